This is an optimization exercise on Yosys and OpenROAD, whose aim is a short achievable clock period and few clock cycles, not a production implementation.
Where RTL was checked, it was by simulation tests only, not by an equivalence proof against the original.
The runs stand in the order in which they began. Some may have run side by side, so a run need not build on the results above it, and the first need not be the original design.
Not every run is shown, and edits may drop behaviour that the tests do not exercise.
Function not checked in runs 2 and 3: the RTL went through the layout flow alone.

File: flow/design.v
`timescale 1ns/1ns
module reg_file (
    input  logic                      clk,
    input  logic                      rst,
    input  logic [5-1:0] rs1_addr,
    input  logic [5-1:0] rs2_addr,
    input  logic [5-1:0] rd_addr,
    input  logic [32-1:0]       rd_data,
    input  logic                      rd_write,
    output logic [32-1:0]       rs1_data,
    output logic [32-1:0]       rs2_data
);
    logic [32-1:0] regs [0:32-1];
    logic                wr_en;
    assign wr_en = rd_write && (rd_addr != '0);  
    always_ff @(posedge clk or posedge rst) begin
        if (rst) begin
            for (int i = 0; i < 32; i++) begin
                regs[i] <= '0;
            end
        end else if (wr_en) begin
            regs[rd_addr] <= rd_data;
        end
    end
    assign rs1_data = (wr_en && rd_addr == rs1_addr) ? rd_data : regs[rs1_addr];
    assign rs2_data = (wr_en && rd_addr == rs2_addr) ? rd_data : regs[rs2_addr];
endmodule
`timescale 1ns/1ns
module decode_unit (
    input  logic [32-1:0]       inst,
    output logic [8:0]                ctrl,
    output logic [32-1:0]       imm,
    output logic [5-1:0] rs1,
    output logic [5-1:0] rs2,
    output logic [5-1:0] rd
);
    localparam logic [6:0] OPC_OP     = 7'b0110011;
    localparam logic [6:0] OPC_OP_IMM = 7'b0010011;
    localparam logic [6:0] OPC_LOAD   = 7'b0000011;
    localparam logic [6:0] OPC_STORE  = 7'b0100011;
    localparam logic [6:0] OPC_BRANCH = 7'b1100011;
    localparam logic [6:0] OPC_LUI    = 7'b0110111;
    localparam logic [3:0] ALU_ADD    = 4'd0;
    localparam logic [3:0] ALU_SUB    = 4'd1;
    localparam logic [3:0] ALU_SLL    = 4'd2;
    localparam logic [3:0] ALU_SLT    = 4'd3;
    localparam logic [3:0] ALU_SLTU   = 4'd4;
    localparam logic [3:0] ALU_XOR    = 4'd5;
    localparam logic [3:0] ALU_SRL    = 4'd6;
    localparam logic [3:0] ALU_SRA    = 4'd7;
    localparam logic [3:0] ALU_OR     = 4'd8;
    localparam logic [3:0] ALU_AND    = 4'd9;
    localparam logic [3:0] ALU_PASS_B = 4'd10;  
    logic [6:0] opcode;
    logic [2:0] funct3;
    logic       funct7_b5;
    logic [3:0] arith_r;
    logic [3:0] arith_i;
    assign opcode    = inst[6:0];
    assign funct3    = inst[14:12];
    assign funct7_b5 = inst[30];
    assign rd        = inst[11:7];
    assign rs1       = inst[19:15];
    assign rs2       = inst[24:20];
    always_comb begin
        case (funct3)
            3'b000:  arith_r = funct7_b5 ? ALU_SUB : ALU_ADD;
            3'b001:  arith_r = ALU_SLL;
            3'b010:  arith_r = ALU_SLT;
            3'b011:  arith_r = ALU_SLTU;
            3'b100:  arith_r = ALU_XOR;
            3'b101:  arith_r = funct7_b5 ? ALU_SRA : ALU_SRL;
            3'b110:  arith_r = ALU_OR;
            default: arith_r = ALU_AND;
        endcase
        arith_i = (funct3 == 3'b000) ? ALU_ADD : arith_r;  
    end
    always_comb begin
        ctrl = '0;  
        case (opcode)
            OPC_OP:     ctrl = {5'b10000, arith_r};
            OPC_OP_IMM: ctrl = {5'b10001, arith_i};
            OPC_LOAD:   ctrl = {5'b11011, ALU_ADD};  
            OPC_STORE:  ctrl = {5'b00101, ALU_ADD};
            OPC_LUI:    ctrl = {5'b10001, ALU_PASS_B};
            default:    ctrl = '0;  
        endcase
    end
    always_comb begin
        case (opcode)
            OPC_OP_IMM,
            OPC_LOAD:   imm = {{20{inst[31]}}, inst[31:20]};
            OPC_STORE:  imm = {{20{inst[31]}}, inst[31:25], inst[11:7]};
            OPC_BRANCH: imm = {{20{inst[31]}}, inst[7], inst[30:25], inst[11:8], 1'b0};
            OPC_LUI:    imm = {inst[31:12], 12'b0};
            default:    imm = '0;
        endcase
    end
endmodule
`timescale 1ns/1ns
module branch_hazard_unit (
    input  logic [32-1:0]       inst,
    input  logic [32-1:0]       pc,
    input  logic [32-1:0]       imm,
    input  logic [32-1:0]       rs1_data,
    input  logic [32-1:0]       rs2_data,
    input  logic [5-1:0] ex_rd,
    input  logic                      ex_reg_write,
    input  logic                      ex_mem_read,
    input  logic [32-1:0]       ex_result,
    input  logic [5-1:0] mem_rd,
    input  logic                      mem_reg_write,
    input  logic                      mem_mem_read,
    input  logic [32-1:0]       mem_result,
    input  logic [5-1:0] wb_rd,
    input  logic                      wb_reg_write,
    input  logic [32-1:0]       wb_data,
    output logic                      stall,
    output logic                      branch_taken,
    output logic [32-1:0]       branch_target
);
    localparam logic [6:0] OPC_OP     = 7'b0110011;
    localparam logic [6:0] OPC_OP_IMM = 7'b0010011;
    localparam logic [6:0] OPC_LOAD   = 7'b0000011;
    localparam logic [6:0] OPC_STORE  = 7'b0100011;
    localparam logic [6:0] OPC_BRANCH = 7'b1100011;
    logic [6:0]                opcode;
    logic [5-1:0] rs1;
    logic [5-1:0] rs2;
    logic                      is_branch;
    logic                      uses_rs1;
    logic                      uses_rs2;
    logic                      load_ex_hit;
    logic                      load_mem_hit;
    logic                      cond;
    logic [32-1:0]       op_a;
    logic [32-1:0]       op_b;
    assign opcode    = inst[6:0];
    assign rs1       = inst[19:15];
    assign rs2       = inst[24:20];
    assign is_branch = (opcode == OPC_BRANCH);
    assign uses_rs1  = (opcode == OPC_OP) || (opcode == OPC_OP_IMM) || (opcode == OPC_LOAD) ||
                       (opcode == OPC_STORE) || (opcode == OPC_BRANCH);
    assign uses_rs2  = (opcode == OPC_OP) || (opcode == OPC_STORE) || (opcode == OPC_BRANCH);
    always_comb begin
        op_a = rs1_data;
        if (rs1 != '0) begin
            if (ex_reg_write && ex_rd == rs1) op_a = ex_result;
            else if (mem_reg_write && mem_rd == rs1) op_a = mem_result;
            else if (wb_reg_write && wb_rd == rs1) op_a = wb_data;
        end
        op_b = rs2_data;
        if (rs2 != '0) begin
            if (ex_reg_write && ex_rd == rs2) op_b = ex_result;
            else if (mem_reg_write && mem_rd == rs2) op_b = mem_result;
            else if (wb_reg_write && wb_rd == rs2) op_b = wb_data;
        end
    end
    always_comb begin
        case (inst[14:12])
            3'b000:  cond = (op_a == op_b);                    
            3'b001:  cond = (op_a != op_b);                    
            3'b100:  cond = ($signed(op_a) < $signed(op_b));   
            3'b101:  cond = ($signed(op_a) >= $signed(op_b));  
            3'b110:  cond = (op_a < op_b);                     
            3'b111:  cond = (op_a >= op_b);                    
            default: cond = 1'b0;
        endcase
    end
    assign load_ex_hit = ex_mem_read && (ex_rd != '0) &&
                         ((uses_rs1 && ex_rd == rs1) || (uses_rs2 && ex_rd == rs2));
    assign load_mem_hit = is_branch && mem_mem_read && (mem_rd != '0) &&
                          (mem_rd == rs1 || mem_rd == rs2);
    assign stall         = load_ex_hit || load_mem_hit;
    assign branch_taken  = is_branch && cond && !stall;
    assign branch_target = pc + imm;
endmodule
`timescale 1ns/1ns
module execute_unit (
    input  logic [8:0]                ctrl,
    input  logic [5-1:0] rs1_addr,
    input  logic [5-1:0] rs2_addr,
    input  logic [32-1:0]       rs1_data,
    input  logic [32-1:0]       rs2_data,
    input  logic [32-1:0]       imm,
    input  logic [5-1:0] mem_rd,
    input  logic                      mem_reg_write,
    input  logic [32-1:0]       mem_result,
    input  logic [5-1:0] wb_rd,
    input  logic                      wb_reg_write,
    input  logic [32-1:0]       wb_data,
    output logic [32-1:0]       alu_result,
    output logic [32-1:0]       store_data
);
    localparam logic [3:0] ALU_ADD    = 4'd0;
    localparam logic [3:0] ALU_SUB    = 4'd1;
    localparam logic [3:0] ALU_SLL    = 4'd2;
    localparam logic [3:0] ALU_SLT    = 4'd3;
    localparam logic [3:0] ALU_SLTU   = 4'd4;
    localparam logic [3:0] ALU_XOR    = 4'd5;
    localparam logic [3:0] ALU_SRL    = 4'd6;
    localparam logic [3:0] ALU_SRA    = 4'd7;
    localparam logic [3:0] ALU_OR     = 4'd8;
    localparam logic [3:0] ALU_AND    = 4'd9;
    localparam logic [3:0] ALU_PASS_B = 4'd10;  
    logic [32-1:0] op_a;
    logic [32-1:0] rs2_fwd;
    logic [32-1:0] op_b;
    logic [4:0]          shamt;
    always_comb begin
        op_a = rs1_data;
        if (rs1_addr != '0) begin
            if (mem_reg_write && mem_rd == rs1_addr) op_a = mem_result;
            else if (wb_reg_write && wb_rd == rs1_addr) op_a = wb_data;
        end
        rs2_fwd = rs2_data;
        if (rs2_addr != '0) begin
            if (mem_reg_write && mem_rd == rs2_addr) rs2_fwd = mem_result;
            else if (wb_reg_write && wb_rd == rs2_addr) rs2_fwd = wb_data;
        end
    end
    assign op_b       = ctrl[4] ? imm : rs2_fwd;
    assign shamt      = op_b[4:0];
    assign store_data = rs2_fwd;  
    always_comb begin
        case (ctrl[3:0])
            ALU_ADD:    alu_result = op_a + op_b;
            ALU_SUB:    alu_result = op_a - op_b;
            ALU_SLL:    alu_result = op_a << shamt;
            ALU_SLT:    alu_result = {31'b0, $signed(op_a) < $signed(op_b)};
            ALU_SLTU:   alu_result = {31'b0, op_a < op_b};
            ALU_XOR:    alu_result = op_a ^ op_b;
            ALU_SRL:    alu_result = op_a >> shamt;
            ALU_SRA:    alu_result = $signed(op_a) >>> shamt;
            ALU_OR:     alu_result = op_a | op_b;
            ALU_AND:    alu_result = op_a & op_b;
            ALU_PASS_B: alu_result = op_b;
            default:    alu_result = '0;
        endcase
    end
endmodule
`timescale 1ns/1ns
module riscv_pipe_top (
    input  logic                clk,
    input  logic                rst,
    output logic [32-1:0] imem_addr,
    input  logic [32-1:0] imem_data,
    output logic [32-1:0] dmem_addr,
    output logic                dmem_read,
    output logic                dmem_write,
    output logic [32-1:0] dmem_wdata,
    input  logic [32-1:0] dmem_rdata
);
    localparam int C_REG_WRITE  = 8;
    localparam int C_MEM_READ   = 7;
    localparam int C_MEM_WRITE  = 6;
    localparam int C_MEM_TO_REG = 5;
    logic [32-1:0]       pc;
    logic [32-1:0]       if_id_pc;
    logic [32-1:0]       if_id_inst;
    logic [8:0]                id_ex_ctrl;
    logic [5-1:0] id_ex_rs1;
    logic [5-1:0] id_ex_rs2;
    logic [5-1:0] id_ex_rd;
    logic [32-1:0]       id_ex_rs1_data;
    logic [32-1:0]       id_ex_rs2_data;
    logic [32-1:0]       id_ex_imm;
    logic [8:0]                ex_mem_ctrl;
    logic [5-1:0] ex_mem_rd;
    logic [32-1:0]       ex_mem_result;
    logic [32-1:0]       ex_mem_store_data;
    logic                      mem_wb_reg_write;
    logic                      mem_wb_mem_to_reg;
    logic [5-1:0] mem_wb_rd;
    logic [32-1:0]       mem_wb_result;
    logic [32-1:0]       mem_wb_rdata;
    logic [8:0]                dec_ctrl;
    logic [32-1:0]       dec_imm;
    logic [5-1:0] dec_rs1;
    logic [5-1:0] dec_rs2;
    logic [5-1:0] dec_rd;
    logic [32-1:0]       rf_rs1_data;
    logic [32-1:0]       rf_rs2_data;
    logic                      stall;
    logic                      branch_taken;
    logic [32-1:0]       branch_target;
    logic [32-1:0]       alu_result;
    logic [32-1:0]       store_data;
    logic [32-1:0]       wb_data;
    assign imem_addr = pc;
    always_ff @(posedge clk or posedge rst) begin
        if (rst) begin
            pc         <= 32'h0000_0000;
            if_id_inst <= 32'h0000_0013;
        end else if (branch_taken) begin
            pc         <= branch_target;
            if_id_inst <= 32'h0000_0013;  
        end else if (!stall) begin
            pc         <= pc + 32'd4;
            if_id_inst <= imem_data;
        end
    end
    always_ff @(posedge clk) begin
        if (!stall) if_id_pc <= pc;
    end
    decode_unit i_decode (
        .inst (if_id_inst),
        .ctrl (dec_ctrl),
        .imm  (dec_imm),
        .rs1  (dec_rs1),
        .rs2  (dec_rs2),
        .rd   (dec_rd)
    );
    reg_file i_reg_file (
        .clk      (clk),
        .rst      (rst),
        .rs1_addr (dec_rs1),
        .rs2_addr (dec_rs2),
        .rd_addr  (mem_wb_rd),
        .rd_data  (wb_data),
        .rd_write (mem_wb_reg_write),
        .rs1_data (rf_rs1_data),
        .rs2_data (rf_rs2_data)
    );
    branch_hazard_unit i_branch_hazard (
        .inst          (if_id_inst),
        .pc            (if_id_pc),
        .imm           (dec_imm),
        .rs1_data      (rf_rs1_data),
        .rs2_data      (rf_rs2_data),
        .ex_rd         (id_ex_rd),
        .ex_reg_write  (id_ex_ctrl[C_REG_WRITE]),
        .ex_mem_read   (id_ex_ctrl[C_MEM_READ]),
        .ex_result     (alu_result),
        .mem_rd        (ex_mem_rd),
        .mem_reg_write (ex_mem_ctrl[C_REG_WRITE]),
        .mem_mem_read  (ex_mem_ctrl[C_MEM_READ]),
        .mem_result    (ex_mem_result),
        .wb_rd         (mem_wb_rd),
        .wb_reg_write  (mem_wb_reg_write),
        .wb_data       (wb_data),
        .stall         (stall),
        .branch_taken  (branch_taken),
        .branch_target (branch_target)
    );
    always_ff @(posedge clk or posedge rst) begin
        if (rst) id_ex_ctrl <= '0;
        else     id_ex_ctrl <= stall ? 9'b0 : dec_ctrl;  
    end
    always_ff @(posedge clk) begin
        id_ex_rs1      <= dec_rs1;
        id_ex_rs2      <= dec_rs2;
        id_ex_rd       <= dec_rd;
        id_ex_rs1_data <= rf_rs1_data;
        id_ex_rs2_data <= rf_rs2_data;
        id_ex_imm      <= dec_imm;
    end
    execute_unit i_execute (
        .ctrl          (id_ex_ctrl),
        .rs1_addr      (id_ex_rs1),
        .rs2_addr      (id_ex_rs2),
        .rs1_data      (id_ex_rs1_data),
        .rs2_data      (id_ex_rs2_data),
        .imm           (id_ex_imm),
        .mem_rd        (ex_mem_rd),
        .mem_reg_write (ex_mem_ctrl[C_REG_WRITE]),
        .mem_result    (ex_mem_result),
        .wb_rd         (mem_wb_rd),
        .wb_reg_write  (mem_wb_reg_write),
        .wb_data       (wb_data),
        .alu_result    (alu_result),
        .store_data    (store_data)
    );
    always_ff @(posedge clk or posedge rst) begin
        if (rst) ex_mem_ctrl <= '0;
        else     ex_mem_ctrl <= id_ex_ctrl;
    end
    always_ff @(posedge clk) begin
        ex_mem_rd         <= id_ex_rd;
        ex_mem_result     <= alu_result;
        ex_mem_store_data <= store_data;
    end
    assign dmem_addr  = ex_mem_result;
    assign dmem_read  = ex_mem_ctrl[C_MEM_READ];
    assign dmem_write = ex_mem_ctrl[C_MEM_WRITE];
    assign dmem_wdata = ex_mem_store_data;
    always_ff @(posedge clk or posedge rst) begin
        if (rst) begin
            mem_wb_reg_write  <= 1'b0;
            mem_wb_mem_to_reg <= 1'b0;
        end else begin
            mem_wb_reg_write  <= ex_mem_ctrl[C_REG_WRITE];
            mem_wb_mem_to_reg <= ex_mem_ctrl[C_MEM_TO_REG];
        end
    end
    always_ff @(posedge clk) begin
        mem_wb_rd     <= ex_mem_rd;
        mem_wb_result <= ex_mem_result;
        mem_wb_rdata  <= dmem_rdata;
    end
    assign wb_data = mem_wb_mem_to_reg ? mem_wb_rdata : mem_wb_result;
endmodule
File: flow/config.mk
export PLATFORM = sky130hd
export DESIGN_NAME = riscv_pipe_top
export DESIGN_NICKNAME = riscv_pipe_top
export VERILOG_FILES = /design/flow/design.v
export SDC_FILE = /design/flow/constraint.sdc
export NUM_CORES = 4
export LEC_CHECK = 0
export CAP_MARGIN = 20
export CELL_PAD_IN_SITES_DETAIL_PLACEMENT = 2
export CELL_PAD_IN_SITES_GLOBAL_PLACEMENT = 2
export CORE_MARGIN = 2
export CORE_UTILIZATION = 30
export SLEW_MARGIN = 20
File: flow/constraint.sdc
create_clock -name core_clock -period 11.0 [get_ports {clk}]
set_input_delay 2.2000 -clock core_clock [delete_from_list [all_inputs] [get_ports {clk}]]
set_output_delay 2.2000 -clock core_clock [all_outputs]
set_load 0.01 [all_outputs]
File: flow/run.sh
#!/bin/bash
# synth_recipe.tcl (not shown) runs the flow's synth.tcl, then flattens the netlist and writes it again
# the make line also repeats each setting of config.mk as NAME=value (left out here)
make -C /OpenROAD-flow-scripts/flow DESIGN_CONFIG=/design/flow/config.mk WORK_HOME=/design/flow/orfs CLKGATE_MAP_FILE= SYNTH_SCRIPT=/design/flow/synth_recipe.tcl finish
==> summary.txt, run 1 <==
- The run finished with no timing, DRC or antenna violations.
- The kind of end point of the critical path is a flop.
- The number of distinct library cells after synthesis is 107.
- The biggest area contributor in the post-synthesis netlist is sky130_fd_sc_hd__dfrtp_1.
- The path type of the worst setup path is reg2reg.
- The count of final max-slew check failures is 0.
- The sum of routed wire length over all layers is 469 mm.
- The floorplan has between 150 and 200 rows.
- Clock-pin slew was measured on the worst setup and hold paths at 0.06 ns.
- The buffers inserted during post-CTS setup optimization is 0.
- The count of final hold-check violations is 0.
- After clock tree synthesis, the repair step resized 0 gates.
- The area of the core is 0.246 mm².
- The slew at the pin with the worst max-slew slack is 1.25 ns.
- The global-route wire length before repair is 650 mm.
- The starting DRC count in detailed routing is around 9,400.
- In this run, synthesis produced a sequential element count of 1,382.
- The worst pin sits at a relative slew slack of 16.2%.
- The worst hold path cell count is 0.
- The wire length per cell after detailed routing is 40.1 µm.
- The register with the most flip-flops in the layout has 1,024 of them.
- Setup repair after global routing left no endpoint under its margin.
- Once the floorplan was initialized, standard cells occupied 30.2% of the core.
- For this design, the sink count on the clock tree is 1,382.
- In this run the tool buffered the top-level ports with around 160 buffer cells.
- The slack of the worst reg-to-reg path is ~0.50 ns.
- The area fraction of the dominant cell type after synthesis is 37.1%.
- By area the synthesized netlist is led by sky130_fd_sc_hd__dfrtp_1, sky130_fd_sc_hd__dfxtp_1, sky130_fd_sc_hd__a22oi_1, sky130_fd_sc_hd__a21oi_1, sky130_fd_sc_hd__nor2_1.
- The total global routing overflow is 0.
- Counting every net in the synthesized netlist gives 8,679.
- The class of the tightest hold or removal check is reg2reg.
- The final-stage net count is 8,563.
- At the end of routability-driven placement, the weighted congestion stood at 0.952.
- Derived from the worst setup path, the maximum achievable clock frequency is 95.2 MHz.
- Sequential cells were found to cover 45.2% of the synthesized design area.
- The slowest cell on the critical path is sky130_fd_sc_hd__dfxtp_1.
- The clock latency on the worst-skew pair is 0.87 ns.
- The die covers 0.251 mm².
- Setup violations remaining at the end of the flow were counted as 0.
- The cell that appears most often on the critical path is sky130_fd_sc_hd__a21oi_1.
- The maximum buffer depth of the clock tree is 3.
- The clock tree synthesis step divided the H-tree into 4 levels.
- For this run, asynchronously set or reset flops after synthesis account for 79.7%.
- The number of flops mapped to enable cells by yosys is 32.
- The kind of start point of the critical path is a flop.
- Summing over every cut layer, the via total after detailed routing is ~77,000.
- The critical path arrival is ~11 ns.
- The first detailed-routing pass ran for 6 iterations.
- Entering global routing, the biggest net connects 166 pins.
- The worst path needs about 11 ns of the cycle, external delays included.
- Max-cap violations in this run came to 0.
- The placed wire-length estimate is about 310 mm.
- The number of standard cells after synthesis is between 8,000 and 9,000.
- The share of layout cells above drive strength 1 is 11.0%.
- Ranked by flip-flop count, first place goes to i_reg_file.regs.
- Leaving out fill and tap cells, the most frequent cells in the layout are sky130_fd_sc_hd__dfrtp_1, sky130_fd_sc_hd__a21oi_1, sky130_fd_sc_hd__nor2_1.
- The highest fanout seen on the critical path is 46.
- The vertical die dimension is 501 µm.
- The most used flip-flop cell after synthesis is sky130_fd_sc_hd__dfrtp_1.
- The average via count per standard cell is about 6.5.
- The clock arrives with ~0.036 ns of skew.
- Of the available clock period, the critical path in the final layout requires 95.5%.
- TritonCTS built the clock tree.
- The filler cells instantiated in the layout total 26,800.
- In this run the horizontal extent of the chip is 501 µm.
- The leading cell type in the layout, fill and taps excluded is sky130_fd_sc_hd__dfrtp_1.
- The clock root buffer is sky130_fd_sc_hd__clkbuf_16.
- The post-cts hold buffer count is 0.
- The highest cell delay on the worst timing path is 0.67 ns.
- The mapped cell area is 0.0741 mm².
- The layout overhead on the synthesized area is 17.0%.
- During synthesis, Yosys emitted a total of 6 warnings.
- The via count of the first global-routing pass was 78,100.
- The number of antenna violations at the first check in global routing came to 26.
- The number of routed nets with antenna violations is 0.
- The cell count of the worst reg-to-reg path is 37.
- Global routing used 36.6% of the available tracks.
- STA puts the critical path data required time at approximately 12 ns.
- Clock tree synthesis inserted a total of 169 buffers.
- Summed over all failing endpoints, the final setup total negative slack is 0 ns.
- The remaining design rule violation count is 0.
- The average instance in the mapped netlist occupies 8.77 µm².
- around 160 I/O pins were placed.
[routing by layer]
metal	global-route usage, %	vias up	routed length (µm)
li1	-	30800	-
met1	51.7	40700	207000
met2	53.3	3971	198000
met3	7.71	1055	40700
met4	16.2	2	23900
met5	0	-	11
[cells by family (layout without fill, tap and decap cells)]
group / count (synthesis) / after routing / synth area share (%)
muxes: 266 / 266 / 3.76
xor gates and xnor gates: 82 / 82 / 0.969
and+or+nand+nor: 2460 / 2460 / 14.4
buffers and inverters: 930 / 950 / 4.93
adders and majority gates: 164 / 164 / 2.80
AOI/OAI and AO/OA: 3165 / 3165 / 27.9
DFF: 1382 / 1382 / 45.2
other: 0 / 16 / 0
[critical path, delay by kind of cell (launching register included)]
kind,cells,cell delay [ns]
compound gates,16,4.38
flops,1,0.67
xor+xnor,1,0.19
fa+ha+maj,2,0.62
buf+inv,5,1.11
simple gates,12,2.96
mux,1,0.37
[worst paths after layout]
path / start / to
min in group asynchronous: rst / i_reg_file.regs[1][21]$_DFFE_PP0P_
worst min-delay path: id_ex_ctrl[6]$_DFF_PP0_ / ex_mem_ctrl[6]$_DFF_PP0_
worst min register to register: id_ex_ctrl[6]$_DFF_PP0_ / ex_mem_ctrl[6]$_DFF_PP0_
worst max register to register: mem_wb_rd[0]$_DFF_P_ / pc[4]$_DFFE_PP0P_
worst max-delay path: mem_wb_rd[0]$_DFF_P_ / pc[4]$_DFFE_PP0P_
max in group asynchronous: rst / if_id_inst[26]$_DFFE_PP0P_
[Yosys cell counts (all sizes together) (81+ instances only)]
master  number
dfxtp      249
nand2      848
nand3      194
nor3        81
dfrtp     1098
ha         161
a221oi     157
a22o       121
inv        145
mux2i      211
a22oi      643
nand4      132
o21ai      703
a21o        89
buf        133
a21oi      906
clkbuf     650
nor2       933
[stage by stage]
stage	hold slack [ns]	setup slack, ns	instance area, µm²	utilization, %	cells
after floorplan	0.326	-6.39	74100	-	8449
after global placement	0.355	0.271	80800	32.9	11400
after detailed placement	0.346	0.103	80800	32.9	11400
after CTS	0.373	0.000267	86600	35.3	11700
after global routing	0.380	0.147	86700	35.3	11700
final	0.369	0.497	86700	35.3	11700
[layout make-up]
cell class              instances  area, µm²  area share, %
flip-flops and latches       1382      33500           38.6
clock buffers                 241       4920           5.68
diodes                         16       40.0         0.0462
clock inverters                66        908           1.05
multi-input cells            6137      38300           44.2
well taps                    3220       4030           4.64
inverters                     147        567          0.653
repair buffers                496       4450           5.14
Testbench counts, summed over its fixed seeds: cycles 118,411.
Power of run 1 is not shown: the default activity estimate is doubtful for this run.
==> run 2, diff against run 1 <==
==> flow/design.v (replaced) <==
`timescale 1ns/1ns
module reg_file (
    input  logic                      clk,
    input  logic                      rst,
    input  logic [5-1:0] rs1_addr,
    input  logic [5-1:0] rs2_addr,
    input  logic [5-1:0] rd_addr,
    input  logic [32-1:0]       rd_data,
    input  logic                      rd_write,
    output logic [32-1:0]       rs1_data,
    output logic [32-1:0]       rs2_data
);
    logic [32-1:0] regs [1:32-1];
    always_ff @(posedge clk or posedge rst) begin
        if (rst) begin
            for (int i = 1; i < 32; i++) regs[i] <= '0;
        end else if (rd_write && rd_addr != '0) begin
            regs[rd_addr] <= rd_data;
        end
    end
    assign rs1_data = (rs1_addr == '0) ? '0 : regs[rs1_addr];
    assign rs2_data = (rs2_addr == '0) ? '0 : regs[rs2_addr];
endmodule
`timescale 1ns/1ns
module riscv_pipe_top (
    input  logic                clk,
    input  logic                rst,
    output logic [32-1:0] imem_addr,
    input  logic [32-1:0] imem_data,
    output logic [32-1:0] dmem_addr,
    output logic                dmem_read,
    output logic                dmem_write,
    output logic [32-1:0] dmem_wdata,
    input  logic [32-1:0] dmem_rdata
);
    localparam int BTB_IDX = 5;            
    localparam int BTB_TAG = 4;
    localparam int BTB_TGT = 12;           
    localparam int BTB_N   = 1 << BTB_IDX;
    localparam logic [6:0] OPC_OP     = 7'b0110011;
    localparam logic [6:0] OPC_OP_IMM = 7'b0010011;
    localparam logic [6:0] OPC_LOAD   = 7'b0000011;
    localparam logic [6:0] OPC_STORE  = 7'b0100011;
    localparam logic [6:0] OPC_BRANCH = 7'b1100011;
    localparam logic [6:0] OPC_LUI    = 7'b0110111;
    logic [31:0]        pc;
    logic               if_id_valid;
    logic [31:0]        if_id_inst;
    logic [31:0]        if_id_pc;
    logic               if_id_pred;       
    logic [31:1]        if_id_ptgt;       
    logic               if_id_hit;        
    logic [1:0]         if_id_cnt;
    logic               id_ex_valid;
    logic               id_ex_we;
    logic [4:0]         id_ex_rd;
    logic               id_ex_load;
    logic               id_ex_store;
    logic               id_ex_branch;
    logic [31:0]        id_ex_a;
    logic [31:0]        id_ex_b;
    logic [31:0]        id_ex_s;
    logic               id_ex_fwd_a;
    logic               id_ex_fwd_b;
    logic               id_ex_fwd_s;
    logic               id_ex_sub;
    logic               id_ex_op_add, id_ex_op_sll, id_ex_op_sr, id_ex_op_slt, id_ex_op_sltu;
    logic               id_ex_op_xor, id_ex_op_or, id_ex_op_and;
    logic               id_ex_sra;
    logic               id_ex_br_eq, id_ex_br_lt, id_ex_br_ltu, id_ex_br_inv;
    logic               id_ex_pred;
    logic [31:0]        id_ex_pc4;
    logic [31:0]        id_ex_tgt;
    logic [31:0]        id_ex_pc;
    logic               id_ex_hit;
    logic [1:0]         id_ex_cnt;
    logic               ex_mem_load;
    logic               ex_mem_store;
    logic               ex_mem_we;
    logic [4:0]         ex_mem_rd;
    logic [31:0]        ex_mem_res;
    logic [31:0]        ex_mem_sdata;
    logic               mem_wb_we;
    logic [4:0]         mem_wb_rd;
    logic [31:0]        mem_wb_val;
    logic [1:0]         btb_cnt [0:BTB_N-1];
    logic [BTB_TAG-1:0] btb_tag [0:BTB_N-1];
    logic [BTB_TGT:1]   btb_tgt [0:BTB_N-1];
    logic [BTB_IDX-1:0] f_idx;
    logic               f_hit;
    logic [1:0]         f_cnt;
    logic               f_pred;
    logic [31:1]        f_tgt;
    assign imem_addr = pc;
    assign f_idx     = pc[BTB_IDX+1:2];
    assign f_hit     = (btb_tag[f_idx] == pc[BTB_IDX+BTB_TAG+1:BTB_IDX+2]);
    assign f_cnt     = btb_cnt[f_idx];
    assign f_pred    = f_hit && f_cnt[1];
    assign f_tgt     = {pc[31:BTB_TGT+1], btb_tgt[f_idx]};
    logic [6:0]  d_opc;
    logic [2:0]  d_f3;
    logic [4:0]  d_rs1, d_rs2, d_rd;
    logic        d_is_op, d_is_opi, d_is_load, d_is_store, d_is_br, d_is_lui;
    logic        d_use1, d_use2, d_we;
    logic [31:0] d_imm_i, d_imm_s, d_imm_b, d_imm_u;
    logic [31:0] d_tgt, d_pc4;
    logic [31:0] rf_rs1, rf_rs2;
    logic [31:0] d_v1, d_v2;
    logic        d_ex1, d_ex2;
    logic        stall;
    logic        d_tgt_ok;
    logic        id_ex_pgood;
    logic        id_redirect;
    logic [31:0] id_redirect_pc;
    logic        d_pred;
    logic        ex_redirect;
    logic [31:0] ex_redirect_pc;
    assign d_opc    = if_id_inst[6:0];
    assign d_f3     = if_id_inst[14:12];
    assign d_rd     = if_id_inst[11:7];
    assign d_rs1    = if_id_inst[19:15];
    assign d_rs2    = if_id_inst[24:20];
    assign d_is_op    = if_id_valid && d_opc == OPC_OP;
    assign d_is_opi   = if_id_valid && d_opc == OPC_OP_IMM;
    assign d_is_load  = if_id_valid && d_opc == OPC_LOAD;
    assign d_is_store = if_id_valid && d_opc == OPC_STORE;
    assign d_is_br    = if_id_valid && d_opc == OPC_BRANCH;
    assign d_is_lui   = if_id_valid && d_opc == OPC_LUI;
    assign d_use1 = (d_is_op || d_is_opi || d_is_load || d_is_store || d_is_br) && d_rs1 != 5'd0;
    assign d_use2 = (d_is_op || d_is_store || d_is_br) && d_rs2 != 5'd0;
    assign d_we   = (d_is_op || d_is_opi || d_is_load || d_is_lui) && d_rd != 5'd0;
    assign d_imm_i = {{20{if_id_inst[31]}}, if_id_inst[31:20]};
    assign d_imm_s = {{20{if_id_inst[31]}}, if_id_inst[31:25], if_id_inst[11:7]};
    assign d_imm_b = {{20{if_id_inst[31]}}, if_id_inst[7], if_id_inst[30:25], if_id_inst[11:8], 1'b0};
    assign d_imm_u = {if_id_inst[31:12], 12'b0};
    assign d_tgt   = if_id_pc + d_imm_b;
    assign d_pc4   = if_id_pc + 32'd4;
    reg_file i_reg_file (
        .clk      (clk),
        .rst      (rst),
        .rs1_addr (d_rs1),
        .rs2_addr (d_rs2),
        .rd_addr  (mem_wb_rd),
        .rd_data  (mem_wb_val),
        .rd_write (mem_wb_we),
        .rs1_data (rf_rs1),
        .rs2_data (rf_rs2)
    );
    assign d_ex1 = id_ex_we && id_ex_rd == d_rs1;
    assign d_ex2 = id_ex_we && id_ex_rd == d_rs2;
    always_comb begin
        if (ex_mem_we && ex_mem_rd == d_rs1)      d_v1 = ex_mem_load ? dmem_rdata : ex_mem_res;
        else if (mem_wb_we && mem_wb_rd == d_rs1) d_v1 = mem_wb_val;
        else                                      d_v1 = rf_rs1;
        if (ex_mem_we && ex_mem_rd == d_rs2)      d_v2 = ex_mem_load ? dmem_rdata : ex_mem_res;
        else if (mem_wb_we && mem_wb_rd == d_rs2) d_v2 = mem_wb_val;
        else                                      d_v2 = rf_rs2;
    end
    assign stall = id_ex_load && ((d_use1 && d_ex1) || (d_use2 && d_ex2));
    always_comb begin
        d_tgt_ok       = (if_id_ptgt == d_tgt[31:1]);
        id_redirect    = 1'b0;
        id_redirect_pc = d_tgt;
        d_pred         = if_id_pred;
        if (if_id_valid && !d_is_br && if_id_pred) begin
            id_redirect    = 1'b1;                
            id_redirect_pc = d_pc4;
            d_pred         = 1'b0;
        end else if (d_is_br && !if_id_hit && if_id_inst[31]) begin
            id_redirect    = 1'b1;                
            d_pred         = 1'b1;
            d_tgt_ok       = 1'b1;
        end
    end
    logic [31:0] x_a, x_b, x_s;
    logic [32:0] x_sum;
    logic        x_eq, x_lt, x_ltu;
    logic [31:0] x_sll, x_sr;
    logic [31:0] x_res;
    logic        x_cond, x_taken;
    assign x_a = id_ex_fwd_a ? ex_mem_res : id_ex_a;
    assign x_b = id_ex_fwd_b ? ex_mem_res : id_ex_b;
    assign x_s = id_ex_fwd_s ? ex_mem_res : id_ex_s;
    assign x_sum = {1'b0, x_a} + {1'b0, x_b ^ {32{id_ex_sub}}} + {32'b0, id_ex_sub};
    assign x_eq  = (x_a == x_b);
    assign x_ltu = !x_sum[32];
    assign x_lt  = (x_a[31] ^ x_b[31]) ? x_a[31] : x_sum[31];
    assign x_sll = x_a << x_b[4:0];
    assign x_sr  = $signed({id_ex_sra & x_a[31], x_a}) >>> x_b[4:0];
    assign x_res = ({32{id_ex_op_add}}  & x_sum[31:0])
                 | ({32{id_ex_op_sll}}  & x_sll)
                 | ({32{id_ex_op_sr}}   & x_sr)
                 | ({32{id_ex_op_slt}}  & {31'b0, x_lt})
                 | ({32{id_ex_op_sltu}} & {31'b0, x_ltu})
                 | ({32{id_ex_op_xor}}  & (x_a ^ x_b))
                 | ({32{id_ex_op_or}}   & (x_a | x_b))
                 | ({32{id_ex_op_and}}  & (x_a & x_b));
    assign x_cond  = (id_ex_br_eq ? x_eq : id_ex_br_lt ? x_lt : id_ex_br_ltu ? x_ltu : 1'b0) ^ id_ex_br_inv;
    assign x_taken = id_ex_branch && x_cond;
    assign ex_redirect    = id_ex_branch && (x_cond ? !id_ex_pgood : id_ex_pred);
    assign ex_redirect_pc = x_cond ? id_ex_tgt : id_ex_pc4;
    always_ff @(posedge clk or posedge rst) begin
        if (rst) begin
            pc          <= 32'h0000_0000;
            if_id_valid <= 1'b0;
        end else if (ex_redirect) begin
            pc          <= ex_redirect_pc;
            if_id_valid <= 1'b0;
        end else if (stall) begin
            pc          <= pc;
        end else if (id_redirect) begin
            pc          <= id_redirect_pc;
            if_id_valid <= 1'b0;
        end else begin
            pc          <= f_pred ? {f_tgt, 1'b0} : pc + 32'd4;
            if_id_valid <= 1'b1;
        end
    end
    always_ff @(posedge clk) begin
        if (!stall) begin
            if_id_inst <= imem_data;
            if_id_pc   <= pc;
            if_id_pred <= f_pred;
            if_id_ptgt <= f_tgt;
            if_id_hit  <= f_hit;
            if_id_cnt  <= f_cnt;
        end
    end
    always_ff @(posedge clk or posedge rst) begin
        if (rst) begin
            id_ex_valid  <= 1'b0;
            id_ex_we     <= 1'b0;
            id_ex_load   <= 1'b0;
            id_ex_store  <= 1'b0;
            id_ex_branch <= 1'b0;
        end else if (ex_redirect || stall) begin
            id_ex_valid  <= 1'b0;
            id_ex_we     <= 1'b0;
            id_ex_load   <= 1'b0;
            id_ex_store  <= 1'b0;
            id_ex_branch <= 1'b0;
        end else begin
            id_ex_valid  <= if_id_valid;
            id_ex_we     <= d_we;
            id_ex_load   <= d_is_load;
            id_ex_store  <= d_is_store;
            id_ex_branch <= d_is_br;
        end
    end
    always_ff @(posedge clk) begin
        id_ex_rd     <= d_rd;
        id_ex_a      <= d_is_lui ? 32'b0 : d_v1;
        id_ex_b      <= (d_is_op || d_is_br) ? d_v2 :
                        d_is_lui             ? d_imm_u :
                        d_is_store           ? d_imm_s : d_imm_i;
        id_ex_s      <= d_v2;
        id_ex_fwd_a  <= d_use1 && d_ex1;
        id_ex_fwd_b  <= (d_is_op || d_is_br) && d_use2 && d_ex2;
        id_ex_fwd_s  <= d_is_store && d_use2 && d_ex2;
        id_ex_sub    <= d_is_br || ((d_is_op || d_is_opi) && (d_f3 == 3'b010 || d_f3 == 3'b011)) ||
                        (d_is_op && d_f3 == 3'b000 && if_id_inst[30]);
        id_ex_op_add  <= d_is_load || d_is_store || d_is_lui || ((d_is_op || d_is_opi) && d_f3 == 3'b000);
        id_ex_op_sll  <= (d_is_op || d_is_opi) && d_f3 == 3'b001;
        id_ex_op_slt  <= (d_is_op || d_is_opi) && d_f3 == 3'b010;
        id_ex_op_sltu <= (d_is_op || d_is_opi) && d_f3 == 3'b011;
        id_ex_op_xor  <= (d_is_op || d_is_opi) && d_f3 == 3'b100;
        id_ex_op_sr   <= (d_is_op || d_is_opi) && d_f3 == 3'b101;
        id_ex_op_or   <= (d_is_op || d_is_opi) && d_f3 == 3'b110;
        id_ex_op_and  <= (d_is_op || d_is_opi) && d_f3 == 3'b111;
        id_ex_sra     <= if_id_inst[30];
        id_ex_br_eq   <= d_f3[2:1] == 2'b00;
        id_ex_br_lt   <= d_f3[2:1] == 2'b10;
        id_ex_br_ltu  <= d_f3[2:1] == 2'b11;
        id_ex_br_inv  <= d_f3[0] && d_f3[2:1] != 2'b01;
        id_ex_pred    <= d_pred;
        id_ex_pgood   <= d_pred && d_tgt_ok;
        id_ex_pc4     <= d_pc4;
        id_ex_tgt     <= d_tgt;
        id_ex_pc      <= if_id_pc;
        id_ex_hit     <= if_id_hit;
        id_ex_cnt     <= if_id_cnt;
    end
    logic               u_cnt_we;
    logic               u_tgt_we;
    logic [BTB_IDX-1:0] u_idx;
    logic [1:0]         u_cnt;
    logic [BTB_TAG-1:0] u_tag;
    logic [BTB_TGT:1]   u_tgt;
    always_ff @(posedge clk or posedge rst) begin
        if (rst) begin
            u_cnt_we <= 1'b0;
            u_tgt_we <= 1'b0;
        end else begin
            u_cnt_we <= id_ex_branch && (id_ex_hit || x_taken);
            u_tgt_we <= id_ex_branch && x_taken;
        end
    end
    always_ff @(posedge clk) begin
        u_idx <= id_ex_pc[BTB_IDX+1:2];
        u_tag <= id_ex_pc[BTB_IDX+BTB_TAG+1:BTB_IDX+2];
        u_tgt <= id_ex_tgt[BTB_TGT:1];
        if (!id_ex_hit)                          u_cnt <= 2'b10;
        else if (x_taken && id_ex_cnt != 2'b11)  u_cnt <= id_ex_cnt + 2'b01;
        else if (!x_taken && id_ex_cnt != 2'b00) u_cnt <= id_ex_cnt - 2'b01;
        else                                     u_cnt <= id_ex_cnt;
    end
    always_ff @(posedge clk or posedge rst) begin
        if (rst) begin
            for (int i = 0; i < BTB_N; i++) btb_cnt[i] <= 2'b00;
        end else if (u_cnt_we) begin
            btb_cnt[u_idx] <= u_cnt;
        end
    end
    always_ff @(posedge clk) begin
        if (u_tgt_we) begin
            btb_tag[u_idx] <= u_tag;
            btb_tgt[u_idx] <= u_tgt;
        end
    end
    always_ff @(posedge clk or posedge rst) begin
        if (rst) begin
            ex_mem_load  <= 1'b0;
            ex_mem_store <= 1'b0;
            ex_mem_we    <= 1'b0;
        end else begin
            ex_mem_load  <= id_ex_load;
            ex_mem_store <= id_ex_store;
            ex_mem_we    <= id_ex_we;
        end
    end
    always_ff @(posedge clk) begin
        ex_mem_rd    <= id_ex_rd;
        ex_mem_res   <= x_res;
        ex_mem_sdata <= x_s;
    end
    assign dmem_addr  = ex_mem_res;
    assign dmem_read  = ex_mem_load;
    assign dmem_write = ex_mem_store;
    assign dmem_wdata = ex_mem_sdata;
    always_ff @(posedge clk or posedge rst) begin
        if (rst) mem_wb_we <= 1'b0;
        else     mem_wb_we <= ex_mem_we;
    end
    always_ff @(posedge clk) begin
        mem_wb_rd  <= ex_mem_rd;
        mem_wb_val <= ex_mem_load ? dmem_rdata : ex_mem_res;
    end
endmodule
==> flow/flow/run.sh (new file) <==
#!/bin/bash
# Standard layout, with repair_timing aiming for setup slack well above zero.
set -uo pipefail
bash standard.sh SETUP_SLACK_MARGIN=7.5 finish > standard_flow.log 2>&1
==> flow/standard.sh (new file) <==
#!/bin/bash
# synth_recipe.tcl (not shown) runs the flow's synth.tcl, then flattens the netlist and writes it again
# the make line also repeats each setting of config.mk as NAME=value (left out here)
make -C /OpenROAD-flow-scripts/flow DESIGN_CONFIG=/design/flow/config.mk WORK_HOME=/design/flow/orfs CLKGATE_MAP_FILE= SYNTH_SCRIPT=/design/flow/synth_recipe.tcl "${@:-finish}"
--- a/flow/config.mk
+++ b/flow/config.mk
@@ -5,9 +5,11 @@
 export SDC_FILE = /design/flow/constraint.sdc
 export NUM_CORES = 4
 export LEC_CHECK = 0
+export ABC_CLOCK_PERIOD_IN_PS = 3000
 export CAP_MARGIN = 20
 export CELL_PAD_IN_SITES_DETAIL_PLACEMENT = 2
 export CELL_PAD_IN_SITES_GLOBAL_PLACEMENT = 2
 export CORE_MARGIN = 2
 export CORE_UTILIZATION = 30
 export SLEW_MARGIN = 20
+export TNS_END_PERCENT = 100
removed: flow/run.sh
==> run 2 against run 1 <==
Net effect: still clean; final cell count rose by 12%; sequential cell count increased by 633; first-iteration DRC count increased by 5.0%; fmax rose by 130%; largest cell class is now registers.
==> summary.txt, run 2 <==
- The count of final hold-check violations is 0 (unchanged).
- The register clock-pin slew on the reported worst setup and hold paths was 0.07 ns (was 0.06 ns).
- The leading cell type in the layout, fill and taps excluded is sky130_fd_sc_hd__mux2_2 (was sky130_fd_sc_hd__dfrtp_1).
- The worst slew slack as a fraction of its limit came to 12.1% (was 16.2%).
- RSZ-0062 raised after global routing: true (was false).
- The highest fanout seen on the critical path is 7 (was 46).
- The start point of the worst min-delay path is id_ex_pc[6]$_DFF_P_ (was id_ex_ctrl[6]$_DFF_PP0_).
- The maximum buffer depth of the clock tree is 4 (was 3).
- The number of max-cap violations is 0 (unchanged).
- The number of antenna violations at the first check in global routing is 31 (was 26).
- The worst setup slack before clock tree synthesis is 4.13 ns (was 0.103 ns).
- The vertical die dimension came to 575 µm (was 501 µm).
- The filler cell count is 32,500 (was 26,800).
- The maximum number of pins on one net before global-route repair is 169 (was 166).
- The class of the tightest hold or removal check is reg2reg (unchanged).
- The count of endpoints failing setup in the final report is 0 (unchanged).
- The total global routing overflow is 0 (unchanged).
- The critical path arrival came to 5.43 ns (was 11.26 ns).
- The slack of the worst reg-to-reg path is 6.39 ns (was 0.50 ns).
- Commonest non-fill, non-tap cells in the layout: sky130_fd_sc_hd__mux2_2, sky130_fd_sc_hd__dfrtp_1, sky130_fd_sc_hd__edfxtp_1 (was sky130_fd_sc_hd__dfrtp_1, sky130_fd_sc_hd__a21oi_1, sky130_fd_sc_hd__nor2_1).
- The via count of the first global-routing pass is 85,100 (was 78,100).
- The most flop-heavy register is i_reg_file.regs (unchanged).
- The remaining design rule violation count was 0 (unchanged).
- The final weighted congestion in routability-driven placement came to 0.885 (was 0.952).
- The global-route wire length before repair is 726 mm (was 650 mm).
- The TritonCTS clock tree is built (unchanged).
- The largest registers in the layout are i_reg_file.regs x992, btb_tgt x384, btb_tag x128.
- The number of distinct library cells after synthesis is 99 (was 107).
- The most common flop cell mapped by yosys is sky130_fd_sc_hd__dfrtp_1 (unchanged).
- The overall track demand over capacity in global routing is 31.3% (was 36.6%).
- The beginning of the critical path is id_ex_fwd_b$_DFF_P_ (was mem_wb_rd[0]$_DFF_P_).
- The number of standard cells after synthesis is 8,056 (was 8,449).
- The period utilization is 41.9% (was 95.5%).
- The area fraction of the dominant cell type after synthesis is 28.1% (was 37.1%).
- The share of layout cells above drive strength 1 is 37.6% (was 11.0%).
- The worst setup margin was 6.39 ns (was 0.497 ns).
- The wire length per cell after detailed routing was 41.0 µm (was 40.1 µm).
- The total number of placement rows is 209 (was 182).
- The clock sink count was 2,015 (was 1,382).
- The area of the core is 0.324 mm² (was 0.246 mm²).
- The post-synthesis net count is 8,260 (was 8,679).
- The part of the Yosys area used for sequential elements is 53.0% (was 45.2%).
- The number of flops mapped to enable cells by yosys is 592 (was 32).
- The layout overhead on the synthesized area came to 27.0% (was 17.0%).
- The largest area contributor in the netlist is sky130_fd_sc_hd__dfrtp_1 (unchanged).
- The number of levels in the clock H-tree was 4 (unchanged).
- The placed wire-length estimate is 306 mm (was 312 mm).
- The count of yosys warnings during synthesis is 4 (was 6).
- The most common cell in the synthesized netlist is sky130_fd_sc_hd__mux2_2 (was sky130_fd_sc_hd__dfrtp_1).
- The mapped cell area is 0.0977 mm² (was 0.0741 mm²).
- The detailed-router iteration count before antenna repair is 9 (was 6).
- The kind of end point of the critical path is a flop (unchanged).
- The sum of routed wire length over all layers is 538 mm (was 469 mm).
- The endpoint required time on the critical path is 11.82 ns (was 11.76 ns).
- Most frequent cells after synthesis: sky130_fd_sc_hd__mux2_2, sky130_fd_sc_hd__dfrtp_1, sky130_fd_sc_hd__a22oi_1 (was sky130_fd_sc_hd__dfrtp_1, sky130_fd_sc_hd__nor2_1, sky130_fd_sc_hd__a21oi_1).
- The reg-to-reg startpoint is id_ex_fwd_b$_DFF_P_ (was mem_wb_rd[0]$_DFF_P_).
- The vias after detailed routing is 82,000 (was 76,500).
- The fraction of the core area covered by cells at the end of the flow came to 38.3% (was 35.3%).
- The starting DRC count in detailed routing is 9,891 (was 9,421).
- The slew at the pin with the worst max-slew slack is 1.32 ns (was 1.25 ns).
- The path type of the worst setup path is reg2reg (unchanged).
- The worst setup skew after layout is 0.107 ns (was 0.0362 ns).
- The die span in x came to 575 µm (was 501 µm).
- The number of ports placed on the die boundary is 164 (unchanged).
- The synthesized area divided by synthesized cell count is 12.1 µm² (was 8.77 µm²).
- The number of flip-flops under the largest register name is 992 (was 1,024).
- The clock root buffer is sky130_fd_sc_hd__clkbuf_16 (unchanged).
- The number of routed nets with antenna violations is 0 (unchanged).
- The final period demand of the worst path is 4.61 ns (was 10.50 ns).
- The final-stage net count is 8,766 (was 8,563).
- Synth top area cells: sky130_fd_sc_hd__dfrtp_1, sky130_fd_sc_hd__edfxtp_1, sky130_fd_sc_hd__mux2_2, sky130_fd_sc_hd__dfxtp_1, sky130_fd_sc_hd__a22oi_1 (was sky130_fd_sc_hd__dfrtp_1, sky130_fd_sc_hd__dfxtp_1, sky130_fd_sc_hd__a22oi_1, sky130_fd_sc_hd__a21oi_1, sky130_fd_sc_hd__nor2_1).
- The count of final max-slew check failures is 0 (unchanged).
- Run status: finished clean (unchanged).
- The kind of start point of the critical path is a flop (unchanged).
- The effective utilization at floorplan is 30.2% (about the same).
- The clock latency on the worst-skew pair came to 0.95 ns (was 0.87 ns).
- The maximum achievable frequency came to 217 MHz (was 95.2 MHz).
- The share of synthesized registers carrying an async set or reset is 54.5% (was 79.7%).
- The full die area is 0.330 mm² (was 0.251 mm²).
- The number of buffers added on ports is 163 (unchanged).
- The clock buffer count from CTS came to 233 (was 169).
- The average via count per standard cell is 6.26 (was 6.54).
- The total of flip-flops plus latches after synthesis came to 2,015 (was 1,382).
[run 2: cell count changes in the layout (fill, tap and decap cells not counted), sizes merged, moves of 133 or more]
cell / previous run / this run
edfxtp: 32 / 592
mux4: 0 / 133
a21oi: 906 / 274
nand2: 848 / 409
mux2: 55 / 1113
o21ai: 703 / 208
buf: 333 / 849
nor2: 933 / 358
[run 2: final cells by class]
type | instances | area [µm²] | share of cell area [%]
multi-input cells | 5179 | 46900 | 37.8
repair inverters | 1 | 5.00 | 0.00403
flip-flops and latches | 2015 | 52000 | 41.9
diodes | 19 | 47.5 | 0.0383
inverters | 184 | 712 | 0.574
clock buffers | 329 | 6690 | 5.39
clock inverters | 101 | 1230 | 0.988
well taps | 4325 | 5410 | 4.36
repair buffers | 948 | 11000 | 8.85
[run 2: cells by family (layout without fill, tap and decap cells)]
logic type	count (synthesis)	in the layout	share of synthesized area, %
AO/OA/AOI/OAI	1904	1905	14.3
XOR/XNOR	163	163	1.56
adder cells (fa/ha/maj)	138	138	1.78
buffers and inverters	863	1563	3.54
flip-flops	2015	2015	53.0
multiplexers	1511	1511	18.6
other	0	19	0
AND/OR/NAND/NOR	1462	1462	7.26
[run 2: path summary, 6_finish.rpt]
kind	end	cells past startpoint
min in group asynchronous	i_reg_file.regs[24][24]$_DFFE_PP0P_	2
hold / removal	u_idx[4]$_DFF_P_	0
setup / recovery	pc[18]$_DFFE_PP0P_	23
hold reg to reg	u_idx[4]$_DFF_P_	0
max in group asynchronous	i_reg_file.regs[12][1]$_DFFE_PP0P_	4
setup reg to reg	pc[18]$_DFFE_PP0P_	23
[run 2: stage by stage]
step	TNS (ns)	hold slack, ns	instances	area, µm²
final	0	0.331	13100	124000
after global routing	0	0.341	13100	124000
after CTS	0	0.331	12900	121000
after detailed placement	0	0.314	12100	105000
after global placement	0	0.315	12100	105000
after floorplan	-6992.94	0.310	8056	98100
[run 2: what timing repair did]
action,in CTS,in global routing
gates resized for setup,1355,354
gates cloned,37,11
pin swaps,149,176
hold buffers,0,0
setup endpoints to repair,1068,734
hold endpoints to repair,0,0
setup buffers,317,158
[run 2: worst max-delay path, stage by stage, from the launching register on]
cell,delay (ns)
sky130_fd_sc_hd__dfxtp_4,0.37
sky130_fd_sc_hd__buf_12,0.13
sky130_fd_sc_hd__buf_12,0.12
sky130_fd_sc_hd__buf_16,0.15
sky130_fd_sc_hd__mux2i_4,0.29
sky130_fd_sc_hd__xnor2_2,0.14
sky130_fd_sc_hd__ha_2,0.32
sky130_fd_sc_hd__o21a_1,0.14
sky130_fd_sc_hd__o21a_1,0.24
sky130_fd_sc_hd__o22ai_4,0.29
sky130_fd_sc_hd__o21ai_4,0.12
sky130_fd_sc_hd__o211a_1,0.24
sky130_fd_sc_hd__a2111oi_4,0.39
sky130_fd_sc_hd__buf_4,0.18
sky130_fd_sc_hd__a21oi_1,0.05
sky130_fd_sc_hd__nor4b_4,0.13
sky130_fd_sc_hd__buf_4,0.17
sky130_fd_sc_hd__buf_12,0.13
sky130_fd_sc_hd__buf_4,0.14
sky130_fd_sc_hd__buf_12,0.13
sky130_fd_sc_hd__buf_12,0.12
sky130_fd_sc_hd__buf_12,0.14
sky130_fd_sc_hd__mux2i_1,0.18
sky130_fd_sc_hd__mux2i_1,0.12
[run 2: layer usage]
metal / vias up / part of all wire (%) / global-route usage, %
met5: - / 0.036 / 0
met4: 14 / 7.7 / 19.9
met3: 1580 / 8.5 / 6.82
met2: 4552 / 45 / 48.9
met1: 43900 / 39 / 39.2
li1: 32000 / - / -
Power of run 2 is not shown: the default activity estimate is doubtful for this run.
==> run 3, diff against run 2 <==
==> flow/run.sh (new file) <==
#!/bin/bash
# synth_recipe.tcl (not shown) runs the flow's synth.tcl, then flattens the netlist and writes it again
# the make line also repeats each setting of config.mk as NAME=value (left out here)
make -C /OpenROAD-flow-scripts/flow DESIGN_CONFIG=/design/flow/config.mk WORK_HOME=/design/flow/orfs CLKGATE_MAP_FILE= SYNTH_SCRIPT=/design/flow/synth_recipe.tcl finish
--- a/flow/config.mk
+++ b/flow/config.mk
@@ -11,5 +11,6 @@
 export CELL_PAD_IN_SITES_GLOBAL_PLACEMENT = 2
 export CORE_MARGIN = 2
 export CORE_UTILIZATION = 30
+export SETUP_SLACK_MARGIN = 5
 export SLEW_MARGIN = 20
 export TNS_END_PERCENT = 100
removed: flow/flow/run.sh
removed: flow/standard.sh
==> run 3 against run 2 <==
Net effect: still clean; sequential share of layout area rose by 3.7 points; global-route usage decreased by 1.7 points; wire length decreased by 6.7%.
==> summary.txt, run 3 <==
- The non-filler instance count after layout is 12,600 (was 13,100).
- The mapped cell area is 0.0977 mm² (unchanged).
- The area fraction of the dominant cell type after synthesis is 28.1% (unchanged).
- The clock root buffer was sky130_fd_sc_hd__clkbuf_16 (unchanged).
- The global-route wire length before repair is 691 mm (was 726 mm).
- The total number of placement rows is 209 (unchanged).
- The count of buffer and inverter cells on the critical path is 4 (was 10).
- The count of yosys warnings during synthesis was 4 (unchanged).
- Run status: finished clean (unchanged).
- The slowest cell on the critical path is sky130_fd_sc_hd__buf_6 (was sky130_fd_sc_hd__a2111oi_4).
- The slew at the pin with the worst max-slew slack is 1.28 ns (was 1.32 ns).
- The family of cells with the greatest summed delay on the critical path is compound AO/OA/AOI/OAI gates (unchanged).
- The class of the tightest hold or removal check is reg2reg (unchanged).
- The wire length per cell after detailed routing came to 39.8 µm (was 41.0 µm).
- The starting DRC count in detailed routing is 9,081 (was 9,891).
- The worst slew slack as a fraction of its limit is 15.0% (was 12.1%).
- The via count of the first global-routing pass is 82,400 (was 85,100).
- The most flop-heavy register was i_reg_file.regs (unchanged).
- The kind of end point of the critical path is a flop (unchanged).
- The kind of start point of the critical path is a flop (unchanged).
- The average via count per standard cell is 6.20 (was 6.26).
- The synthesized area divided by synthesized cell count is 12.1 µm² (unchanged).
- The count of final max-slew check failures is 0 (unchanged).
- The final weighted congestion in routability-driven placement was 0.885 (about the same).
- The full die area is 0.330 mm² (unchanged).
- The worst setup skew after layout is 0.107 ns (about the same).
- The final period demand of the worst path came to 5.69 ns (was 4.61 ns).
- The most common flop cell mapped by yosys is sky130_fd_sc_hd__dfrtp_1 (unchanged).
- The number of flip-flops under the largest register name came to 992 (unchanged).
- The share of synthesized registers carrying an async set or reset is 54.5% (unchanged).
- Registers with the most flip-flops: i_reg_file.regs x992, btb_tgt x384, btb_tag x128 (unchanged).
- Most frequent cells after synthesis: sky130_fd_sc_hd__mux2_2, sky130_fd_sc_hd__dfrtp_1, sky130_fd_sc_hd__a22oi_1 (unchanged).
- The number of buffers added on ports is 163 (unchanged).
- The maximum buffer depth of the clock tree is 4 (unchanged).
- The effective utilization at floorplan is 30.2% (unchanged).
- The number of standard cells after synthesis came to 8,056 (unchanged).
- The number of ports placed on the die boundary is 164 (unchanged).
- The final worst hold slack is 0.313 ns (was 0.331 ns).
- The remaining design rule violation count is 0 (unchanged).
- Synth top area cells: sky130_fd_sc_hd__dfrtp_1, sky130_fd_sc_hd__edfxtp_1, sky130_fd_sc_hd__mux2_2, sky130_fd_sc_hd__dfxtp_1, sky130_fd_sc_hd__a22oi_1 (unchanged).
- The register clock-pin slew on the reported worst setup and hold paths came to 0.06 ns (was 0.07 ns).
- The vias after detailed routing is 78,000 (was 82,000).
- The maximum number of pins on one net before global-route repair is 167 (was 169).
- The number of routed nets with antenna violations is 0 (unchanged).
- The clock latency on the worst-skew pair was 0.94 ns (was 0.95 ns).
- The highest fanout seen on the critical path is 51 (was 7).
- The overall track demand over capacity in global routing was 29.6% (was 31.3%).
- The total placed cells including tap cells is 12,100 (about the same).
- The number of distinct library cells after synthesis was 99 (unchanged).
- The number of levels in the clock H-tree is 4 (unchanged).
- The layout overhead on the synthesized area is 16.1% (was 27.0%).
- The path type of the worst setup path is reg2reg (unchanged).
- The area of the core is 0.324 mm² (unchanged).
- The vertical die dimension came to 575 µm (unchanged).
- The filler cell count came to 33,300 (was 32,500).
- The detailed-router iteration count before antenna repair came to 7 (was 9).
- The share of layout cells above drive strength 1 was 25.8% (was 37.6%).
- The clock sink count was 2,015 (unchanged).
- The leading cell type in the layout, fill and taps excluded is sky130_fd_sc_hd__mux2_2 (unchanged).
- The period utilization came to 51.8% (was 41.9%).
- The total global routing overflow came to 0 (unchanged).
- The clock buffer count from CTS is 232 (was 233).
- The highest cell delay on the worst timing path came to 0.46 ns (was 0.39 ns).
- The post-route setup TNS is 0 ns (unchanged).
- RSZ-0062 raised after global routing: false (was true).
- Chain of cells forming the critical path: buf_8, mux2i_4, buf_6, xnor2_1, ha_1, o211ai_1, a21o_1, o21a_1, o21ai_2, a31oi_2, o2111ai_1, nor4bb_1, nor4b_4, buf_4, mux2i_4, buf_6, mux2_4 (was buf_12, buf_12, buf_16, mux2i_4, xnor2_2, ha_2, o21a_1, o21a_1, o22ai_4, o21ai_4, o211a_1, a2111oi_4, buf_4, a21oi_1, nor4b_4, buf_4, buf_12, buf_4, buf_12, buf_12, buf_12, mux2i_1, mux2i_1).
- The largest area contributor in the netlist is sky130_fd_sc_hd__dfrtp_1 (unchanged).
- The part of the Yosys area used for sequential elements was 53.0% (unchanged).
- The number of max-cap violations is 0 (unchanged).
- The sum of routed wire length over all layers came to 502 mm (was 538 mm).
- The most common cell in the synthesized netlist was sky130_fd_sc_hd__mux2_2 (unchanged).
- The critical path arrival is 6.49 ns (was 5.43 ns).
- The maximum achievable frequency is 176 MHz (was 217 MHz).
- The total of flip-flops plus latches after synthesis is 2,015 (unchanged).
- The placed wire-length estimate is 314 mm (was 306 mm).
- The die span in x is 575 µm (unchanged).
- The endpoint required time on the critical path came to 11.80 ns (was 11.82 ns).
- The post-synthesis net count is 8,260 (unchanged).
- The TritonCTS clock tree is built (unchanged).
- The number of flops mapped to enable cells by yosys is 592 (unchanged).
- The number of antenna violations at the first check in global routing is 47 (was 31).
- Commonest non-fill, non-tap cells in the layout: sky130_fd_sc_hd__mux2_2, sky130_fd_sc_hd__dfrtp_1, sky130_fd_sc_hd__a22oi_1 (was sky130_fd_sc_hd__mux2_2, sky130_fd_sc_hd__dfrtp_1, sky130_fd_sc_hd__edfxtp_1).
- The count of final hold-check violations is 0 (unchanged).
- The count of endpoints failing setup in the final report is 0 (unchanged).
- The final-stage net count came to 8,258 (was 8,766).
## run 3: worst paths after layout
kind                                      from                                   to  slack, ns  cells past startpoint
max in group asynchronous                  rst  i_reg_file.regs[17][30]$_DFFE_PP0P_       7.07                      4
setup reg to reg           id_ex_fwd_b$_DFF_P_                    pc[0]$_DFFE_PP0P_       5.31                     17
min in group asynchronous                  rst                id_ex_store$_DFF_PP0_       1.68                      2
hold / removal             id_ex_pc[6]$_DFF_P_                     u_idx[4]$_DFF_P_       0.31                      0
hold reg to reg            id_ex_pc[6]$_DFF_P_                     u_idx[4]$_DFF_P_       0.31                      0
setup / recovery           id_ex_fwd_b$_DFF_P_                    pc[0]$_DFFE_PP0P_       5.31                     17
## run 3: cells by family (layout without fill, tap and decap cells)
kind of cell / after synthesis / after routing / synth area share [%]
buffers and inverters: 863 / 1053 / 3.54
XOR/XNOR: 163 / 163 / 1.56
other: 0 / 18 / 0
AND/OR/NAND/NOR: 1462 / 1462 / 7.26
AO/OA/AOI/OAI: 1904 / 1904 / 14.3
flip-flops: 2015 / 2015 / 53.0
adder cells (fa/ha/maj): 138 / 138 / 1.78
multiplexers: 1511 / 1511 / 18.6
## run 3: timing repair
action                                  in CTS  in global routing
pin swaps                                    0                  1
endpoints found under the setup margin      39                 34
setup buffers                                0                  1
gates resized for setup                      6                  2
hold buffers                                 0                  0
## run 3: layout make-up
type	instances	area, µm²	share of cell area (%)
flip-flops and latches	2015	51800	45.7
multi-input cells	5178	43400	38.3
clock inverters	97	1370	1.21
repair buffers	443	4010	3.53
inverters	184	697	0.614
clock buffers	329	6670	5.88
well taps	4325	5410	4.77
diodes	18	45.0	0.0397
## run 3: metrics by stage
step / util, % / cell area, µm² / setup WS (ns)
2_1_floorplan: - / 97700 / -6.36
3_3_place_gp: 32.5 / 105000 / 4.47
3_5_place_dp: 32.5 / 105000 / 4.44
4_1_cts: 35.0 / 113000 / 5.04
5_1_grt: 35.0 / 113000 / 5.14
6_report: 35.0 / 113000 / 5.31
## run 3: layer usage
metal	track usage [%]	share of wire (%)
met5	0	0.015
met3	5.63	7.7
met4	17.3	6.8
met2	46.5	45
met1	38.0	40
Power of run 3 is not shown: the default activity estimate is doubtful for this run.
==> run 4, diff against run 3 <==
--- a/flow/design.v
+++ b/flow/design.v
@@ -22,6 +22,37 @@
     assign rs2_data = (rs2_addr == '0) ? '0 : regs[rs2_addr];
 endmodule
 `timescale 1ns/1ns
+module ks_add32 (
+    input  logic [31:0] a,
+    input  logic [31:0] b,
+    input  logic        cin,
+    output logic [31:0] sum,
+    output logic        cout
+);
+    logic [31:0] g [0:5];
+    logic [31:0] p [0:5];
+    logic [31:0] p0;
+    assign p0 = a ^ b;
+    always_comb begin
+        g[0] = a & b;
+        p[0] = p0;
+        g[0][0] = (a[0] & b[0]) | (p0[0] & cin);
+        for (int l = 0; l < 5; l++) begin
+            for (int i = 0; i < 32; i++) begin
+                if (i >= (1 << l)) begin
+                    g[l+1][i] = g[l][i] | (p[l][i] & g[l][i - (1 << l)]);
+                    p[l+1][i] = p[l][i] & p[l][i - (1 << l)];
+                end else begin
+                    g[l+1][i] = g[l][i];
+                    p[l+1][i] = p[l][i];
+                end
+            end
+        end
+    end
+    assign sum  = p0 ^ {g[5][30:0], cin};
+    assign cout = g[5][31];
+endmodule
+`timescale 1ns/1ns
 module riscv_pipe_top (
     input  logic                clk,
     input  logic                rst,
@@ -51,7 +82,6 @@
     logic [31:1]        if_id_ptgt;       
     logic               if_id_hit;        
     logic [1:0]         if_id_cnt;
-    logic               id_ex_valid;
     logic               id_ex_we;
     logic [4:0]         id_ex_rd;
     logic               id_ex_load;
@@ -60,15 +90,16 @@
     logic [31:0]        id_ex_a;
     logic [31:0]        id_ex_b;
     logic [31:0]        id_ex_s;
-    logic               id_ex_fwd_a;
-    logic               id_ex_fwd_b;
-    logic               id_ex_fwd_s;
+    logic               id_ex_fa_alu, id_ex_fa_ld;    
+    logic               id_ex_fb_alu, id_ex_fb_ld;    
+    logic               id_ex_fs_alu, id_ex_fs_ld;    
     logic               id_ex_sub;
     logic               id_ex_op_add, id_ex_op_sll, id_ex_op_sr, id_ex_op_slt, id_ex_op_sltu;
     logic               id_ex_op_xor, id_ex_op_or, id_ex_op_and;
     logic               id_ex_sra;
     logic               id_ex_br_eq, id_ex_br_lt, id_ex_br_ltu, id_ex_br_inv;
     logic               id_ex_pred;
+    logic               id_ex_pgood;
     logic [31:0]        id_ex_pc4;
     logic [31:0]        id_ex_tgt;
     logic [31:0]        id_ex_pc;
@@ -77,9 +108,19 @@
     logic               ex_mem_load;
     logic               ex_mem_store;
     logic               ex_mem_we;
+    logic               ex_mem_branch;
     logic [4:0]         ex_mem_rd;
     logic [31:0]        ex_mem_res;
+    logic [31:0]        ex_mem_addr;
     logic [31:0]        ex_mem_sdata;
+    logic               ex_mem_cond;
+    logic               ex_mem_pred;
+    logic               ex_mem_pgood;
+    logic [31:0]        ex_mem_pc4;
+    logic [31:0]        ex_mem_tgt;
+    logic [31:0]        ex_mem_pc;
+    logic               ex_mem_hit;
+    logic [1:0]         ex_mem_cnt;
     logic               mem_wb_we;
     logic [4:0]         mem_wb_rd;
     logic [31:0]        mem_wb_val;
@@ -93,7 +134,7 @@
     logic [31:1]        f_tgt;
     assign imem_addr = pc;
     assign f_idx     = pc[BTB_IDX+1:2];
-    assign f_hit     = (btb_tag[f_idx] == pc[BTB_IDX+BTB_TAG+1:BTB_IDX+2]);
+    assign f_hit     = (btb_cnt[f_idx] != 2'b00) && (btb_tag[f_idx] == pc[BTB_IDX+BTB_TAG+1:BTB_IDX+2]);
     assign f_cnt     = btb_cnt[f_idx];
     assign f_pred    = f_hit && f_cnt[1];
     assign f_tgt     = {pc[31:BTB_TGT+1], btb_tgt[f_idx]};
@@ -105,16 +146,19 @@
     logic [31:0] d_imm_i, d_imm_s, d_imm_b, d_imm_u;
     logic [31:0] d_tgt, d_pc4;
     logic [31:0] rf_rs1, rf_rs2;
+    logic [31:0] d_mem_val;
     logic [31:0] d_v1, d_v2;
     logic        d_ex1, d_ex2;
-    logic        stall;
     logic        d_tgt_ok;
-    logic        id_ex_pgood;
+    logic        d_pred;
     logic        id_redirect;
     logic [31:0] id_redirect_pc;
-    logic        d_pred;
-    logic        ex_redirect;
-    logic [31:0] ex_redirect_pc;
+    logic        mem_miss;
+    logic [31:0] mem_next;
+    logic        mem_resume_id, mem_resume_if;
+    logic        kill_ex, kill_id;
+    logic        mem_redirect;
+    logic [31:0] mem_redirect_pc;
     assign d_opc    = if_id_inst[6:0];
     assign d_f3     = if_id_inst[14:12];
     assign d_rd     = if_id_inst[11:7];
@@ -146,22 +190,22 @@
         .rs1_data (rf_rs1),
         .rs2_data (rf_rs2)
     );
-    assign d_ex1 = id_ex_we && id_ex_rd == d_rs1;
-    assign d_ex2 = id_ex_we && id_ex_rd == d_rs2;
+    assign d_ex1     = id_ex_we && id_ex_rd == d_rs1;
+    assign d_ex2     = id_ex_we && id_ex_rd == d_rs2;
+    assign d_mem_val = ex_mem_load ? dmem_rdata : ex_mem_res;
     always_comb begin
-        if (ex_mem_we && ex_mem_rd == d_rs1)      d_v1 = ex_mem_load ? dmem_rdata : ex_mem_res;
+        if (ex_mem_we && ex_mem_rd == d_rs1)      d_v1 = d_mem_val;
         else if (mem_wb_we && mem_wb_rd == d_rs1) d_v1 = mem_wb_val;
         else                                      d_v1 = rf_rs1;
-        if (ex_mem_we && ex_mem_rd == d_rs2)      d_v2 = ex_mem_load ? dmem_rdata : ex_mem_res;
+        if (ex_mem_we && ex_mem_rd == d_rs2)      d_v2 = d_mem_val;
         else if (mem_wb_we && mem_wb_rd == d_rs2) d_v2 = mem_wb_val;
         else                                      d_v2 = rf_rs2;
     end
-    assign stall = id_ex_load && ((d_use1 && d_ex1) || (d_use2 && d_ex2));
     always_comb begin
-        d_tgt_ok       = (if_id_ptgt == d_tgt[31:1]);
         id_redirect    = 1'b0;
         id_redirect_pc = d_tgt;
         d_pred         = if_id_pred;
+        d_tgt_ok       = (if_id_ptgt == d_tgt[31:1]);
         if (if_id_valid && !d_is_br && if_id_pred) begin
             id_redirect    = 1'b1;                
             id_redirect_pc = d_pc4;
@@ -177,11 +221,19 @@
     logic        x_eq, x_lt, x_ltu;
     logic [31:0] x_sll, x_sr;
     logic [31:0] x_res;
-    logic        x_cond, x_taken;
-    assign x_a = id_ex_fwd_a ? ex_mem_res : id_ex_a;
-    assign x_b = id_ex_fwd_b ? ex_mem_res : id_ex_b;
-    assign x_s = id_ex_fwd_s ? ex_mem_res : id_ex_s;
-    assign x_sum = {1'b0, x_a} + {1'b0, x_b ^ {32{id_ex_sub}}} + {32'b0, id_ex_sub};
+    logic        x_cond;
+    always_comb begin
+        x_a = id_ex_fa_ld ? dmem_rdata : id_ex_fa_alu ? ex_mem_res : id_ex_a;
+        x_b = id_ex_fb_ld ? dmem_rdata : id_ex_fb_alu ? ex_mem_res : id_ex_b;
+        x_s = id_ex_fs_ld ? dmem_rdata : id_ex_fs_alu ? ex_mem_res : id_ex_s;
+    end
+    ks_add32 i_add (
+        .a    (x_a),
+        .b    (x_b ^ {32{id_ex_sub}}),
+        .cin  (id_ex_sub),
+        .sum  (x_sum[31:0]),
+        .cout (x_sum[32])
+    );
     assign x_eq  = (x_a == x_b);
     assign x_ltu = !x_sum[32];
     assign x_lt  = (x_a[31] ^ x_b[31]) ? x_a[31] : x_sum[31];
@@ -195,20 +247,23 @@
                  | ({32{id_ex_op_xor}}  & (x_a ^ x_b))
                  | ({32{id_ex_op_or}}   & (x_a | x_b))
                  | ({32{id_ex_op_and}}  & (x_a & x_b));
-    assign x_cond  = (id_ex_br_eq ? x_eq : id_ex_br_lt ? x_lt : id_ex_br_ltu ? x_ltu : 1'b0) ^ id_ex_br_inv;
-    assign x_taken = id_ex_branch && x_cond;
-    assign ex_redirect    = id_ex_branch && (x_cond ? !id_ex_pgood : id_ex_pred);
-    assign ex_redirect_pc = x_cond ? id_ex_tgt : id_ex_pc4;
+    assign x_cond = (id_ex_br_eq ? x_eq : id_ex_br_lt ? x_lt : id_ex_br_ltu ? x_ltu : 1'b0) ^ id_ex_br_inv;
+    assign mem_miss        = ex_mem_branch && (ex_mem_cond ? !ex_mem_pgood : ex_mem_pred);
+    assign mem_next        = ex_mem_cond ? ex_mem_tgt : ex_mem_pc4;
+    assign mem_resume_id   = if_id_valid && (if_id_pc == mem_next);
+    assign mem_resume_if   = (pc == mem_next);
+    assign kill_ex         = mem_miss;
+    assign kill_id         = mem_miss && !mem_resume_id;
+    assign mem_redirect    = mem_miss && !mem_resume_id && !mem_resume_if;
+    assign mem_redirect_pc = mem_next;
     always_ff @(posedge clk or posedge rst) begin
         if (rst) begin
             pc          <= 32'h0000_0000;
             if_id_valid <= 1'b0;
-        end else if (ex_redirect) begin
-            pc          <= ex_redirect_pc;
+        end else if (mem_redirect) begin
+            pc          <= mem_redirect_pc;
             if_id_valid <= 1'b0;
-        end else if (stall) begin
-            pc          <= pc;
-        end else if (id_redirect) begin
+        end else if (id_redirect && !kill_id) begin
             pc          <= id_redirect_pc;
             if_id_valid <= 1'b0;
         end else begin
@@ -217,30 +272,25 @@
         end
     end
     always_ff @(posedge clk) begin
-        if (!stall) begin
-            if_id_inst <= imem_data;
-            if_id_pc   <= pc;
-            if_id_pred <= f_pred;
-            if_id_ptgt <= f_tgt;
-            if_id_hit  <= f_hit;
-            if_id_cnt  <= f_cnt;
-        end
+        if_id_inst <= imem_data;
+        if_id_pc   <= pc;
+        if_id_pred <= f_pred;
+        if_id_ptgt <= f_tgt;
+        if_id_hit  <= f_hit;
+        if_id_cnt  <= f_cnt;
     end
     always_ff @(posedge clk or posedge rst) begin
         if (rst) begin
-            id_ex_valid  <= 1'b0;
             id_ex_we     <= 1'b0;
             id_ex_load   <= 1'b0;
             id_ex_store  <= 1'b0;
             id_ex_branch <= 1'b0;
-        end else if (ex_redirect || stall) begin
-            id_ex_valid  <= 1'b0;
+        end else if (kill_id) begin
             id_ex_we     <= 1'b0;
             id_ex_load   <= 1'b0;
             id_ex_store  <= 1'b0;
             id_ex_branch <= 1'b0;
         end else begin
-            id_ex_valid  <= if_id_valid;
             id_ex_we     <= d_we;
             id_ex_load   <= d_is_load;
             id_ex_store  <= d_is_store;
@@ -248,17 +298,20 @@
         end
     end
     always_ff @(posedge clk) begin
-        id_ex_rd     <= d_rd;
-        id_ex_a      <= d_is_lui ? 32'b0 : d_v1;
-        id_ex_b      <= (d_is_op || d_is_br) ? d_v2 :
-                        d_is_lui             ? d_imm_u :
-                        d_is_store           ? d_imm_s : d_imm_i;
-        id_ex_s      <= d_v2;
-        id_ex_fwd_a  <= d_use1 && d_ex1;
-        id_ex_fwd_b  <= (d_is_op || d_is_br) && d_use2 && d_ex2;
-        id_ex_fwd_s  <= d_is_store && d_use2 && d_ex2;
-        id_ex_sub    <= d_is_br || ((d_is_op || d_is_opi) && (d_f3 == 3'b010 || d_f3 == 3'b011)) ||
-                        (d_is_op && d_f3 == 3'b000 && if_id_inst[30]);
+        id_ex_rd      <= d_rd;
+        id_ex_a       <= d_is_lui ? 32'b0 : d_v1;
+        id_ex_b       <= (d_is_op || d_is_br) ? d_v2 :
+                         d_is_lui             ? d_imm_u :
+                         d_is_store           ? d_imm_s : d_imm_i;
+        id_ex_s       <= d_v2;
+        id_ex_fa_alu  <= d_use1 && d_ex1 && !id_ex_load && !kill_ex;
+        id_ex_fa_ld   <= d_use1 && d_ex1 &&  id_ex_load && !kill_ex;
+        id_ex_fb_alu  <= (d_is_op || d_is_br) && d_use2 && d_ex2 && !id_ex_load && !kill_ex;
+        id_ex_fb_ld   <= (d_is_op || d_is_br) && d_use2 && d_ex2 &&  id_ex_load && !kill_ex;
+        id_ex_fs_alu  <= d_is_store && d_use2 && d_ex2 && !id_ex_load && !kill_ex;
+        id_ex_fs_ld   <= d_is_store && d_use2 && d_ex2 &&  id_ex_load && !kill_ex;
+        id_ex_sub     <= d_is_br || ((d_is_op || d_is_opi) && (d_f3 == 3'b010 || d_f3 == 3'b011)) ||
+                         (d_is_op && d_f3 == 3'b000 && if_id_inst[30]);
         id_ex_op_add  <= d_is_load || d_is_store || d_is_lui || ((d_is_op || d_is_opi) && d_f3 == 3'b000);
         id_ex_op_sll  <= (d_is_op || d_is_opi) && d_f3 == 3'b001;
         id_ex_op_slt  <= (d_is_op || d_is_opi) && d_f3 == 3'b010;
@@ -280,69 +333,70 @@
         id_ex_hit     <= if_id_hit;
         id_ex_cnt     <= if_id_cnt;
     end
-    logic               u_cnt_we;
-    logic               u_tgt_we;
-    logic [BTB_IDX-1:0] u_idx;
-    logic [1:0]         u_cnt;
-    logic [BTB_TAG-1:0] u_tag;
-    logic [BTB_TGT:1]   u_tgt;
     always_ff @(posedge clk or posedge rst) begin
         if (rst) begin
-            u_cnt_we <= 1'b0;
-            u_tgt_we <= 1'b0;
+            ex_mem_load   <= 1'b0;
+            ex_mem_store  <= 1'b0;
+            ex_mem_we     <= 1'b0;
+            ex_mem_branch <= 1'b0;
+        end else if (kill_ex) begin
+            ex_mem_load   <= 1'b0;
+            ex_mem_store  <= 1'b0;
+            ex_mem_we     <= 1'b0;
+            ex_mem_branch <= 1'b0;
         end else begin
-            u_cnt_we <= id_ex_branch && (id_ex_hit || x_taken);
-            u_tgt_we <= id_ex_branch && x_taken;
+            ex_mem_load   <= id_ex_load;
+            ex_mem_store  <= id_ex_store;
+            ex_mem_we     <= id_ex_we;
+            ex_mem_branch <= id_ex_branch;
         end
     end
     always_ff @(posedge clk) begin
-        u_idx <= id_ex_pc[BTB_IDX+1:2];
-        u_tag <= id_ex_pc[BTB_IDX+BTB_TAG+1:BTB_IDX+2];
-        u_tgt <= id_ex_tgt[BTB_TGT:1];
-        if (!id_ex_hit)                          u_cnt <= 2'b10;
-        else if (x_taken && id_ex_cnt != 2'b11)  u_cnt <= id_ex_cnt + 2'b01;
-        else if (!x_taken && id_ex_cnt != 2'b00) u_cnt <= id_ex_cnt - 2'b01;
-        else                                     u_cnt <= id_ex_cnt;
+        ex_mem_rd    <= id_ex_rd;
+        ex_mem_res   <= x_res;
+        ex_mem_addr  <= x_sum[31:0];
+        ex_mem_sdata <= x_s;
+        ex_mem_cond  <= x_cond;
+        ex_mem_pred  <= id_ex_pred;
+        ex_mem_pgood <= id_ex_pgood;
+        ex_mem_pc4   <= id_ex_pc4;
+        ex_mem_tgt   <= id_ex_tgt;
+        ex_mem_pc    <= id_ex_pc;
+        ex_mem_hit   <= id_ex_hit;
+        ex_mem_cnt   <= id_ex_cnt;
+    end
+    assign dmem_addr  = ex_mem_addr;
+    assign dmem_read  = ex_mem_load;
+    assign dmem_write = ex_mem_store;
+    assign dmem_wdata = ex_mem_sdata;
+    logic [BTB_IDX-1:0] u_idx;
+    logic [1:0]         u_cnt;
+    assign u_idx = ex_mem_pc[BTB_IDX+1:2];
+    always_comb begin
+        if (!ex_mem_hit)                              u_cnt = 2'b10;
+        else if (ex_mem_cond && ex_mem_cnt != 2'b11)  u_cnt = ex_mem_cnt + 2'b01;
+        else if (!ex_mem_cond && ex_mem_cnt != 2'b01) u_cnt = ex_mem_cnt - 2'b01;
+        else                                          u_cnt = ex_mem_cnt;
     end
     always_ff @(posedge clk or posedge rst) begin
         if (rst) begin
             for (int i = 0; i < BTB_N; i++) btb_cnt[i] <= 2'b00;
-        end else if (u_cnt_we) begin
+        end else if (ex_mem_branch && (ex_mem_hit || ex_mem_cond)) begin
             btb_cnt[u_idx] <= u_cnt;
         end
     end
     always_ff @(posedge clk) begin
-        if (u_tgt_we) begin
-            btb_tag[u_idx] <= u_tag;
-            btb_tgt[u_idx] <= u_tgt;
+        if (ex_mem_branch && ex_mem_cond) begin
+            btb_tag[u_idx] <= ex_mem_pc[BTB_IDX+BTB_TAG+1:BTB_IDX+2];
+            btb_tgt[u_idx] <= ex_mem_tgt[BTB_TGT:1];
         end
     end
     always_ff @(posedge clk or posedge rst) begin
-        if (rst) begin
-            ex_mem_load  <= 1'b0;
-            ex_mem_store <= 1'b0;
-            ex_mem_we    <= 1'b0;
-        end else begin
-            ex_mem_load  <= id_ex_load;
-            ex_mem_store <= id_ex_store;
-            ex_mem_we    <= id_ex_we;
-        end
-    end
-    always_ff @(posedge clk) begin
-        ex_mem_rd    <= id_ex_rd;
-        ex_mem_res   <= x_res;
-        ex_mem_sdata <= x_s;
-    end
-    assign dmem_addr  = ex_mem_res;
-    assign dmem_read  = ex_mem_load;
-    assign dmem_write = ex_mem_store;
-    assign dmem_wdata = ex_mem_sdata;
-    always_ff @(posedge clk or posedge rst) begin
         if (rst) mem_wb_we <= 1'b0;
         else     mem_wb_we <= ex_mem_we;
     end
     always_ff @(posedge clk) begin
         mem_wb_rd  <= ex_mem_rd;
-        mem_wb_val <= ex_mem_load ? dmem_rdata : ex_mem_res;
+        mem_wb_val <= d_mem_val;
     end
 endmodule
==> flow/flow/run.sh (new file) <==
#!/bin/bash
# The standard layout (standard.sh, unchanged synthesis), with repair_timing
# told to keep setup slack well above zero so the achieved period shrinks.
# The make run's full output (every ORFS step's tool output) goes to standard_flow.log;
# each step's own log is also under orfs/logs/.
set -uo pipefail
bash standard.sh SETUP_SLACK_MARGIN=7.5 finish > standard_flow.log 2>&1
==> flow/standard.sh (new file) <==
#!/bin/bash
# synth_recipe.tcl (not shown) runs the flow's synth.tcl, then flattens the netlist and writes it again
# the make line also repeats each setting of config.mk as NAME=value (left out here)
make -C /OpenROAD-flow-scripts/flow DESIGN_CONFIG=/design/flow/config.mk WORK_HOME=/design/flow/orfs CLKGATE_MAP_FILE= SYNTH_SCRIPT=/design/flow/synth_recipe.tcl "${@:-finish}"
--- a/flow/config.mk
+++ b/flow/config.mk
@@ -11,6 +11,5 @@
 export CELL_PAD_IN_SITES_GLOBAL_PLACEMENT = 2
 export CORE_MARGIN = 2
 export CORE_UTILIZATION = 30
-export SETUP_SLACK_MARGIN = 5
 export SLEW_MARGIN = 20
 export TNS_END_PERCENT = 100
removed: flow/run.sh
==> run 4 against run 3 <==
Net effect: cell area up 9.6%; worst hold slack got worse by 0.036 ns; fmax grew 26%; via count is 5.0% higher; worst setup slack improved by 1.2 ns; core utilization grew 2.6 points; die area is 2.2% higher; global-route usage increased by 1.1 points; area after synthesis up 2.2%; critical path type is now in2reg; largest cell class unchanged; highest routed layer unchanged.
==> summary.txt, run 4 <==
- The worst hold path cell count came to 0 (unchanged).
- The endpoint required time on the critical path is 11.82 ns (was 11.80 ns).
- The mapped cell area is 0.0998 mm² (was 0.0977 mm²).
- Among the stages of the critical path, the cell type that occurs most often is sky130_fd_sc_hd__buf_6.
- The final-stage net count is 8,824 (was 8,258).
- The total of flip-flops plus latches after synthesis came to 2,104 (was 2,015).
- The placed wire-length estimate came to 321 mm (was 314 mm).
- The clock sink count is 2,104 (was 2,015).
- The maximum number of pins on one net before global-route repair came to 125 (was 167).
- The number of flip-flops under the largest register name is 992 (unchanged).
- The area fraction of the dominant cell type after synthesis is 27.5% (was 28.1%).
- The number of routed nets with antenna violations is 0 (unchanged).
- The count of final hold-check violations is 0 (unchanged).
- The synthesized area divided by synthesized cell count is 12.1 µm² (about the same).
- The endpoint of the worst-slack reg-to-reg timing path is ex_mem_cond$_DFF_P_ (was pc[0]$_DFFE_PP0P_).
- The overall track demand over capacity in global routing is 30.7% (was 29.6%).
- The vertical die dimension is 581 µm (was 575 µm).
- The clock buffer count from CTS was 243 (was 232).
- The number of ports placed on the die boundary was 164 (unchanged).
- The busiest layer in global routing is met2 (unchanged).
- The starting DRC count in detailed routing is 8,868 (was 9,081).
- The worst slew slack as a fraction of its limit is 14.5% (was 15.0%).
- The path type of the worst setup path is in2reg (was reg2reg).
- The effective utilization at floorplan is 30.2% (about the same).
- The kind of end point of the critical path is a flop (unchanged).
- The slack of the worst reg-to-reg path is 6.53 ns (was 5.31 ns).
- Chain of cells forming the critical path: buf_8, nand2_4, o21a_4, buf_12, xnor2_4, inv_2, fa_2, nor2b_4, o31a_1, o21ai_2, a311oi_4, nand2_2, a31oi_4, buf_6, o311a_1, o21a_1, buf_4, buf_6, nor2_4, xnor2_1 (was buf_8, mux2i_4, buf_6, xnor2_1, ha_1, o211ai_1, a21o_1, o21a_1, o21ai_2, a31oi_2, o2111ai_1, nor4bb_1, nor4b_4, buf_4, mux2i_4, buf_6, mux2_4).
- The detailed-router iteration count before antenna repair came to 6 (was 7).
- The number of flops mapped to enable cells by yosys is 512 (was 592).
- The storage element area is 0.0530 mm² (was 0.0518 mm²).
- The slew at the pin with the worst max-slew slack is 1.28 ns (about the same).
- The full die area is 0.337 mm² (was 0.330 mm²).
- The share of synthesized registers carrying an async set or reset is 52.2% (was 54.5%).
- The post-cts hold buffer count came to 0 (unchanged).
- The met1 usage in global routing is 39.4% (was 38.0%).
- The highest fanout seen on the critical path is 3 (was 51).
- The family of cells with the greatest summed delay on the critical path was compound AO/OA/AOI/OAI gates (unchanged).
- The fraction of the core area covered by cells at the end of the flow is 37.6% (was 35.0%).
- The slowest cell on the critical path is sky130_fd_sc_hd__fa_2 (was sky130_fd_sc_hd__buf_6).
- The maximum achievable frequency is 221 MHz (was 176 MHz).
- The met3 track demand over resource is 6.05% (was 5.63%).
- The period utilization is 41.1% (was 51.8%).
- The sum of routed wire length over all layers came to 535 mm (was 502 mm).
- RSZ-0062 raised after global routing: true (was false).
- The count of yosys warnings during synthesis came to 7 (was 4).
- The most common cell in the synthesized netlist is sky130_fd_sc_hd__dfrtp_1 (was sky130_fd_sc_hd__mux2_2).
- The remaining design rule violation count came to 0 (unchanged).
- The worst setup skew after layout was 0.117 ns (was 0.107 ns).
- The clock root buffer is sky130_fd_sc_hd__clkbuf_16 (unchanged).
- The number of cells on the critical path is 20 (was 17).
- The number of max-cap violations came to 0 (unchanged).
- The area of the core came to 0.331 mm² (was 0.324 mm²).
- The most common flop cell mapped by yosys is sky130_fd_sc_hd__dfrtp_1 (unchanged).
- Most frequent cells after synthesis: sky130_fd_sc_hd__dfrtp_1, sky130_fd_sc_hd__mux2_2, sky130_fd_sc_hd__clkbuf_1 (was sky130_fd_sc_hd__mux2_2, sky130_fd_sc_hd__dfrtp_1, sky130_fd_sc_hd__a22oi_1).
- The global-route wire length before repair is 731 mm (was 691 mm).
- The register clock-pin slew on the reported worst setup and hold paths is 0.06 ns (about the same).
- Registers with the most flip-flops: i_reg_file.regs x992, btb_tgt x384, btb_tag x128 (unchanged).
- The post-synthesis net count is 8,463 (was 8,260).
- The number of levels in the clock H-tree came to 4 (unchanged).
- The area taken by multi-input logic gates is 0.0481 mm² (was 0.0434 mm²).
- The leading cell type in the layout, fill and taps excluded is sky130_fd_sc_hd__dfrtp_1 (was sky130_fd_sc_hd__mux2_2).
- The count of buffer and inverter cells on the critical path is 6 (was 4).
- The highest cell delay on the worst timing path is 0.43 ns (was 0.46 ns).
- The wire length per cell after detailed routing was 40.5 µm (was 39.8 µm).
- The filler cell count is 33,500 (was 33,300).
- The hold-critical path endpoint is ex_mem_pc4[23]$_DFF_P_ (was u_idx[4]$_DFF_P_).
- The number of standard cells after synthesis is 8,261 (was 8,056).
- The reg-to-reg startpoint is id_ex_fb_ld$_DFF_P_ (was id_ex_fwd_b$_DFF_P_).
- The start point of the worst min-delay path was id_ex_pc4[23]$_DFF_P_ (was id_ex_pc[6]$_DFF_P_).
- The number of buffers added on ports is 163 (unchanged).
- The total number of placement rows came to 211 (was 209).
- The number of antenna violations at the first check in global routing came to 29 (was 47).
- The vias after detailed routing came to 81,900 (was 78,000).
- Commonest non-fill, non-tap cells in the layout: sky130_fd_sc_hd__dfrtp_1, sky130_fd_sc_hd__mux2_2, sky130_fd_sc_hd__edfxtp_1 (was sky130_fd_sc_hd__mux2_2, sky130_fd_sc_hd__dfrtp_1, sky130_fd_sc_hd__a22oi_1).
- The TritonCTS clock tree is built (unchanged).
- The clock latency on the worst-skew pair is 0.99 ns (was 0.94 ns).
- Run status: finished clean (unchanged).
- The average via count per standard cell is 6.20 (about the same).
- The kind of start point of the critical path is an input port (was flop).
- The layout overhead on the synthesized area came to 24.5% (was 16.1%).
- The via count of the first global-routing pass is 85,900 (was 82,400).
- The share of layout cells above drive strength 1 is 36.1% (was 25.8%).
- The count of endpoints failing setup in the final report was 0 (unchanged).
- Synth top area cells: sky130_fd_sc_hd__dfrtp_1, sky130_fd_sc_hd__edfxtp_1, sky130_fd_sc_hd__mux2_2, sky130_fd_sc_hd__dfxtp_1, sky130_fd_sc_hd__mux2i_1 (was sky130_fd_sc_hd__dfrtp_1, sky130_fd_sc_hd__edfxtp_1, sky130_fd_sc_hd__mux2_2, sky130_fd_sc_hd__dfxtp_1, sky130_fd_sc_hd__a22oi_1).
- The part of the Yosys area used for sequential elements is 52.8% (was 53.0%).
- The final period demand of the worst path is 4.52 ns (was 5.69 ns).
- The count of final max-slew check failures came to 0 (unchanged).
- The cell count of the worst reg-to-reg path is 15 (was 17).
- The final weighted congestion in routability-driven placement is 0.911 (was 0.885).
- The met2 track demand over resource in global routing was 48.1% (was 46.5%).
- The number of distinct library cells after synthesis came to 115 (was 99).
- The largest area contributor in the netlist is sky130_fd_sc_hd__dfrtp_1 (unchanged).
- The class of the tightest hold or removal check is reg2reg (unchanged).
- The critical path arrival is 5.34 ns (was 6.49 ns).
- The most flop-heavy register is i_reg_file.regs (unchanged).
- The die span in x came to 581 µm (was 575 µm).
- The total global routing overflow is 0 (unchanged).
- The maximum buffer depth of the clock tree was 4 (unchanged).
==> run 4: what timing repair did <==
| action | 4_1_cts | 5_1_grt |
|---|---|---|
| setup buffers | 230 | 89 |
| resized for setup | 1454 | 258 |
| gates cloned | 32 | 8 |
| endpoints found under the setup margin | 1236 | 807 |
| pin swaps | 153 | 140 |
==> run 4: how the worst max path moves through the flow <==
stage,from,to,slack [ns]
after floorplan,rst,btb_cnt[0][0]$_DFFE_PP0P_,-6.35
after global placement,dmem_rdata[1],ex_mem_res[22]$_DFF_P_,4.17
after detailed placement,dmem_rdata[1],ex_mem_res[22]$_DFF_P_,4.14
after CTS,dmem_rdata[0],ex_mem_res[18]$_DFF_P_,6.57
after global routing,dmem_rdata[1],ex_mem_res[30]$_DFF_P_,6.36
final,dmem_rdata[1],ex_mem_addr[18]$_DFF_P_,6.48
==> run 4: through the flow <==
stage	instances	hold WS, ns	worst slack (ns)	cell area (µm²)	TNS [ns]
after detailed placement	12400	0.313	4.14	107000	0
after floorplan	8261	0.310	-6.35	100000	-6971.21
after global placement	12400	0.310	4.17	107000	0
after global routing	13200	0.275	6.36	124000	0
final	13200	0.277	6.48	124000	0
after CTS	13100	0.266	6.57	122000	0
==> run 4: final cells by class <==
class | instances | share of cell area (%)
sequential | 2104 | 42.6
multi-input combinational | 5314 | 38.7
timing repair buffer | 819 | 7.18
clock buffer | 364 | 5.82
tap | 4366 | 4.39
clock inverter | 93 | 0.825
inverter | 139 | 0.451
antenna | 12 | 0.0242
timing repair inverter | 1 | 0.00604
==> run 4: cell families (layout without fill, tap and decap cells) <==
kind of cell	Yosys count	after routing	synth area share [%]
XOR/XNOR	259	259	2.32
flip-flops	2104	2104	52.8
adder cells (fa/ha/maj)	136	136	1.72
AND/OR/NAND/NOR	1473	1474	7.08
multiplexers	1529	1529	18.4
other	0	12	0
buffers and inverters	844	1416	3.42
AO/OA/AOI/OAI	1916	1916	14.2
==> run 4: metal layers <==
| metal | routed length [µm] | up-vias | part of all wire [%] |
|---|---|---|---|
| met3 | 42600 | 1529 | 8.0 |
| li1 | - | 32300 | - |
| met4 | 37700 | 14 | 7.0 |
| met1 | 214000 | 43800 | 40 |
| met2 | 240000 | 4227 | 45 |
| met5 | 81 | - | 0.015 |
Testbench counts for the RTL of run 4, summed over its fixed seeds: cycles 103,700.
Power of run 4 is not shown: the default activity estimate is doubtful for this run.
==> run 5, diff against run 4 <==
--- a/flow/design.v
+++ b/flow/design.v
@@ -227,16 +227,19 @@
         x_b = id_ex_fb_ld ? dmem_rdata : id_ex_fb_alu ? ex_mem_res : id_ex_b;
         x_s = id_ex_fs_ld ? dmem_rdata : id_ex_fs_alu ? ex_mem_res : id_ex_s;
     end
+    logic [31:0] x_s0;
+    logic        x_c0;
     ks_add32 i_add (
-        .a    (x_a),
-        .b    (x_b ^ {32{id_ex_sub}}),
-        .cin  (id_ex_sub),
-        .sum  (x_sum[31:0]),
-        .cout (x_sum[32])
+        .a    (x_a ^ {32{id_ex_sub}}),
+        .b    (x_b),
+        .cin  (1'b0),
+        .sum  (x_s0),
+        .cout (x_c0)
     );
+    assign x_sum = {x_c0, x_s0 ^ {32{id_ex_sub}}};
     assign x_eq  = (x_a == x_b);
-    assign x_ltu = !x_sum[32];
-    assign x_lt  = (x_a[31] ^ x_b[31]) ? x_a[31] : x_sum[31];
+    assign x_ltu = x_c0;
+    assign x_lt  = (x_a[31] ^ x_b[31]) ? x_a[31] : !x_s0[31];
     assign x_sll = x_a << x_b[4:0];
     assign x_sr  = $signed({id_ex_sra & x_a[31], x_a}) >>> x_b[4:0];
     assign x_res = ({32{id_ex_op_add}}  & x_sum[31:0])
==> run 5 against run 4 <==
Net effect: worst setup slack better by 0.032 ns; still clean on timing, DRC and antenna; die area is 0.28% lower; area after synthesis is 0.28% lower; global-route usage is 0.30 points lower.
==> summary.txt, run 5 <==
- Run status: finished clean (unchanged).
- The period utilization is 40.8% (was 41.1%).
- The maximum buffer depth of the clock tree is 4 (unchanged).
- The layout overhead on the synthesized area was 24.3% (was 24.5%).
- The kind of end point of the critical path is a flop (unchanged).
- The vias after detailed routing came to 82,100 (was 81,900).
- The total placed cells including tap cells is 12,400 (about the same).
- The number of standard cells after synthesis is 8,317 (was 8,261).
- The detailed-router iteration count before antenna repair came to 7 (was 6).
- The maximum achievable frequency was 223 MHz (was 221 MHz).
- The path type of the worst setup path was in2reg (unchanged).
- Chain of cells forming the critical path: clkdlybuf4s15_1, nand2_1, o21a_1, xnor2_1, ha_1, inv_1, o21bai_1, a21oi_1, o21bai_1, a2111o_1, nor3_2, a21oi_2, nand4_1, o311ai_2, xor2_1 (was buf_8, nand2_4, o21a_4, buf_12, xnor2_4, inv_2, fa_2, nor2b_4, o31a_1, o21ai_2, a311oi_4, nand2_2, a31oi_4, buf_6, o311a_1, o21a_1, buf_4, buf_6, nor2_4, xnor2_1).
- The kind of start point of the critical path is an input port (unchanged).
- The number of flops mapped to enable cells by yosys is 512 (unchanged).
- Registers with the most flip-flops: i_reg_file.regs x992, btb_tgt x384, btb_tag x128 (unchanged).
- The number of levels in the clock H-tree is 4 (unchanged).
- The post-route setup TNS is 0 ns (unchanged).
- The post-cts hold buffer count is 0 (unchanged).
- The effective utilization at floorplan is 30.1% (was 30.2%).
- The maximum number of pins on one net before global-route repair is 145 (was 125).
- The library cell appearing most often on the critical path is sky130_fd_sc_hd__o21bai_1 (was sky130_fd_sc_hd__buf_6).
- The non-filler instance count after layout is 13,200 (about the same).
- The die span in x came to 580 µm (was 581 µm).
- The clock root buffer is sky130_fd_sc_hd__clkbuf_16 (unchanged).
- The number of distinct library cells after synthesis is 92 (was 115).
- The clock buffer count from CTS was 242 (was 243).
- Most frequent cells after synthesis: sky130_fd_sc_hd__dfrtp_1, sky130_fd_sc_hd__mux2_2, sky130_fd_sc_hd__a22oi_1 (was sky130_fd_sc_hd__dfrtp_1, sky130_fd_sc_hd__mux2_2, sky130_fd_sc_hd__clkbuf_1).
- The slew at the pin with the worst max-slew slack is 1.33 ns (was 1.28 ns).
- The clock latency on the worst-skew pair is 0.95 ns (was 0.99 ns).
- The number of ports placed on the die boundary is 164 (unchanged).
- The placed wire-length estimate is 313 mm (was 321 mm).
- The most common cell in the synthesized netlist is sky130_fd_sc_hd__dfrtp_1 (unchanged).
- The area of the core came to 0.330 mm² (was 0.331 mm²).
- The critical path arrival is 5.30 ns (was 5.34 ns).
- The highest cell delay on the worst timing path is 0.42 ns (was 0.43 ns).
- The starting DRC count in detailed routing came to 9,321 (was 8,868).
- The endpoint required time on the critical path is 11.80 ns (was 11.82 ns).
- The TritonCTS clock tree is built (unchanged).
- The adder-cell area share of the yosys netlist came to 1.75% (was 1.72%).
- The number of max-cap violations was 0 (unchanged).
- The slowest cell on the critical path is sky130_fd_sc_hd__ha_1 (was sky130_fd_sc_hd__fa_2).
- The average via count per standard cell is 6.20 (about the same).
- The full die area was 0.336 mm² (was 0.337 mm²).
- The largest family of logic cells by synthesized area is multiplexers (unchanged).
- The global-route wire length before repair came to 723 mm (was 731 mm).
- The count of endpoints failing setup in the final report is 0 (unchanged).
- The total global routing overflow is 0 (unchanged).
- The total of flip-flops plus latches after synthesis is 2,104 (unchanged).
- The total number of placement rows is 211 (unchanged).
- The register clock-pin slew on the reported worst setup and hold paths is 0.06 ns (about the same).
- The post-synthesis net count was 8,521 (was 8,463).
- The class of the tightest hold or removal check is reg2reg (unchanged).
- The share of layout cells above drive strength 1 is 35.5% (was 36.1%).
- The count of final hold-check violations is 0 (unchanged).
- The mapped cell area is 0.0996 mm² (was 0.0998 mm²).
- The number of buffers added on ports came to 163 (unchanged).
- The share of synthesized registers carrying an async set or reset came to 52.2% (unchanged).
- The worst setup skew after layout is 0.106 ns (was 0.117 ns).
- The share of the synthesized area in compound gates (AO/OA/AOI/OAI) is 13.7% (was 14.2%).
- The count of final max-slew check failures is 0 (unchanged).
- The sum of routed wire length over all layers is 531 mm (was 535 mm).
- The mux contribution to synthesized area is 18.3% (was 18.4%).
- Synth top area cells: sky130_fd_sc_hd__dfrtp_1, sky130_fd_sc_hd__edfxtp_1, sky130_fd_sc_hd__mux2_2, sky130_fd_sc_hd__dfxtp_1, sky130_fd_sc_hd__a22oi_1 (was sky130_fd_sc_hd__dfrtp_1, sky130_fd_sc_hd__edfxtp_1, sky130_fd_sc_hd__mux2_2, sky130_fd_sc_hd__dfxtp_1, sky130_fd_sc_hd__mux2i_1).
- The largest area contributor in the netlist is sky130_fd_sc_hd__dfrtp_1 (unchanged).
- The number of routed nets with antenna violations is 0 (unchanged).
- Commonest non-fill, non-tap cells in the layout: sky130_fd_sc_hd__dfrtp_1, sky130_fd_sc_hd__mux2_2, sky130_fd_sc_hd__a22oi_1 (was sky130_fd_sc_hd__dfrtp_1, sky130_fd_sc_hd__mux2_2, sky130_fd_sc_hd__edfxtp_1).
- The synthesized area divided by synthesized cell count is 12.0 µm² (was 12.1 µm²).
- The overall track demand over capacity in global routing is 30.4% (was 30.7%).
- The area fraction of the dominant cell type after synthesis is 27.6% (was 27.5%).
- The post-synthesis xor/xnor area fraction came to 2.69% (was 2.32%).
- The clock sink count was 2,104 (unchanged).
- The most flop-heavy register is i_reg_file.regs (unchanged).
- The worst slew slack as a fraction of its limit is 11.2% (was 14.5%).
- The most common flop cell mapped by yosys is sky130_fd_sc_hd__dfrtp_1 (unchanged).
- The via count of the first global-routing pass is 85,500 (was 85,900).
- The part of the Yosys area used for sequential elements is 53.0% (was 52.8%).
- The count of yosys warnings during synthesis was 7 (unchanged).
- The final period demand of the worst path is 4.49 ns (was 4.52 ns).
- The simple logic cell fraction of the synthesized area is 7.07% (was 7.08%).
- The remaining design rule violation count came to 0 (unchanged).
- The final-stage net count was 8,858 (was 8,824).
- RSZ-0062 raised after global routing: true (unchanged).
- The final weighted congestion in routability-driven placement is 0.912 (was 0.911).
- The wire length per cell after detailed routing was 40.1 µm (was 40.5 µm).
- The number of flip-flops under the largest register name came to 992 (unchanged).
- The vertical die dimension is 580 µm (was 581 µm).
- The highest fanout seen on the critical path is 5 (was 3).
- The leading cell type in the layout, fill and taps excluded is sky130_fd_sc_hd__dfrtp_1 (unchanged).
- The number of antenna violations at the first check in global routing is 28 (was 29).
==> run 5: critical path, delay by kind of cell <==
kind	cells	cell delay (ns)
and+or+nand+nor	3	0.37
adders and majority gates	1	0.42
buffers and inverters	2	0.43
xor gates and xnor gates	2	0.30
AOI/OAI and AO/OA	7	1.57
==> run 5: per-layer routing <==
metal  vias up  part of all wire (%)  global-route usage (%)
li1      32100                     -                       -
met1     43900                    40                    39.5
met2      4491                    44                    46.9
met3      1492                   8.5                    5.96
met4        10                   7.2                    17.7
met5         -                 0.015                       0
==> run 5: layout make-up <==
cell class	count	area, µm²
inverter	178	718
tap	4366	5460
multi-input combinational	5340	47600
antenna	6	15.0
clock buffer	353	7190
timing repair buffer	788	8570
sequential	2104	53000
clock inverter	105	1220
fill	33400	206000
==> run 5: repair_timing <==
action / in CTS / in global routing
pin swaps: 140 / 138
resized for setup: 1361 / 372
setup buffers: 239 / 83
gates cloned: 28 / 9
endpoints found under the setup margin: 818 / 661
==> run 5: path summary, 6_finish.rpt <==
path / cells past startpoint / slack, ns / startpoint / endpoint
min in group asynchronous: 3 / 1.65 / rst / ex_mem_we$_DFF_PP0_
hold reg to reg: 0 / 0.26 / id_ex_tgt[1]$_DFF_P_ / ex_mem_tgt[1]$_DFF_P_
setup reg to reg: 16 / 6.70 / id_ex_sub$_DFF_P_ / ex_mem_res[0]$_DFF_P_
setup / recovery: 15 / 6.51 / dmem_rdata[24] / ex_mem_cond$_DFF_P_
max in group asynchronous: 6 / 7.72 / rst / i_reg_file.regs[8][22]$_DFFE_PP0P_
hold / removal: 0 / 0.26 / id_ex_tgt[1]$_DFF_P_ / ex_mem_tgt[1]$_DFF_P_
==> run 5: stage by stage <==
step / cell area [µm²] / hold slack (ns) / worst slack (ns) / utilization (%)
after global placement: 107000 / 0.310 / 4.23 / 32.4
after floorplan: 99800 / 0.310 / -6.35 / -
after global routing: 124000 / 0.277 / 6.47 / 37.5
final: 124000 / 0.260 / 6.51 / 37.5
after CTS: 121000 / 0.273 / 6.67 / 36.7
after detailed placement: 107000 / 0.313 / 4.24 / 32.4
==> run 5: cells by family (layout without fill, tap and decap cells) <==
| kind of cell | Yosys count | in the layout |
|---|---|---|
| xor gates and xnor gates | 301 | 301 |
| DFF | 2104 | 2104 |
| adders and majority gates | 138 | 138 |
| buffers and inverters | 875 | 1424 |
| other | 0 | 6 |
| AOI/OAI and AO/OA | 1886 | 1886 |
| and+or+nand+nor | 1496 | 1498 |
| muxes | 1517 | 1517 |
Testbench counts for the RTL of run 5, summed over its fixed seeds: cycles 103,700.
Power of run 5 is not shown: the default activity estimate is doubtful for this run.
==> run 6, diff against run 5 <==
--- a/flow/design.v
+++ b/flow/design.v
@@ -75,6 +75,8 @@
     localparam logic [6:0] OPC_BRANCH = 7'b1100011;
     localparam logic [6:0] OPC_LUI    = 7'b0110111;
     logic [31:0]        pc;
+    logic [31:0]        pc_next;
+    logic [31:0]        pc_out;           
     logic               if_id_valid;
     logic [31:0]        if_id_inst;
     logic [31:0]        if_id_pc;
@@ -87,12 +89,16 @@
     logic               id_ex_load;
     logic               id_ex_store;
     logic               id_ex_branch;
+    logic               id_ex_e_nofwd;    
+    logic               id_ex_e_zero;     
+    logic               id_ex_br_ltu_e;
     logic [31:0]        id_ex_a;
     logic [31:0]        id_ex_b;
     logic [31:0]        id_ex_s;
     logic               id_ex_fa_alu, id_ex_fa_ld;    
     logic               id_ex_fb_alu, id_ex_fb_ld;    
     logic               id_ex_fs_alu, id_ex_fs_ld;    
+    logic               id_ex_fa_sum, id_ex_fb_sum, id_ex_fs_sum;   
     logic               id_ex_sub;
     logic               id_ex_op_add, id_ex_op_sll, id_ex_op_sr, id_ex_op_slt, id_ex_op_sltu;
     logic               id_ex_op_xor, id_ex_op_or, id_ex_op_and;
@@ -109,8 +115,10 @@
     logic               ex_mem_store;
     logic               ex_mem_we;
     logic               ex_mem_branch;
+    logic               ex_mem_late;      
     logic [4:0]         ex_mem_rd;
-    logic [31:0]        ex_mem_res;
+    logic [31:0]        ex_mem_oth;       
+    logic               ex_mem_sum;       
     logic [31:0]        ex_mem_addr;
     logic [31:0]        ex_mem_sdata;
     logic               ex_mem_cond;
@@ -132,12 +140,25 @@
     logic [1:0]         f_cnt;
     logic               f_pred;
     logic [31:1]        f_tgt;
-    assign imem_addr = pc;
+    logic               f_bpred;
+    logic [31:1]        f_btgt;
+    assign imem_addr = pc_out;
     assign f_idx     = pc[BTB_IDX+1:2];
     assign f_hit     = (btb_cnt[f_idx] != 2'b00) && (btb_tag[f_idx] == pc[BTB_IDX+BTB_TAG+1:BTB_IDX+2]);
     assign f_cnt     = btb_cnt[f_idx];
-    assign f_pred    = f_hit && f_cnt[1];
-    assign f_tgt     = {pc[31:BTB_TGT+1], btb_tgt[f_idx]};
+    assign f_bpred   = f_hit && f_cnt[1];
+    assign f_btgt    = {pc[31:BTB_TGT+1], btb_tgt[f_idx]};
+    logic [13:0] f_lo;
+    logic [31:13] f_hi_inc, f_hi_dec;
+    logic        f_sbr;
+    logic [31:1] f_stgt;
+    assign f_sbr    = imem_data[6:0] == OPC_BRANCH && imem_data[31];
+    assign f_lo     = {1'b0, pc[12:0]} + {1'b0, imem_data[31], imem_data[7], imem_data[30:25], imem_data[11:8], 1'b0};
+    assign f_hi_inc = pc[31:13] + 19'd1;
+    assign f_hi_dec = pc[31:13] - 19'd1;
+    assign f_stgt   = {f_lo[13] ? pc[31:13] : f_hi_dec, f_lo[12:1]};
+    assign f_pred   = f_bpred || (!f_hit && f_sbr);
+    assign f_tgt    = f_hit ? f_btgt : f_stgt;
     logic [6:0]  d_opc;
     logic [2:0]  d_f3;
     logic [4:0]  d_rs1, d_rs2, d_rd;
@@ -158,6 +179,9 @@
     logic        mem_resume_id, mem_resume_if;
     logic        kill_ex, kill_id;
     logic        mem_redirect;
+    logic        d_fa_any, d_fb_any, d_fsum1, d_fsum2;
+    logic        x_early, x_cond_e, x_miss_e, x_resume_if, ex_redirect;
+    logic [31:0] ex_redirect_pc;
     logic [31:0] mem_redirect_pc;
     assign d_opc    = if_id_inst[6:0];
     assign d_f3     = if_id_inst[14:12];
@@ -192,7 +216,7 @@
     );
     assign d_ex1     = id_ex_we && id_ex_rd == d_rs1;
     assign d_ex2     = id_ex_we && id_ex_rd == d_rs2;
-    assign d_mem_val = ex_mem_load ? dmem_rdata : ex_mem_res;
+    assign d_mem_val = ex_mem_load ? dmem_rdata : ex_mem_sum ? ex_mem_addr : ex_mem_oth;
     always_comb begin
         if (ex_mem_we && ex_mem_rd == d_rs1)      d_v1 = d_mem_val;
         else if (mem_wb_we && mem_wb_rd == d_rs1) d_v1 = mem_wb_val;
@@ -201,6 +225,10 @@
         else if (mem_wb_we && mem_wb_rd == d_rs2) d_v2 = mem_wb_val;
         else                                      d_v2 = rf_rs2;
     end
+    assign d_fa_any = d_use1 && d_ex1 && !kill_ex;
+    assign d_fb_any = d_use2 && d_ex2 && !kill_ex;
+    assign d_fsum1  = d_use1 && d_ex1 && !kill_ex && !id_ex_load && id_ex_op_add;
+    assign d_fsum2  = d_use2 && d_ex2 && !kill_ex && !id_ex_load && id_ex_op_add;
     always_comb begin
         id_redirect    = 1'b0;
         id_redirect_pc = d_tgt;
@@ -210,7 +238,7 @@
             id_redirect    = 1'b1;                
             id_redirect_pc = d_pc4;
             d_pred         = 1'b0;
-        end else if (d_is_br && !if_id_hit && if_id_inst[31]) begin
+        end else if (d_is_br && !if_id_hit && !if_id_pred && if_id_inst[31]) begin
             id_redirect    = 1'b1;                
             d_pred         = 1'b1;
             d_tgt_ok       = 1'b1;
@@ -223,9 +251,9 @@
     logic [31:0] x_res;
     logic        x_cond;
     always_comb begin
-        x_a = id_ex_fa_ld ? dmem_rdata : id_ex_fa_alu ? ex_mem_res : id_ex_a;
-        x_b = id_ex_fb_ld ? dmem_rdata : id_ex_fb_alu ? ex_mem_res : id_ex_b;
-        x_s = id_ex_fs_ld ? dmem_rdata : id_ex_fs_alu ? ex_mem_res : id_ex_s;
+        x_a = id_ex_fa_ld ? dmem_rdata : id_ex_fa_sum ? ex_mem_addr : id_ex_fa_alu ? ex_mem_oth : id_ex_a;
+        x_b = id_ex_fb_ld ? dmem_rdata : id_ex_fb_sum ? ex_mem_addr : id_ex_fb_alu ? ex_mem_oth : id_ex_b;
+        x_s = id_ex_fs_ld ? dmem_rdata : id_ex_fs_sum ? ex_mem_addr : id_ex_fs_alu ? ex_mem_oth : id_ex_s;
     end
     logic [31:0] x_s0;
     logic        x_c0;
@@ -242,8 +270,7 @@
     assign x_lt  = (x_a[31] ^ x_b[31]) ? x_a[31] : !x_s0[31];
     assign x_sll = x_a << x_b[4:0];
     assign x_sr  = $signed({id_ex_sra & x_a[31], x_a}) >>> x_b[4:0];
-    assign x_res = ({32{id_ex_op_add}}  & x_sum[31:0])
-                 | ({32{id_ex_op_sll}}  & x_sll)
+    assign x_res = ({32{id_ex_op_sll}}  & x_sll)
                  | ({32{id_ex_op_sr}}   & x_sr)
                  | ({32{id_ex_op_slt}}  & {31'b0, x_lt})
                  | ({32{id_ex_op_sltu}} & {31'b0, x_ltu})
@@ -251,30 +278,45 @@
                  | ({32{id_ex_op_or}}   & (x_a | x_b))
                  | ({32{id_ex_op_and}}  & (x_a & x_b));
     assign x_cond = (id_ex_br_eq ? x_eq : id_ex_br_lt ? x_lt : id_ex_br_ltu ? x_ltu : 1'b0) ^ id_ex_br_inv;
-    assign mem_miss        = ex_mem_branch && (ex_mem_cond ? !ex_mem_pgood : ex_mem_pred);
+    logic x_eq_e, x_lt_e, x_ltu_e, x_cmp_e;
+    assign x_eq_e   = (id_ex_a == id_ex_b);
+    assign x_lt_e   = $signed(id_ex_a) < $signed(id_ex_b);
+    assign x_ltu_e  = id_ex_a < id_ex_b;
+    assign x_cmp_e  = id_ex_e_nofwd ? (id_ex_br_eq ? x_eq_e : id_ex_br_lt ? x_lt_e : id_ex_br_ltu_e ? x_ltu_e : 1'b0)
+                                    : (ex_mem_addr == 32'b0);
+    assign x_cond_e = x_cmp_e ^ id_ex_br_inv;
+    assign x_early  = id_ex_e_nofwd || id_ex_e_zero;
+    assign x_miss_e = id_ex_branch && x_early && !mem_miss && (x_cond_e ? !id_ex_pgood : id_ex_pred);
+    assign x_resume_if    = x_cond_e ? (pc == id_ex_tgt) : (pc == id_ex_pc4);
+    assign ex_redirect    = x_miss_e && !x_resume_if;
+    assign ex_redirect_pc = x_cond_e ? id_ex_tgt : id_ex_pc4;
+    assign mem_miss        = ex_mem_late && (ex_mem_cond ? !ex_mem_pgood : ex_mem_pred);
     assign mem_next        = ex_mem_cond ? ex_mem_tgt : ex_mem_pc4;
     assign mem_resume_id   = if_id_valid && (if_id_pc == mem_next);
     assign mem_resume_if   = (pc == mem_next);
     assign kill_ex         = mem_miss;
-    assign kill_id         = mem_miss && !mem_resume_id;
+    assign kill_id         = mem_miss ? !mem_resume_id : x_miss_e;
     assign mem_redirect    = mem_miss && !mem_resume_id && !mem_resume_if;
     assign mem_redirect_pc = mem_next;
+    always_comb begin
+        if (mem_redirect)                 pc_next = mem_redirect_pc;
+        else if (ex_redirect)             pc_next = ex_redirect_pc;
+        else if (id_redirect && !kill_id) pc_next = id_redirect_pc;
+        else                              pc_next = f_pred ? {f_tgt, 1'b0} : pc + 32'd4;
+    end
     always_ff @(posedge clk or posedge rst) begin
         if (rst) begin
             pc          <= 32'h0000_0000;
             if_id_valid <= 1'b0;
-        end else if (mem_redirect) begin
-            pc          <= mem_redirect_pc;
-            if_id_valid <= 1'b0;
-        end else if (id_redirect && !kill_id) begin
-            pc          <= id_redirect_pc;
-            if_id_valid <= 1'b0;
         end else begin
-            pc          <= f_pred ? {f_tgt, 1'b0} : pc + 32'd4;
-            if_id_valid <= 1'b1;
+            pc          <= pc_next;
+            if_id_valid <= !mem_redirect && !ex_redirect && !(id_redirect && !kill_id);
         end
     end
     always_ff @(posedge clk) begin
+        pc_out <= rst ? 32'h0000_0000 : pc_next;
+    end
+    always_ff @(posedge clk) begin
         if_id_inst <= imem_data;
         if_id_pc   <= pc;
         if_id_pred <= f_pred;
@@ -307,11 +349,17 @@
                          d_is_lui             ? d_imm_u :
                          d_is_store           ? d_imm_s : d_imm_i;
         id_ex_s       <= d_v2;
-        id_ex_fa_alu  <= d_use1 && d_ex1 && !id_ex_load && !kill_ex;
+        id_ex_e_nofwd <= !d_fa_any && !d_fb_any;
+        id_ex_e_zero  <= d_f3[2:1] == 2'b00 && ((d_rs2 == 5'd0 && d_fsum1) || (d_rs1 == 5'd0 && d_fsum2));
+        id_ex_br_ltu_e <= d_f3[2:1] == 2'b11;
+        id_ex_fa_alu  <= d_use1 && d_ex1 && !id_ex_load && !id_ex_op_add && !kill_ex;
+        id_ex_fa_sum  <= d_use1 && d_ex1 && !id_ex_load &&  id_ex_op_add && !kill_ex;
         id_ex_fa_ld   <= d_use1 && d_ex1 &&  id_ex_load && !kill_ex;
-        id_ex_fb_alu  <= (d_is_op || d_is_br) && d_use2 && d_ex2 && !id_ex_load && !kill_ex;
+        id_ex_fb_alu  <= (d_is_op || d_is_br) && d_use2 && d_ex2 && !id_ex_load && !id_ex_op_add && !kill_ex;
+        id_ex_fb_sum  <= (d_is_op || d_is_br) && d_use2 && d_ex2 && !id_ex_load &&  id_ex_op_add && !kill_ex;
         id_ex_fb_ld   <= (d_is_op || d_is_br) && d_use2 && d_ex2 &&  id_ex_load && !kill_ex;
-        id_ex_fs_alu  <= d_is_store && d_use2 && d_ex2 && !id_ex_load && !kill_ex;
+        id_ex_fs_alu  <= d_is_store && d_use2 && d_ex2 && !id_ex_load && !id_ex_op_add && !kill_ex;
+        id_ex_fs_sum  <= d_is_store && d_use2 && d_ex2 && !id_ex_load &&  id_ex_op_add && !kill_ex;
         id_ex_fs_ld   <= d_is_store && d_use2 && d_ex2 &&  id_ex_load && !kill_ex;
         id_ex_sub     <= d_is_br || ((d_is_op || d_is_opi) && (d_f3 == 3'b010 || d_f3 == 3'b011)) ||
                          (d_is_op && d_f3 == 3'b000 && if_id_inst[30]);
@@ -342,21 +390,25 @@
             ex_mem_store  <= 1'b0;
             ex_mem_we     <= 1'b0;
             ex_mem_branch <= 1'b0;
+            ex_mem_late   <= 1'b0;
         end else if (kill_ex) begin
             ex_mem_load   <= 1'b0;
             ex_mem_store  <= 1'b0;
             ex_mem_we     <= 1'b0;
             ex_mem_branch <= 1'b0;
+            ex_mem_late   <= 1'b0;
         end else begin
             ex_mem_load   <= id_ex_load;
             ex_mem_store  <= id_ex_store;
             ex_mem_we     <= id_ex_we;
             ex_mem_branch <= id_ex_branch;
+            ex_mem_late   <= id_ex_branch && !x_early;
         end
     end
     always_ff @(posedge clk) begin
         ex_mem_rd    <= id_ex_rd;
-        ex_mem_res   <= x_res;
+        ex_mem_oth   <= x_res;
+        ex_mem_sum   <= id_ex_op_add;
         ex_mem_addr  <= x_sum[31:0];
         ex_mem_sdata <= x_s;
         ex_mem_cond  <= x_cond;
==> run 6 against run 5 <==
Net effect: register-to-register slack lost 0.50 ns; worst hold slack improved by 0.061 ns; highest routed layer unchanged; critical path type unchanged; first-iteration DRC count grew 20%; sequential share of layout area shrank 2.6 points; core utilization increased by 0.44 points; die area rose by 7.3%; count of clock-buffer cells in the layout fell by 4; worst setup slack worse by 0.41 ns; clock skew is 0.043 ns lower; critical endpoint is now ex_mem_oth[0]$_DFF_P_; critical path depth rose by 4; still clean; fmax shrank 8.4%; non-clock buffer count grew 204.
==> summary.txt, run 6 <==
- Synth top area cells: sky130_fd_sc_hd__dfrtp_1, sky130_fd_sc_hd__edfxtp_1, sky130_fd_sc_hd__mux2_2, sky130_fd_sc_hd__dfxtp_1, sky130_fd_sc_hd__mux4_2 (was sky130_fd_sc_hd__dfrtp_1, sky130_fd_sc_hd__edfxtp_1, sky130_fd_sc_hd__mux2_2, sky130_fd_sc_hd__dfxtp_1, sky130_fd_sc_hd__a22oi_1).
- The most common cell in the synthesized netlist was sky130_fd_sc_hd__dfrtp_1 (unchanged).
- The number of buffers added on ports is 163 (unchanged).
- The clock buffer count from CTS is 244 (was 242).
- The highest cell delay on the worst timing path is 0.34 ns (was 0.42 ns).
- The clock root buffer is sky130_fd_sc_hd__clkbuf_16 (unchanged).
- The worst slew slack as a fraction of its limit is 14.1% (was 11.2%).
- The final-stage net count is 10,000 (was 8,858).
- The number of ports placed on the die boundary was 164 (unchanged).
- The kind of end point of the critical path is a flop (unchanged).
- The slack of the worst reg-to-reg path is 6.20 ns (was 6.70 ns).
- The wire length per cell after detailed routing is 39.5 µm (was 40.1 µm).
- Most frequent cells after synthesis: sky130_fd_sc_hd__dfrtp_1, sky130_fd_sc_hd__mux2_2, sky130_fd_sc_hd__clkbuf_1 (was sky130_fd_sc_hd__dfrtp_1, sky130_fd_sc_hd__mux2_2, sky130_fd_sc_hd__a22oi_1).
- The worst setup margin came to 6.10 ns (was 6.51 ns).
- The final period demand of the worst path came to 4.90 ns (was 4.49 ns).
- The worst setup slack before clock tree synthesis is 3.25 ns (was 4.24 ns).
- The synthesized area divided by synthesized cell count is 11.5 µm² (was 12.0 µm²).
- The detailed-router iteration count before antenna repair is 10 (was 7).
- The clock sink count is 2,162 (was 2,104).
- The effective utilization at floorplan was 30.1% (about the same).
- The maximum buffer depth of the clock tree was 4 (unchanged).
- The number of flops mapped to enable cells by yosys is 512 (unchanged).
- Registers with the most flip-flops: i_reg_file.regs x992, btb_tgt x384, btb_tag x128 (unchanged).
- The area fraction of the dominant cell type after synthesis was 25.7% (was 27.6%).
- The remaining design rule violation count is 0 (unchanged).
- The die span in x came to 601 µm (was 580 µm).
- The register clock-pin slew on the reported worst setup and hold paths is 0.07 ns (was 0.06 ns).
- RSZ-0062 raised after global routing: true (unchanged).
- Commonest non-fill, non-tap cells in the layout: sky130_fd_sc_hd__dfrtp_1, sky130_fd_sc_hd__mux2_2, sky130_fd_sc_hd__buf_4 (was sky130_fd_sc_hd__dfrtp_1, sky130_fd_sc_hd__mux2_2, sky130_fd_sc_hd__a22oi_1).
- The critical path arrival is 5.70 ns (was 5.30 ns).
- The most flop-heavy register is i_reg_file.regs (unchanged).
- The filler cell count was 36,200 (was 33,400).
- The count of final hold-check violations came to 0 (unchanged).
- The path type of the worst setup path is in2reg (unchanged).
- The total global routing overflow is 0 (unchanged).
- The final weighted congestion in routability-driven placement is 0.917 (was 0.912).
- The total of flip-flops plus latches after synthesis is 2,162 (was 2,104).
- The count of final max-slew check failures is 0 (unchanged).
- The maximum achievable frequency is 204 MHz (was 223 MHz).
- The share of layout cells above drive strength 1 is 36.1% (was 35.5%).
- The number of distinct library cells after synthesis is 101 (was 92).
- The number of antenna violations at the first check in global routing came to 27 (was 28).
- The largest area contributor in the netlist is sky130_fd_sc_hd__dfrtp_1 (unchanged).
- The mapped cell area is 0.107 mm² (was 0.0996 mm²).
- The starting DRC count in detailed routing is 11,200 (was 9,321).
- Run status: finished clean (unchanged).
- The number of routed nets with antenna violations was 0 (unchanged).
- The most common flop cell mapped by yosys is sky130_fd_sc_hd__dfrtp_1 (unchanged).
- The period utilization was 44.6% (was 40.8%).
- The vertical die dimension is 601 µm (was 580 µm).
- The TritonCTS clock tree is built (unchanged).
- The endpoint required time on the critical path is 11.80 ns (about the same).
- The count of endpoints failing setup in the final report is 0 (unchanged).
- The clock latency on the worst-skew pair was 0.98 ns (was 0.95 ns).
- The post-route setup TNS is 0 ns (unchanged).
- The post-synthesis net count is 9,513 (was 8,521).
- The slew at the pin with the worst max-slew slack came to 1.29 ns (was 1.33 ns).
- The placed instance area is 0.115 mm² (was 0.107 mm²).
- The vias after detailed routing is 91,900 (was 82,100).
- The average via count per standard cell is 6.23 (was 6.20).
- The worst setup skew after layout is 0.0626 ns (was 0.106 ns).
- The highest fanout seen on the critical path is 3 (was 5).
- The global-route wire length before repair was 795 mm (was 723 mm).
- The slowest cell on the critical path is sky130_fd_sc_hd__o41ai_4 (was sky130_fd_sc_hd__ha_1).
- The count of buffer and inverter cells on the critical path was 4 (was 2).
- The number of flip-flops under the largest register name is 992 (unchanged).
- The area of the core came to 0.355 mm² (was 0.330 mm²).
- The placed wire-length estimate is 350 mm (was 313 mm).
- The part of the Yosys area used for sequential elements is 50.4% (was 53.0%).
- The number of levels in the clock H-tree is 4 (unchanged).
- The maximum number of pins on one net before global-route repair is 112 (was 145).
- The fraction of the core area covered by cells at the end of the flow is 37.9% (was 37.5%).
- The overall track demand over capacity in global routing is 30.9% (was 30.4%).
- The leading cell type in the layout, fill and taps excluded is sky130_fd_sc_hd__dfrtp_1 (unchanged).
- The layout overhead on the synthesized area is 26.0% (was 24.3%).
- The family of cells with the greatest summed delay on the critical path is compound AO/OA/AOI/OAI gates (unchanged).
- The area of all placed cells without fillers is 0.135 mm² (was 0.124 mm²).
- The count of yosys warnings during synthesis is 7 (unchanged).
- The sum of routed wire length over all layers is 582 mm (was 531 mm).
- The kind of start point of the critical path is an input port (unchanged).
- The post-cts hold buffer count is 0 (unchanged).
- The number of max-cap violations is 0 (unchanged).
- The number of standard cells after synthesis came to 9,262 (was 8,317).
- The via count of the first global-routing pass was 95,500 (was 85,500).
- The class of the tightest hold or removal check is reg2reg (unchanged).
- The full die area is 0.361 mm² (was 0.336 mm²).
- The total number of placement rows was 219 (was 211).
- Chain of cells forming the critical path: buf_12, nand2_4, o31a_1, xnor2_1, ha_2, inv_2, fa_2, nor2b_2, o31a_1, o211ai_1, a22oi_2, buf_6, a21oi_4, a21oi_4, o41ai_4, o21ai_2, a311o_1, buf_4, a221o_1 (was clkdlybuf4s15_1, nand2_1, o21a_1, xnor2_1, ha_1, inv_1, o21bai_1, a21oi_1, o21bai_1, a2111o_1, nor3_2, a21oi_2, nand4_1, o311ai_2, xor2_1).
- The share of synthesized registers carrying an async set or reset came to 50.8% (was 52.2%).
[run 6: cell types whose count changed after synthesis, moves of 46 or more]
cell and change:
sky130_fd_sc_hd__a22oi_1 -242, sky130_fd_sc_hd__a22o_1 +130, sky130_fd_sc_hd__o21ai_0 +127, sky130_fd_sc_hd__a221oi_1 +125
sky130_fd_sc_hd__nor2b_1 +104, sky130_fd_sc_hd__a21oi_1 +70, sky130_fd_sc_hd__dfxtp_1 +57, sky130_fd_sc_hd__ha_1 +46
[run 6: worst paths after layout]
check | end | startpoint | depth (start not counted)
hold reg to reg | ex_mem_pc[8]$_DFF_P_ | id_ex_pc[8]$_DFF_P_ | 0
setup / recovery | ex_mem_oth[0]$_DFF_P_ | dmem_rdata[0] | 19
setup reg to reg | pc_out[13]$_SDFF_PP0_ | ex_mem_cond$_DFF_P_ | 15
max in group asynchronous | i_reg_file.regs[29][2]$_DFFE_PP0P_ | rst | 6
min in group asynchronous | pc[18]$_DFF_PP0_ | rst | 4
hold / removal | ex_mem_pc[8]$_DFF_P_ | id_ex_pc[8]$_DFF_P_ | 0
[run 6: metrics by stage]
step	hold slack [ns]	instances
after floorplan	0.310	9262
after global placement	0.312	13700
after detailed placement	0.314	13700
after CTS	0.318	14600
after global routing	0.327	14700
final	0.321	14700
[run 6: worst register-to-register path, stage by stage, from the launching register on]
cell and delay [ns]:
sky130_fd_sc_hd__dfxtp_2 0.32, sky130_fd_sc_hd__buf_6 0.30, sky130_fd_sc_hd__buf_12 0.32, sky130_fd_sc_hd__mux2i_1 0.70, sky130_fd_sc_hd__xnor2_1 0.13, sky130_fd_sc_hd__nor4_1 0.44
sky130_fd_sc_hd__nand4_1 0.52, sky130_fd_sc_hd__o21ai_2 0.39, sky130_fd_sc_hd__buf_6 0.39, sky130_fd_sc_hd__nand2_1 0.12, sky130_fd_sc_hd__o31a_1 0.20, sky130_fd_sc_hd__buf_12 0.17
sky130_fd_sc_hd__buf_16 0.16, sky130_fd_sc_hd__buf_8 0.17, sky130_fd_sc_hd__a211o_1 0.26, sky130_fd_sc_hd__o21ai_1 0.14
[run 6: timing repair]
action	in CTS	in global routing
hold endpoints to repair	0	0
pin swaps	237	224
setup buffers	325	158
gates cloned	27	8
setup endpoints to repair	1044	973
resized for setup	1759	454
[run 6: logic make-up after synthesis]
logic type | after synthesis | synth area share [%]
AOI/OAI and AO/OA | 2260 | 15.4
DFF | 2162 | 50.4
and+or+nand+nor | 1821 | 8.26
muxes | 1541 | 17.5
buffers and inverters | 957 | 3.46
xor gates and xnor gates | 336 | 2.80
adders and majority gates | 185 | 2.19
[run 6: cell type report]
class | count | area (µm²) | share of cell area [%]
Sequential cell | 2162 | 54300 | 40.3
Timing Repair Buffer | 992 | 10200 | 7.55
Antenna cell | 18 | 45.0 | 0.0334
Clock inverter | 109 | 1440 | 1.06
Inverter | 216 | 928 | 0.689
Clock buffer | 349 | 7020 | 5.21
Timing Repair inverter | 3 | 31.3 | 0.0232
Tap cell | 4751 | 5940 | 4.41
Multi-Input combinational cell | 6145 | 54900 | 40.8
[run 6: metal layers]
metal | track usage [%] | up-vias | part of all wire [%]
li1 | - | 36200 | -
met1 | 40.8 | 49300 | 41
met2 | 48.1 | 4892 | 45
met3 | 5.73 | 1541 | 7.9
met4 | 16.0 | 13 | 6.0
met5 | 0 | - | 0.029
Testbench counts for the RTL of run 6, summed over its fixed seeds: cycles 101,844.
Power of run 6 is not shown: the default activity estimate is doubtful for this run.
==> run 7, diff against run 6 <==
--- a/flow/config.mk
+++ b/flow/config.mk
@@ -7,9 +7,9 @@
 export LEC_CHECK = 0
 export ABC_CLOCK_PERIOD_IN_PS = 3000
 export CAP_MARGIN = 20
-export CELL_PAD_IN_SITES_DETAIL_PLACEMENT = 2
-export CELL_PAD_IN_SITES_GLOBAL_PLACEMENT = 2
+export CELL_PAD_IN_SITES_DETAIL_PLACEMENT = 1
+export CELL_PAD_IN_SITES_GLOBAL_PLACEMENT = 1
 export CORE_MARGIN = 2
-export CORE_UTILIZATION = 30
+export CORE_UTILIZATION = 45
 export SLEW_MARGIN = 20
 export TNS_END_PERCENT = 100
==> run 7 against run 6 <==
Net effect: non-clock buffer count down 103; first-iteration DRC count rose by 9.1%; die area is 33% lower; worst hold slack lost 0.0013 ns; final cell count decreased by 12%; fmax up 0.38%; clock skew increased by 0.035 ns; highest routed layer unchanged; wire length shrank 10%; core utilization up 17 points; via count down 1.3%.
==> summary.txt, run 7 <==
- The post-cts hold buffer count is 0 (unchanged).
- The detailed-router iteration count before antenna repair is 10 (unchanged).
- The number of distinct library cells after synthesis is 101 (unchanged).
- RSZ-0062 raised after global routing: true (unchanged).
- The most common cell in the synthesized netlist is sky130_fd_sc_hd__dfrtp_1 (unchanged).
- The maximum number of pins on one net before global-route repair is 158 (was 112).
- The area of the core is 0.236 mm² (was 0.355 mm²).
- Commonest non-fill, non-tap cells in the layout: sky130_fd_sc_hd__dfrtp_1, sky130_fd_sc_hd__mux2_2, sky130_fd_sc_hd__buf_4 (unchanged).
- The total number of placement rows is 178 (was 219).
- The starting DRC count in detailed routing is 12,200 (was 11,200).
- The remaining design rule violation count is 0 (unchanged).
- The number of buffers added on ports was 163 (unchanged).
- The slew at the pin with the worst max-slew slack is 1.32 ns (was 1.29 ns).
- The layout overhead on the synthesized area was 21.3% (was 26.0%).
- The clock root buffer is sky130_fd_sc_hd__clkbuf_16 (unchanged).
- The final-stage net count came to 9,905 (was 10,000).
- The final weighted congestion in routability-driven placement is 0.944 (was 0.917).
- The vias after detailed routing was 90,700 (was 91,900).
- The period utilization is 44.4% (was 44.6%).
- The full die area is 0.242 mm² (was 0.361 mm²).
- The count of yosys warnings during synthesis is 7 (unchanged).
- The slowest cell on the critical path is sky130_fd_sc_hd__o41ai_4 (unchanged).
- Chain of cells forming the critical path: buf_8, nand2_4, o31a_1, xnor2_2, ha_2, inv_2, fa_2, nor2b_2, o31a_1, o211ai_1, buf_4, a22oi_2, a21oi_2, a21oi_2, o41ai_4, o21ai_2, a311o_1, a31o_2, a31oi_4, xnor2_1 (was buf_12, nand2_4, o31a_1, xnor2_1, ha_2, inv_2, fa_2, nor2b_2, o31a_1, o211ai_1, a22oi_2, buf_6, a21oi_4, a21oi_4, o41ai_4, o21ai_2, a311o_1, buf_4, a221o_1).
- The maximum achievable frequency is 205 MHz (was 204 MHz).
- Synth top area cells: sky130_fd_sc_hd__dfrtp_1, sky130_fd_sc_hd__edfxtp_1, sky130_fd_sc_hd__mux2_2, sky130_fd_sc_hd__dfxtp_1, sky130_fd_sc_hd__mux4_2 (unchanged).
- The number of antenna violations at the first check in global routing is 18 (was 27).
- The number of flip-flops under the largest register name is 992 (unchanged).
- The kind of end point of the critical path is a flop (unchanged).
- The overall track demand over capacity in global routing is 41.9% (was 30.9%).
- Registers with the most flip-flops: i_reg_file.regs x992, btb_tgt x384, btb_tag x128 (unchanged).
- The mapped cell area came to 0.107 mm² (unchanged).
- The kind of start point of the critical path is an input port (unchanged).
- The share of synthesized registers carrying an async set or reset is 50.8% (unchanged).
- The maximum buffer depth of the clock tree is 3 (was 4).
- The highest fanout seen on the critical path is 3 (unchanged).
- The path type of the worst setup path is in2reg (unchanged).
- The die span in x is 491 µm (was 601 µm).
- The count of final hold-check violations was 0 (unchanged).
- The clock sink count is 2,162 (unchanged).
- The share of layout cells above drive strength 1 was 32.7% (was 36.1%).
- The placed wire-length estimate is 308 mm (was 350 mm).
- The post-synthesis net count is 9,513 (unchanged).
- The clock buffer count from CTS is 235 (was 244).
- The leading cell type in the layout, fill and taps excluded is sky130_fd_sc_hd__dfrtp_1 (unchanged).
- The clock latency on the worst-skew pair came to 0.96 ns (was 0.98 ns).
- The final worst hold slack is 0.319 ns (was 0.321 ns).
- The effective utilization at floorplan was 45.3% (was 30.1%).
- The most common flop cell mapped by yosys is sky130_fd_sc_hd__dfrtp_1 (unchanged).
- The class of the tightest hold or removal check is reg2reg (unchanged).
- The vertical die dimension came to 491 µm (was 601 µm).
- The synthesized area divided by synthesized cell count was 11.5 µm² (unchanged).
- The wire length per cell after detailed routing is 40.0 µm (was 39.5 µm).
- The most flop-heavy register is i_reg_file.regs (unchanged).
- The part of the Yosys area used for sequential elements is 50.4% (unchanged).
- The number of ports placed on the die boundary came to 164 (unchanged).
- The sum of routed wire length over all layers is 522 mm (was 582 mm).
- The average via count per standard cell is 6.96 (was 6.23).
- The TritonCTS clock tree is built (unchanged).
- Run status: finished clean (unchanged).
- The count of endpoints failing setup in the final report is 0 (unchanged).
- The largest area contributor in the netlist is sky130_fd_sc_hd__dfrtp_1 (unchanged).
- The area fraction of the dominant cell type after synthesis came to 25.7% (unchanged).
- The number of flops mapped to enable cells by yosys is 512 (unchanged).
- The number of routed nets with antenna violations is 0 (unchanged).
- The worst slew slack as a fraction of its limit is 12.0% (was 14.1%).
- The critical path arrival is 5.70 ns (about the same).
- The highest cell delay on the worst timing path was 0.37 ns (was 0.34 ns).
- The register clock-pin slew on the reported worst setup and hold paths is 0.07 ns (about the same).
- The number of standard cells after synthesis is 9,262 (unchanged).
- The total global routing overflow is 0 (unchanged).
- The endpoint required time on the critical path is 11.82 ns (was 11.80 ns).
- The count of final max-slew check failures is 0 (unchanged).
- The total of flip-flops plus latches after synthesis is 2,162 (unchanged).
- The number of max-cap violations is 0 (unchanged).
- The slack of the worst reg-to-reg path is 6.14 ns (was 6.20 ns).
- The worst setup skew after layout was 0.0973 ns (was 0.0626 ns).
- The global-route wire length before repair was 722 mm (was 795 mm).
- The number of levels in the clock H-tree is 4 (unchanged).
- The final period demand of the worst path was 4.88 ns (was 4.90 ns).
- The via count of the first global-routing pass is 91,700 (was 95,500).
- Most frequent cells after synthesis: sky130_fd_sc_hd__dfrtp_1, sky130_fd_sc_hd__mux2_2, sky130_fd_sc_hd__clkbuf_1 (unchanged).
run 7: cell counts after synthesis:
No cell type changed its count.
run 7: layer usage:
layer / up-vias / GRT usage (%) / wire [µm]
met4: 10 / 23.7 / 36800
met5: - / 0.238 / 112
li1: 36000 / - / -
met1: 47100 / 55.6 / 206000
met3: 1732 / 10.2 / 54300
met2: 5777 / 62.7 / 225000
run 7: path summary, 6_finish.rpt:
path	endpoint	startpoint	cells past startpoint
max	ex_mem_cond$_DFF_P_	dmem_rdata[0]	20
min	ex_mem_pc[7]$_DFF_P_	id_ex_pc[7]$_DFF_P_	0
max reg2reg	pc_out[2]$_SDFF_PP0_	ex_mem_cond$_DFF_P_	14
min reg2reg	ex_mem_pc[7]$_DFF_P_	id_ex_pc[7]$_DFF_P_	0
max in group asynchronous	i_reg_file.regs[29][29]$_DFFE_PP0P_	rst	5
min in group asynchronous	btb_cnt[23][1]$_DFFE_PP0P_	rst	3
run 7: cells by family (layout without fill, tap and decap cells):
group	count (synthesis)	in the layout	synth area share, %
compound gates	2260	2261	15.4
flops	2162	2162	50.4
simple gates	1821	1822	8.26
mux	1541	1541	17.5
buf+inv	957	1557	3.46
xor+xnor	336	336	2.80
fa+ha+maj	185	185	2.19
other cells	0	12	0
run 7: critical path: cells and delay by family:
family                     cells  cell delay (ns)
AOI/OAI and AO/OA             11             2.39
adders and majority gates      2             0.44
buffers and inverters          3             0.34
xor gates and xnor gates       2             0.24
and+or+nand+nor                2             0.09
run 7: metrics by stage:
stage	TNS [ns]	utilization, %	worst slack (ns)	instance area (µm²)	std cells
global placement	0	47.8	3.27	113000	12100
floorplan	-7073.43	-	-8.66	107000	9262
global route	0	55.0	6.08	130000	13000
finish	0	55.0	6.12	130000	13000
CTS	0	54.3	6.22	128000	12900
detailed placement	0	47.8	3.25	113000	12100
run 7: final cells by class:
type / count / area, µm²
Timing Repair inverter: 5 / 62.6
Multi-Input combinational cell: 6145 / 53100
Clock inverter: 119 / 1630
Inverter: 216 / 935
Antenna cell: 12 / 30.0
Tap cell: 3150 / 3940
Sequential cell: 2162 / 54200
Timing Repair Buffer: 889 / 9100
Fill cell: 23600 / 106000
Clock buffer: 328 / 6740
run 7: timing repair:
item	in CTS	in global routing
endpoints found under the setup margin	998	927
cloned	36	5
pin swaps	205	102
gates resized for setup	1396	259
hold endpoints to repair	0	0
setup buffers	317	82
Power of run 7 is not shown: the default activity estimate is doubtful for this run.
==> run 8, diff against run 7 <==
--- a/flow/design.v
+++ b/flow/design.v
@@ -75,8 +75,6 @@
     localparam logic [6:0] OPC_BRANCH = 7'b1100011;
     localparam logic [6:0] OPC_LUI    = 7'b0110111;
     logic [31:0]        pc;
-    logic [31:0]        pc_next;
-    logic [31:0]        pc_out;           
     logic               if_id_valid;
     logic [31:0]        if_id_inst;
     logic [31:0]        if_id_pc;
@@ -89,22 +87,20 @@
     logic               id_ex_load;
     logic               id_ex_store;
     logic               id_ex_branch;
-    logic               id_ex_e_nofwd;    
-    logic               id_ex_e_zero;     
-    logic               id_ex_br_ltu_e;
     logic [31:0]        id_ex_a;
     logic [31:0]        id_ex_b;
     logic [31:0]        id_ex_s;
     logic               id_ex_fa_alu, id_ex_fa_ld;    
     logic               id_ex_fb_alu, id_ex_fb_ld;    
     logic               id_ex_fs_alu, id_ex_fs_ld;    
-    logic               id_ex_fa_sum, id_ex_fb_sum, id_ex_fs_sum;   
     logic               id_ex_sub;
     logic               id_ex_op_add, id_ex_op_sll, id_ex_op_sr, id_ex_op_slt, id_ex_op_sltu;
     logic               id_ex_op_xor, id_ex_op_or, id_ex_op_and;
     logic               id_ex_sra;
     logic               id_ex_br_eq, id_ex_br_lt, id_ex_br_ltu, id_ex_br_inv;
     logic               id_ex_pred;
+    logic               id_ex_zok;        
+    logic               id_ex_zero;       
     logic               id_ex_pgood;
     logic [31:0]        id_ex_pc4;
     logic [31:0]        id_ex_tgt;
@@ -115,10 +111,8 @@
     logic               ex_mem_store;
     logic               ex_mem_we;
     logic               ex_mem_branch;
-    logic               ex_mem_late;      
     logic [4:0]         ex_mem_rd;
-    logic [31:0]        ex_mem_oth;       
-    logic               ex_mem_sum;       
+    logic [31:0]        ex_mem_res;
     logic [31:0]        ex_mem_addr;
     logic [31:0]        ex_mem_sdata;
     logic               ex_mem_cond;
@@ -140,25 +134,12 @@
     logic [1:0]         f_cnt;
     logic               f_pred;
     logic [31:1]        f_tgt;
-    logic               f_bpred;
-    logic [31:1]        f_btgt;
-    assign imem_addr = pc_out;
+    assign imem_addr = pc;
     assign f_idx     = pc[BTB_IDX+1:2];
     assign f_hit     = (btb_cnt[f_idx] != 2'b00) && (btb_tag[f_idx] == pc[BTB_IDX+BTB_TAG+1:BTB_IDX+2]);
     assign f_cnt     = btb_cnt[f_idx];
-    assign f_bpred   = f_hit && f_cnt[1];
-    assign f_btgt    = {pc[31:BTB_TGT+1], btb_tgt[f_idx]};
-    logic [13:0] f_lo;
-    logic [31:13] f_hi_inc, f_hi_dec;
-    logic        f_sbr;
-    logic [31:1] f_stgt;
-    assign f_sbr    = imem_data[6:0] == OPC_BRANCH && imem_data[31];
-    assign f_lo     = {1'b0, pc[12:0]} + {1'b0, imem_data[31], imem_data[7], imem_data[30:25], imem_data[11:8], 1'b0};
-    assign f_hi_inc = pc[31:13] + 19'd1;
-    assign f_hi_dec = pc[31:13] - 19'd1;
-    assign f_stgt   = {f_lo[13] ? pc[31:13] : f_hi_dec, f_lo[12:1]};
-    assign f_pred   = f_bpred || (!f_hit && f_sbr);
-    assign f_tgt    = f_hit ? f_btgt : f_stgt;
+    assign f_pred    = f_hit && f_cnt[1];
+    assign f_tgt     = {pc[31:BTB_TGT+1], btb_tgt[f_idx]};
     logic [6:0]  d_opc;
     logic [2:0]  d_f3;
     logic [4:0]  d_rs1, d_rs2, d_rd;
@@ -179,9 +160,6 @@
     logic        mem_resume_id, mem_resume_if;
     logic        kill_ex, kill_id;
     logic        mem_redirect;
-    logic        d_fa_any, d_fb_any, d_fsum1, d_fsum2;
-    logic        x_early, x_cond_e, x_miss_e, x_resume_if, ex_redirect;
-    logic [31:0] ex_redirect_pc;
     logic [31:0] mem_redirect_pc;
     assign d_opc    = if_id_inst[6:0];
     assign d_f3     = if_id_inst[14:12];
@@ -216,7 +194,7 @@
     );
     assign d_ex1     = id_ex_we && id_ex_rd == d_rs1;
     assign d_ex2     = id_ex_we && id_ex_rd == d_rs2;
-    assign d_mem_val = ex_mem_load ? dmem_rdata : ex_mem_sum ? ex_mem_addr : ex_mem_oth;
+    assign d_mem_val = ex_mem_load ? dmem_rdata : ex_mem_res;
     always_comb begin
         if (ex_mem_we && ex_mem_rd == d_rs1)      d_v1 = d_mem_val;
         else if (mem_wb_we && mem_wb_rd == d_rs1) d_v1 = mem_wb_val;
@@ -225,10 +203,17 @@
         else if (mem_wb_we && mem_wb_rd == d_rs2) d_v2 = mem_wb_val;
         else                                      d_v2 = rf_rs2;
     end
-    assign d_fa_any = d_use1 && d_ex1 && !kill_ex;
-    assign d_fb_any = d_use2 && d_ex2 && !kill_ex;
-    assign d_fsum1  = d_use1 && d_ex1 && !kill_ex && !id_ex_load && id_ex_op_add;
-    assign d_fsum2  = d_use2 && d_ex2 && !kill_ex && !id_ex_load && id_ex_op_add;
+    logic [31:0] d_za, d_zb;
+    logic        d_zok, d_zero;
+    logic        d_br_z, d_cond_z;
+    assign d_za   = d_is_lui ? 32'b0 : d_v1;
+    assign d_zb   = d_is_lui ? d_imm_u : d_is_opi ? d_imm_i : d_v2;
+    assign d_zok  = (d_is_lui || (d_is_opi && d_f3 == 3'b000) || (d_is_op && d_f3 == 3'b000 && !if_id_inst[30])) &&
+                    !(d_use1 && d_ex1 && !kill_ex) && !(d_is_op && d_use2 && d_ex2 && !kill_ex);
+    assign d_zero = ~|((d_za ^ d_zb) ^ {d_za[30:0] | d_zb[30:0], 1'b0});
+    assign d_br_z   = d_is_br && d_f3[2:1] == 2'b00 && id_ex_we && id_ex_zok && !kill_ex &&
+                      ((d_rs2 == 5'd0 && d_rs1 == id_ex_rd) || (d_rs1 == 5'd0 && d_rs2 == id_ex_rd));
+    assign d_cond_z = id_ex_zero ^ d_f3[0];
     always_comb begin
         id_redirect    = 1'b0;
         id_redirect_pc = d_tgt;
@@ -238,7 +223,12 @@
             id_redirect    = 1'b1;                
             id_redirect_pc = d_pc4;
             d_pred         = 1'b0;
-        end else if (d_is_br && !if_id_hit && !if_id_pred && if_id_inst[31]) begin
+        end else if (d_br_z && d_cond_z != if_id_pred) begin
+            id_redirect    = 1'b1;                
+            id_redirect_pc = d_cond_z ? d_tgt : d_pc4;
+            d_pred         = d_cond_z;
+            d_tgt_ok       = 1'b1;
+        end else if (d_is_br && !d_br_z && !if_id_hit && if_id_inst[31]) begin
             id_redirect    = 1'b1;                
             d_pred         = 1'b1;
             d_tgt_ok       = 1'b1;
@@ -251,9 +241,9 @@
     logic [31:0] x_res;
     logic        x_cond;
     always_comb begin
-        x_a = id_ex_fa_ld ? dmem_rdata : id_ex_fa_sum ? ex_mem_addr : id_ex_fa_alu ? ex_mem_oth : id_ex_a;
-        x_b = id_ex_fb_ld ? dmem_rdata : id_ex_fb_sum ? ex_mem_addr : id_ex_fb_alu ? ex_mem_oth : id_ex_b;
-        x_s = id_ex_fs_ld ? dmem_rdata : id_ex_fs_sum ? ex_mem_addr : id_ex_fs_alu ? ex_mem_oth : id_ex_s;
+        x_a = id_ex_fa_ld ? dmem_rdata : id_ex_fa_alu ? ex_mem_res : id_ex_a;
+        x_b = id_ex_fb_ld ? dmem_rdata : id_ex_fb_alu ? ex_mem_res : id_ex_b;
+        x_s = id_ex_fs_ld ? dmem_rdata : id_ex_fs_alu ? ex_mem_res : id_ex_s;
     end
     logic [31:0] x_s0;
     logic        x_c0;
@@ -270,7 +260,8 @@
     assign x_lt  = (x_a[31] ^ x_b[31]) ? x_a[31] : !x_s0[31];
     assign x_sll = x_a << x_b[4:0];
     assign x_sr  = $signed({id_ex_sra & x_a[31], x_a}) >>> x_b[4:0];
-    assign x_res = ({32{id_ex_op_sll}}  & x_sll)
+    assign x_res = ({32{id_ex_op_add}}  & x_sum[31:0])
+                 | ({32{id_ex_op_sll}}  & x_sll)
                  | ({32{id_ex_op_sr}}   & x_sr)
                  | ({32{id_ex_op_slt}}  & {31'b0, x_lt})
                  | ({32{id_ex_op_sltu}} & {31'b0, x_ltu})
@@ -278,45 +269,30 @@
                  | ({32{id_ex_op_or}}   & (x_a | x_b))
                  | ({32{id_ex_op_and}}  & (x_a & x_b));
     assign x_cond = (id_ex_br_eq ? x_eq : id_ex_br_lt ? x_lt : id_ex_br_ltu ? x_ltu : 1'b0) ^ id_ex_br_inv;
-    logic x_eq_e, x_lt_e, x_ltu_e, x_cmp_e;
-    assign x_eq_e   = (id_ex_a == id_ex_b);
-    assign x_lt_e   = $signed(id_ex_a) < $signed(id_ex_b);
-    assign x_ltu_e  = id_ex_a < id_ex_b;
-    assign x_cmp_e  = id_ex_e_nofwd ? (id_ex_br_eq ? x_eq_e : id_ex_br_lt ? x_lt_e : id_ex_br_ltu_e ? x_ltu_e : 1'b0)
-                                    : (ex_mem_addr == 32'b0);
-    assign x_cond_e = x_cmp_e ^ id_ex_br_inv;
-    assign x_early  = id_ex_e_nofwd || id_ex_e_zero;
-    assign x_miss_e = id_ex_branch && x_early && !mem_miss && (x_cond_e ? !id_ex_pgood : id_ex_pred);
-    assign x_resume_if    = x_cond_e ? (pc == id_ex_tgt) : (pc == id_ex_pc4);
-    assign ex_redirect    = x_miss_e && !x_resume_if;
-    assign ex_redirect_pc = x_cond_e ? id_ex_tgt : id_ex_pc4;
-    assign mem_miss        = ex_mem_late && (ex_mem_cond ? !ex_mem_pgood : ex_mem_pred);
+    assign mem_miss        = ex_mem_branch && (ex_mem_cond ? !ex_mem_pgood : ex_mem_pred);
     assign mem_next        = ex_mem_cond ? ex_mem_tgt : ex_mem_pc4;
     assign mem_resume_id   = if_id_valid && (if_id_pc == mem_next);
     assign mem_resume_if   = (pc == mem_next);
     assign kill_ex         = mem_miss;
-    assign kill_id         = mem_miss ? !mem_resume_id : x_miss_e;
+    assign kill_id         = mem_miss && !mem_resume_id;
     assign mem_redirect    = mem_miss && !mem_resume_id && !mem_resume_if;
     assign mem_redirect_pc = mem_next;
-    always_comb begin
-        if (mem_redirect)                 pc_next = mem_redirect_pc;
-        else if (ex_redirect)             pc_next = ex_redirect_pc;
-        else if (id_redirect && !kill_id) pc_next = id_redirect_pc;
-        else                              pc_next = f_pred ? {f_tgt, 1'b0} : pc + 32'd4;
-    end
     always_ff @(posedge clk or posedge rst) begin
         if (rst) begin
             pc          <= 32'h0000_0000;
             if_id_valid <= 1'b0;
+        end else if (mem_redirect) begin
+            pc          <= mem_redirect_pc;
+            if_id_valid <= 1'b0;
+        end else if (id_redirect && !kill_id) begin
+            pc          <= id_redirect_pc;
+            if_id_valid <= 1'b0;
         end else begin
-            pc          <= pc_next;
-            if_id_valid <= !mem_redirect && !ex_redirect && !(id_redirect && !kill_id);
+            pc          <= f_pred ? {f_tgt, 1'b0} : pc + 32'd4;
+            if_id_valid <= 1'b1;
         end
     end
     always_ff @(posedge clk) begin
-        pc_out <= rst ? 32'h0000_0000 : pc_next;
-    end
-    always_ff @(posedge clk) begin
         if_id_inst <= imem_data;
         if_id_pc   <= pc;
         if_id_pred <= f_pred;
@@ -349,17 +325,11 @@
                          d_is_lui             ? d_imm_u :
                          d_is_store           ? d_imm_s : d_imm_i;
         id_ex_s       <= d_v2;
-        id_ex_e_nofwd <= !d_fa_any && !d_fb_any;
-        id_ex_e_zero  <= d_f3[2:1] == 2'b00 && ((d_rs2 == 5'd0 && d_fsum1) || (d_rs1 == 5'd0 && d_fsum2));
-        id_ex_br_ltu_e <= d_f3[2:1] == 2'b11;
-        id_ex_fa_alu  <= d_use1 && d_ex1 && !id_ex_load && !id_ex_op_add && !kill_ex;
-        id_ex_fa_sum  <= d_use1 && d_ex1 && !id_ex_load &&  id_ex_op_add && !kill_ex;
+        id_ex_fa_alu  <= d_use1 && d_ex1 && !id_ex_load && !kill_ex;
         id_ex_fa_ld   <= d_use1 && d_ex1 &&  id_ex_load && !kill_ex;
-        id_ex_fb_alu  <= (d_is_op || d_is_br) && d_use2 && d_ex2 && !id_ex_load && !id_ex_op_add && !kill_ex;
-        id_ex_fb_sum  <= (d_is_op || d_is_br) && d_use2 && d_ex2 && !id_ex_load &&  id_ex_op_add && !kill_ex;
+        id_ex_fb_alu  <= (d_is_op || d_is_br) && d_use2 && d_ex2 && !id_ex_load && !kill_ex;
         id_ex_fb_ld   <= (d_is_op || d_is_br) && d_use2 && d_ex2 &&  id_ex_load && !kill_ex;
-        id_ex_fs_alu  <= d_is_store && d_use2 && d_ex2 && !id_ex_load && !id_ex_op_add && !kill_ex;
-        id_ex_fs_sum  <= d_is_store && d_use2 && d_ex2 && !id_ex_load &&  id_ex_op_add && !kill_ex;
+        id_ex_fs_alu  <= d_is_store && d_use2 && d_ex2 && !id_ex_load && !kill_ex;
         id_ex_fs_ld   <= d_is_store && d_use2 && d_ex2 &&  id_ex_load && !kill_ex;
         id_ex_sub     <= d_is_br || ((d_is_op || d_is_opi) && (d_f3 == 3'b010 || d_f3 == 3'b011)) ||
                          (d_is_op && d_f3 == 3'b000 && if_id_inst[30]);
@@ -377,6 +347,8 @@
         id_ex_br_ltu  <= d_f3[2:1] == 2'b11;
         id_ex_br_inv  <= d_f3[0] && d_f3[2:1] != 2'b01;
         id_ex_pred    <= d_pred;
+        id_ex_zok     <= d_zok;
+        id_ex_zero    <= d_zero;
         id_ex_pgood   <= d_pred && d_tgt_ok;
         id_ex_pc4     <= d_pc4;
         id_ex_tgt     <= d_tgt;
@@ -390,25 +362,21 @@
             ex_mem_store  <= 1'b0;
             ex_mem_we     <= 1'b0;
             ex_mem_branch <= 1'b0;
-            ex_mem_late   <= 1'b0;
         end else if (kill_ex) begin
             ex_mem_load   <= 1'b0;
             ex_mem_store  <= 1'b0;
             ex_mem_we     <= 1'b0;
             ex_mem_branch <= 1'b0;
-            ex_mem_late   <= 1'b0;
         end else begin
             ex_mem_load   <= id_ex_load;
             ex_mem_store  <= id_ex_store;
             ex_mem_we     <= id_ex_we;
             ex_mem_branch <= id_ex_branch;
-            ex_mem_late   <= id_ex_branch && !x_early;
         end
     end
     always_ff @(posedge clk) begin
         ex_mem_rd    <= id_ex_rd;
-        ex_mem_oth   <= x_res;
-        ex_mem_sum   <= id_ex_op_add;
+        ex_mem_res   <= x_res;
         ex_mem_addr  <= x_sum[31:0];
         ex_mem_sdata <= x_s;
         ex_mem_cond  <= x_cond;
--- a/flow/config.mk
+++ b/flow/config.mk
@@ -7,9 +7,9 @@
 export LEC_CHECK = 0
 export ABC_CLOCK_PERIOD_IN_PS = 3000
 export CAP_MARGIN = 20
-export CELL_PAD_IN_SITES_DETAIL_PLACEMENT = 1
-export CELL_PAD_IN_SITES_GLOBAL_PLACEMENT = 1
+export CELL_PAD_IN_SITES_DETAIL_PLACEMENT = 2
+export CELL_PAD_IN_SITES_GLOBAL_PLACEMENT = 2
 export CORE_MARGIN = 2
-export CORE_UTILIZATION = 45
+export CORE_UTILIZATION = 30
 export SLEW_MARGIN = 20
 export TNS_END_PERCENT = 100
==> run 8 against run 7 <==
Net effect: register-to-register slack gained 0.37 ns; worst setup slack gained 0.38 ns; global-route usage shrank 11 points; die area grew 42%; via count shrank 6.6%; worst hold slack lost 0.030 ns; critical path type unchanged; critical endpoint unchanged; highest routed layer unchanged.
==> summary.txt, run 8 <==
- The detailed-route wire length on metal 1 was 221 mm (was 206 mm).
- The number of buffers added on ports is 163 (unchanged).
- The final period demand of the worst path came to 4.50 ns (was 4.88 ns).
- The placed instance area is 0.109 mm² (was 0.113 mm²).
- Run status: finished clean (unchanged).
- The clock buffer count from CTS is 242 (was 235).
- The worst setup slack before clock tree synthesis is 4.47 ns (was 3.25 ns).
- The highest fanout seen on the critical path was 4 (was 3).
- The maximum buffer depth of the clock tree came to 4 (was 3).
- The number of ports placed on the die boundary is 164 (unchanged).
- The count of final max-slew check failures is 0 (unchanged).
- The endpoint of the most critical setup path is ex_mem_cond$_DFF_P_ (unchanged).
- The path type of the worst setup path is in2reg (unchanged).
- The final weighted congestion in routability-driven placement is 0.897 (was 0.944).
- The post-synthesis net count is 8,985 (was 9,513).
- The worst slew slack as a fraction of its limit came to 11.8% (was 12.0%).
- Registers with the most flip-flops: i_reg_file.regs x992, btb_tgt x384, btb_tag x128 (unchanged).
- The count of endpoints failing setup in the final report is 0 (unchanged).
- The via count of the first global-routing pass was 88,500 (was 91,700).
- The total number of placement rows is 213 (was 178).
- The critical path arrival came to 5.32 ns (was 5.70 ns).
- The number of max-cap violations is 0 (unchanged).
- The endpoint of the worst-slack reg-to-reg timing path is ex_mem_res[16]$_DFF_P_ (was pc_out[2]$_SDFF_PP0_).
- The number of flops mapped to enable cells by yosys is 512 (unchanged).
- The register clock-pin slew on the reported worst setup and hold paths is 0.06 ns (was 0.07 ns).
- The share of synthesized registers carrying an async set or reset is 52.1% (was 50.8%).
- The count of final hold-check violations is 0 (unchanged).
- The number of routed nets with antenna violations was 0 (unchanged).
- The effective utilization at floorplan is 30.2% (was 45.3%).
- The clock latency on the worst-skew pair is 0.95 ns (was 0.96 ns).
- The cell count of the worst reg-to-reg path came to 17 (was 14).
- The endpoint required time on the critical path is 11.82 ns (about the same).
- The number of antenna violations at the first check in global routing is 35 (was 18).
- Most frequent cells after synthesis: sky130_fd_sc_hd__dfrtp_1, sky130_fd_sc_hd__mux2_2, sky130_fd_sc_hd__a22oi_1 (was sky130_fd_sc_hd__dfrtp_1, sky130_fd_sc_hd__mux2_2, sky130_fd_sc_hd__clkbuf_1).
- RSZ-0062 raised after global routing: true (unchanged).
- The TritonCTS clock tree was built (unchanged).
- The mapped cell area is 0.102 mm² (was 0.107 mm²).
- The layout overhead on the synthesized area is 24.9% (was 21.3%).
- The number of flip-flops under the largest register name is 992 (unchanged).
- The kind of start point of the critical path is an input port (unchanged).
- The most common flop cell mapped by yosys is sky130_fd_sc_hd__dfrtp_1 (unchanged).
- The overall track demand over capacity in global routing came to 30.9% (was 41.9%).
- The slew at the pin with the worst max-slew slack is 1.32 ns (about the same).
- The part of the Yosys area used for sequential elements is 51.9% (was 50.4%).
- The sum of routed wire length over all layers is 546 mm (was 522 mm).
- The maximum number of pins on one net before global-route repair is 144 (was 158).
- The period utilization is 40.9% (was 44.4%).
- Commonest non-fill, non-tap cells in the layout: sky130_fd_sc_hd__mux2_2, sky130_fd_sc_hd__dfrtp_1, sky130_fd_sc_hd__a22oi_1 (was sky130_fd_sc_hd__dfrtp_1, sky130_fd_sc_hd__mux2_2, sky130_fd_sc_hd__buf_4).
- The count of yosys warnings during synthesis is 7 (unchanged).
- The top routing layer in use was met5 (unchanged).
- The filler cell count is 34,300 (was 23,600).
- The area of all placed cells without fillers is 0.127 mm² (was 0.130 mm²).
- The clock root buffer is sky130_fd_sc_hd__clkbuf_16 (unchanged).
- The number of standard cells after synthesis is 8,750 (was 9,262).
- The share of layout cells above drive strength 1 came to 34.7% (was 32.7%).
- The wire length per cell after detailed routing came to 39.4 µm (was 40.0 µm).
- The slack of the worst reg-to-reg path was 6.51 ns (was 6.14 ns).
- The average via count per standard cell is 6.11 (was 6.96).
- The total of flip-flops plus latches after synthesis was 2,106 (was 2,162).
- The global-route wire length before repair came to 744 mm (was 722 mm).
- The placed wire-length estimate is 320 mm (was 308 mm).
- The area of the core is 0.337 mm² (was 0.236 mm²).
- The largest area contributor in the netlist was sky130_fd_sc_hd__dfrtp_1 (unchanged).
- The area fraction of the dominant cell type after synthesis is 27.0% (was 25.7%).
- The maximum achievable frequency is 222 MHz (was 205 MHz).
- The clock sink count is 2,106 (was 2,162).
- The most flop-heavy register is i_reg_file.regs (unchanged).
- The amount of wire on met2 after detailed routing is 243 mm (was 225 mm).
- The most common cell in the synthesized netlist was sky130_fd_sc_hd__dfrtp_1 (unchanged).
- The kind of end point of the critical path is a flop (unchanged).
- The total global routing overflow was 0 (unchanged).
- The class of the tightest hold or removal check is reg2reg (unchanged).
- Synth top area cells: sky130_fd_sc_hd__dfrtp_1, sky130_fd_sc_hd__edfxtp_1, sky130_fd_sc_hd__mux2_2, sky130_fd_sc_hd__dfxtp_1, sky130_fd_sc_hd__a22oi_1 (was sky130_fd_sc_hd__dfrtp_1, sky130_fd_sc_hd__edfxtp_1, sky130_fd_sc_hd__mux2_2, sky130_fd_sc_hd__dfxtp_1, sky130_fd_sc_hd__mux4_2).
- The detailed-router iteration count before antenna repair is 8 (was 10).
- The final-stage net count is 9,361 (was 9,905).
- The vertical die dimension is 586 µm (was 491 µm).
- The worst setup margin came to 6.50 ns (was 6.12 ns).
- The reg-to-reg startpoint is ex_mem_res[0]$_DFF_P_ (was ex_mem_cond$_DFF_P_).
- The synthesized area divided by synthesized cell count is 11.6 µm² (was 11.5 µm²).
- The vias after detailed routing is 84,700 (was 90,700).
- The remaining design rule violation count is 0 (unchanged).
- The number of levels in the clock H-tree is 4 (unchanged).
- The leading cell type in the layout, fill and taps excluded is sky130_fd_sc_hd__mux2_2 (was sky130_fd_sc_hd__dfrtp_1).
- The full die area is 0.344 mm² (was 0.242 mm²).
- The die span in x came to 586 µm (was 491 µm).
- The worst setup skew after layout is 0.118 ns (was 0.0973 ns).
- The sum of met3 wire segment lengths after detailed routing was 44.6 mm (was 54.3 mm).
- The starting DRC count in detailed routing was 9,616 (was 12,200).
- The number of distinct library cells after synthesis was 98 (was 101).
- The beginning of the critical path was dmem_rdata[11] (was dmem_rdata[0]).
-- run 8: changes by cell type in the layout (fill, tap and decap cells not counted), moves of 80 or more --
cell,before,now
sky130_fd_sc_hd__a221oi_1,251,16
sky130_fd_sc_hd__a22oi_1,348,817
sky130_fd_sc_hd__nor2b_1,123,16
sky130_fd_sc_hd__nand2_1,404,656
sky130_fd_sc_hd__a21oi_1,307,217
sky130_fd_sc_hd__a22o_1,261,9
sky130_fd_sc_hd__nor2_1,358,243
sky130_fd_sc_hd__buf_4,520,440
-- run 8: how the worst min path moves through the flow --
stage                               start                endpoint  slack [ns]  depth (start not counted)
floorplan            id_ex_cnt[0]$_DFF_P_   ex_mem_cnt[0]$_DFF_P_        0.31                          0
global placement    id_ex_pc4[13]$_DFF_P_  ex_mem_pc4[13]$_DFF_P_        0.31                          0
finish              id_ex_tgt[16]$_DFF_P_  ex_mem_tgt[16]$_DFF_P_        0.29                          0
detailed placement    id_ex_pc[5]$_DFF_P_    ex_mem_pc[5]$_DFF_P_        0.31                          0
global route        id_ex_tgt[16]$_DFF_P_  ex_mem_tgt[16]$_DFF_P_        0.29                          0
CTS                 id_ex_tgt[16]$_DFF_P_  ex_mem_tgt[16]$_DFF_P_        0.28                          0
-- run 8: area by class of cell --
type	count	area [µm²]	area share, %
antenna	18	45.0	0.0355
clock buffer	350	7130	5.61
clock inverter	97	1060	0.831
inverter	193	798	0.628
multi-input combinational	5728	49600	39.0
sequential	2106	53000	41.7
tap	4515	5650	4.45
timing repair buffer	853	9710	7.65
timing repair inverter	2	25.0	0.0197
-- run 8: per-layer routing --
layer,up-vias,track usage (%)
met4,12,17.6
met2,4530,47.7
met5,-,0
met1,45100,40.2
li1,33500,-
met3,1564,6.27
-- run 8: repair_timing --
action                                  in CTS  in global routing
gates cloned                                35                  8
pin swaps                                  228                124
setup buffers                              278                 84
resized for setup                         1601                267
endpoints found under the setup margin    1014                697
hold buffers                                 0                  0
-- run 8: worst max-delay path, cell delays in order --
cell and delay, ns:
sky130_fd_sc_hd__buf_8 0.09, sky130_fd_sc_hd__nand2_2 0.04, sky130_fd_sc_hd__o21a_1 0.16, sky130_fd_sc_hd__buf_4 0.14, sky130_fd_sc_hd__buf_4 0.14, sky130_fd_sc_hd__inv_1 0.27
sky130_fd_sc_hd__ha_1 0.33, sky130_fd_sc_hd__nor4_1 0.66, sky130_fd_sc_hd__nand4_1 0.38, sky130_fd_sc_hd__nor3_1 0.59, sky130_fd_sc_hd__a211oi_2 0.11, sky130_fd_sc_hd__xnor2_1 0.20
-- run 8: kinds of logic (layout without fill, tap and decap cells) --
family,Yosys count,in the layout,share of synthesized area [%]
compound gates,1977,1978,13.5
xor+xnor,334,334,2.89
fa+ha+maj,169,169,2.09
buf+inv,919,1495,3.65
flops,2106,2106,51.9
mux,1508,1508,18.0
other cells,0,18,0
simple gates,1737,1739,7.93
-- run 8: per-stage QoR --
stage | hold WS [ns] | std cells | TNS (ns) | util (%)
6_report | 0.289 | 13900 | 0 | 37.7
5_1_grt | 0.292 | 13800 | 0 | 37.7
4_1_cts | 0.282 | 13800 | 0 | 37.1
3_5_place_dp | 0.313 | 13000 | 0 | 32.4
3_3_place_gp | 0.310 | 13000 | 0 | 32.4
2_1_floorplan | 0.310 | 8750 | -6971.21 | -
Testbench counts for the RTL of run 8, summed over its fixed seeds: cycles 102,292.
Power of run 8 is not shown: the default activity estimate is doubtful for this run.
==> run 9, diff against run 8 <==
--- a/flow/design.v
+++ b/flow/design.v
@@ -93,6 +93,7 @@
     logic               id_ex_fa_alu, id_ex_fa_ld;    
     logic               id_ex_fb_alu, id_ex_fb_ld;    
     logic               id_ex_fs_alu, id_ex_fs_ld;    
+    logic               id_ex_fa_sum, id_ex_fb_sum, id_ex_fs_sum;   
     logic               id_ex_sub;
     logic               id_ex_op_add, id_ex_op_sll, id_ex_op_sr, id_ex_op_slt, id_ex_op_sltu;
     logic               id_ex_op_xor, id_ex_op_or, id_ex_op_and;
@@ -112,10 +113,15 @@
     logic               ex_mem_we;
     logic               ex_mem_branch;
     logic [4:0]         ex_mem_rd;
-    logic [31:0]        ex_mem_res;
+    logic [31:0]        ex_mem_oth;       
+    logic               ex_mem_sum;       
     logic [31:0]        ex_mem_addr;
     logic [31:0]        ex_mem_sdata;
     logic               ex_mem_cond;
+    logic               ex_mem_late;      
+    logic               ex_mem_la, ex_mem_lb;
+    logic [31:0]        ex_mem_ca, ex_mem_cb;
+    logic               ex_mem_br_eq, ex_mem_br_lt, ex_mem_br_ltu, ex_mem_br_inv;
     logic               ex_mem_pred;
     logic               ex_mem_pgood;
     logic [31:0]        ex_mem_pc4;
@@ -194,7 +200,7 @@
     );
     assign d_ex1     = id_ex_we && id_ex_rd == d_rs1;
     assign d_ex2     = id_ex_we && id_ex_rd == d_rs2;
-    assign d_mem_val = ex_mem_load ? dmem_rdata : ex_mem_res;
+    assign d_mem_val = ex_mem_load ? dmem_rdata : ex_mem_sum ? ex_mem_addr : ex_mem_oth;
     always_comb begin
         if (ex_mem_we && ex_mem_rd == d_rs1)      d_v1 = d_mem_val;
         else if (mem_wb_we && mem_wb_rd == d_rs1) d_v1 = mem_wb_val;
@@ -214,6 +220,9 @@
     assign d_br_z   = d_is_br && d_f3[2:1] == 2'b00 && id_ex_we && id_ex_zok && !kill_ex &&
                       ((d_rs2 == 5'd0 && d_rs1 == id_ex_rd) || (d_rs1 == 5'd0 && d_rs2 == id_ex_rd));
     assign d_cond_z = id_ex_zero ^ d_f3[0];
+    logic stall;
+    assign stall = id_ex_load && !kill_ex && (d_is_op || d_is_opi) && d_f3[2:1] == 2'b01 &&
+                   ((d_use1 && d_ex1) || (d_is_op && d_use2 && d_ex2));
     always_comb begin
         id_redirect    = 1'b0;
         id_redirect_pc = d_tgt;
@@ -241,9 +250,9 @@
     logic [31:0] x_res;
     logic        x_cond;
     always_comb begin
-        x_a = id_ex_fa_ld ? dmem_rdata : id_ex_fa_alu ? ex_mem_res : id_ex_a;
-        x_b = id_ex_fb_ld ? dmem_rdata : id_ex_fb_alu ? ex_mem_res : id_ex_b;
-        x_s = id_ex_fs_ld ? dmem_rdata : id_ex_fs_alu ? ex_mem_res : id_ex_s;
+        x_a = id_ex_fa_ld ? dmem_rdata : id_ex_fa_sum ? ex_mem_addr : id_ex_fa_alu ? ex_mem_oth : id_ex_a;
+        x_b = id_ex_fb_ld ? dmem_rdata : id_ex_fb_sum ? ex_mem_addr : id_ex_fb_alu ? ex_mem_oth : id_ex_b;
+        x_s = id_ex_fs_ld ? dmem_rdata : id_ex_fs_sum ? ex_mem_addr : id_ex_fs_alu ? ex_mem_oth : id_ex_s;
     end
     logic [31:0] x_s0;
     logic        x_c0;
@@ -255,13 +264,17 @@
         .cout (x_c0)
     );
     assign x_sum = {x_c0, x_s0 ^ {32{id_ex_sub}}};
-    assign x_eq  = (x_a == x_b);
-    assign x_ltu = x_c0;
-    assign x_lt  = (x_a[31] ^ x_b[31]) ? x_a[31] : !x_s0[31];
+    logic [31:0] x_ac, x_bc;
+    always_comb begin
+        x_ac = id_ex_fa_sum ? ex_mem_addr : id_ex_fa_alu ? ex_mem_oth : id_ex_a;
+        x_bc = id_ex_fb_sum ? ex_mem_addr : id_ex_fb_alu ? ex_mem_oth : id_ex_b;
+    end
+    assign x_eq  = (x_ac == x_bc);
+    assign x_ltu = x_ac < x_bc;
+    assign x_lt  = $signed(x_ac) < $signed(x_bc);
     assign x_sll = x_a << x_b[4:0];
     assign x_sr  = $signed({id_ex_sra & x_a[31], x_a}) >>> x_b[4:0];
-    assign x_res = ({32{id_ex_op_add}}  & x_sum[31:0])
-                 | ({32{id_ex_op_sll}}  & x_sll)
+    assign x_res = ({32{id_ex_op_sll}}  & x_sll)
                  | ({32{id_ex_op_sr}}   & x_sr)
                  | ({32{id_ex_op_slt}}  & {31'b0, x_lt})
                  | ({32{id_ex_op_sltu}} & {31'b0, x_ltu})
@@ -269,10 +282,18 @@
                  | ({32{id_ex_op_or}}   & (x_a | x_b))
                  | ({32{id_ex_op_and}}  & (x_a & x_b));
     assign x_cond = (id_ex_br_eq ? x_eq : id_ex_br_lt ? x_lt : id_ex_br_ltu ? x_ltu : 1'b0) ^ id_ex_br_inv;
-    assign mem_miss        = ex_mem_branch && (ex_mem_cond ? !ex_mem_pgood : ex_mem_pred);
-    assign mem_next        = ex_mem_cond ? ex_mem_tgt : ex_mem_pc4;
-    assign mem_resume_id   = if_id_valid && (if_id_pc == mem_next);
-    assign mem_resume_if   = (pc == mem_next);
+    logic [31:0] m_a, m_b;
+    logic        m_cond;
+    assign m_a    = ex_mem_la ? mem_wb_val : ex_mem_ca;
+    assign m_b    = ex_mem_lb ? mem_wb_val : ex_mem_cb;
+    assign m_cond = ex_mem_late ? ((ex_mem_br_eq  ? (m_a == m_b) :
+                                    ex_mem_br_lt  ? ($signed(m_a) < $signed(m_b)) :
+                                    ex_mem_br_ltu ? (m_a < m_b) : 1'b0) ^ ex_mem_br_inv)
+                                : ex_mem_cond;
+    assign mem_miss        = ex_mem_branch && (m_cond ? !ex_mem_pgood : ex_mem_pred);
+    assign mem_next        = m_cond ? ex_mem_tgt : ex_mem_pc4;
+    assign mem_resume_id   = if_id_valid && (m_cond ? (if_id_pc == ex_mem_tgt) : (if_id_pc == ex_mem_pc4));
+    assign mem_resume_if   = m_cond ? (pc == ex_mem_tgt) : (pc == ex_mem_pc4);
     assign kill_ex         = mem_miss;
     assign kill_id         = mem_miss && !mem_resume_id;
     assign mem_redirect    = mem_miss && !mem_resume_id && !mem_resume_if;
@@ -284,6 +305,8 @@
         end else if (mem_redirect) begin
             pc          <= mem_redirect_pc;
             if_id_valid <= 1'b0;
+        end else if (stall && !kill_id) begin
+            pc          <= pc;
         end else if (id_redirect && !kill_id) begin
             pc          <= id_redirect_pc;
             if_id_valid <= 1'b0;
@@ -293,12 +316,14 @@
         end
     end
     always_ff @(posedge clk) begin
-        if_id_inst <= imem_data;
-        if_id_pc   <= pc;
-        if_id_pred <= f_pred;
-        if_id_ptgt <= f_tgt;
-        if_id_hit  <= f_hit;
-        if_id_cnt  <= f_cnt;
+        if (!(stall && !kill_id)) begin
+            if_id_inst <= imem_data;
+            if_id_pc   <= pc;
+            if_id_pred <= f_pred;
+            if_id_ptgt <= f_tgt;
+            if_id_hit  <= f_hit;
+            if_id_cnt  <= f_cnt;
+        end
     end
     always_ff @(posedge clk or posedge rst) begin
         if (rst) begin
@@ -306,7 +331,7 @@
             id_ex_load   <= 1'b0;
             id_ex_store  <= 1'b0;
             id_ex_branch <= 1'b0;
-        end else if (kill_id) begin
+        end else if (kill_id || stall) begin
             id_ex_we     <= 1'b0;
             id_ex_load   <= 1'b0;
             id_ex_store  <= 1'b0;
@@ -325,14 +350,16 @@
                          d_is_lui             ? d_imm_u :
                          d_is_store           ? d_imm_s : d_imm_i;
         id_ex_s       <= d_v2;
-        id_ex_fa_alu  <= d_use1 && d_ex1 && !id_ex_load && !kill_ex;
+        id_ex_fa_alu  <= d_use1 && d_ex1 && !id_ex_load && !id_ex_op_add && !kill_ex;
+        id_ex_fa_sum  <= d_use1 && d_ex1 && !id_ex_load &&  id_ex_op_add && !kill_ex;
         id_ex_fa_ld   <= d_use1 && d_ex1 &&  id_ex_load && !kill_ex;
-        id_ex_fb_alu  <= (d_is_op || d_is_br) && d_use2 && d_ex2 && !id_ex_load && !kill_ex;
+        id_ex_fb_alu  <= (d_is_op || d_is_br) && d_use2 && d_ex2 && !id_ex_load && !id_ex_op_add && !kill_ex;
+        id_ex_fb_sum  <= (d_is_op || d_is_br) && d_use2 && d_ex2 && !id_ex_load &&  id_ex_op_add && !kill_ex;
         id_ex_fb_ld   <= (d_is_op || d_is_br) && d_use2 && d_ex2 &&  id_ex_load && !kill_ex;
-        id_ex_fs_alu  <= d_is_store && d_use2 && d_ex2 && !id_ex_load && !kill_ex;
+        id_ex_fs_alu  <= d_is_store && d_use2 && d_ex2 && !id_ex_load && !id_ex_op_add && !kill_ex;
+        id_ex_fs_sum  <= d_is_store && d_use2 && d_ex2 && !id_ex_load &&  id_ex_op_add && !kill_ex;
         id_ex_fs_ld   <= d_is_store && d_use2 && d_ex2 &&  id_ex_load && !kill_ex;
-        id_ex_sub     <= d_is_br || ((d_is_op || d_is_opi) && (d_f3 == 3'b010 || d_f3 == 3'b011)) ||
-                         (d_is_op && d_f3 == 3'b000 && if_id_inst[30]);
+        id_ex_sub     <= d_is_op && d_f3 == 3'b000 && if_id_inst[30];
         id_ex_op_add  <= d_is_load || d_is_store || d_is_lui || ((d_is_op || d_is_opi) && d_f3 == 3'b000);
         id_ex_op_sll  <= (d_is_op || d_is_opi) && d_f3 == 3'b001;
         id_ex_op_slt  <= (d_is_op || d_is_opi) && d_f3 == 3'b010;
@@ -376,10 +403,20 @@
     end
     always_ff @(posedge clk) begin
         ex_mem_rd    <= id_ex_rd;
-        ex_mem_res   <= x_res;
+        ex_mem_oth   <= x_res;
+        ex_mem_sum   <= id_ex_op_add;
         ex_mem_addr  <= x_sum[31:0];
         ex_mem_sdata <= x_s;
         ex_mem_cond  <= x_cond;
+        ex_mem_late  <= id_ex_fa_ld || id_ex_fb_ld;
+        ex_mem_la    <= id_ex_fa_ld;
+        ex_mem_lb    <= id_ex_fb_ld;
+        ex_mem_ca    <= x_ac;
+        ex_mem_cb    <= x_bc;
+        ex_mem_br_eq  <= id_ex_br_eq;
+        ex_mem_br_lt  <= id_ex_br_lt;
+        ex_mem_br_ltu <= id_ex_br_ltu;
+        ex_mem_br_inv <= id_ex_br_inv;
         ex_mem_pred  <= id_ex_pred;
         ex_mem_pgood <= id_ex_pgood;
         ex_mem_pc4   <= id_ex_pc4;
@@ -392,26 +429,41 @@
     assign dmem_read  = ex_mem_load;
     assign dmem_write = ex_mem_store;
     assign dmem_wdata = ex_mem_sdata;
+    logic               u_cnt_we;
+    logic               u_tgt_we;
     logic [BTB_IDX-1:0] u_idx;
+    logic [BTB_TAG-1:0] u_tag;
+    logic [BTB_TGT:1]   u_tgt;
     logic [1:0]         u_cnt;
-    assign u_idx = ex_mem_pc[BTB_IDX+1:2];
-    always_comb begin
-        if (!ex_mem_hit)                              u_cnt = 2'b10;
-        else if (ex_mem_cond && ex_mem_cnt != 2'b11)  u_cnt = ex_mem_cnt + 2'b01;
-        else if (!ex_mem_cond && ex_mem_cnt != 2'b01) u_cnt = ex_mem_cnt - 2'b01;
-        else                                          u_cnt = ex_mem_cnt;
+    always_ff @(posedge clk or posedge rst) begin
+        if (rst) begin
+            u_cnt_we <= 1'b0;
+            u_tgt_we <= 1'b0;
+        end else begin
+            u_cnt_we <= ex_mem_branch && (ex_mem_hit || m_cond);
+            u_tgt_we <= ex_mem_branch && m_cond;
+        end
+    end
+    always_ff @(posedge clk) begin
+        u_idx <= ex_mem_pc[BTB_IDX+1:2];
+        u_tag <= ex_mem_pc[BTB_IDX+BTB_TAG+1:BTB_IDX+2];
+        u_tgt <= ex_mem_tgt[BTB_TGT:1];
+        if (!ex_mem_hit)                         u_cnt <= 2'b10;
+        else if (m_cond && ex_mem_cnt != 2'b11)  u_cnt <= ex_mem_cnt + 2'b01;
+        else if (!m_cond && ex_mem_cnt != 2'b01) u_cnt <= ex_mem_cnt - 2'b01;
+        else                                     u_cnt <= ex_mem_cnt;
     end
     always_ff @(posedge clk or posedge rst) begin
         if (rst) begin
             for (int i = 0; i < BTB_N; i++) btb_cnt[i] <= 2'b00;
-        end else if (ex_mem_branch && (ex_mem_hit || ex_mem_cond)) begin
+        end else if (u_cnt_we) begin
             btb_cnt[u_idx] <= u_cnt;
         end
     end
     always_ff @(posedge clk) begin
-        if (ex_mem_branch && ex_mem_cond) begin
-            btb_tag[u_idx] <= ex_mem_pc[BTB_IDX+BTB_TAG+1:BTB_IDX+2];
-            btb_tgt[u_idx] <= ex_mem_tgt[BTB_TGT:1];
+        if (u_tgt_we) begin
+            btb_tag[u_idx] <= u_tag;
+            btb_tgt[u_idx] <= u_tgt;
         end
     end
     always_ff @(posedge clk or posedge rst) begin
==> run 9 against run 8 <==
Net effect: non-clock buffer count rose by 349; final cell count rose by 7.2%; die area rose by 5.9%; wire length rose by 9.6%; worst hold slack improved by 0.033 ns; worst setup slack got worse by 0.74 ns; area after synthesis rose by 5.9%; synthesized cell count rose by 4.3%; clock skew fell by 0.053 ns; fmax fell by 14%; sequential cell count rose by 100; largest cell class unchanged.
==> summary.txt, run 9 <==
- The highest fanout seen on the critical path is 7 (was 4).
- The slack of the worst reg-to-reg path is 5.76 ns (was 6.51 ns).
- The area of the core is 0.358 mm² (was 0.337 mm²).
- The endpoint required time on the critical path is 11.84 ns (was 11.82 ns).
- The library cell appearing most often on the critical path was sky130_fd_sc_hd__buf_12 (was sky130_fd_sc_hd__buf_4).
- The average via count per standard cell is 6.19 (was 6.11).
- The total number of placement rows is 220 (was 213).
- The final-stage net count is 10,200 (was 9,361).
- The total global routing overflow is 0 (unchanged).
- The maximum number of pins on one net before global-route repair came to 160 (was 144).
- The worst setup skew after layout is 0.0646 ns (was 0.118 ns).
- The number of standard cells after synthesis is 9,128 (was 8,750).
- The maximum buffer depth of the clock tree is 4 (unchanged).
- The part of the Yosys area used for sequential elements came to 51.6% (was 51.9%).
- The vias after detailed routing is 91,900 (was 84,700).
- The final weighted congestion in routability-driven placement is 0.932 (was 0.897).
- The count of yosys warnings during synthesis was 7 (unchanged).
- The path type of the worst setup path is reg2reg (was in2reg).
- The class of the tightest hold or removal check is reg2reg (unchanged).
- The family of cells with the greatest summed delay on the critical path is buffers and inverters (was simple AND/OR/NAND/NOR gates).
- The count of final max-slew check failures is 0 (unchanged).
- The placed wire-length estimate came to 343 mm (was 320 mm).
- The slowest cell on the critical path is sky130_fd_sc_hd__nor3_4 (was sky130_fd_sc_hd__nor4_1).
- The post-synthesis net count is 9,426 (was 8,985).
- The number of flip-flops under the largest register name is 992 (unchanged).
- The number of routed nets with antenna violations was 0 (unchanged).
- The number of levels in the clock H-tree is 5 (was 4).
- The total of flip-flops plus latches after synthesis is 2,206 (was 2,106).
- The count of final hold-check violations came to 0 (unchanged).
- The overall track demand over capacity in global routing is 31.2% (was 30.9%).
- The clock sink count was 2,206 (was 2,106).
- The area of all placed cells without fillers is 0.140 mm² (was 0.127 mm²).
- The reg-to-reg startpoint is ex_mem_la$_DFF_P_ (was ex_mem_res[0]$_DFF_P_).
- Most frequent cells after synthesis: sky130_fd_sc_hd__mux2_2, sky130_fd_sc_hd__dfrtp_1, sky130_fd_sc_hd__edfxtp_1 (was sky130_fd_sc_hd__dfrtp_1, sky130_fd_sc_hd__mux2_2, sky130_fd_sc_hd__a22oi_1).
- The synthesized area divided by synthesized cell count is 11.8 µm² (was 11.6 µm²).
- The mapped cell area was 0.108 mm² (was 0.102 mm²).
- The number of distinct library cells after synthesis is 97 (was 98).
- The most common cell in the synthesized netlist is sky130_fd_sc_hd__mux2_2 (was sky130_fd_sc_hd__dfrtp_1).
- The clock latency on the worst-skew pair is 0.94 ns (was 0.95 ns).
- The global-route wire length before repair was 802 mm (was 744 mm).
- The number of max-cap violations was 0 (unchanged).
- Run status: finished clean (unchanged).
- The detailed-router iteration count before antenna repair came to 10 (was 8).
- The leading cell type in the layout, fill and taps excluded is sky130_fd_sc_hd__mux2_2 (unchanged).
- The number of buffers added on ports is 163 (unchanged).
- Registers with the most flip-flops: i_reg_file.regs x992, btb_tgt x384, btb_tag x128 (unchanged).
- The remaining design rule violation count came to 0 (unchanged).
- The sum of routed wire length over all layers is 599 mm (was 546 mm).
- The number of flops mapped to enable cells by yosys is 592 (was 512).
- The number of antenna violations at the first check in global routing is 44 (was 35).
- The period utilization is 47.6% (was 40.9%).
- The share of synthesized registers carrying an async set or reset is 49.9% (was 52.1%).
- The post-cts hold buffer count is 0 (unchanged).
- The maximum achievable frequency is 191 MHz (was 222 MHz).
- The layout overhead on the synthesized area is 30.1% (was 24.9%).
- The fraction of the core area covered by cells at the end of the flow came to 39.1% (was 37.7%).
- The starting DRC count in detailed routing is 11,200 (was 9,616).
- Commonest non-fill, non-tap cells in the layout: sky130_fd_sc_hd__mux2_2, sky130_fd_sc_hd__dfrtp_1, sky130_fd_sc_hd__buf_4 (was sky130_fd_sc_hd__mux2_2, sky130_fd_sc_hd__dfrtp_1, sky130_fd_sc_hd__a22oi_1).
- The die span in x is 603 µm (was 586 µm).
- The final period demand of the worst path was 5.24 ns (was 4.50 ns).
- The area fraction of the dominant cell type after synthesis is 25.6% (was 27.0%).
- The clock root buffer is sky130_fd_sc_hd__clkbuf_16 (unchanged).
- The number of ports placed on the die boundary is 164 (unchanged).
- The largest area contributor in the netlist is sky130_fd_sc_hd__dfrtp_1 (unchanged).
- Synth top area cells: sky130_fd_sc_hd__dfrtp_1, sky130_fd_sc_hd__edfxtp_1, sky130_fd_sc_hd__mux2_2, sky130_fd_sc_hd__dfxtp_1, sky130_fd_sc_hd__mux4_2 (was sky130_fd_sc_hd__dfrtp_1, sky130_fd_sc_hd__edfxtp_1, sky130_fd_sc_hd__mux2_2, sky130_fd_sc_hd__dfxtp_1, sky130_fd_sc_hd__a22oi_1).
- The clock buffer count from CTS is 270 (was 242).
- The most common flop cell mapped by yosys is sky130_fd_sc_hd__dfrtp_1 (unchanged).
- The endpoint of the worst-slack reg-to-reg timing path is pc[24]$_DFFE_PP0P_ (was ex_mem_res[16]$_DFF_P_).
- The placed instance area is 0.116 mm² (was 0.109 mm²).
- The most flop-heavy register was i_reg_file.regs (unchanged).
- The vertical die dimension is 603 µm (was 586 µm).
- The via count of the first global-routing pass is 94,900 (was 88,500).
- The highest cell delay on the worst timing path is 0.44 ns (was 0.66 ns).
- The endpoint of the most critical setup path is pc[24]$_DFFE_PP0P_ (was ex_mem_cond$_DFF_P_).
- The beginning of the critical path is ex_mem_la$_DFF_P_ (was dmem_rdata[11]).
- The share of layout cells above drive strength 1 is 38.6% (was 34.7%).
- The count of buffer and inverter cells on the critical path is 8 (was 4).
- Chain of cells forming the critical path: buf_12, mux2_2, ha_1, nand4_1, nor3_2, a221oi_2, buf_4, buf_4, a31oi_4, buf_12, mux2_4, buf_6, nor3_4, a21oi_4, o221ai_4, a2111oi_4, buf_4, a21boi_4, buf_12, buf_12, mux2_2, mux2i_1 (was buf_8, nand2_2, o21a_1, buf_4, buf_4, inv_1, ha_1, nor4_1, nand4_1, nor3_1, a211oi_2, xnor2_1).
- RSZ-0062 raised after global routing: true (unchanged).
- The worst slew slack as a fraction of its limit is 14.9% (was 11.8%).
- The final worst hold slack came to 0.322 ns (was 0.289 ns).
- The cell count of the worst reg-to-reg path is 22 (was 17).
- The slew at the pin with the worst max-slew slack came to 1.28 ns (was 1.32 ns).
- The number of cells on the critical path is 22 (was 12).
- The effective utilization at floorplan is 30.1% (was 30.2%).
- The critical path arrival came to 6.07 ns (was 5.32 ns).
- The register clock-pin slew on the reported worst setup and hold paths came to 0.06 ns (about the same).
- The kind of end point of the critical path is a flop (unchanged).
- The TritonCTS clock tree is built (unchanged).
- The count of endpoints failing setup in the final report came to 0 (unchanged).
- The full die area was 0.364 mm² (was 0.344 mm²).
- The wire length per cell after detailed routing is 40.3 µm (was 39.4 µm).
- The kind of start point of the critical path is a flop (was input port).
## run 9: cell types whose count changed after synthesis, sizes merged, moves of 80 or more
cell and change:
a22o +319, nor2 +144, a22oi -647, edfxtp +80
a221oi +343, nand2 -117
## run 9: cell type report
class / count / area [µm²]
clock inverter: 104 / 1050
multi-input combinational: 5915 / 54200
timing repair inverter: 2 / 32.5
inverter: 260 / 1020
fill: 35900 / 218000
antenna: 20 / 50.0
tap: 4773 / 5970
sequential: 2206 / 55900
clock buffer: 375 / 7750
timing repair buffer: 1202 / 14100
## run 9: cells by family after synthesis
kind of cell	after synthesis	share of synthesized area (%)
flip-flops	2206	51.6
adder cells (fa/ha/maj)	232	2.71
buffers and inverters	1010	3.69
AND/OR/NAND/NOR	1739	7.49
multiplexers	1625	18.3
XOR/XNOR	340	2.78
AO/OA/AOI/OAI	1976	13.4
## run 9: timing repair
| item | 4_1_cts | 5_1_grt |
|---|---|---|
| endpoints found under the hold margin | 0 | 0 |
| pin swaps | 254 | 229 |
| setup buffers | 446 | 221 |
| gates cloned | 52 | 15 |
| endpoints found under the setup margin | 840 | 661 |
| gates resized for setup | 1857 | 533 |
## run 9: stage by stage
step	TNS (ns)	setup slack (ns)	cells
final	0	5.76	14900
after global routing	0	5.68	14800
after CTS	0	6.11	14600
after detailed placement	0	3.57	13600
after global placement	0	3.57	13600
after floorplan	-7014.68	-6.38	9128
## run 9: routing by layer
metal / up-vias / track usage [%] / wire [µm]
met5: - / 0 / 188
met4: 22 / 14.3 / 36600
met3: 1746 / 7.92 / 59800
met2: 5469 / 47.7 / 260000
met1: 48800 / 41.5 / 242000
li1: 35900 / - / -
## run 9: worst min path at each step
stage	slack [ns]	start	to	cells after the start
after floorplan	0.31	id_ex_cnt[0]$_DFF_P_	ex_mem_cnt[0]$_DFF_P_	0
after detailed placement	0.31	id_ex_tgt[20]$_DFF_P_	ex_mem_tgt[20]$_DFF_P_	0
after global routing	0.33	id_ex_tgt[18]$_DFF_P_	ex_mem_tgt[18]$_DFF_P_	0
after global placement	0.31	id_ex_pc4[31]$_DFF_P_	ex_mem_pc4[31]$_DFF_P_	0
after CTS	0.32	id_ex_tgt[24]$_DFF_P_	ex_mem_tgt[24]$_DFF_P_	0
final	0.32	id_ex_tgt[24]$_DFF_P_	ex_mem_tgt[24]$_DFF_P_	0
Testbench counts for the RTL of run 9, summed over its fixed seeds: cycles 103,102.
Power of run 9 is not shown: the default activity estimate is doubtful for this run.
==> run 10, diff against run 9 <==
--- a/flow/design.v
+++ b/flow/design.v
@@ -93,7 +93,6 @@
     logic               id_ex_fa_alu, id_ex_fa_ld;    
     logic               id_ex_fb_alu, id_ex_fb_ld;    
     logic               id_ex_fs_alu, id_ex_fs_ld;    
-    logic               id_ex_fa_sum, id_ex_fb_sum, id_ex_fs_sum;   
     logic               id_ex_sub;
     logic               id_ex_op_add, id_ex_op_sll, id_ex_op_sr, id_ex_op_slt, id_ex_op_sltu;
     logic               id_ex_op_xor, id_ex_op_or, id_ex_op_and;
@@ -113,15 +112,10 @@
     logic               ex_mem_we;
     logic               ex_mem_branch;
     logic [4:0]         ex_mem_rd;
-    logic [31:0]        ex_mem_oth;       
-    logic               ex_mem_sum;       
+    logic [31:0]        ex_mem_res;
     logic [31:0]        ex_mem_addr;
     logic [31:0]        ex_mem_sdata;
     logic               ex_mem_cond;
-    logic               ex_mem_late;      
-    logic               ex_mem_la, ex_mem_lb;
-    logic [31:0]        ex_mem_ca, ex_mem_cb;
-    logic               ex_mem_br_eq, ex_mem_br_lt, ex_mem_br_ltu, ex_mem_br_inv;
     logic               ex_mem_pred;
     logic               ex_mem_pgood;
     logic [31:0]        ex_mem_pc4;
@@ -140,12 +134,24 @@
     logic [1:0]         f_cnt;
     logic               f_pred;
     logic [31:1]        f_tgt;
+    logic               f_bpred;
+    logic [31:1]        f_btgt;
     assign imem_addr = pc;
     assign f_idx     = pc[BTB_IDX+1:2];
     assign f_hit     = (btb_cnt[f_idx] != 2'b00) && (btb_tag[f_idx] == pc[BTB_IDX+BTB_TAG+1:BTB_IDX+2]);
     assign f_cnt     = btb_cnt[f_idx];
-    assign f_pred    = f_hit && f_cnt[1];
-    assign f_tgt     = {pc[31:BTB_TGT+1], btb_tgt[f_idx]};
+    assign f_bpred   = f_hit && f_cnt[1];
+    assign f_btgt    = {pc[31:BTB_TGT+1], btb_tgt[f_idx]};
+    logic [13:0]  f_lo;
+    logic [31:13] f_hi_dec;
+    logic         f_sbr;
+    logic [31:1]  f_stgt;
+    assign f_sbr    = imem_data[6:0] == OPC_BRANCH && imem_data[31];
+    assign f_lo     = {1'b0, pc[12:0]} + {1'b0, imem_data[31], imem_data[7], imem_data[30:25], imem_data[11:8], 1'b0};
+    assign f_hi_dec = pc[31:13] - 19'd1;
+    assign f_stgt   = {f_lo[13] ? pc[31:13] : f_hi_dec, f_lo[12:1]};
+    assign f_pred   = f_bpred || (!f_hit && f_sbr);
+    assign f_tgt    = f_hit ? f_btgt : f_stgt;
     logic [6:0]  d_opc;
     logic [2:0]  d_f3;
     logic [4:0]  d_rs1, d_rs2, d_rd;
@@ -200,7 +206,7 @@
     );
     assign d_ex1     = id_ex_we && id_ex_rd == d_rs1;
     assign d_ex2     = id_ex_we && id_ex_rd == d_rs2;
-    assign d_mem_val = ex_mem_load ? dmem_rdata : ex_mem_sum ? ex_mem_addr : ex_mem_oth;
+    assign d_mem_val = ex_mem_load ? dmem_rdata : ex_mem_res;
     always_comb begin
         if (ex_mem_we && ex_mem_rd == d_rs1)      d_v1 = d_mem_val;
         else if (mem_wb_we && mem_wb_rd == d_rs1) d_v1 = mem_wb_val;
@@ -209,20 +215,29 @@
         else if (mem_wb_we && mem_wb_rd == d_rs2) d_v2 = mem_wb_val;
         else                                      d_v2 = rf_rs2;
     end
-    logic [31:0] d_za, d_zb;
+    logic [31:0] d_za, d_zb, d_n1, d_n2;
     logic        d_zok, d_zero;
     logic        d_br_z, d_cond_z;
-    assign d_za   = d_is_lui ? 32'b0 : d_v1;
-    assign d_zb   = d_is_lui ? d_imm_u : d_is_opi ? d_imm_i : d_v2;
+    logic        d_ld1, d_ld2;
+    assign d_ld1  = ex_mem_we && ex_mem_rd == d_rs1 && ex_mem_load;
+    assign d_ld2  = ex_mem_we && ex_mem_rd == d_rs2 && ex_mem_load;
+    always_comb begin
+        if (ex_mem_we && ex_mem_rd == d_rs1)      d_n1 = ex_mem_res;
+        else if (mem_wb_we && mem_wb_rd == d_rs1) d_n1 = mem_wb_val;
+        else                                      d_n1 = rf_rs1;
+        if (ex_mem_we && ex_mem_rd == d_rs2)      d_n2 = ex_mem_res;
+        else if (mem_wb_we && mem_wb_rd == d_rs2) d_n2 = mem_wb_val;
+        else                                      d_n2 = rf_rs2;
+    end
+    assign d_za   = d_is_lui ? 32'b0 : d_n1;
+    assign d_zb   = d_is_lui ? d_imm_u : d_is_opi ? d_imm_i : d_n2;
     assign d_zok  = (d_is_lui || (d_is_opi && d_f3 == 3'b000) || (d_is_op && d_f3 == 3'b000 && !if_id_inst[30])) &&
-                    !(d_use1 && d_ex1 && !kill_ex) && !(d_is_op && d_use2 && d_ex2 && !kill_ex);
+                    !(d_use1 && d_ex1 && !kill_ex) && !(d_is_op && d_use2 && d_ex2 && !kill_ex) &&
+                    !(d_use1 && d_ld1) && !(d_is_op && d_use2 && d_ld2);
     assign d_zero = ~|((d_za ^ d_zb) ^ {d_za[30:0] | d_zb[30:0], 1'b0});
     assign d_br_z   = d_is_br && d_f3[2:1] == 2'b00 && id_ex_we && id_ex_zok && !kill_ex &&
                       ((d_rs2 == 5'd0 && d_rs1 == id_ex_rd) || (d_rs1 == 5'd0 && d_rs2 == id_ex_rd));
     assign d_cond_z = id_ex_zero ^ d_f3[0];
-    logic stall;
-    assign stall = id_ex_load && !kill_ex && (d_is_op || d_is_opi) && d_f3[2:1] == 2'b01 &&
-                   ((d_use1 && d_ex1) || (d_is_op && d_use2 && d_ex2));
     always_comb begin
         id_redirect    = 1'b0;
         id_redirect_pc = d_tgt;
@@ -237,7 +252,7 @@
             id_redirect_pc = d_cond_z ? d_tgt : d_pc4;
             d_pred         = d_cond_z;
             d_tgt_ok       = 1'b1;
-        end else if (d_is_br && !d_br_z && !if_id_hit && if_id_inst[31]) begin
+        end else if (d_is_br && !d_br_z && !if_id_hit && !if_id_pred && if_id_inst[31]) begin
             id_redirect    = 1'b1;                
             d_pred         = 1'b1;
             d_tgt_ok       = 1'b1;
@@ -250,9 +265,9 @@
     logic [31:0] x_res;
     logic        x_cond;
     always_comb begin
-        x_a = id_ex_fa_ld ? dmem_rdata : id_ex_fa_sum ? ex_mem_addr : id_ex_fa_alu ? ex_mem_oth : id_ex_a;
-        x_b = id_ex_fb_ld ? dmem_rdata : id_ex_fb_sum ? ex_mem_addr : id_ex_fb_alu ? ex_mem_oth : id_ex_b;
-        x_s = id_ex_fs_ld ? dmem_rdata : id_ex_fs_sum ? ex_mem_addr : id_ex_fs_alu ? ex_mem_oth : id_ex_s;
+        x_a = id_ex_fa_ld ? dmem_rdata : id_ex_fa_alu ? ex_mem_res : id_ex_a;
+        x_b = id_ex_fb_ld ? dmem_rdata : id_ex_fb_alu ? ex_mem_res : id_ex_b;
+        x_s = id_ex_fs_ld ? dmem_rdata : id_ex_fs_alu ? ex_mem_res : id_ex_s;
     end
     logic [31:0] x_s0;
     logic        x_c0;
@@ -264,17 +279,13 @@
         .cout (x_c0)
     );
     assign x_sum = {x_c0, x_s0 ^ {32{id_ex_sub}}};
-    logic [31:0] x_ac, x_bc;
-    always_comb begin
-        x_ac = id_ex_fa_sum ? ex_mem_addr : id_ex_fa_alu ? ex_mem_oth : id_ex_a;
-        x_bc = id_ex_fb_sum ? ex_mem_addr : id_ex_fb_alu ? ex_mem_oth : id_ex_b;
-    end
-    assign x_eq  = (x_ac == x_bc);
-    assign x_ltu = x_ac < x_bc;
-    assign x_lt  = $signed(x_ac) < $signed(x_bc);
+    assign x_eq  = (x_a == x_b);
+    assign x_ltu = x_c0;
+    assign x_lt  = (x_a[31] ^ x_b[31]) ? x_a[31] : !x_s0[31];
     assign x_sll = x_a << x_b[4:0];
     assign x_sr  = $signed({id_ex_sra & x_a[31], x_a}) >>> x_b[4:0];
-    assign x_res = ({32{id_ex_op_sll}}  & x_sll)
+    assign x_res = ({32{id_ex_op_add}}  & x_sum[31:0])
+                 | ({32{id_ex_op_sll}}  & x_sll)
                  | ({32{id_ex_op_sr}}   & x_sr)
                  | ({32{id_ex_op_slt}}  & {31'b0, x_lt})
                  | ({32{id_ex_op_sltu}} & {31'b0, x_ltu})
@@ -282,18 +293,10 @@
                  | ({32{id_ex_op_or}}   & (x_a | x_b))
                  | ({32{id_ex_op_and}}  & (x_a & x_b));
     assign x_cond = (id_ex_br_eq ? x_eq : id_ex_br_lt ? x_lt : id_ex_br_ltu ? x_ltu : 1'b0) ^ id_ex_br_inv;
-    logic [31:0] m_a, m_b;
-    logic        m_cond;
-    assign m_a    = ex_mem_la ? mem_wb_val : ex_mem_ca;
-    assign m_b    = ex_mem_lb ? mem_wb_val : ex_mem_cb;
-    assign m_cond = ex_mem_late ? ((ex_mem_br_eq  ? (m_a == m_b) :
-                                    ex_mem_br_lt  ? ($signed(m_a) < $signed(m_b)) :
-                                    ex_mem_br_ltu ? (m_a < m_b) : 1'b0) ^ ex_mem_br_inv)
-                                : ex_mem_cond;
-    assign mem_miss        = ex_mem_branch && (m_cond ? !ex_mem_pgood : ex_mem_pred);
-    assign mem_next        = m_cond ? ex_mem_tgt : ex_mem_pc4;
-    assign mem_resume_id   = if_id_valid && (m_cond ? (if_id_pc == ex_mem_tgt) : (if_id_pc == ex_mem_pc4));
-    assign mem_resume_if   = m_cond ? (pc == ex_mem_tgt) : (pc == ex_mem_pc4);
+    assign mem_miss        = ex_mem_branch && (ex_mem_cond ? !ex_mem_pgood : ex_mem_pred);
+    assign mem_next        = ex_mem_cond ? ex_mem_tgt : ex_mem_pc4;
+    assign mem_resume_id   = if_id_valid && (if_id_pc == mem_next);
+    assign mem_resume_if   = (pc == mem_next);
     assign kill_ex         = mem_miss;
     assign kill_id         = mem_miss && !mem_resume_id;
     assign mem_redirect    = mem_miss && !mem_resume_id && !mem_resume_if;
@@ -305,8 +308,6 @@
         end else if (mem_redirect) begin
             pc          <= mem_redirect_pc;
             if_id_valid <= 1'b0;
-        end else if (stall && !kill_id) begin
-            pc          <= pc;
         end else if (id_redirect && !kill_id) begin
             pc          <= id_redirect_pc;
             if_id_valid <= 1'b0;
@@ -316,14 +317,12 @@
         end
     end
     always_ff @(posedge clk) begin
-        if (!(stall && !kill_id)) begin
-            if_id_inst <= imem_data;
-            if_id_pc   <= pc;
-            if_id_pred <= f_pred;
-            if_id_ptgt <= f_tgt;
-            if_id_hit  <= f_hit;
-            if_id_cnt  <= f_cnt;
-        end
+        if_id_inst <= imem_data;
+        if_id_pc   <= pc;
+        if_id_pred <= f_pred;
+        if_id_ptgt <= f_tgt;
+        if_id_hit  <= f_hit;
+        if_id_cnt  <= f_cnt;
     end
     always_ff @(posedge clk or posedge rst) begin
         if (rst) begin
@@ -331,7 +330,7 @@
             id_ex_load   <= 1'b0;
             id_ex_store  <= 1'b0;
             id_ex_branch <= 1'b0;
-        end else if (kill_id || stall) begin
+        end else if (kill_id) begin
             id_ex_we     <= 1'b0;
             id_ex_load   <= 1'b0;
             id_ex_store  <= 1'b0;
@@ -350,16 +349,14 @@
                          d_is_lui             ? d_imm_u :
                          d_is_store           ? d_imm_s : d_imm_i;
         id_ex_s       <= d_v2;
-        id_ex_fa_alu  <= d_use1 && d_ex1 && !id_ex_load && !id_ex_op_add && !kill_ex;
-        id_ex_fa_sum  <= d_use1 && d_ex1 && !id_ex_load &&  id_ex_op_add && !kill_ex;
+        id_ex_fa_alu  <= d_use1 && d_ex1 && !id_ex_load && !kill_ex;
         id_ex_fa_ld   <= d_use1 && d_ex1 &&  id_ex_load && !kill_ex;
-        id_ex_fb_alu  <= (d_is_op || d_is_br) && d_use2 && d_ex2 && !id_ex_load && !id_ex_op_add && !kill_ex;
-        id_ex_fb_sum  <= (d_is_op || d_is_br) && d_use2 && d_ex2 && !id_ex_load &&  id_ex_op_add && !kill_ex;
+        id_ex_fb_alu  <= (d_is_op || d_is_br) && d_use2 && d_ex2 && !id_ex_load && !kill_ex;
         id_ex_fb_ld   <= (d_is_op || d_is_br) && d_use2 && d_ex2 &&  id_ex_load && !kill_ex;
-        id_ex_fs_alu  <= d_is_store && d_use2 && d_ex2 && !id_ex_load && !id_ex_op_add && !kill_ex;
-        id_ex_fs_sum  <= d_is_store && d_use2 && d_ex2 && !id_ex_load &&  id_ex_op_add && !kill_ex;
+        id_ex_fs_alu  <= d_is_store && d_use2 && d_ex2 && !id_ex_load && !kill_ex;
         id_ex_fs_ld   <= d_is_store && d_use2 && d_ex2 &&  id_ex_load && !kill_ex;
-        id_ex_sub     <= d_is_op && d_f3 == 3'b000 && if_id_inst[30];
+        id_ex_sub     <= d_is_br || ((d_is_op || d_is_opi) && (d_f3 == 3'b010 || d_f3 == 3'b011)) ||
+                         (d_is_op && d_f3 == 3'b000 && if_id_inst[30]);
         id_ex_op_add  <= d_is_load || d_is_store || d_is_lui || ((d_is_op || d_is_opi) && d_f3 == 3'b000);
         id_ex_op_sll  <= (d_is_op || d_is_opi) && d_f3 == 3'b001;
         id_ex_op_slt  <= (d_is_op || d_is_opi) && d_f3 == 3'b010;
@@ -403,20 +400,10 @@
     end
     always_ff @(posedge clk) begin
         ex_mem_rd    <= id_ex_rd;
-        ex_mem_oth   <= x_res;
-        ex_mem_sum   <= id_ex_op_add;
+        ex_mem_res   <= x_res;
         ex_mem_addr  <= x_sum[31:0];
         ex_mem_sdata <= x_s;
         ex_mem_cond  <= x_cond;
-        ex_mem_late  <= id_ex_fa_ld || id_ex_fb_ld;
-        ex_mem_la    <= id_ex_fa_ld;
-        ex_mem_lb    <= id_ex_fb_ld;
-        ex_mem_ca    <= x_ac;
-        ex_mem_cb    <= x_bc;
-        ex_mem_br_eq  <= id_ex_br_eq;
-        ex_mem_br_lt  <= id_ex_br_lt;
-        ex_mem_br_ltu <= id_ex_br_ltu;
-        ex_mem_br_inv <= id_ex_br_inv;
         ex_mem_pred  <= id_ex_pred;
         ex_mem_pgood <= id_ex_pgood;
         ex_mem_pc4   <= id_ex_pc4;
@@ -429,41 +416,26 @@
     assign dmem_read  = ex_mem_load;
     assign dmem_write = ex_mem_store;
     assign dmem_wdata = ex_mem_sdata;
-    logic               u_cnt_we;
-    logic               u_tgt_we;
     logic [BTB_IDX-1:0] u_idx;
-    logic [BTB_TAG-1:0] u_tag;
-    logic [BTB_TGT:1]   u_tgt;
     logic [1:0]         u_cnt;
-    always_ff @(posedge clk or posedge rst) begin
-        if (rst) begin
-            u_cnt_we <= 1'b0;
-            u_tgt_we <= 1'b0;
-        end else begin
-            u_cnt_we <= ex_mem_branch && (ex_mem_hit || m_cond);
-            u_tgt_we <= ex_mem_branch && m_cond;
-        end
-    end
-    always_ff @(posedge clk) begin
-        u_idx <= ex_mem_pc[BTB_IDX+1:2];
-        u_tag <= ex_mem_pc[BTB_IDX+BTB_TAG+1:BTB_IDX+2];
-        u_tgt <= ex_mem_tgt[BTB_TGT:1];
-        if (!ex_mem_hit)                         u_cnt <= 2'b10;
-        else if (m_cond && ex_mem_cnt != 2'b11)  u_cnt <= ex_mem_cnt + 2'b01;
-        else if (!m_cond && ex_mem_cnt != 2'b01) u_cnt <= ex_mem_cnt - 2'b01;
-        else                                     u_cnt <= ex_mem_cnt;
+    assign u_idx = ex_mem_pc[BTB_IDX+1:2];
+    always_comb begin
+        if (!ex_mem_hit)                              u_cnt = 2'b10;
+        else if (ex_mem_cond && ex_mem_cnt != 2'b11)  u_cnt = ex_mem_cnt + 2'b01;
+        else if (!ex_mem_cond && ex_mem_cnt != 2'b01) u_cnt = ex_mem_cnt - 2'b01;
+        else                                          u_cnt = ex_mem_cnt;
     end
     always_ff @(posedge clk or posedge rst) begin
         if (rst) begin
             for (int i = 0; i < BTB_N; i++) btb_cnt[i] <= 2'b00;
-        end else if (u_cnt_we) begin
+        end else if (ex_mem_branch && (ex_mem_hit || ex_mem_cond)) begin
             btb_cnt[u_idx] <= u_cnt;
         end
     end
     always_ff @(posedge clk) begin
-        if (u_tgt_we) begin
-            btb_tag[u_idx] <= u_tag;
-            btb_tgt[u_idx] <= u_tgt;
+        if (ex_mem_branch && ex_mem_cond) begin
+            btb_tag[u_idx] <= ex_mem_pc[BTB_IDX+BTB_TAG+1:BTB_IDX+2];
+            btb_tgt[u_idx] <= ex_mem_tgt[BTB_TGT:1];
         end
     end
     always_ff @(posedge clk or posedge rst) begin
==> run 10 against run 9 <==
Net effect: sequential cell count is 81 lower; sequential share of layout area is 1.3 points higher; critical path depth is 6 lower; wire length is 6.2% lower; final cell count is 5.2% lower; fmax is 14% higher; cell area is 7.5% lower; critical endpoint is now ex_mem_cond$_DFF_P_.
==> summary.txt, run 10 <==
- The most flop-heavy register is i_reg_file.regs (unchanged).
- The share of synthesized registers carrying an async set or reset is 51.7% (was 49.9%).
- The critical path arrival is 5.39 ns (was 6.07 ns).
- The full die area is 0.350 mm² (was 0.364 mm²).
- The count of final max-slew check failures is 0 (unchanged).
- Chain of cells forming the critical path: buf_12, nand2_4, o21a_1, xnor2_1, ha_1, nand3_2, nor2_4, and3_4, nand4_1, a211oi_4, a31oi_4, and2_4, a311oi_4, buf_4, o311ai_4, xor2_1 (was buf_12, mux2_2, ha_1, nand4_1, nor3_2, a221oi_2, buf_4, buf_4, a31oi_4, buf_12, mux2_4, buf_6, nor3_4, a21oi_4, o221ai_4, a2111oi_4, buf_4, a21boi_4, buf_12, buf_12, mux2_2, mux2i_1).
- The starting DRC count in detailed routing came to 9,746 (was 11,200).
- The post-route setup TNS is 0 ns (unchanged).
- Synth top area cells: sky130_fd_sc_hd__dfrtp_1, sky130_fd_sc_hd__edfxtp_1, sky130_fd_sc_hd__mux2_2, sky130_fd_sc_hd__dfxtp_1, sky130_fd_sc_hd__a22oi_1 (was sky130_fd_sc_hd__dfrtp_1, sky130_fd_sc_hd__edfxtp_1, sky130_fd_sc_hd__mux2_2, sky130_fd_sc_hd__dfxtp_1, sky130_fd_sc_hd__mux4_2).
- The kind of end point of the critical path is a flop (unchanged).
- The vias after detailed routing is 87,300 (was 91,900).
- The number of ports placed on the die boundary was 164 (unchanged).
- The area of all placed cells without fillers is 0.130 mm² (was 0.140 mm²).
- The largest area contributor in the netlist is sky130_fd_sc_hd__dfrtp_1 (unchanged).
- The post-synthesis net count is 9,133 (was 9,426).
- Registers with the most flip-flops: i_reg_file.regs x992, btb_tgt x384, btb_tag x128 (unchanged).
- RSZ-0062 raised after global routing: true (unchanged).
- The number of buffers added on ports came to 163 (unchanged).
- The count of final hold-check violations is 0 (unchanged).
- The slowest cell on the critical path is sky130_fd_sc_hd__a211oi_4 (was sky130_fd_sc_hd__nor3_4).
- The most common cell in the synthesized netlist is sky130_fd_sc_hd__dfrtp_1 (was sky130_fd_sc_hd__mux2_2).
- The final period demand of the worst path is 4.58 ns (was 5.24 ns).
- The share of layout cells above drive strength 1 is 34.8% (was 38.6%).
- The average via count per standard cell was 6.20 (was 6.19).
- The period utilization is 41.6% (was 47.6%).
- The count of yosys warnings during synthesis is 7 (unchanged).
- The area of the core is 0.343 mm² (was 0.358 mm²).
- The number of standard cells after synthesis is 8,883 (was 9,128).
- The effective utilization at floorplan is 30.1% (about the same).
- The worst slew slack as a fraction of its limit came to 13.7% (was 14.9%).
- The filler cell count came to 35,000 (was 35,900).
- The number of distinct library cells after synthesis is 102 (was 97).
- The count of endpoints failing setup in the final report is 0 (unchanged).
- The layout overhead on the synthesized area came to 25.3% (was 30.1%).
- The number of max-cap violations was 0 (unchanged).
- The part of the Yosys area used for sequential elements is 51.4% (was 51.6%).
- The die span in x is 591 µm (was 603 µm).
- The detailed-router iteration count before antenna repair was 7 (was 10).
- The placed instance area was 0.111 mm² (was 0.116 mm²).
- The mapped cell area is 0.103 mm² (was 0.108 mm²).
- The register clock-pin slew on the reported worst setup and hold paths is 0.06 ns (about the same).
- The most common flop cell mapped by yosys is sky130_fd_sc_hd__dfrtp_1 (unchanged).
- The worst setup skew after layout was 0.0539 ns (was 0.0646 ns).
- The final-stage net count is 9,560 (was 10,200).
- The vertical die dimension is 591 µm (was 603 µm).
- The leading cell type in the layout, fill and taps excluded is sky130_fd_sc_hd__dfrtp_1 (was sky130_fd_sc_hd__mux2_2).
- The class of the tightest hold or removal check is reg2reg (unchanged).
- The global-route wire length before repair was 770 mm (was 802 mm).
- The highest fanout seen on the critical path is 4 (was 7).
- The placed wire-length estimate is 339 mm (was 343 mm).
- The highest cell delay on the worst timing path is 0.41 ns (was 0.44 ns).
- The clock latency on the worst-skew pair is 0.97 ns (was 0.94 ns).
- The maximum buffer depth of the clock tree was 4 (unchanged).
- The sum of routed wire length over all layers is 561 mm (was 599 mm).
- The total number of placement rows was 215 (was 220).
- The maximum number of pins on one net before global-route repair is 136 (was 160).
- The remaining design rule violation count came to 0 (unchanged).
- The endpoint required time on the critical path was 11.81 ns (was 11.84 ns).
- Commonest non-fill, non-tap cells in the layout: sky130_fd_sc_hd__dfrtp_1, sky130_fd_sc_hd__mux2_2, sky130_fd_sc_hd__a22oi_1 (was sky130_fd_sc_hd__mux2_2, sky130_fd_sc_hd__dfrtp_1, sky130_fd_sc_hd__buf_4).
- The final weighted congestion in routability-driven placement was 0.914 (was 0.932).
- The number of flip-flops under the largest register name is 992 (unchanged).
- The TritonCTS clock tree is built (unchanged).
- The slew at the pin with the worst max-slew slack is 1.29 ns (was 1.28 ns).
- The number of flops mapped to enable cells by yosys came to 512 (was 592).
- The clock buffer count from CTS is 244 (was 270).
- The area fraction of the dominant cell type after synthesis is 26.6% (was 25.6%).
- The kind of start point of the critical path is an input port (was flop).
- The path type of the worst setup path was in2reg (was reg2reg).
- The total global routing overflow is 0 (unchanged).
- The worst setup margin was 6.42 ns (was 5.76 ns).
- The total of flip-flops plus latches after synthesis is 2,125 (was 2,206).
- The clock sink count is 2,125 (was 2,206).
- The maximum achievable frequency is 218 MHz (was 191 MHz).
- The number of routed nets with antenna violations is 0 (unchanged).
- The synthesized area divided by synthesized cell count was 11.6 µm² (was 11.8 µm²).
- The wire length per cell after detailed routing is 39.8 µm (was 40.3 µm).
- The number of levels in the clock H-tree is 4 (was 5).
- Run status: finished clean (unchanged).
- The number of antenna violations at the first check in global routing is 26 (was 44).
- The via count of the first global-routing pass is 91,800 (was 94,900).
- The worst setup slack before clock tree synthesis is 4.29 ns (was 3.57 ns).
- The clock root buffer is sky130_fd_sc_hd__clkbuf_16 (unchanged).
- The overall track demand over capacity in global routing is 31.3% (was 31.2%).
- Most frequent cells after synthesis: sky130_fd_sc_hd__dfrtp_1, sky130_fd_sc_hd__mux2_2, sky130_fd_sc_hd__a22oi_1 (was sky130_fd_sc_hd__mux2_2, sky130_fd_sc_hd__dfrtp_1, sky130_fd_sc_hd__edfxtp_1).
-- run 10: routing by layer --
| metal | share of wire, % | global-route usage [%] | wire, µm | vias up |
|---|---|---|---|---|
| met5 | 0.014 | 0.189 | 79 | - |
| met4 | 6.7 | 17.6 | 37500 | 6 |
| met3 | 8.1 | 6.38 | 45300 | 1461 |
| met2 | 45 | 48.4 | 250000 | 4464 |
| met1 | 41 | 40.7 | 228000 | 46900 |
| li1 | - | - | - | 34500 |
-- run 10: logic make-up (layout without fill, tap and decap cells) --
family	after synthesis	in the layout	synth area share, %
and+or+nand+nor	1698	1700	7.82
DFF	2125	2125	51.4
AOI/OAI and AO/OA	2108	2108	14.5
xor gates and xnor gates	346	346	3.00
other	0	18	0
muxes	1530	1530	17.7
buffers and inverters	892	1520	3.34
adders and majority gates	184	184	2.25
-- run 10: per-stage QoR --
| step | utilization (%) | std cells | hold slack, ns |
|---|---|---|---|
| after floorplan | - | 8883 | 0.310 |
| after global placement | 32.4 | 13200 | 0.310 |
| after detailed placement | 32.4 | 13200 | 0.313 |
| after CTS | 37.0 | 14000 | 0.319 |
| after global routing | 37.8 | 14100 | 0.323 |
| final | 37.8 | 14100 | 0.320 |
-- run 10: timing repair --
item                        CTS  global route
hold buffers                  0             0
gates resized for setup    1617           323
pin swaps                   216           180
setup endpoints to repair   770           497
setup buffers               300           112
cloned                       29             2
-- run 10: worst max-delay path, delay by kind of cell --
kind,cells,cell delay [ns]
AOI/OAI and AO/OA,5,1.11
and+or+nand+nor,6,1.04
adders and majority gates,1,0.37
xor gates and xnor gates,2,0.34
buffers and inverters,2,0.28
-- run 10: layout make-up --
| type | count | area [µm²] | share of cell area, % |
|---|---|---|---|
| inverters | 167 | 679 | 0.524 |
| well taps | 4557 | 5700 | 4.40 |
| flip-flops and latches | 2125 | 53400 | 41.2 |
| diodes | 18 | 45.0 | 0.0347 |
| repair inverters | 1 | 8.76 | 0.00676 |
| repair buffers | 903 | 9610 | 7.41 |
| clock inverters | 124 | 1460 | 1.13 |
| multi-input cells | 5868 | 51800 | 40.0 |
| clock buffers | 325 | 6930 | 5.35 |
-- run 10: final timing paths --
check	start	to	slack, ns	depth (start not counted)
setup / recovery	dmem_rdata[19]	ex_mem_cond$_DFF_P_	6.42	16
hold / removal	id_ex_tgt[29]$_DFF_P_	ex_mem_tgt[29]$_DFF_P_	0.32	0
setup reg to reg	if_id_inst[22]$_DFF_P_	id_ex_zero$_DFF_P_	6.43	19
hold reg to reg	id_ex_tgt[29]$_DFF_P_	ex_mem_tgt[29]$_DFF_P_	0.32	0
max in group asynchronous	rst	i_reg_file.regs[29][18]$_DFFE_PP0P_	7.68	5
min in group asynchronous	rst	i_reg_file.regs[22][26]$_DFFE_PP0P_	1.63	2
Testbench counts for the RTL of run 10, summed over its fixed seeds: cycles 101,589.
Power of run 10 is not shown: the default activity estimate is doubtful for this run.
==> run 11, diff against run 10 <==
--- a/flow/design.v
+++ b/flow/design.v
@@ -143,13 +143,16 @@
     assign f_bpred   = f_hit && f_cnt[1];
     assign f_btgt    = {pc[31:BTB_TGT+1], btb_tgt[f_idx]};
     logic [13:0]  f_lo;
-    logic [31:13] f_hi_dec;
+    logic [31:13] f_hi_dec, f_hi_inc;
     logic         f_sbr;
     logic [31:1]  f_stgt;
-    assign f_sbr    = imem_data[6:0] == OPC_BRANCH && imem_data[31];
+    assign f_sbr    = imem_data[6:0] == OPC_BRANCH &&
+                      (imem_data[31] || (imem_data[12] && imem_data[14:13] != 2'b01));
     assign f_lo     = {1'b0, pc[12:0]} + {1'b0, imem_data[31], imem_data[7], imem_data[30:25], imem_data[11:8], 1'b0};
     assign f_hi_dec = pc[31:13] - 19'd1;
-    assign f_stgt   = {f_lo[13] ? pc[31:13] : f_hi_dec, f_lo[12:1]};
+    assign f_hi_inc = pc[31:13] + 19'd1;
+    assign f_stgt   = {imem_data[31] ? (f_lo[13] ? pc[31:13] : f_hi_dec)
+                                     : (f_lo[13] ? f_hi_inc  : pc[31:13]), f_lo[12:1]};
     assign f_pred   = f_bpred || (!f_hit && f_sbr);
     assign f_tgt    = f_hit ? f_btgt : f_stgt;
     logic [6:0]  d_opc;
@@ -419,8 +422,10 @@
     logic [BTB_IDX-1:0] u_idx;
     logic [1:0]         u_cnt;
     assign u_idx = ex_mem_pc[BTB_IDX+1:2];
+    logic u_alloc;
+    assign u_alloc = !ex_mem_hit && (ex_mem_cond || ex_mem_pred);
     always_comb begin
-        if (!ex_mem_hit)                              u_cnt = 2'b10;
+        if (!ex_mem_hit)                              u_cnt = ex_mem_cond ? 2'b10 : 2'b01;
         else if (ex_mem_cond && ex_mem_cnt != 2'b11)  u_cnt = ex_mem_cnt + 2'b01;
         else if (!ex_mem_cond && ex_mem_cnt != 2'b01) u_cnt = ex_mem_cnt - 2'b01;
         else                                          u_cnt = ex_mem_cnt;
@@ -428,12 +433,12 @@
     always_ff @(posedge clk or posedge rst) begin
         if (rst) begin
             for (int i = 0; i < BTB_N; i++) btb_cnt[i] <= 2'b00;
-        end else if (ex_mem_branch && (ex_mem_hit || ex_mem_cond)) begin
+        end else if (ex_mem_branch && (ex_mem_hit || u_alloc)) begin
             btb_cnt[u_idx] <= u_cnt;
         end
     end
     always_ff @(posedge clk) begin
-        if (ex_mem_branch && ex_mem_cond) begin
+        if (ex_mem_branch && (ex_mem_cond || u_alloc)) begin
             btb_tag[u_idx] <= ex_mem_pc[BTB_IDX+BTB_TAG+1:BTB_IDX+2];
             btb_tgt[u_idx] <= ex_mem_tgt[BTB_TGT:1];
         end
==> run 11 against run 10 <==
Net effect: critical path depth increased by 3; fmax decreased by 1.1%; register-to-register slack got worse by 0.06 ns; first-iteration DRC count increased by 1.2%; worst setup slack got worse by 0.050 ns; largest cell class unchanged; final cell count increased by 0.64%; critical path type is now reg2reg; critical endpoint is now id_ex_zero$_DFF_P_; non-clock buffer count increased by 104; count of clock-buffer cells in the layout increased by 20.
==> summary.txt, run 11 <==
- The leading cell type in the layout, fill and taps excluded is sky130_fd_sc_hd__mux2_2 (was sky130_fd_sc_hd__dfrtp_1).
- The share of synthesized registers carrying an async set or reset came to 51.7% (unchanged).
- The busiest layer in global routing was met2 (unchanged).
- The maximum buffer depth of the clock tree is 4 (unchanged).
- Registers with the most flip-flops: i_reg_file.regs x992, btb_tgt x384, btb_tag x128 (unchanged).
- The endpoint required time on the critical path was 11.87 ns (was 11.81 ns).
- The wire length per cell after detailed routing came to 40.3 µm (was 39.8 µm).
- The highest cell delay on the worst timing path is 0.44 ns (was 0.41 ns).
- The count of buffer and inverter cells on the critical path was 5 (was 2).
- The register clock-pin slew on the reported worst setup and hold paths is 0.06 ns (about the same).
- The via count of the first global-routing pass is 91,600 (was 91,800).
- The number of buffers added on ports is 163 (unchanged).
- The number of ports placed on the die boundary came to 164 (unchanged).
- The family of cells with the greatest summed delay on the critical path is buffers and inverters (was compound AO/OA/AOI/OAI gates).
- The worst setup skew after layout came to 0.0674 ns (was 0.0539 ns).
- The final weighted congestion in routability-driven placement came to 0.893 (was 0.914).
- The kind of start point of the critical path is a flop (was input port).
- Most frequent cells after synthesis: sky130_fd_sc_hd__dfrtp_1, sky130_fd_sc_hd__mux2_2, sky130_fd_sc_hd__a22oi_1 (unchanged).
- The count of final hold-check violations is 0 (unchanged).
- The total global routing overflow is 0 (unchanged).
- The met2 track demand over resource in global routing is 48.5% (was 48.4%).
- The largest area contributor in the netlist is sky130_fd_sc_hd__dfrtp_1 (unchanged).
- The worst setup margin is 6.37 ns (was 6.42 ns).
- The final period demand of the worst path was 4.63 ns (was 4.58 ns).
- Run status: finished clean (unchanged).
- The average via count per standard cell is 6.22 (was 6.20).
- The most flop-heavy register is i_reg_file.regs (unchanged).
- The number of flip-flops under the largest register name is 992 (unchanged).
- The clock latency on the worst-skew pair came to 0.98 ns (was 0.97 ns).
- The number of standard cells after synthesis came to 8,869 (was 8,883).
- The final-stage net count is 9,657 (was 9,560).
- The number of routed nets with antenna violations is 0 (unchanged).
- The kind of end point of the critical path is a flop (unchanged).
- The maximum number of pins on one net before global-route repair came to 83 (was 136).
- The layout overhead on the synthesized area is 27.5% (was 25.3%).
- The most common cell in the synthesized netlist was sky130_fd_sc_hd__dfrtp_1 (unchanged).
- The clock buffer count from CTS is 244 (unchanged).
- The most common flop cell mapped by yosys is sky130_fd_sc_hd__dfrtp_1 (unchanged).
- The post-synthesis net count is 9,119 (was 9,133).
- The number of antenna violations at the first check in global routing is 27 (was 26).
- The starting DRC count in detailed routing was 9,859 (was 9,746).
- The synthesized area divided by synthesized cell count is 11.6 µm² (about the same).
- The area of the core is 0.342 mm² (was 0.343 mm²).
- The slowest cell on the critical path is sky130_fd_sc_hd__buf_4 (was sky130_fd_sc_hd__a211oi_4).
- The maximum achievable frequency is 216 MHz (was 218 MHz).
- The number of max-cap violations is 0 (unchanged).
- The slew at the pin with the worst max-slew slack is 1.25 ns (was 1.29 ns).
- The mapped cell area is 0.103 mm² (about the same).
- The worst slew slack as a fraction of its limit came to 16.4% (was 13.7%).
- The fraction of the core area covered by cells at the end of the flow is 38.4% (was 37.8%).
- The number of levels in the clock H-tree is 4 (unchanged).
- The period utilization is 42.1% (was 41.6%).
- The highest fanout seen on the critical path is 22 (was 4).
- Chain of cells forming the critical path: buf_12, nand3b_1, buf_6, buf_4, nor2_4, buf_6, buf_4, a22oi_1, nand4_1, nor2_1, a21oi_1, a211oi_2, o21ai_0, a22oi_1, ha_1, xnor2_1, nor4_2, nand4_1, nor3_1 (was buf_12, nand2_4, o21a_1, xnor2_1, ha_1, nand3_2, nor2_4, and3_4, nand4_1, a211oi_4, a31oi_4, and2_4, a311oi_4, buf_4, o311ai_4, xor2_1).
- The class of the tightest hold or removal check is reg2reg (unchanged).
- The placed wire-length estimate came to 328 mm (was 339 mm).
- The vias after detailed routing is 88,100 (was 87,300).
- The clock sink count is 2,125 (unchanged).
- The share of layout cells above drive strength 1 is 36.4% (was 34.8%).
- The TritonCTS clock tree is built (unchanged).
- The die span in x came to 590 µm (was 591 µm).
- The clock root buffer is sky130_fd_sc_hd__clkbuf_16 (unchanged).
- The total of flip-flops plus latches after synthesis is 2,125 (unchanged).
- The remaining design rule violation count was 0 (unchanged).
- The detailed-router iteration count before antenna repair is 7 (unchanged).
- The count of endpoints failing setup in the final report is 0 (unchanged).
- The critical path arrival was 5.50 ns (was 5.39 ns).
- The overall track demand over capacity in global routing is 31.5% (was 31.3%).
- The part of the Yosys area used for sequential elements was 51.7% (was 51.4%).
- The worst setup slack before clock tree synthesis is 4.37 ns (was 4.29 ns).
- The vertical die dimension is 590 µm (was 591 µm).
- The path type of the worst setup path is reg2reg (was in2reg).
- Commonest non-fill, non-tap cells in the layout: sky130_fd_sc_hd__mux2_2, sky130_fd_sc_hd__dfrtp_1, sky130_fd_sc_hd__a22oi_1 (was sky130_fd_sc_hd__dfrtp_1, sky130_fd_sc_hd__mux2_2, sky130_fd_sc_hd__a22oi_1).
- The effective utilization at floorplan is 30.1% (about the same).
- The sum of routed wire length over all layers was 572 mm (was 561 mm).
- Synth top area cells: sky130_fd_sc_hd__dfrtp_1, sky130_fd_sc_hd__edfxtp_1, sky130_fd_sc_hd__mux2_2, sky130_fd_sc_hd__dfxtp_1, sky130_fd_sc_hd__a22oi_1 (unchanged).
- The number of distinct library cells after synthesis is 94 (was 102).
- The area fraction of the dominant cell type after synthesis is 26.7% (was 26.6%).
- The met3 track demand over resource was 6.78% (was 6.38%).
- The count of final max-slew check failures is 0 (unchanged).
- The met1 usage in global routing came to 40.5% (was 40.7%).
- The full die area is 0.348 mm² (was 0.350 mm²).
- The count of yosys warnings during synthesis came to 7 (unchanged).
- RSZ-0062 raised after global routing: true (unchanged).
- The global-route wire length before repair came to 772 mm (was 770 mm).
- The number of flops mapped to enable cells by yosys came to 512 (unchanged).
- The total number of placement rows was 215 (unchanged).
run 11: timing repair:
action,CTS,global route
setup buffers,328,167
gates resized for setup,1584,469
cloned,49,9
hold buffers,0,0
pin swaps,196,198
endpoints found under the setup margin,1140,305
run 11: logic make-up after synthesis:
| family | after synthesis | synth area share, % |
|---|---|---|
| xor+xnor | 364 | 3.10 |
| flops | 2125 | 51.7 |
| mux | 1490 | 17.6 |
| buf+inv | 869 | 3.18 |
| fa+ha+maj | 185 | 2.27 |
| simple gates | 1703 | 7.76 |
| compound gates | 2133 | 14.5 |
run 11: metal layers:
metal / routed length, µm / part of all wire, % / vias up
met5: 46 / 0.0080 / -
met4: 40800 / 7.1 / 8
met1: 229000 / 40 / 47200
met3: 47800 / 8.4 / 1631
li1: - / - / 34600
met2: 254000 / 44 / 4699
run 11: stage by stage:
step                      instance area [µm²]  hold WS (ns)  TNS [ns]  cells
after global routing                   131000         0.330         0  14200
after global placement                 111000         0.310         0  13200
after detailed placement               111000         0.313         0  13200
final                                  131000         0.314         0  14200
after CTS                              128000         0.323         0  14000
after floorplan                        103000         0.310  -6971.21   8869
run 11: final timing paths:
path | depth (start not counted) | start | slack (ns) | to
setup / recovery | 19 | if_id_inst[23]$_DFF_P_ | 6.37 | id_ex_zero$_DFF_P_
max in group asynchronous | 5 | rst | 7.80 | pc[18]$_DFF_PP0_
hold reg to reg | 0 | if_id_cnt[0]$_DFF_P_ | 0.31 | id_ex_cnt[0]$_DFF_P_
min in group asynchronous | 2 | rst | 1.81 | i_reg_file.regs[25][7]$_DFFE_PP0P_
hold / removal | 0 | if_id_cnt[0]$_DFF_P_ | 0.31 | id_ex_cnt[0]$_DFF_P_
setup reg to reg | 19 | if_id_inst[23]$_DFF_P_ | 6.37 | id_ex_zero$_DFF_P_
run 11: cell type report:
type	count	area (µm²)
clock buffer	345	7060
antenna	4	10.0
multi-input combinational	5876	51700
fill	34700	211000
clock inverter	111	1210
sequential	2125	53400
tap	4557	5700
timing repair buffer	1007	11500
inverter	151	673
timing repair inverter	2	21.3
run 11: worst reg2reg max path, stage by stage, from the launching register on:
cell and delay [ns]:
sky130_fd_sc_hd__dfxtp_4 0.39, sky130_fd_sc_hd__buf_12 0.16, sky130_fd_sc_hd__nand3b_1 0.20, sky130_fd_sc_hd__buf_6 0.15, sky130_fd_sc_hd__buf_4 0.13, sky130_fd_sc_hd__nor2_4 0.07, sky130_fd_sc_hd__buf_6 0.38, sky130_fd_sc_hd__buf_4 0.55
sky130_fd_sc_hd__a22oi_1 0.14, sky130_fd_sc_hd__nand4_1 0.15, sky130_fd_sc_hd__nor2_1 0.06, sky130_fd_sc_hd__a21oi_1 0.31, sky130_fd_sc_hd__a211oi_2 0.18, sky130_fd_sc_hd__o21ai_0 0.25, sky130_fd_sc_hd__a22oi_1 0.10, sky130_fd_sc_hd__ha_1 0.36
sky130_fd_sc_hd__xnor2_1 0.29, sky130_fd_sc_hd__nor4_2 0.38, sky130_fd_sc_hd__nand4_1 0.16, sky130_fd_sc_hd__nor3_1 0.16
Testbench counts for the RTL of run 11, summed over its fixed seeds: cycles 101,164.
Power of run 11 is not shown: the default activity estimate is doubtful for this run.
==> run 12, diff against run 11 <==
--- a/flow/design.v
+++ b/flow/design.v
@@ -143,16 +143,13 @@
     assign f_bpred   = f_hit && f_cnt[1];
     assign f_btgt    = {pc[31:BTB_TGT+1], btb_tgt[f_idx]};
     logic [13:0]  f_lo;
-    logic [31:13] f_hi_dec, f_hi_inc;
+    logic [31:13] f_hi_dec;
     logic         f_sbr;
     logic [31:1]  f_stgt;
-    assign f_sbr    = imem_data[6:0] == OPC_BRANCH &&
-                      (imem_data[31] || (imem_data[12] && imem_data[14:13] != 2'b01));
+    assign f_sbr    = imem_data[6:0] == OPC_BRANCH && imem_data[31];
     assign f_lo     = {1'b0, pc[12:0]} + {1'b0, imem_data[31], imem_data[7], imem_data[30:25], imem_data[11:8], 1'b0};
     assign f_hi_dec = pc[31:13] - 19'd1;
-    assign f_hi_inc = pc[31:13] + 19'd1;
-    assign f_stgt   = {imem_data[31] ? (f_lo[13] ? pc[31:13] : f_hi_dec)
-                                     : (f_lo[13] ? f_hi_inc  : pc[31:13]), f_lo[12:1]};
+    assign f_stgt   = {f_lo[13] ? pc[31:13] : f_hi_dec, f_lo[12:1]};
     assign f_pred   = f_bpred || (!f_hit && f_sbr);
     assign f_tgt    = f_hit ? f_btgt : f_stgt;
     logic [6:0]  d_opc;
@@ -422,10 +419,8 @@
     logic [BTB_IDX-1:0] u_idx;
     logic [1:0]         u_cnt;
     assign u_idx = ex_mem_pc[BTB_IDX+1:2];
-    logic u_alloc;
-    assign u_alloc = !ex_mem_hit && (ex_mem_cond || ex_mem_pred);
     always_comb begin
-        if (!ex_mem_hit)                              u_cnt = ex_mem_cond ? 2'b10 : 2'b01;
+        if (!ex_mem_hit)                              u_cnt = 2'b10;
         else if (ex_mem_cond && ex_mem_cnt != 2'b11)  u_cnt = ex_mem_cnt + 2'b01;
         else if (!ex_mem_cond && ex_mem_cnt != 2'b01) u_cnt = ex_mem_cnt - 2'b01;
         else                                          u_cnt = ex_mem_cnt;
@@ -433,12 +428,12 @@
     always_ff @(posedge clk or posedge rst) begin
         if (rst) begin
             for (int i = 0; i < BTB_N; i++) btb_cnt[i] <= 2'b00;
-        end else if (ex_mem_branch && (ex_mem_hit || u_alloc)) begin
+        end else if (ex_mem_branch && (ex_mem_hit || ex_mem_cond)) begin
             btb_cnt[u_idx] <= u_cnt;
         end
     end
     always_ff @(posedge clk) begin
-        if (ex_mem_branch && (ex_mem_cond || u_alloc)) begin
+        if (ex_mem_branch && ex_mem_cond) begin
             btb_tag[u_idx] <= ex_mem_pc[BTB_IDX+BTB_TAG+1:BTB_IDX+2];
             btb_tgt[u_idx] <= ex_mem_tgt[BTB_TGT:1];
         end
--- a/flow/flow/run.sh
+++ b/flow/flow/run.sh
@@ -4,4 +4,4 @@
 # The make run's full output (every ORFS step's tool output) goes to standard_flow.log;
 # each step's own log is also under orfs/logs/.
 set -uo pipefail
-bash standard.sh SETUP_SLACK_MARGIN=7.5 finish > standard_flow.log 2>&1
+bash standard.sh SETUP_SLACK_MARGIN=7.0 finish > standard_flow.log 2>&1
--- a/flow/config.mk
+++ b/flow/config.mk
@@ -12,4 +12,4 @@
 export CORE_MARGIN = 2
 export CORE_UTILIZATION = 30
 export SLEW_MARGIN = 20
-export TNS_END_PERCENT = 100
+export TNS_END_PERCENT = 20
==> run 12 against run 11 <==
Net effect: synthesized cell count increased by 0.16%; clock skew decreased by 0.0035 ns; worst hold slack got worse by 0.00061 ns; count of clock-buffer cells in the layout increased by 13; global-route usage decreased by 0.20 points; register-to-register slack improved by 0.22 ns; wire length decreased by 1.4%; sequential share of layout area increased by 0.36 points; fmax increased by 2.3%; final cell count decreased by 0.27%; worst setup slack improved by 0.10 ns; critical path depth decreased by 4; critical path type is now in2reg; critical endpoint is now ex_mem_res[29]$_DFF_P_.
==> summary.txt, run 12 <==
- Run status: finished clean (unchanged).
- The detailed-router iteration count before antenna repair came to 10 (was 7).
- The final-stage net count is 9,614 (was 9,657).
- The die span in x is 591 µm (was 590 µm).
- The non-filler instance count after layout is 14,100 (was 14,200).
- The sum of routed wire length over all layers is 564 mm (was 572 mm).
- The worst setup skew after layout is 0.0639 ns (was 0.0674 ns).
- The clock buffer count from CTS came to 262 (was 244).
- The adder-cell area share of the yosys netlist was 2.25% (was 2.27%).
- The kind of end point of the critical path was a flop (unchanged).
- The area fraction of the dominant cell type after synthesis is 26.6% (was 26.7%).
- The number of buffers added on ports is 163 (unchanged).
- The starting DRC count in detailed routing is 10,400 (was 9,859).
- The average via count per standard cell was 6.21 (was 6.22).
- The TritonCTS clock tree is built (unchanged).
- The count of final hold-check violations came to 0 (unchanged).
- The synthesized area divided by synthesized cell count is 11.6 µm² (about the same).
- The kind of start point of the critical path was an input port (was flop).
- The highest fanout seen on the critical path is 4 (was 22).
- The vias after detailed routing is 87,800 (was 88,100).
- The effective utilization at floorplan is 30.1% (about the same).
- The post-synthesis net count came to 9,133 (was 9,119).
- RSZ-0062 raised after global routing: true (unchanged).
- The number of antenna violations at the first check in global routing came to 39 (was 27).
- The number of routed nets with antenna violations is 0 (unchanged).
- The mapped cell area is 0.103 mm² (about the same).
- The most common cell in the synthesized netlist was sky130_fd_sc_hd__dfrtp_1 (unchanged).
- The register clock-pin slew on the reported worst setup and hold paths was 0.07 ns (was 0.06 ns).
- Registers with the most flip-flops: i_reg_file.regs x992, btb_tgt x384, btb_tag x128 (unchanged).
- The simple logic cell fraction of the synthesized area is 7.82% (was 7.76%).
- The filler cell count came to 35,000 (was 34,700).
- The overall track demand over capacity in global routing is 31.3% (was 31.5%).
- The worst setup margin is 6.48 ns (was 6.37 ns).
- The final period demand of the worst path is 4.52 ns (was 4.63 ns).
- The final weighted congestion in routability-driven placement is 0.895 (was 0.893).
- The number of flip-flops under the largest register name came to 992 (unchanged).
- The number of ports placed on the die boundary came to 164 (unchanged).
- The number of max-cap violations came to 0 (unchanged).
- The wire length per cell after detailed routing was 39.9 µm (was 40.3 µm).
- The most flop-heavy register is i_reg_file.regs (unchanged).
- The vertical die dimension is 591 µm (was 590 µm).
- The via count of the first global-routing pass is 91,900 (was 91,600).
- The number of distinct library cells after synthesis is 102 (was 94).
- The largest area contributor in the netlist is sky130_fd_sc_hd__dfrtp_1 (unchanged).
- The endpoint required time on the critical path is 11.77 ns (was 11.87 ns).
- The number of flops mapped to enable cells by yosys is 512 (unchanged).
- The layout overhead on the synthesized area was 25.5% (was 27.5%).
- The class of the tightest hold or removal check is reg2reg (unchanged).
- The clock root buffer is sky130_fd_sc_hd__clkbuf_16 (unchanged).
- The worst slew slack as a fraction of its limit came to 11.3% (was 16.4%).
- The area of all placed cells without fillers is 0.130 mm² (was 0.131 mm²).
- The period utilization is 41.1% (was 42.1%).
- The total placed cells including tap cells is 13,200 (about the same).
- The total of flip-flops plus latches after synthesis is 2,125 (unchanged).
- The area of the core is 0.343 mm² (was 0.342 mm²).
- The full die area came to 0.350 mm² (was 0.348 mm²).
- The number of levels in the clock H-tree is 5 (was 4).
- The storage element area is 0.0533 mm² (was 0.0534 mm²).
- The post-synthesis xor/xnor area fraction is 3.00% (was 3.10%).
- The remaining design rule violation count was 0 (unchanged).
- The part of the Yosys area used for sequential elements came to 51.4% (was 51.7%).
- The slew at the pin with the worst max-slew slack is 1.33 ns (was 1.25 ns).
- The mux contribution to synthesized area is 17.7% (was 17.6%).
- The share of synthesized registers carrying an async set or reset is 51.7% (unchanged).
- The total number of placement rows is 215 (unchanged).
- Most frequent cells after synthesis: sky130_fd_sc_hd__dfrtp_1, sky130_fd_sc_hd__mux2_2, sky130_fd_sc_hd__a22oi_1 (unchanged).
- The share of layout cells above drive strength 1 is 32.2% (was 36.4%).
- The number of standard cells after synthesis is 8,883 (was 8,869).
- The path type of the worst setup path is in2reg (was reg2reg).
- The most common flop cell mapped by yosys is sky130_fd_sc_hd__dfrtp_1 (unchanged).
- The placed instance area is 0.111 mm² (about the same).
- The share of the synthesized area in compound gates (AO/OA/AOI/OAI) is 14.5% (about the same).
- The count of yosys warnings during synthesis was 7 (unchanged).
- The maximum buffer depth of the clock tree is 4 (unchanged).
- The maximum achievable frequency is 221 MHz (was 216 MHz).
- The global-route wire length before repair is 772 mm (about the same).
- The clock sink count is 2,125 (unchanged).
- The count of final max-slew check failures came to 0 (unchanged).
- Commonest non-fill, non-tap cells in the layout: sky130_fd_sc_hd__dfrtp_1, sky130_fd_sc_hd__mux2_2, sky130_fd_sc_hd__a22oi_1 (was sky130_fd_sc_hd__mux2_2, sky130_fd_sc_hd__dfrtp_1, sky130_fd_sc_hd__a22oi_1).
- The total global routing overflow came to 0 (unchanged).
- The slack of the worst reg-to-reg path is 6.59 ns (was 6.37 ns).
- The critical path arrival was 5.29 ns (was 5.50 ns).
- The worst setup slack before clock tree synthesis was 3.97 ns (was 4.37 ns).
- The area taken by multi-input logic gates is 0.0506 mm² (was 0.0517 mm²).
- The clock latency on the worst-skew pair is 0.93 ns (was 0.98 ns).
- The final worst hold slack is 0.313 ns (was 0.314 ns).
- The placed wire-length estimate is 334 mm (was 328 mm).
- Synth top area cells: sky130_fd_sc_hd__dfrtp_1, sky130_fd_sc_hd__edfxtp_1, sky130_fd_sc_hd__mux2_2, sky130_fd_sc_hd__dfxtp_1, sky130_fd_sc_hd__a22oi_1 (unchanged).
- The maximum number of pins on one net before global-route repair is 174 (was 83).
- The leading cell type in the layout, fill and taps excluded is sky130_fd_sc_hd__dfrtp_1 (was sky130_fd_sc_hd__mux2_2).
- The largest family of logic cells by synthesized area is multiplexers (unchanged).
- The count of endpoints failing setup in the final report was 0 (unchanged).
[run 12: cell types whose count changed in the layout (fill, tap and decap cells not counted), sizes merged, moves of 32 or more]
cell and delta:
mux2 -43, a21oi -32, a22oi -67, mux2i +91, nand2 -80, buf -151, clkdlybuf4s50 +80, xor2 -35
o21ai -32
[run 12: cells by family (layout without fill, tap and decap cells)]
kind of cell    Yosys count  after routing
compound gates         2108           2108
xor+xnor                346            346
fa+ha+maj               184            184
buf+inv                 892           1574
flops                  2125           2125
mux                    1530           1530
other cells               0             15
simple gates           1698           1701
[run 12: worst max-delay path, stage by stage]
cell and delay (ns):
sky130_fd_sc_hd__buf_2 0.17, sky130_fd_sc_hd__nand2_2 0.10, sky130_fd_sc_hd__o21ai_4 0.12, sky130_fd_sc_hd__buf_12 0.19, sky130_fd_sc_hd__ha_1 0.33, sky130_fd_sc_hd__a21o_1 0.23
sky130_fd_sc_hd__a21oi_2 0.17, sky130_fd_sc_hd__nor3b_2 0.08, sky130_fd_sc_hd__nor2_4 0.17, sky130_fd_sc_hd__a211oi_4 0.11, sky130_fd_sc_hd__a31oi_4 0.29, sky130_fd_sc_hd__a21oi_2 0.14
sky130_fd_sc_hd__o311ai_4 0.27, sky130_fd_sc_hd__mux2_4 0.34, sky130_fd_sc_hd__a221o_1 0.34
[run 12: layout make-up]
cell class	count	area share [%]
timing repair buffer	939	8.23
sequential	2125	41.0
inverter	167	0.516
clock inverter	110	0.893
multi-input combinational	5869	39.0
tap	4557	4.39
clock buffer	358	5.92
antenna	15	0.0289
[run 12: worst paths after layout]
kind,depth (start not counted),endpoint,from
worst max register to register,16,ex_mem_addr[30]$_DFF_P_,id_ex_fb_alu$_DFF_P_
min in group asynchronous,2,i_reg_file.regs[26][27]$_DFFE_PP0P_,rst
worst min-delay path,0,ex_mem_pc4[22]$_DFF_P_,id_ex_pc4[22]$_DFF_P_
max in group asynchronous,4,ex_mem_load$_DFF_PP0_,rst
worst max-delay path,15,ex_mem_res[29]$_DFF_P_,dmem_rdata[1]
worst min register to register,0,ex_mem_pc4[22]$_DFF_P_,id_ex_pc4[22]$_DFF_P_
[run 12: what timing repair did]
item,in CTS,in global routing
resized for setup,983,274
hold buffers,0,0
endpoints found under the setup margin,486,776
setup buffers,320,114
pin swaps,186,124
gates cloned,31,4
[run 12: metal layers]
layer	global-route usage [%]	wire, µm
met1	40.2	226000
met4	18.3	39000
met3	6.76	48200
met5	0	86
met2	48.5	250000
[run 12: per-stage QoR]
stage | setup TNS [ns] | utilization [%]
6_report | 0 | 37.8
5_1_grt | 0 | 37.8
4_1_cts | 0 | 37.2
3_5_place_dp | 0 | 32.4
3_3_place_gp | 0 | 32.4
2_1_floorplan | -6971.21 | -
Testbench counts for the RTL of run 12, summed over its fixed seeds: cycles 101,589.
Power of run 12 is not shown: the default activity estimate is doubtful for this run.
==> run 13, diff against run 12 <==
--- a/flow/flow/run.sh
+++ b/flow/flow/run.sh
@@ -4,4 +4,4 @@
 # The make run's full output (every ORFS step's tool output) goes to standard_flow.log;
 # each step's own log is also under orfs/logs/.
 set -uo pipefail
-bash standard.sh SETUP_SLACK_MARGIN=7.0 finish > standard_flow.log 2>&1
+bash standard.sh SETUP_SLACK_MARGIN=8.0 finish > standard_flow.log 2>&1
--- a/flow/config.mk
+++ b/flow/config.mk
@@ -12,4 +12,4 @@
 export CORE_MARGIN = 2
 export CORE_UTILIZATION = 30
 export SLEW_MARGIN = 20
-export TNS_END_PERCENT = 20
+export TNS_END_PERCENT = 100
==> run 13 against run 12 <==
Net effect: global-route usage rose by 0.79 points; core utilization rose by 1.9 points; critical path type is now reg2reg; wire length rose by 6.3%; sequential cell count did not move; final cell count rose by 1.9%; via count rose by 3.3%.
==> summary.txt, run 13 <==
- RSZ-0062 raised after global routing: true (unchanged).
- The vertical die dimension is 591 µm (unchanged).
- The post-synthesis net count is 9,133 (unchanged).
- The total of flip-flops plus latches after synthesis came to 2,125 (unchanged).
- The mapped cell area is 0.103 mm² (unchanged).
- Synth top area cells: sky130_fd_sc_hd__dfrtp_1, sky130_fd_sc_hd__edfxtp_1, sky130_fd_sc_hd__mux2_2, sky130_fd_sc_hd__dfxtp_1, sky130_fd_sc_hd__a22oi_1 (unchanged).
- The number of flip-flops under the largest register name was 992 (unchanged).
- The starting DRC count in detailed routing is 11,200 (was 10,400).
- The path type of the worst setup path is reg2reg (was in2reg).
- The most flop-heavy register is i_reg_file.regs (unchanged).
- The number of standard cells after synthesis is 8,883 (unchanged).
- The sum of routed wire length over all layers came to 599 mm (was 564 mm).
- The number of flops mapped to enable cells by yosys is 512 (unchanged).
- The storage element area came to 0.0534 mm² (was 0.0533 mm²).
- The largest area contributor in the netlist was sky130_fd_sc_hd__dfrtp_1 (unchanged).
- The TritonCTS clock tree was built (unchanged).
- The effective utilization at floorplan is 30.1% (unchanged).
- The count of final max-slew check failures was 0 (unchanged).
- The number of antenna violations at the first check in global routing is 35 (was 39).
- The register clock-pin slew on the reported worst setup and hold paths is 0.06 ns (was 0.07 ns).
- The remaining design rule violation count came to 0 (unchanged).
- The placed wire-length estimate came to 339 mm (was 334 mm).
- Most frequent cells after synthesis: sky130_fd_sc_hd__dfrtp_1, sky130_fd_sc_hd__mux2_2, sky130_fd_sc_hd__a22oi_1 (unchanged).
- The maximum achievable frequency is 212 MHz (was 221 MHz).
- The endpoint of the most critical setup path is id_ex_zero$_DFF_P_ (was ex_mem_res[29]$_DFF_P_).
- The beginning of the critical path is if_id_inst[22]$_DFF_P_ (was dmem_rdata[1]).
- The kind of end point of the critical path was a flop (unchanged).
- The layout overhead on the synthesized area is 31.7% (was 25.5%).
- The worst setup margin is 6.28 ns (was 6.48 ns).
- The clock root buffer is sky130_fd_sc_hd__clkbuf_16 (unchanged).
- The synthesized area divided by synthesized cell count is 11.6 µm² (unchanged).
- The period utilization is 42.9% (was 41.1%).
- The worst setup slack before clock tree synthesis came to 4.29 ns (was 3.97 ns).
- The full die area is 0.350 mm² (unchanged).
- The number of buffers added on ports is 163 (unchanged).
- The clock latency on the worst-skew pair is 0.95 ns (was 0.93 ns).
- The slew at the pin with the worst max-slew slack is 1.39 ns (was 1.33 ns).
- The number of ports placed on the die boundary is 164 (unchanged).
- The placed instance area is 0.111 mm² (about the same).
- Run status: finished clean (unchanged).
- The area taken by multi-input logic gates is 0.0535 mm² (was 0.0506 mm²).
- The kind of start point of the critical path is a flop (was input port).
- The area fraction of the dominant cell type after synthesis is 26.6% (unchanged).
- The worst slew slack as a fraction of its limit is 7.58% (was 11.3%).
- The maximum buffer depth of the clock tree is 4 (unchanged).
- The area of all placed cells without fillers is 0.136 mm² (was 0.130 mm²).
- The count of endpoints failing setup in the final report is 0 (unchanged).
- The wire length per cell after detailed routing is 41.6 µm (was 39.9 µm).
- The number of routed nets with antenna violations is 0 (unchanged).
- The count of yosys warnings during synthesis is 7 (unchanged).
- The total number of placement rows is 215 (unchanged).
- The leading cell type in the layout, fill and taps excluded is sky130_fd_sc_hd__dfrtp_1 (unchanged).
- The final period demand of the worst path is 4.72 ns (was 4.52 ns).
- The cell count of the worst reg-to-reg path is 18 (was 16).
- The post-cts hold buffer count is 0 (unchanged).
- The share of layout cells above drive strength 1 came to 39.1% (was 32.2%).
- The number of max-cap violations is 0 (unchanged).
- The clock buffer count from CTS came to 244 (was 262).
- The final weighted congestion in routability-driven placement is 0.914 (was 0.895).
- The die span in x is 591 µm (unchanged).
- The number of distinct library cells after synthesis is 102 (unchanged).
- The critical path arrival is 5.56 ns (was 5.29 ns).
- The endpoint required time on the critical path was 11.84 ns (was 11.77 ns).
- The most common flop cell mapped by yosys is sky130_fd_sc_hd__dfrtp_1 (unchanged).
- The vias after detailed routing was 90,700 (was 87,800).
- The clock sink count is 2,125 (unchanged).
- Registers with the most flip-flops: i_reg_file.regs x992, btb_tgt x384, btb_tag x128 (unchanged).
- The most common cell in the synthesized netlist is sky130_fd_sc_hd__dfrtp_1 (unchanged).
- The average via count per standard cell is 6.30 (was 6.21).
- The final-stage net count is 9,886 (was 9,614).
- The endpoint of the worst-slack reg-to-reg timing path is id_ex_zero$_DFF_P_ (was ex_mem_addr[30]$_DFF_P_).
- The post-route setup TNS came to 0 ns (unchanged).
- The overall track demand over capacity in global routing was 32.1% (was 31.3%).
- The share of synthesized registers carrying an async set or reset is 51.7% (unchanged).
- The reg-to-reg startpoint is if_id_inst[22]$_DFF_P_ (was id_ex_fb_alu$_DFF_P_).
- The filler cell count is 34,500 (was 35,000).
- The area of the core is 0.343 mm² (unchanged).
- Commonest non-fill, non-tap cells in the layout: sky130_fd_sc_hd__dfrtp_1, sky130_fd_sc_hd__mux2_2, sky130_fd_sc_hd__buf_4 (was sky130_fd_sc_hd__dfrtp_1, sky130_fd_sc_hd__mux2_2, sky130_fd_sc_hd__a22oi_1).
- The via count of the first global-routing pass came to 93,000 (was 91,900).
- The worst setup skew after layout is 0.0646 ns (was 0.0639 ns).
- The total global routing overflow is 0 (unchanged).
- The count of final hold-check violations is 0 (unchanged).
- The highest fanout seen on the critical path came to 6 (was 4).
- The detailed-router iteration count before antenna repair is 6 (was 10).
- The slack of the worst reg-to-reg path came to 6.28 ns (was 6.59 ns).
- The global-route wire length before repair was 787 mm (was 772 mm).
- The class of the tightest hold or removal check is reg2reg (unchanged).
- The maximum number of pins on one net before global-route repair is 126 (was 174).
- The part of the Yosys area used for sequential elements is 51.4% (unchanged).
- The number of levels in the clock H-tree was 4 (was 5).
run 13: area by class of cell:
| cell class | instances | share of cell area (%) |
|---|---|---|
| multi-input cells | 5871 | 39.3 |
| flip-flops and latches | 2125 | 39.2 |
| repair buffers | 1226 | 10.7 |
| clock buffers | 325 | 5.09 |
| well taps | 4557 | 4.18 |
| clock inverters | 124 | 1.07 |
| inverters | 167 | 0.499 |
| diodes | 15 | 0.0275 |
| repair inverters | 1 | 0.00643 |
run 13: metrics by stage:
step | hold WS [ns] | utilization (%) | cells
2_1_floorplan | 0.310 | - | 8883
3_3_place_gp | 0.310 | 32.4 | 13200
3_5_place_dp | 0.313 | 32.4 | 13200
4_1_cts | 0.319 | 37.8 | 14100
5_1_grt | 0.321 | 39.7 | 14400
6_report | 0.319 | 39.7 | 14400
run 13: kinds of logic (layout without fill, tap and decap cells):
| kind of cell | after synthesis | in the layout | share of synthesized area, % |
|---|---|---|---|
| fa+ha+maj | 184 | 184 | 2.25 |
| buf+inv | 892 | 1843 | 3.34 |
| xor+xnor | 346 | 346 | 3.00 |
| other cells | 0 | 15 | 0 |
| simple gates | 1698 | 1703 | 7.82 |
| compound gates | 2108 | 2108 | 14.5 |
| flops | 2125 | 2125 | 51.4 |
| mux | 1530 | 1530 | 17.7 |
run 13: timing repair:
action / in CTS / in global routing
setup buffers: 393 / 302
cloned: 44 / 31
endpoints found under the setup margin: 1497 / 928
gates resized for setup: 1883 / 639
pin swaps: 271 / 329
run 13: per-layer routing:
layer	share of wire (%)	global-route usage [%]
met4	7.6	19.6
met3	9.8	7.15
met5	0.027	0.0947
met1	39	41.3
met2	43	49.0
run 13: how the worst min path moves through the flow:
stage,from,endpoint,slack [ns],depth (start not counted)
2_1_floorplan,id_ex_cnt[0]$_DFF_P_,ex_mem_cnt[0]$_DFF_P_,0.31,0
3_3_place_gp,id_ex_tgt[16]$_DFF_P_,ex_mem_tgt[16]$_DFF_P_,0.31,0
3_5_place_dp,id_ex_pc[5]$_DFF_P_,ex_mem_pc[5]$_DFF_P_,0.31,0
4_1_cts,id_ex_tgt[18]$_DFF_P_,ex_mem_tgt[18]$_DFF_P_,0.32,0
5_1_grt,id_ex_pc[9]$_DFF_P_,ex_mem_pc[9]$_DFF_P_,0.32,0
6_report,id_ex_tgt[29]$_DFF_P_,ex_mem_tgt[29]$_DFF_P_,0.32,0
run 13: critical path: stages (launching register included):
cell	delay [ns]
sky130_fd_sc_hd__dfxtp_4	0.36
sky130_fd_sc_hd__buf_12	0.15
sky130_fd_sc_hd__or3b_4	0.32
sky130_fd_sc_hd__nor2_4	0.07
sky130_fd_sc_hd__buf_12	0.15
sky130_fd_sc_hd__buf_16	0.16
sky130_fd_sc_hd__a222oi_1	0.35
sky130_fd_sc_hd__and3_1	0.24
sky130_fd_sc_hd__nand4_1	0.17
sky130_fd_sc_hd__nor4_4	0.83
sky130_fd_sc_hd__nor2_2	0.07
sky130_fd_sc_hd__a211oi_2	0.30
sky130_fd_sc_hd__o31ai_2	0.09
sky130_fd_sc_hd__nand2_1	0.13
sky130_fd_sc_hd__ha_4	0.24
sky130_fd_sc_hd__xnor2_2	0.13
sky130_fd_sc_hd__nor4_2	0.21
sky130_fd_sc_hd__nand4_1	0.26
sky130_fd_sc_hd__nor3_2	0.28
Power of run 13 is not shown: the default activity estimate is doubtful for this run.
==> run 14, diff against run 13 <==
--- a/flow/flow/run.sh
+++ b/flow/flow/run.sh
@@ -4,4 +4,4 @@
 # The make run's full output (every ORFS step's tool output) goes to standard_flow.log;
 # each step's own log is also under orfs/logs/.
 set -uo pipefail
-bash standard.sh SETUP_SLACK_MARGIN=8.0 finish > standard_flow.log 2>&1
+bash standard.sh SETUP_SLACK_MARGIN=6.7 finish > standard_flow.log 2>&1
--- a/flow/config.mk
+++ b/flow/config.mk
@@ -12,4 +12,4 @@
 export CORE_MARGIN = 2
 export CORE_UTILIZATION = 30
 export SLEW_MARGIN = 20
-export TNS_END_PERCENT = 100
+export TNS_END_PERCENT = 10
==> run 14 against run 13 <==
Net effect: register-to-register slack improved by 0.20 ns; count of clock-buffer cells in the layout rose by 33; global-route usage fell by 1.7 points; sequential share of layout area rose by 3.3 points; critical path type is now in2reg.
==> summary.txt, run 14 <==
- The share of layout cells above drive strength 1 is 28.7% (was 39.1%).
- The post-synthesis net count came to 9,133 (unchanged).
- The largest area contributor in the netlist is sky130_fd_sc_hd__dfrtp_1 (unchanged).
- The number of routed nets with antenna violations came to 0 (unchanged).
- The leading cell type in the layout, fill and taps excluded is sky130_fd_sc_hd__dfrtp_1 (unchanged).
- Commonest non-fill, non-tap cells in the layout: sky130_fd_sc_hd__dfrtp_1, sky130_fd_sc_hd__mux2_2, sky130_fd_sc_hd__a22oi_1 (was sky130_fd_sc_hd__dfrtp_1, sky130_fd_sc_hd__mux2_2, sky130_fd_sc_hd__buf_4).
- The number of distinct library cells after synthesis came to 102 (unchanged).
- The most flop-heavy register is i_reg_file.regs (unchanged).
- Run status: finished clean (unchanged).
- The full die area is 0.350 mm² (unchanged).
- The non-filler instance count after layout is 13,900 (was 14,400).
- The average via count per standard cell is 6.18 (was 6.30).
- The mapped cell area came to 0.103 mm² (unchanged).
- The area of the core was 0.343 mm² (unchanged).
- The endpoint required time on the critical path came to 11.78 ns (was 11.84 ns).
- The global-route wire length before repair was 751 mm (was 787 mm).
- The remaining design rule violation count is 0 (unchanged).
- The worst setup skew after layout is 0.0742 ns (was 0.0646 ns).
- Synth top area cells: sky130_fd_sc_hd__dfrtp_1, sky130_fd_sc_hd__edfxtp_1, sky130_fd_sc_hd__mux2_2, sky130_fd_sc_hd__dfxtp_1, sky130_fd_sc_hd__a22oi_1 (unchanged).
- The most common flop cell mapped by yosys is sky130_fd_sc_hd__dfrtp_1 (unchanged).
- The TritonCTS clock tree is built (unchanged).
- The clock buffer count from CTS is 262 (was 244).
- The die span in x is 591 µm (unchanged).
- The share of synthesized registers carrying an async set or reset came to 51.7% (unchanged).
- The detailed-router iteration count before antenna repair was 8 (was 6).
- The total placed cells including tap cells is 13,200 (about the same).
- The total global routing overflow is 0 (unchanged).
- The clock sink count is 2,125 (unchanged).
- The path type of the worst setup path is in2reg (was reg2reg).
- The highest fanout seen on the critical path was 4 (was 6).
- The number of flip-flops under the largest register name is 992 (unchanged).
- The register clock-pin slew on the reported worst setup and hold paths is 0.06 ns (about the same).
- The vias after detailed routing is 85,800 (was 90,700).
- The class of the tightest hold or removal check is reg2reg (unchanged).
- The count of endpoints failing setup in the final report came to 0 (unchanged).
- RSZ-0062 raised after global routing: true (unchanged).
- The maximum number of pins on one net before global-route repair is 174 (was 126).
- The final-stage net count is 9,359 (was 9,886).
- The slew at the pin with the worst max-slew slack came to 1.27 ns (was 1.39 ns).
- The number of standard cells after synthesis is 8,883 (unchanged).
- The final period demand of the worst path is 4.55 ns (was 4.72 ns).
- The critical path arrival is 5.33 ns (was 5.56 ns).
- The period utilization was 41.4% (was 42.9%).
- The number of levels in the clock H-tree was 5 (was 4).
- The vertical die dimension is 591 µm (unchanged).
- Most frequent cells after synthesis: sky130_fd_sc_hd__dfrtp_1, sky130_fd_sc_hd__mux2_2, sky130_fd_sc_hd__a22oi_1 (unchanged).
- The worst slew slack as a fraction of its limit came to 15.6% (was 7.58%).
- The count of final hold-check violations is 0 (unchanged).
- The synthesized area divided by synthesized cell count came to 11.6 µm² (unchanged).
- The kind of start point of the critical path was an input port (was flop).
- The clock latency on the worst-skew pair is 0.94 ns (was 0.95 ns).
- The wire length per cell after detailed routing is 39.2 µm (was 41.6 µm).
- The maximum achievable frequency came to 220 MHz (was 212 MHz).
- The post-cts hold buffer count came to 0 (unchanged).
- The count of yosys warnings during synthesis is 7 (unchanged).
- The number of antenna violations at the first check in global routing is 37 (was 35).
- The maximum buffer depth of the clock tree was 4 (unchanged).
- The layout overhead on the synthesized area is 21.1% (was 31.7%).
- The overall track demand over capacity in global routing is 30.3% (was 32.1%).
- The area fraction of the dominant cell type after synthesis is 26.6% (unchanged).
- The kind of end point of the critical path is a flop (unchanged).
- The effective utilization at floorplan is 30.1% (unchanged).
- The number of max-cap violations was 0 (unchanged).
- The sum of routed wire length over all layers is 545 mm (was 599 mm).
- The starting DRC count in detailed routing is 9,911 (was 11,200).
- The via count of the first global-routing pass is 90,500 (was 93,000).
- The number of buffers added on ports came to 163 (unchanged).
- The number of ports placed on the die boundary was 164 (unchanged).
- The total number of placement rows was 215 (unchanged).
- The part of the Yosys area used for sequential elements was 51.4% (unchanged).
- The clock root buffer is sky130_fd_sc_hd__clkbuf_16 (unchanged).
- The final weighted congestion in routability-driven placement is 0.895 (was 0.914).
- The placed wire-length estimate is 334 mm (was 339 mm).
- The count of final max-slew check failures was 0 (unchanged).
- The number of flops mapped to enable cells by yosys is 512 (unchanged).
- Registers with the most flip-flops: i_reg_file.regs x992, btb_tgt x384, btb_tag x128 (unchanged).
- The most common cell in the synthesized netlist is sky130_fd_sc_hd__dfrtp_1 (unchanged).
- The total of flip-flops plus latches after synthesis is 2,125 (unchanged).
[run 14: changes by cell type in the layout (fill, tap and decap cells not counted), moves of 45 or more]
cell                              previous run  this run
sky130_fd_sc_hd__dfxtp_1                   410       476
sky130_fd_sc_hd__a21oi_1                   263       327
sky130_fd_sc_hd__buf_4                     631       370
sky130_fd_sc_hd__nor3_1                     69       120
sky130_fd_sc_hd__buf_6                     218        43
sky130_fd_sc_hd__clkdlybuf4s50_1            25       125
sky130_fd_sc_hd__o21ai_0                   172       217
sky130_fd_sc_hd__buf_12                    180        65
[run 14: cells by family (layout without fill, tap and decap cells)]
| kind of cell | Yosys count | after routing | share of synthesized area, % |
|---|---|---|---|
| buffers and inverters | 892 | 1320 | 3.34 |
| xor gates and xnor gates | 346 | 346 | 3.00 |
| adders and majority gates | 184 | 184 | 2.25 |
| AOI/OAI and AO/OA | 2108 | 2108 | 14.5 |
| other | 0 | 13 | 0 |
| and+or+nand+nor | 1698 | 1700 | 7.82 |
| DFF | 2125 | 2125 | 51.4 |
| muxes | 1530 | 1530 | 17.7 |
[run 14: per-layer routing]
layer  part of all wire (%)  track usage [%]  vias up
met3                    7.9             5.80     1522
met5                  0.015                0        -
met4                    6.7             16.9       14
li1                       -                -    34100
met1                     41             39.5    45800
met2                     44             47.2     4407
[run 14: layout make-up]
| type | instances | area, µm² |
|---|---|---|
| tap | 4557 | 5700 |
| antenna | 13 | 32.5 |
| timing repair buffer | 685 | 7200 |
| sequential | 2125 | 53200 |
| clock inverter | 110 | 1160 |
| clock buffer | 358 | 7680 |
| multi-input combinational | 5868 | 49600 |
| inverter | 167 | 664 |
| fill | 35300 | 218000 |
[run 14: worst max-delay path, cell delays in order]
cell and delay [ns]:
sky130_fd_sc_hd__buf_12 0.11, sky130_fd_sc_hd__nand2_4 0.04, sky130_fd_sc_hd__o21a_4 0.17, sky130_fd_sc_hd__xnor2_2 0.13, sky130_fd_sc_hd__ha_2 0.24, sky130_fd_sc_hd__inv_2 0.05
sky130_fd_sc_hd__fa_2 0.41, sky130_fd_sc_hd__nor2b_2 0.12, sky130_fd_sc_hd__o21ai_1 0.09, sky130_fd_sc_hd__nand2b_1 0.11, sky130_fd_sc_hd__a211o_1 0.21, sky130_fd_sc_hd__a41oi_4 0.22
sky130_fd_sc_hd__buf_4 0.21, sky130_fd_sc_hd__o21a_1 0.22, sky130_fd_sc_hd__o21bai_1 0.20, sky130_fd_sc_hd__a21oi_1 0.12, sky130_fd_sc_hd__xnor2_1 0.17, sky130_fd_sc_hd__a211o_1 0.30
[run 14: worst paths after layout]
| kind | start | to | slack, ns | depth (start not counted) |
|---|---|---|---|---|
| worst max-delay path | dmem_rdata[0] | ex_mem_res[16]$_DFF_P_ | 6.45 | 18 |
| worst min-delay path | id_ex_pc4[22]$_DFF_P_ | ex_mem_pc4[22]$_DFF_P_ | 0.32 | 0 |
| worst max register to register | if_id_inst[16]$_DFF_P_ | id_ex_zero$_DFF_P_ | 6.48 | 14 |
| worst min register to register | id_ex_pc4[22]$_DFF_P_ | ex_mem_pc4[22]$_DFF_P_ | 0.32 | 0 |
| max in group asynchronous | rst | i_reg_file.regs[10][17]$_DFFE_PP0P_ | 6.78 | 4 |
| min in group asynchronous | rst | i_reg_file.regs[26][27]$_DFFE_PP0P_ | 1.74 | 2 |
[run 14: repair_timing]
action / 4_1_cts / 5_1_grt
gates resized for setup: 663 / 196
setup buffers: 156 / 40
setup endpoints to repair: 247 / 205
pin swaps: 104 / 77
cloned: 14 / 4
[run 14: through the flow]
stage          util [%]  hold WS (ns)   TNS, ns  cell area (µm²)  worst slack (ns)
2_1_floorplan         -         0.310  -6971.21           103000             -6.35
4_1_cts            36.2         0.307         0           124000              6.52
6_report           36.5         0.317         0           125000              6.45
3_3_place_gp       32.4         0.310         0           111000              4.01
5_1_grt            36.5         0.316         0           125000              6.41
3_5_place_dp       32.4         0.313         0           111000              3.97
Power of run 14 is not shown: the default activity estimate is doubtful for this run.
==> run 15, diff against run 14 <==
--- a/flow/flow/run.sh
+++ b/flow/flow/run.sh
@@ -4,4 +4,4 @@
 # The make run's full output (every ORFS step's tool output) goes to standard_flow.log;
 # each step's own log is also under orfs/logs/.
 set -uo pipefail
-bash standard.sh SETUP_SLACK_MARGIN=6.7 finish > standard_flow.log 2>&1
+bash standard.sh SETUP_SLACK_MARGIN=7.0 finish > standard_flow.log 2>&1
--- a/flow/config.mk
+++ b/flow/config.mk
@@ -12,4 +12,4 @@
 export CORE_MARGIN = 2
 export CORE_UTILIZATION = 30
 export SLEW_MARGIN = 20
-export TNS_END_PERCENT = 10
+export TNS_END_PERCENT = 5
==> run 15 against run 14 <==
Net effect: worst setup slack improved by 0.075 ns; count of clock-buffer cells in the layout unchanged; largest cell class unchanged; critical path depth decreased by 1; still clean on timing, DRC and antenna; synthesized cell count unchanged; sequential cell count unchanged; non-clock buffer count increased by 238; core utilization increased by 1.3 points; area after synthesis unchanged.
==> summary.txt, run 15 <==
- Run status: finished clean (unchanged).
- Commonest non-fill, non-tap cells in the layout: sky130_fd_sc_hd__dfrtp_1, sky130_fd_sc_hd__mux2_2, sky130_fd_sc_hd__a22oi_1 (unchanged).
- The final period demand of the worst path was 4.47 ns (was 4.55 ns).
- The slack of the worst reg-to-reg path is 6.65 ns (was 6.48 ns).
- The register clock-pin slew on the reported worst setup and hold paths is 0.06 ns (about the same).
- The mux contribution to synthesized area is 17.7% (unchanged).
- The library cell appearing most often on the critical path is sky130_fd_sc_hd__a211o_1 (unchanged).
- The highest fanout seen on the critical path was 4 (unchanged).
- The overall track demand over capacity in global routing came to 31.2% (was 30.3%).
- The number of routed nets with antenna violations came to 0 (unchanged).
- The number of flip-flops under the largest register name is 992 (unchanged).
- The largest family of logic cells by synthesized area is multiplexers (unchanged).
- Synth top area cells: sky130_fd_sc_hd__dfrtp_1, sky130_fd_sc_hd__edfxtp_1, sky130_fd_sc_hd__mux2_2, sky130_fd_sc_hd__dfxtp_1, sky130_fd_sc_hd__a22oi_1 (unchanged).
- The share of layout cells above drive strength 1 is 32.1% (was 28.7%).
- The number of distinct library cells after synthesis was 102 (unchanged).
- The class of the tightest hold or removal check is reg2reg (unchanged).
- The leading cell type in the layout, fill and taps excluded is sky130_fd_sc_hd__dfrtp_1 (unchanged).
- The post-cts hold buffer count is 0 (unchanged).
- The placed wire-length estimate is 334 mm (unchanged).
- The adder-cell area share of the yosys netlist is 2.25% (unchanged).
- The count of endpoints failing setup in the final report was 0 (unchanged).
- The number of standard cells after synthesis is 8,883 (unchanged).
- The kind of end point of the critical path is a flop (unchanged).
- The detailed-router iteration count before antenna repair came to 6 (was 8).
- The clock root buffer is sky130_fd_sc_hd__clkbuf_16 (unchanged).
- The worst hold path cell count came to 0 (unchanged).
- The number of max-cap violations came to 0 (unchanged).
- The share of the synthesized area in compound gates (AO/OA/AOI/OAI) is 14.5% (unchanged).
- The endpoint required time on the critical path is 11.78 ns (about the same).
- The vias after detailed routing was 87,700 (was 85,800).
- The path type of the worst setup path is in2reg (unchanged).
- The number of ports placed on the die boundary is 164 (unchanged).
- The largest area contributor in the netlist is sky130_fd_sc_hd__dfrtp_1 (unchanged).
- The average via count per standard cell was 6.21 (was 6.18).
- The full die area is 0.350 mm² (unchanged).
- The wire length per cell after detailed routing is 40.0 µm (was 39.2 µm).
- Most frequent cells after synthesis: sky130_fd_sc_hd__dfrtp_1, sky130_fd_sc_hd__mux2_2, sky130_fd_sc_hd__a22oi_1 (unchanged).
- The clock latency on the worst-skew pair is 0.94 ns (about the same).
- The vertical die dimension is 591 µm (unchanged).
- The worst setup margin is 6.53 ns (was 6.45 ns).
- The slew at the pin with the worst max-slew slack is 1.28 ns (was 1.27 ns).
- The share of synthesized registers carrying an async set or reset came to 51.7% (unchanged).
- The count of yosys warnings during synthesis is 7 (unchanged).
- The worst setup slack before clock tree synthesis came to 3.97 ns (unchanged).
- The simple logic cell fraction of the synthesized area is 7.82% (unchanged).
- The clock sink count is 2,125 (unchanged).
- The post-route setup TNS is 0 ns (unchanged).
- The post-synthesis net count is 9,133 (unchanged).
- RSZ-0062 raised after global routing: true (unchanged).
- The number of buffers added on ports came to 163 (unchanged).
- The worst slew slack as a fraction of its limit is 14.7% (was 15.6%).
- The remaining design rule violation count is 0 (unchanged).
- The most common cell in the synthesized netlist is sky130_fd_sc_hd__dfrtp_1 (unchanged).
- The post-synthesis xor/xnor area fraction is 3.00% (unchanged).
- The maximum achievable frequency came to 224 MHz (was 220 MHz).
- The part of the Yosys area used for sequential elements is 51.4% (unchanged).
- The most flop-heavy register is i_reg_file.regs (unchanged).
- The slowest cell on the critical path is sky130_fd_sc_hd__fa_2 (unchanged).
- The area fraction of the dominant cell type after synthesis is 26.6% (unchanged).
- Chain of cells forming the critical path: buf_2, mux2i_4, xnor2_2, inv_1, fa_2, nor2b_2, o21ai_1, nand2b_1, a211o_1, a41oi_4, buf_4, buf_6, o21a_1, o21bai_1, a21oi_1, xnor2_1, a211o_1 (was buf_12, nand2_4, o21a_4, xnor2_2, ha_2, inv_2, fa_2, nor2b_2, o21ai_1, nand2b_1, a211o_1, a41oi_4, buf_4, o21a_1, o21bai_1, a21oi_1, xnor2_1, a211o_1).
- The number of flops mapped to enable cells by yosys was 512 (unchanged).
- The most common flop cell mapped by yosys is sky130_fd_sc_hd__dfrtp_1 (unchanged).
- The sum of routed wire length over all layers came to 565 mm (was 545 mm).
- The maximum buffer depth of the clock tree came to 4 (unchanged).
- The critical path arrival is 5.25 ns (was 5.33 ns).
- The total number of placement rows is 215 (unchanged).
- The final weighted congestion in routability-driven placement came to 0.895 (unchanged).
- The clock buffer count from CTS was 262 (unchanged).
- The number of levels in the clock H-tree came to 5 (unchanged).
- The effective utilization at floorplan was 30.1% (unchanged).
- The layout overhead on the synthesized area was 25.4% (was 21.1%).
- The highest cell delay on the worst timing path came to 0.43 ns (was 0.41 ns).
- The period utilization is 40.7% (was 41.4%).
- The cell count of the worst reg-to-reg path is 18 (was 14).
- The total of flip-flops plus latches after synthesis came to 2,125 (unchanged).
- The via count of the first global-routing pass is 91,600 (was 90,500).
- The count of final hold-check violations is 0 (unchanged).
- The count of final max-slew check failures is 0 (unchanged).
- The global-route wire length before repair came to 769 mm (was 751 mm).
- The kind of start point of the critical path is an input port (unchanged).
- The area of the core came to 0.343 mm² (unchanged).
- The starting DRC count in detailed routing came to 10,200 (was 9,911).
- The maximum number of pins on one net before global-route repair is 174 (unchanged).
- The mapped cell area was 0.103 mm² (unchanged).
- The die span in x is 591 µm (unchanged).
- The TritonCTS clock tree is built (unchanged).
- The number of antenna violations at the first check in global routing is 35 (was 37).
- Registers with the most flip-flops: i_reg_file.regs x992, btb_tgt x384, btb_tag x128 (unchanged).
- The worst setup skew after layout was 0.0686 ns (was 0.0742 ns).
- The synthesized area divided by synthesized cell count is 11.6 µm² (unchanged).
- The final-stage net count is 9,598 (was 9,359).
- The total global routing overflow is 0 (unchanged).
run 15: cell types whose count changed in the layout (fill, tap and decap cells not counted), sizes merged:
cell,delta
buf,+223
and3,+1
diode,-2
clkdlybuf4s15,+1
clkdlybuf4s50,-5
bufbuf,+10
clkbuf,+4
dlymetal6s2s,+5
run 15: path summary, 6_finish.rpt:
path | from | end
max | dmem_rdata[1] | ex_mem_res[16]$_DFF_P_
min | id_ex_pc4[22]$_DFF_P_ | ex_mem_pc4[22]$_DFF_P_
max reg2reg | id_ex_fb_alu$_DFF_P_ | ex_mem_res[16]$_DFF_P_
min reg2reg | id_ex_pc4[22]$_DFF_P_ | ex_mem_pc4[22]$_DFF_P_
max in group asynchronous | rst | ex_mem_load$_DFF_PP0_
min in group asynchronous | rst | i_reg_file.regs[26][27]$_DFFE_PP0P_
run 15: cells by family (layout without fill, tap and decap cells):
kind of cell / after synthesis / count (layout)
XOR/XNOR: 346 / 346
flip-flops: 2125 / 2125
adder cells (fa/ha/maj): 184 / 184
buffers and inverters: 892 / 1558
AND/OR/NAND/NOR: 1698 / 1701
AO/OA/AOI/OAI: 2108 / 2108
multiplexers: 1530 / 1530
other: 0 / 11
run 15: metrics by stage:
| step | util (%) | hold slack, ns | cells | area, µm² |
|---|---|---|---|---|
| finish | 37.8 | 0.314 | 14100 | 130000 |
| global route | 37.8 | 0.316 | 14100 | 130000 |
| CTS | 37.1 | 0.307 | 14000 | 127000 |
| detailed placement | 32.4 | 0.313 | 13200 | 111000 |
| global placement | 32.4 | 0.310 | 13200 | 111000 |
| floorplan | - | 0.310 | 8883 | 103000 |
run 15: layout make-up:
cell class              count  area [µm²]
clock buffers             358        7680
fillers                 35000      213000
flip-flops and latches   2125       53300
repair buffers            923       10600
clock inverters           110        1160
multi-input cells        5869       50700
inverters                 167         667
diodes                     11        27.5
well taps                4557        5700
run 15: layer usage:
metal | vias to the layer above | track usage, % | part of all wire (%)
li1 | 34600 | - | -
met4 | 6 | 18.2 | 7.2
met2 | 4826 | 48.2 | 44
met3 | 1626 | 6.53 | 8.8
met1 | 46700 | 40.3 | 40
met5 | - | 0 | 0.0073
run 15: worst max-delay path: cells and delay by family:
kind	cells	cell delay [ns]
AOI/OAI and AO/OA	7	1.24
buffers and inverters	4	0.64
adders and majority gates	1	0.43
xor gates and xnor gates	2	0.37
and+or+nand+nor	2	0.23
muxes	1	0.13
run 15: timing repair:
action	CTS	global route
setup buffers	296	118
gates resized for setup	913	328
setup endpoints to repair	486	808
pin swaps	156	163
gates cloned	30	9
endpoints found under the hold margin	0	0
Power of run 15 is not shown: the default activity estimate is doubtful for this run.

==> port drivers added, routing unchanged <==
In the flow no input, the clock included, has a driving cell. The finished layouts below were timed again as built, in two steps.
Step 1: set_driving_cell puts a clkbuf_16 on clk and a buf_2 on each other input, an assumption about the parent block.
Step 2, shift: input delay + t, output delay - t, t = (earliest + latest rising clock arrival at the registers) / 2. This alone moves slack from input paths to output paths.
a / b / c = ideal ports / drivers / drivers and shift; a / b = the first two.
run	shift t [ns]	setup WS [ns]	clock arrival spread, ns
run 1	0.943	0.497 / 0.497 / 0.497	0.038 / 0.038
run 2	0.993	6.388 / 6.388 / 6.388	0.140 / 0.140
run 3	0.996	5.307 / 5.307 / 5.307	0.133 / 0.133
run 4	1.020	6.476 / 6.487 / 5.467	0.128 / 0.128
run 5	1.002	6.508 / 6.548 / 5.546	0.111 / 0.111
run 6	1.042	6.098 / 6.148 / 5.107	0.078 / 0.079
run 7	1.010	6.116 / 6.137 / 5.156	0.103 / 0.103
run 8	1.008	6.501 / 6.509 / 5.540	0.127 / 0.127
run 9	1.026	5.764 / 5.764 / 5.194	0.068 / 0.068
run 10	1.040	6.421 / 6.433 / 5.421	0.092 / 0.092
run 11	1.068	6.371 / 6.371 / 5.603	0.082 / 0.082
run 12	0.998	6.475 / 6.525 / 5.527	0.083 / 0.083
run 13	1.046	6.278 / 6.278 / 5.441	0.086 / 0.087
run 14	1.010	6.451 / 6.446 / 5.474	0.085 / 0.084
run 15	1.015	6.526 / 6.532 / 5.552	0.087 / 0.086
After both steps setup and hold are still met in every run listed. The setup slack of run 4, which loses most, moves by +0.011 ns with the drivers and by -1.009 ns with both steps.
